This design comes from an exercise in tuning for small area, a short achievable clock period and few clock cycles per item on the open sky130 flow, not from production work.
In this exercise RTL edits were held to simulation tests only and were not proved equivalent to the original.
Order is by start time. A run may have started before the one above it ended, and the first run may already hold edits.
Not every run is shown, and edits may drop behaviour that the tests do not exercise.

## flow/design.v

```verilog
package sit_pkg;
   localparam int COORD_BITS_DEF = 16;
   typedef enum logic [1:0] {
      KIND_NONE  = 2'd0,
      KIND_CROSS = 2'd1,
      KIND_TOUCH = 2'd2
   } hit_kind_type;
   typedef struct packed {
      logic neg;
      logic zero;
   } orient_type;
   typedef struct packed {
      logic s1;
      logic s2;
      logic s3;
      logic s4;
   } stage_en_type;
endpackage
module sit_orient #(
   parameter int COORD_BITS = sit_pkg::COORD_BITS_DEF
) (
   input  logic                         clock,
   input  sit_pkg::stage_en_type        stage_en,
   input  logic signed [COORD_BITS-1:0] p_x,
   input  logic signed [COORD_BITS-1:0] p_y,
   input  logic signed [COORD_BITS-1:0] q_x,
   input  logic signed [COORD_BITS-1:0] q_y,
   input  logic signed [COORD_BITS-1:0] r_x,
   input  logic signed [COORD_BITS-1:0] r_y,
   output sit_pkg::orient_type          sign
);
   localparam int DiffBits = COORD_BITS + 1;
   localparam int ProdBits = 2 * DiffBits;
   localparam int CrossBits = ProdBits + 1;
   logic signed [DiffBits-1:0]  d1_in, d2_in, d3_in, d4_in;
   logic signed [DiffBits-1:0]  d1_ff, d2_ff, d3_ff, d4_ff;
   logic signed [ProdBits-1:0]  m1_ff, m2_ff;
   logic signed [CrossBits-1:0] cross_diff;
   sit_pkg::orient_type         sign_in, sign_ff;
   always_comb begin
      d1_in = DiffBits'(r_y) - DiffBits'(p_y);
      d2_in = DiffBits'(q_x) - DiffBits'(r_x);
      d3_in = DiffBits'(r_x) - DiffBits'(p_x);
      d4_in = DiffBits'(q_y) - DiffBits'(r_y);
   end
   always_ff @(posedge clock) begin
      if (stage_en.s1) begin
         d1_ff <= d1_in;
         d2_ff <= d2_in;
         d3_ff <= d3_in;
         d4_ff <= d4_in;
      end
   end
   always_ff @(posedge clock) begin
      if (stage_en.s2) begin
         m1_ff <= ProdBits'(d1_ff) * ProdBits'(d2_ff);
         m2_ff <= ProdBits'(d3_ff) * ProdBits'(d4_ff);
      end
   end
   always_comb begin
      cross_diff   = CrossBits'(m1_ff) - CrossBits'(m2_ff);
      sign_in.neg  = cross_diff[CrossBits-1];
      sign_in.zero = (cross_diff == '0);
   end
   always_ff @(posedge clock) begin
      if (stage_en.s3) begin
         sign_ff <= sign_in;
      end
   end
   assign sign = sign_ff;
endmodule
module sit_box #(
   parameter int COORD_BITS = sit_pkg::COORD_BITS_DEF
) (
   input  logic                         clock,
   input  sit_pkg::stage_en_type        stage_en,
   input  logic signed [COORD_BITS-1:0] a1_x,
   input  logic signed [COORD_BITS-1:0] a1_y,
   input  logic signed [COORD_BITS-1:0] a2_x,
   input  logic signed [COORD_BITS-1:0] a2_y,
   input  logic signed [COORD_BITS-1:0] b1_x,
   input  logic signed [COORD_BITS-1:0] b1_y,
   input  logic signed [COORD_BITS-1:0] b2_x,
   input  logic signed [COORD_BITS-1:0] b2_y,
   output logic [3:0]                   in_box
);
   logic [3:0] box_in, box1_ff, box2_ff, box3_ff;
   function automatic logic box_test(
      input logic signed [COORD_BITS-1:0] px,
      input logic signed [COORD_BITS-1:0] py,
      input logic signed [COORD_BITS-1:0] sx,
      input logic signed [COORD_BITS-1:0] sy,
      input logic signed [COORD_BITS-1:0] ex,
      input logic signed [COORD_BITS-1:0] ey
   );
      logic ok_x, ok_y;
      ok_x = (px >= sx || px >= ex) && (px <= sx || px <= ex);
      ok_y = (py >= sy || py >= ey) && (py <= sy || py <= ey);
      box_test = ok_x && ok_y;
   endfunction
   always_comb begin
      box_in[0] = box_test(b1_x, b1_y, a1_x, a1_y, a2_x, a2_y);
      box_in[1] = box_test(b2_x, b2_y, a1_x, a1_y, a2_x, a2_y);
      box_in[2] = box_test(a1_x, a1_y, b1_x, b1_y, b2_x, b2_y);
      box_in[3] = box_test(a2_x, a2_y, b1_x, b1_y, b2_x, b2_y);
   end
   always_ff @(posedge clock) begin
      if (stage_en.s1) begin
         box1_ff <= box_in;
      end
      if (stage_en.s2) begin
         box2_ff <= box1_ff;
      end
      if (stage_en.s3) begin
         box3_ff <= box2_ff;
      end
   end
   assign in_box = box3_ff;
endmodule
module sit_classify (
   input  logic                        clock,
   input  sit_pkg::stage_en_type       stage_en,
   input  sit_pkg::orient_type         o1,
   input  sit_pkg::orient_type         o2,
   input  sit_pkg::orient_type         o3,
   input  sit_pkg::orient_type         o4,
   input  logic [3:0]                  in_box,
   output logic                        hit,
   output sit_pkg::hit_kind_type       hit_kind
);
   logic                  crossing, touch;
   sit_pkg::hit_kind_type kind_in, kind_ff;
   logic                  hit_ff;
   always_comb begin
      crossing = (o1 != o2) && (o3 != o4);
      touch    = (o1.zero && in_box[0]) || (o2.zero && in_box[1]) ||
                 (o3.zero && in_box[2]) || (o4.zero && in_box[3]);
      if (crossing) begin
         kind_in = sit_pkg::KIND_CROSS;
      end else if (touch) begin
         kind_in = sit_pkg::KIND_TOUCH;
      end else begin
         kind_in = sit_pkg::KIND_NONE;
      end
   end
   always_ff @(posedge clock) begin
      if (stage_en.s4) begin
         kind_ff <= kind_in;
         hit_ff  <= crossing || touch;
      end
   end
   assign hit      = hit_ff;
   assign hit_kind = kind_ff;
endmodule
module segment_intersection_test #(
   parameter int COORD_BITS = sit_pkg::COORD_BITS_DEF
) (
   input  logic                         clock,
   input  logic                         reset,
   input  logic                         req_valid,
   output logic                         req_ready,
   input  logic signed [COORD_BITS-1:0] req_a_start_x,
   input  logic signed [COORD_BITS-1:0] req_a_start_y,
   input  logic signed [COORD_BITS-1:0] req_a_end_x,
   input  logic signed [COORD_BITS-1:0] req_a_end_y,
   input  logic signed [COORD_BITS-1:0] req_b_start_x,
   input  logic signed [COORD_BITS-1:0] req_b_start_y,
   input  logic signed [COORD_BITS-1:0] req_b_end_x,
   input  logic signed [COORD_BITS-1:0] req_b_end_y,
   output logic                         rsp_valid,
   input  logic                         rsp_ready,
   output logic                         rsp_hit,
   output logic [1:0]                   rsp_hit_kind
);
   logic                  v1_ff, v2_ff, v3_ff, v4_ff;
   logic                  v1_in, v2_in, v3_in, v4_in;
   logic                  rdy1, rdy2, rdy3, rdy4;
   sit_pkg::stage_en_type stage_en;
   sit_pkg::orient_type   o1, o2, o3, o4;
   logic [3:0]            in_box;
   sit_pkg::hit_kind_type kind;
   always_comb begin
      rdy4 = rsp_ready || !v4_ff;
      rdy3 = rdy4 || !v3_ff;
      rdy2 = rdy3 || !v2_ff;
      rdy1 = rdy2 || !v1_ff;
      stage_en.s1 = rdy1;
      stage_en.s2 = rdy2;
      stage_en.s3 = rdy3;
      stage_en.s4 = rdy4;
      v1_in = rdy1 ? req_valid : v1_ff;
      v2_in = rdy2 ? v1_ff : v2_ff;
      v3_in = rdy3 ? v2_ff : v3_ff;
      v4_in = rdy4 ? v3_ff : v4_ff;
   end
   always_ff @(posedge clock) begin
      if (reset) begin
         v1_ff <= 1'b0;
         v2_ff <= 1'b0;
         v3_ff <= 1'b0;
         v4_ff <= 1'b0;
      end else begin
         v1_ff <= v1_in;
         v2_ff <= v2_in;
         v3_ff <= v3_in;
         v4_ff <= v4_in;
      end
   end
   assign req_ready = rdy1;
   assign rsp_valid = v4_ff;
   sit_orient #(.COORD_BITS(COORD_BITS)) u_orient1 (
      .clock(clock), .stage_en(stage_en),
      .p_x(req_a_start_x), .p_y(req_a_start_y), .q_x(req_a_end_x), .q_y(req_a_end_y),
      .r_x(req_b_start_x), .r_y(req_b_start_y), .sign(o1)
   );
   sit_orient #(.COORD_BITS(COORD_BITS)) u_orient2 (
      .clock(clock), .stage_en(stage_en),
      .p_x(req_a_start_x), .p_y(req_a_start_y), .q_x(req_a_end_x), .q_y(req_a_end_y),
      .r_x(req_b_end_x), .r_y(req_b_end_y), .sign(o2)
   );
   sit_orient #(.COORD_BITS(COORD_BITS)) u_orient3 (
      .clock(clock), .stage_en(stage_en),
      .p_x(req_b_start_x), .p_y(req_b_start_y), .q_x(req_b_end_x), .q_y(req_b_end_y),
      .r_x(req_a_start_x), .r_y(req_a_start_y), .sign(o3)
   );
   sit_orient #(.COORD_BITS(COORD_BITS)) u_orient4 (
      .clock(clock), .stage_en(stage_en),
      .p_x(req_b_start_x), .p_y(req_b_start_y), .q_x(req_b_end_x), .q_y(req_b_end_y),
      .r_x(req_a_end_x), .r_y(req_a_end_y), .sign(o4)
   );
   sit_box #(.COORD_BITS(COORD_BITS)) u_box (
      .clock(clock), .stage_en(stage_en),
      .a1_x(req_a_start_x), .a1_y(req_a_start_y),
      .a2_x(req_a_end_x), .a2_y(req_a_end_y),
      .b1_x(req_b_start_x), .b1_y(req_b_start_y),
      .b2_x(req_b_end_x), .b2_y(req_b_end_y),
      .in_box(in_box)
   );
   sit_classify u_classify (
      .clock(clock), .stage_en(stage_en),
      .o1(o1), .o2(o2), .o3(o3), .o4(o4), .in_box(in_box),
      .hit(rsp_hit), .hit_kind(kind)
   );
   assign rsp_hit_kind = kind;
endmodule
```

## flow/run.sh

```bash
#!/bin/bash
# synth_recipe.tcl (not shown) runs the flow's synth.tcl, then flattens the netlist and writes it again
# the make line also repeats each setting of config.mk as NAME=value (left out here)
make -C /OpenROAD-flow-scripts/flow DESIGN_CONFIG=/design/flow/config.mk WORK_HOME=/design/flow/orfs CLKGATE_MAP_FILE= SYNTH_SCRIPT=/design/flow/synth_recipe.tcl finish
```

## flow/config.mk

```make
export PLATFORM = sky130hd
export DESIGN_NAME = segment_intersection_test
export DESIGN_NICKNAME = segment_intersection_test
export VERILOG_FILES = /design/flow/design.v
export SDC_FILE = /design/flow/constraint.sdc
export NUM_CORES = 4
export LEC_CHECK = 0
export CAP_MARGIN = 20
export CORE_MARGIN = 2
export CORE_UTILIZATION = 40
export SLEW_MARGIN = 20
```

## flow/constraint.sdc

```tcl
create_clock -name core_clock -period 8.0 [get_ports {clock}]
set_input_delay 1.6000 -clock core_clock [delete_from_list [all_inputs] [get_ports {clock}]]
set_output_delay 1.6000 -clock core_clock [all_outputs]
set_load 0.01 [all_outputs]
```

==> results of run 1 <==
==> final timing paths <==
path | to | cells past startpoint | from | slack (ns)
hold / removal | u_box.box3_ff[3] | 0 | u_box.box2_ff[3] | 0.43
hold reg to reg | u_box.box3_ff[3] | 0 | u_box.box2_ff[3] | 0.43
setup reg to reg | u_orient3.m2_ff[30] | 22 | u_orient3.d4_ff[9] | 0.60
setup / recovery | u_orient3.m2_ff[30] | 22 | u_orient3.d4_ff[9] | 0.60
==> layout make-up <==
class | instances | area [um2] | share of cell area, %
tap | 3939 | 4928 | 3.873
multi-input combinational | 8793 | 91550 | 71.95
sequential | 499 | 14940 | 11.75
antenna | 16 | 40.04 | 0.03147
timing repair buffer | 326 | 2883 | 2.266
clock inverter | 44 | 439.2 | 0.3452
clock buffer | 79 | 1785 | 1.403
inverter | 2840 | 10670 | 8.384
==> cell families after synthesis <==
family	synth area share (%)
and+or+nand+nor	15.01
adders and majority gates	50.95
buffers and inverters	10.34
AOI/OAI and AO/OA	7.368
DFF	12.59
xor gates and xnor gates	3.475
muxes	0.2687
==> registers in the layout, indices dropped and copies added, names as in the netlist, 34 cells and up <==
name             flops
u_orient2.m1_ff     34
u_orient1.m2_ff     34
u_orient4.m1_ff     34
u_orient2.m2_ff     34
u_orient1.m1_ff     34
u_orient3.m1_ff     34
u_orient3.m2_ff     34
u_orient4.m2_ff     34
==> per-stage QoR <==
stage | utilization (%) | hold slack [ns] | area [um2] | std cells
floorplan | - | 0.4003 | 118700 | 12560
global placement | 42.19 | 0.4017 | 124900 | 16395
detailed placement | 42.21 | 0.4074 | 124900 | 16396
CTS | 42.96 | 0.4239 | 127200 | 16519
global route | 42.98 | 0.4237 | 127200 | 16531
finish | 42.98 | 0.4298 | 127200 | 16536
==> routing by layer <==
metal	up-vias	global-route usage, %
li1	38467	-
met1	43051	28.68
met2	1839	39.16
met3	499	2.224
met4	6	11.08
met5	-	0
==> cell usage in the layout, fill, tap and decap left out, types with 70 or more instances in the layout <==
cell / instances
xnor2_1: 352
nor3_1: 84
edfxtp_1: 495
a21o_1: 215
o21a_1: 76
fa_1: 2384
clkbuf_16: 70
ha_1: 1020
clkdlybuf4s50_1: 136
nand3_1: 83
nand2_1: 1281
nand2b_1: 106
nor2_1: 426
inv_1: 2837
nor2b_1: 119
xor2_1: 114
o21ai_0: 268
a21oi_1: 360
buf_4: 183
and2_1: 1178
==> worst reg2reg max path, delay by kind of cell, from the launching register on <==
family	cells	cell delay, ns
XOR/XNOR	1	0.08
AND/OR/NAND/NOR	3	0.44
AO/OA/AOI/OAI	7	1.70
adder cells (fa/ha/maj)	7	3.33
flip-flops	1	1.04
buffers and inverters	4	0.56
==> flow_summary.json, run 1 <==
{
  "status": "no timing/DRC/antenna violations",
  "crit_path_end_kind": "flip-flop",
  "setup_viol": 0,
  "cpMaxStageDelayCell": "edfxtp_1",
  "hold_viol_final": 0,
  "finalClockSkew_ns": 0.04167,
  "cts_tree": "built",
  "criticalPathCategory": "flip-flop to flip-flop",
  "netlist_area_um2": 118700,
  "ctsRootBufferMaster": "clkbuf_16",
  "fp-row-count": 200,
  "clkSinkCount": 499,
  "ys_seq_area_share_pct": 12.59,
  "start_util_pct": 40.10,
  "syn_inst": 12560,
  "dieWidth_um": 548.8,
  "crit_buf_inv": 4,
  "globalplace.congestion": 0.9477,
  "cp_data_arrival_time_ns": 7.83,
  "async_flop_share_pct": 0,
  "crit_path_frequent_cell": "fa_1",
  "max_freq_ghz": 0.1351,
  "vias": 83862,
  "syn_nets": 16096,
  "drt_iter0_drc": 5245,
  "synth_cell_types": 90,
  "ant_nets": 0,
  "wl_met3_mm": 13.81,
  "cts_buffers": 69,
  "worstMarginPinSlew_ns": 1.198,
  "max-slew-margin-rel_pct": 19.55,
  "fin_ws_ns": 0.5956,
  "yosysTopAreaCellShare_pct": 40.20,
  "path_cells": "buf_4, nand2_1, fa_1, inv_1, fa_1, fa_1, fa_1, fa_1, inv_1, fa_1, inv_1, ha_1, and4_1, nor2b_1, a211o_1, a41oi_1, a211o_1, o2111ai_1, a31oi_1, o21bai_1, a21oi_1, xnor2_1",
  "synth_flop_cell": "edfxtp_1",
  "synth-seq-cells": 499,
  "core_um2": 296000,
  "grt_max_degree": 130,
  "synthTopCellsByArea": "fa_1 (40%), edfxtp_1 (13%), ha_1 (11%)",
  "top_layer_used": "met5",
  "dr_wl_met2_mm": 163.9,
  "ys.warnings.count": 4,
  "grtUsageTotal_pct": 22.77,
  "clk_pin_slew_ns": 0.06,
  "worstSkewPairLatency_ns": 0.70,
  "cp_top_family": "adder cells",
  "cts_buffer_depth": 3,
  "drive_gt1_share_pct": 2.917,
  "dpl.hpwl_mm": 276.6,
  "cts_setup_buffers": 0,
  "die_h_um": 548.8,
  "via_per_inst": 5.071,
  "ctsResizeCount": 0,
  "fin_nets": 16065,
  "grt-ovfl-total": 0,
  "cp_max_fo": 19,
  "avgSynthCellArea_um2": 9.452,
  "grt_antenna_before_repair": 28,
  "dieArea_um2": 301200,
  "synth_most_common_cell": "inv_1",
  "htree_levels": 3,
  "setup_tns_ns": 0,
  "startpoint_type": "flip-flop",
  "required_ns": 8.43,
  "drc": 0,
  "boundaryPins": 137,
  "fin_crit_sh_pct": 92.55,
  "rsz0062_at_grt": "false",
  "wl_per_cell_um": 20.19,
  "dr.pass1.iters": 7,
  "yosys-top-cells-count": "inv_1 (2838), fa_1 (2384), nand2_1 (1282)",
  "max_stage_delay_ns": 1.04,
  "post-place-ws_ns": 0.6543,
  "wl_mm": 333.9,
  "grt_pass1_wl_mm": 527.8,
  "cts_hold_buf": 0,
  "timing.final.max_slew_violations": 0,
  "io_buffers": 136,
  "grt_pass1_vias": 90402,
  "yosys.area.top_type": "fa_1",
  "synth-edff-count": 495,
  "wl_met1_mm": 137.1,
  "worst_hold_path_type": "flip-flop to flip-flop",
  "drv_cap": 0,
  "areaGrowthSynthToFinish_pct": 7.174,
  "fin_crit_ns": 7.404,
  "n_fill_cell": 29021
}
Testbench counts, summed over its fixed seeds: cycles 16,032, items 16,000.
Power of run 1 is not shown: default switching activity piles up to over one toggle a cycle in this logic, so the estimate is an artifact.
--- run 2: outline of the changes from run 1 ---
flow/design.v: 245 -> 7069 lines; modules unchanged: 0
  sit_datapath: new, 6939 lines, shown in part
  sit_fa: new, 10 lines
  sit_xor: new, 7 lines
  sit_ao22: new, 9 lines
  segment_intersection_test: edited, 91 -> 93 lines
  removed: sit_orient, sit_box, sit_classify
  code outside the modules changed too, not shown
==> module sit_datapath as of run 2, first 26 of 6939 lines <==
module sit_datapath (
   input  logic        clock,
   input  logic [15:0] a1x,
   input  logic [15:0] a1y,
   input  logic [15:0] a2x,
   input  logic [15:0] a2y,
   input  logic [15:0] b1x,
   input  logic [15:0] b1y,
   input  logic [15:0] b2x,
   input  logic [15:0] b2y,
   output logic [1:0]  kind
);
   logic n130, n131, n132, n133, n134, n135, n136, n137, n138, n139, n140, n141, n142, n143, n144, n145;
   logic n146, n147, n148, n149, n150, n151, n152, n153, n154, n155, n156, n157, n158, n159, n160, n161;
   logic n162, n163, n164, n165, n166, n167, n168, n169, n170, n171, n172, n173, n174, n175, n176, n177;
   logic n178, n179, n180, n182, n184, n186, n188, n190, n192, n194, n196, n198, n200, n202, n204, n206;
   logic n208, n210, n212, n215, n216, n218, n219, n221, n222, n224, n225, n227, n228, n230, n231, n233;
   logic n234, n236, n239, n242, n243, n245, n246, n248, n249, n251, n252, n254, n255, n257, n258, n260;
   logic n263, n266, n269, n272, n273, n275, n276, n278, n279, n281, n282, n284, n287, n290, n293, n296;
   logic n299, n302, n305, n310, n311, n312, n313, n314, n315, n316, n317, n318, n319, n320, n321, n322;
   logic n323, n324, n325, n326, n327, n328, n329, n330, n331, n332, n333, n334, n335, n336, n337, n338;
   logic n339, n340, n341, n342, n343, n344, n345, n346, n347, n348, n349, n350, n351, n352, n353, n354;
   logic n355, n356, n357, n358, n359, n360, n361, n362, n363, n364, n365, n366, n367, n368, n369, n370;
   logic n371, n372, n373, n374, n375, n376, n377, n378, n379, n380, n381, n382, n383, n384, n385, n386;
   logic n387, n388, n389, n390, n391, n392, n394, n396, n398, n400, n402, n404, n406, n408, n410, n412;
   logic n414, n416, n418, n420, n422, n424, n427, n428, n430, n431, n433, n434, n436, n437, n439, n440;
==> module sit_fa as of run 2 <==
module sit_fa (
   input  logic a,
   input  logic b,
   input  logic c,
   output logic s,
   output logic co
);
   assign s  = a ^ b ^ c;
   assign co = (a & b) | (a & c) | (b & c);
endmodule
==> module sit_xor as of run 2 <==
module sit_xor (
   input  logic a,
   input  logic b,
   output logic y
);
   assign y = a ^ b;
endmodule
==> module sit_ao22 as of run 2 <==
module sit_ao22 (
   input  logic a,
   input  logic b,
   input  logic c,
   input  logic d,
   output logic y
);
   assign y = (a & b) | (c & d);
endmodule
==> module segment_intersection_test as of run 2 <==
module segment_intersection_test #(
   parameter int COORD_BITS = sit_pkg::COORD_BITS_DEF
) (
   input  logic                         clock,
   input  logic                         reset,
   input  logic                         req_valid,
   output logic                         req_ready,
   input  logic signed [COORD_BITS-1:0] req_a_start_x,
   input  logic signed [COORD_BITS-1:0] req_a_start_y,
   input  logic signed [COORD_BITS-1:0] req_a_end_x,
   input  logic signed [COORD_BITS-1:0] req_a_end_y,
   input  logic signed [COORD_BITS-1:0] req_b_start_x,
   input  logic signed [COORD_BITS-1:0] req_b_start_y,
   input  logic signed [COORD_BITS-1:0] req_b_end_x,
   input  logic signed [COORD_BITS-1:0] req_b_end_y,
   output logic                         rsp_valid,
   input  logic                         rsp_ready,
   output logic                         rsp_hit,
   output logic [1:0]                   rsp_hit_kind
);
   localparam int NS = sit_pkg::DP_STAGES;    
   localparam int QN = sit_pkg::Q_DEPTH;       
   localparam int CW = sit_pkg::Q_CNT_BITS;    
   logic [NS:0]   vld;                         
   logic          rdy_ff;
   logic [CW-1:0] cnt_ff, cnt_nx;
   logic          acc, pop;
   logic [QN-1:0] qv_ff, qv_nx;
   sit_pkg::hit_kind_type qk_ff [QN];
   sit_pkg::hit_kind_type qk_nx [QN];
   sit_pkg::hit_kind_type kind;
   logic          hit_ff;
   assign acc    = req_valid && rdy_ff;
   assign pop    = qv_ff[0] && rsp_ready;
   assign vld[0] = acc;
   always_comb begin
      logic [QN-1:0] sv;
      sit_pkg::hit_kind_type sk [QN];
      cnt_nx = cnt_ff + CW'(acc) - CW'(pop);
      for (int i = 0; i < QN; i++) begin
         sv[i] = pop ? (i + 1 < QN ? qv_ff[i + 1] : 1'b0) : qv_ff[i];
         sk[i] = pop ? (i + 1 < QN ? qk_ff[i + 1] : qk_ff[i]) : qk_ff[i];
      end
      for (int i = 0; i < QN; i++) begin
         qv_nx[i] = sv[i];
         qk_nx[i] = sk[i];
         if (vld[NS] && !sv[i] && (i == 0 || sv[i - 1])) begin
            qv_nx[i] = 1'b1;
            qk_nx[i] = kind;
         end
      end
   end
   always_ff @(posedge clock) begin
      if (reset) begin
         qv_ff  <= '0;
         cnt_ff <= '0;
         rdy_ff <= 1'b1;
      end else begin
         qv_ff  <= qv_nx;
         cnt_ff <= cnt_nx;
         rdy_ff <= (cnt_nx < CW'(QN));
      end
   end
   generate
      if (NS > 0) begin : g_vld
         logic [NS:1] vld_ff;
         always_ff @(posedge clock) begin
            if (reset) begin
               vld_ff <= '0;
            end else begin
               vld_ff <= vld[NS-1:0];
            end
         end
         assign vld[NS:1] = vld_ff;
      end
   endgenerate
   always_ff @(posedge clock) begin
      for (int i = 0; i < QN; i++) qk_ff[i] <= qk_nx[i];
      hit_ff <= (qk_nx[0] != sit_pkg::KIND_NONE);
   end
   assign req_ready    = rdy_ff;
   assign rsp_valid    = qv_ff[0];
   assign rsp_hit      = hit_ff;
   assign rsp_hit_kind = qk_ff[0];
   sit_datapath u_dp (
      .clock(clock),
      .a1x(req_a_start_x), .a1y(req_a_start_y),
      .a2x(req_a_end_x),   .a2y(req_a_end_y),
      .b1x(req_b_start_x), .b1y(req_b_start_y),
      .b2x(req_b_end_x),   .b2y(req_b_end_y),
      .kind(kind)
   );
endmodule
--- a/flow/config.mk
+++ b/flow/config.mk
@@ -7,5 +7,7 @@
 export LEC_CHECK = 0
 export CAP_MARGIN = 20
 export CORE_MARGIN = 2
-export CORE_UTILIZATION = 40
+export CORE_UTILIZATION = 50
+export SETUP_SLACK_MARGIN = 4.7
 export SLEW_MARGIN = 20
+export SYNTH_HIERARCHICAL = 1
==> run 2 against run 1 <==
Still clean. Routed wire length shrank 27%. Non-clock buffer count up 89. Global-route usage up 10 points. Clock-buffer cell count grew 53. Sequential share of layout area up 9.6 points. Register-to-register slack better by 3.9 ns. Worst hold slack worse by 0.11 ns. Via count decreased by 41%. Design area decreased by 36%. Synthesized cell count is 53% lower. Clock skew grew 0.00066 ns. Cell count decreased by 50%. Critical path type unchanged.
==> flow_summary.json, run 2 <==
{
  "cts_buffers": 99,
  "final_cell_mix": "xor2_1 (966), a22o_1 (868), dfxtp_1 (807)",
  "core_um2": 137500,
  "vias": 49563,
  "fp-row-count": 136,
  "wl_mm": 242.7,
  "dr.pass1.iters": 8,
  "rr_startpoint": "u_dp.r5139_2",
  "grt_util_met3_pct": 5.755,
  "grt-ovfl-total": 0,
  "grt.busiest_layer": "met2",
  "timing.final.max_slew_violations": 0,
  "layout_commonest_cell": "xor2_1",
  "grt_pass1_vias": 53412,
  "finalClockSkew_ns": 0.04233,
  "min_to": "u_dp.r3709_4",
  "grt_max_degree": 40,
  "avgSynthCellArea_um2": 11.75,
  "hp-start": "u_dp.r3709_3",
  "r2r_slack_ns": 4.48,
  "cp_max_fo": 2,
  "syn_inst": 5902,
  "drc": 0,
  "fin_crit_ns": 3.516,
  "fin_nets": 8094,
  "synth_most_common_cell": "fa_1",
  "synth-seq-cells": 861,
  "worst_hold_path_type": "flip-flop to flip-flop",
  "cts_tree": "built",
  "clk_pin_slew_ns": 0.06,
  "worstMarginPinSlew_ns": 1.098,
  "largest_reg_flops": 14,
  "worstRegToRegCells": 11,
  "cts_buffer_depth": 3,
  "ys_seq_area_share_pct": 25.04,
  "setup_tns_ns": 0,
  "post-place-ws_ns": 3.553,
  "rsz0062_at_grt": "true",
  "ctsRootBufferMaster": "clkbuf_16",
  "drv_cap": 0,
  "boundaryPins": 137,
  "drive_gt1_share_pct": 16.12,
  "max-slew-margin-rel_pct": 26.73,
  "criticalPathCategory": "flip-flop to flip-flop",
  "areaGrowthSynthToFinish_pct": 17.88,
  "dpl.hpwl_mm": 175.6,
  "dieArea_um2": 141600,
  "wl_per_cell_um": 29.31,
  "drt_iter0_drc": 3708,
  "grtUsageMet2_pct": 55.31,
  "synth_flop_cell": "dfxtp_1",
  "setup_viol": 0,
  "startpoint_type": "flip-flop",
  "async_flop_share_pct": 0,
  "grt_pass1_wl_mm": 342.3,
  "max_freq_ghz": 0.2844,
  "yosysTopAreaCellShare_pct": 28.85,
  "synth-edff-count": 12,
  "netlist_area_um2": 69320,
  "largest_register": "qk_ff",
  "grtUsageTotal_pct": 33.13,
  "crit_path_end_kind": "flip-flop",
  "grt_antenna_before_repair": 6,
  "htree_levels": 3,
  "clkSinkCount": 861,
  "yosys.area.top_type": "fa_1",
  "fin_ws_ns": 4.484,
  "fin_crit_sh_pct": 43.95,
  "die_h_um": 376.3,
  "met1_usage_pct": 41.21,
  "via_per_inst": 5.987,
  "io_buffers": 136,
  "ant_nets": 0,
  "globalplace.congestion": 0.9350,
  "yosys-top-cells-count": "fa_1 (999), xor2_1 (991), a22o_1 (868)",
  "status": "no timing/DRC/antenna violations",
  "ys.warnings.count": 12,
  "min_delay_path_depth": 0,
  "cp_data_arrival_time_ns": 4.12,
  "worstSkewPairLatency_ns": 0.74,
  "dieWidth_um": 376.3,
  "syn_nets": 7589,
  "hold_viol_final": 0,
  "synth_cell_types": 77,
  "start_util_pct": 50.42,
  "synthTopCellsByArea": "fa_1 (29%), dfxtp_1 (25%), xor2_1 (13%)",
  "reg2reg_to": "u_dp.r6180_3",
  "required_ns": 8.60,
  "largestRegisters": "qk_ff: 14 flops, qv_ff: 7 flops, g_vld.vld_ff: 5 flops"
}
run 2: cell types whose count changed in the layout (fill, tap and decap cells not counted), sizes merged, moves of 865 or more:
cell and change:
nand2 -1219, inv -2294, xor2 +875, and2 -1157, a22o +865, fa -1385
run 2: through the flow:
step / hold slack [ns] / cell area, um2 / std cells / util (%)
3_3_place_gp: 0.3099 / 75040 / 7913 / 54.58
2_1_floorplan: 0.3096 / 70780 / 5902 / -
3_5_place_dp: 0.3121 / 75040 / 7913 / 54.58
5_1_grt: 0.3284 / 81710 / 8277 / 59.43
6_report: 0.3214 / 81710 / 8279 / 59.43
4_1_cts: 0.3233 / 80310 / 8198 / 58.41
run 2: modules after synthesis (local to each module, per instance):
module / cell area [um2] / times used / cells / flip-flops and latches
sit_datapath: 32810 / 1 / 3015 / 830
sit_xor: 8.758 / 918 / 1 / 0
segment_intersection_test: 1403 / 1 / 131 / 31
sit_fa: 20.02 / 974 / 1 / 0
sit_ao22: 8.758 / 864 / 1 / 0
run 2: area by class of cell:
type	count	area (um2)
inverters	566	2320
repair buffers	415	4370
flip-flops and latches	861	17450
multi-input cells	4463	51820
clock buffers	132	2846
clock inverters	45	656.9
repair inverters	1	5.005
fillers	11463	55780
well taps	1794	2245
diodes	2	5.005
run 2: cell families after synthesis:
| group | share of synthesized area [%] |
|---|---|
| adder cells (fa/ha/maj) | 38.89 |
| flip-flops | 25.04 |
| buffers and inverters | 3.193 |
| XOR/XNOR | 13.77 |
| AND/OR/NAND/NOR | 5.086 |
| multiplexers | 0.2527 |
| AO/OA/AOI/OAI | 13.77 |
run 2: worst max-delay path: stages (launching register included):
cell and delay, ns:
dfxtp_2 0.32, fa_2 0.38, fa_1 0.48, fa_2 0.35
fa_2 0.36, fa_2 0.42, buf_4 0.17, buf_6 0.11
ha_4 0.15, a32o_1 0.25, a22o_1 0.20, a22o_1 0.23
run 2: worst max path at each step:
stage,startpoint,to,slack [ns],cells after the start
6_report,u_dp.r5139_2,u_dp.r6180_3,4.48,11
5_1_grt,u_dp.r5139_2,u_dp.r6127_3,4.37,12
4_1_cts,u_dp.r5139_2,u_dp.r6127_3,4.58,12
3_5_place_dp,req_a_end_x[0],u_dp.r324_1,3.55,12
3_3_place_gp,req_a_end_x[0],u_dp.r324_1,3.59,12
2_1_floorplan,u_dp.r310_1,u_dp.r2464_2,4.05,10
run 2: metal layers:
layer  wire [um]  part of all wire [%]
met5          51                 0.021
met4       14160                   5.8
met3       19370                   8.0
met2      113400                    47
met1       95670                    39
run 2: repair_timing:
action,in CTS,in global routing
hold buffers,0,0
setup endpoints to repair,396,127
setup buffers,102,70
cloned,6,9
hold endpoints to repair,0,0
resized for setup,222,185
pin swaps,74,51
Testbench counts for the RTL of run 2, summed over its fixed seeds: cycles 16,048, items 16,000.
Power of run 2 is left out for the same reason.
## Run 3: large edit since run 2, in outline
flow/design.v: 7069 -> 7018 lines; modules unchanged: 4
  sit_datapath: edited, 6939 -> 6881 lines, shown in part
  sit_or: new, 7 lines
==> module sit_datapath, changes in run 3, first 13 of 4270 lines <==
@@ -423,58 +423,55 @@
    logic n7235, n7236, n7237, n7238, n7239, n7240, n7241, n7242, n7243, n7244, n7245, n7246, n7247, n7248, n7249, n7250;
    logic n7251, n7252, n7253, n7254, n7255, n7256, n7257, n7258, n7259, n7260, n7261, n7262, n7263, n7264, n7265, n7266;
    logic n7267, n7268, n7269, n7270, n7271, n7272, n7273, n7274, n7275, n7276;
-   logic r310_1, r312_1, r314_1, r316_1, r318_1, r320_1, r322_1, r324_1, r326_1, r328_1, r330_1, r332_1, r334_1, r336_1, r338_1, r340_1;
-   logic r526_1, r528_1, r530_1, r532_1, r534_1, r536_1, r538_1, r540_1, r542_1, r544_1, r546_1, r548_1, r550_1, r552_1, r734_1, r736_1;
-   logic r738_1, r740_1, r742_1, r744_1, r746_1, r748_1, r750_1, r752_1, r754_1, r756_1, r758_1, r760_1, r762_1, r764_1, r946_1, r948_1;
-   logic r950_1, r952_1, r954_1, r956_1, r958_1, r960_1, r962_1, r964_1, r966_1, r968_1, r970_1, r972_1, r974_1, r976_1, r1158_1, r1160_1;
-   logic r1162_1, r1164_1, r1166_1, r1168_1, r1170_1, r1172_1, r1354_1, r1356_1, r1358_1, r1360_1, r1362_1, r1364_1, r1366_1, r1368_1, r1206_1, r1339_1;
-   logic r1341_1, r1343_1, r1345_1, r1347_1, r1349_1, r1351_1, r1353_1, r178_1, r1372_1, r390_1, r522_1, r1010_1, r1143_1, r1145_1, r1147_1, r1149_1;
-   logic r1151_1, r1153_1, r1155_1, r1157_1, r1752_1, r524_1, r1795_1, r2132_2, r2133_2, r2135_2, r2143_2, r2145_2, r2144_2, r2151_2, r2153_2, r2146_2;
-   logic r2154_2, r2165_2, r2167_2, r2168_2, r2179_2, r2181_2, r2180_2, r2193_2, r2195_2, r2182_2, r2197_2, r2194_2, r2196_2, r2209_2, r2198_2, r2211_2;
-   logic r2213_2, r2229_2, r2231_2, r2233_2, r2214_2, r2235_2, r2220_3, r2222_3, r2241_3, r2232_2, r2249_2, r2251_2, r2234_2, r2236_2, r2253_2, r2255_2;
==> module sit_or as of run 3 <==
module sit_or (
   input  logic a,
   input  logic b,
   output logic y
);
   assign y = a | b;
endmodule
==> run 3 against run 2 <==
Still clean. Sequential share of layout area fell by 0.19 points. Area after synthesis shrank 5.6%. Cell count down 4.3%. Synthesized cell count shrank 5.6%. Worst hold slack gained 0.0021 ns. Fmax up 3.0%.
==> flow_summary.json, run 3 <==
{
  "status": "no timing/DRC/antenna violations",
  "crit_start": "u_dp.r744_1",
  "reg2reg_to": "u_dp.r4880_2",
  "setup_viol": 0,
  "clk_pin_slew_ns": 0.06,
  "worst_hold_path_type": "flip-flop to flip-flop",
  "boundaryPins": 137,
  "synth_flop_cell": "dfxtp_1",
  "hp-start": "u_dp.r6123_3",
  "grt-ovfl-total": 0,
  "whs_ns": 0.3234,
  "synth-seq-cells": 806,
  "design_area_um2": 77740,
  "htree_levels": 3,
  "post-place-ws_ns": 3.535,
  "criticalPathCategory": "flip-flop to flip-flop",
  "cts_buffers": 91,
  "grt_pass1_vias": 52147,
  "grtUsageTotal_pct": 33.10,
  "max_stage_delay_ns": 0.56,
  "fp-row-count": 132,
  "crit_path_end": "u_dp.r4880_2",
  "placed_area_um2": 70450,
  "cpMaxStageDelayCell": "fa_2",
  "startpoint_type": "flip-flop",
  "avgSynthCellArea_um2": 11.74,
  "drive_gt1_share_pct": 15.86,
  "dieArea_um2": 133800,
  "clkSinkCount": 806,
  "ctsRootBufferMaster": "clkbuf_16",
  "rsz0062_at_grt": "true",
  "fin_nets": 7559,
  "grt_pass1_wl_mm": 326.8,
  "ys.warnings.count": 12,
  "r2r_slack_ns": 4.59,
  "syn_inst": 5574,
  "grt_antenna_before_repair": 7,
  "rr_startpoint": "u_dp.r744_1",
  "drc": 0,
  "cp_max_fo": 4,
  "cts_tree": "built",
  "yosysTopAreaCellShare_pct": 29.82,
  "areaGrowthSynthToFinish_pct": 18.75,
  "via_per_inst": 6.035,
  "cts_buffer_depth": 3,
  "synth_most_common_cell": "xor2_1",
  "crit_path_end_kind": "flip-flop",
  "synth_cell_types": 67,
  "core_um2": 129600,
  "wl_per_cell_um": 28.68,
  "yosys.area.top_type": "fa_1",
  "syn_nets": 7025,
  "largest_reg_flops": 14,
  "largestRegisters": "qk_ff: 14 flops, qv_ff: 7 flops, g_vld.vld_ff: 5 flops",
  "finalClockSkew_ns": 0.03122,
  "start_util_pct": 50.49,
  "cts_hold_buf": 0,
  "drv_cap": 0,
  "worstRegToRegCells": 10,
  "fin_crit_ns": 3.413,
  "grt_max_degree": 39,
  "async_flop_share_pct": 0,
  "ant_nets": 0,
  "ys_seq_area_share_pct": 24.83,
  "cp_data_arrival_time_ns": 4.04,
  "io_buffers": 136,
  "layout_commonest_cell": "xor2_1",
  "largest_register": "qk_ff",
  "vias": 47812,
  "drt_iter0_drc": 3687,
  "required_ns": 8.63,
  "dr.pass1.iters": 5,
  "timing.final.max_slew_violations": 0,
  "dpl.hpwl_mm": 166.4,
  "setup_tns_ns": 0,
  "yosys-top-cells-count": "xor2_1 (1033), fa_1 (975), a22o_1 (870)",
  "fin_ws_ns": 4.587,
  "synthTopCellsByArea": "fa_1 (30%), dfxtp_1 (24%), xor2_1 (14%)",
  "worstSkewPairLatency_ns": 0.71,
  "netlist_area_um2": 65460,
  "wl_mm": 227.2,
  "max_freq_ghz": 0.2930,
  "hold_viol_final": 0,
  "max-slew-margin-rel_pct": 40.59,
  "die_h_um": 365.8,
  "dieWidth_um": 365.8,
  "fin_crit_sh_pct": 42.66,
  "worstMarginPinSlew_ns": 0.8847,
  "min_delay_path_depth": 0,
  "synth-edff-count": 12,
  "final_cell_mix": "xor2_1 (990), a22o_1 (868), fa_1 (801)",
  "path_cells": "ha_4, nor2_4, buf_4, clkbuf_16, xor2_2, a22o_1, fa_1, fa_2, fa_1, fa_2",
  "globalplace.congestion": 0.9375
}
==> run 3: cell count changes after synthesis, moves of 11 or more <==
cell	change
or2_1	+227
ha_1	-212
inv_1	-207
nor2_1	-92
dfxtp_1	-55
xor2_1	+42
nand3_1	+29
fa_1	-24
a21oi_1	+22
nor4_1	-19
a21o_1	+18
nor2b_1	-17
o21a_1	+13
a31oi_1	-11
==> run 3: worst min path at each step <==
stage                   endpoint
floorplan           u_dp.r5629_4
global placement    u_dp.r5802_4
detailed placement  u_dp.r5802_4
CTS                 u_dp.r6180_4
global route        u_dp.r5777_4
finish              u_dp.r6123_4
==> run 3: cell families after synthesis <==
kind of cell | after synthesis | share of synthesized area (%)
fa+ha+maj | 1319 | 36.39
compound gates | 1167 | 14.59
xor+xnor | 1136 | 15.20
flops | 806 | 24.83
simple gates | 764 | 6.632
buf+inv | 371 | 2.166
mux | 11 | 0.1892
==> run 3: modules after synthesis (local to each module, per instance) <==
| module | cell area, um2 | flops+latches | times used |
|---|---|---|---|
| sit_fa | 20.02 | 0 | 974 |
| sit_ao22 | 8.758 | 0 | 864 |
| segment_intersection_test | 1403 | 31 | 1 |
| sit_xor | 8.758 | 0 | 918 |
| sit_or | 6.256 | 0 | 228 |
| sit_datapath | 27530 | 775 | 1 |
==> run 3: critical path: cells and delay by family, from the launching register on <==
family                   cells  cell delay (ns)
buffers and inverters        2             0.36
adder cells (fa/ha/maj)      5             2.12
flip-flops                   1             0.36
XOR/XNOR                     1             0.18
AND/OR/NAND/NOR              1             0.12
AO/OA/AOI/OAI                1             0.21
==> run 3: per-stage QoR <==
| stage | std cells | utilization [%] |
|---|---|---|
| finish | 7922 | 59.96 |
| global route | 7921 | 59.96 |
| CTS | 7843 | 58.67 |
| detailed placement | 7523 | 54.34 |
| global placement | 7523 | 54.34 |
| floorplan | 5574 | - |
==> run 3: area by class of cell <==
class	instances	area (um2)
clock buffers	123	2579
inverters	355	1481
well taps	1742	2180
repair buffers	454	4755
clock inverters	41	639.4
flip-flops and latches	806	16450
diodes	1	2.502
multi-input cells	4400	49650
fillers	10786	51910
==> run 3: timing repair <==
| action | 4_1_cts | 5_1_grt |
|---|---|---|
| cloned | 3 | 8 |
| setup endpoints to repair | 299 | 162 |
| gates resized for setup | 273 | 243 |
| pin swaps | 98 | 123 |
| setup buffers | 153 | 70 |
==> run 3: layer usage <==
metal	part of all wire, %	GRT usage [%]	vias up
met1	39	40.47	24291
li1	-	-	20398
met5	0	0	-
met4	6.3	18.21	0
met3	8.0	6.902	808
met2	47	54.69	2315
Testbench counts for the RTL of run 3, summed over its fixed seeds: cycles 16,048, items 16,000.
Power of run 3 is left out for the same reason.
==> inputs of run 4 (changes only) <==
--- a/flow/config.mk
+++ b/flow/config.mk
@@ -7,7 +7,9 @@
 export LEC_CHECK = 0
 export CAP_MARGIN = 20
 export CORE_MARGIN = 2
-export CORE_UTILIZATION = 50
+export CORE_UTILIZATION = 60
+export CTS_BUF_LIST = sky130_fd_sc_hd__clkbuf_4 sky130_fd_sc_hd__clkbuf_8
+export CTS_CLUSTER_SIZE = 30
 export SETUP_SLACK_MARGIN = 4.7
 export SLEW_MARGIN = 20
 export SYNTH_HIERARCHICAL = 1
==> run 4 against run 3 <==
Still clean. Setup slack lost 0.12 ns. Sequential cell count is the same. Via count grew 0.93%. Design area shrank 1.4%. Core utilization grew 11 points. Worst hold slack lost 0.00064 ns. First-iteration DRC count grew 8.8%. Global-route usage grew 5.2 points. Die area shrank 16%. Highest routed layer is now met5.
==> flow_summary.json, run 4 <==
{
  "wl_mm": 217.3,
  "cts_buffers": 140,
  "rsz0062_at_grt": "true",
  "worstRegToRegCells": 11,
  "regArea_um2": 16430,
  "cts_hold_buf": 0,
  "r2r_slack_ns": 4.46,
  "yosys.area.top_type": "fa_1",
  "fin_nets": 7587,
  "grtUsageTotal_pct": 38.30,
  "max_freq_ghz": 0.2827,
  "clk_pin_slew_ns": 0.06,
  "timing.final.max_slew_violations": 0,
  "final_cell_mix": "xor2_1 (997), a22o_1 (870), fa_1 (793)",
  "n_fill_cell": 8041,
  "drt_iter0_drc": 4013,
  "wl_per_cell_um": 28.37,
  "hp-start": "u_dp.r5629_3",
  "ys_seq_area_share_pct": 24.83,
  "clkSinkCount": 806,
  "core_um2": 108600,
  "multi_input_area_um2": 49420,
  "hold_viol_final": 0,
  "grt_antenna_before_repair": 9,
  "dieArea_um2": 111800,
  "vias": 48256,
  "syn_inst": 5574,
  "met1_usage_pct": 45.81,
  "worstSkewPairLatency_ns": 0.86,
  "boundaryPins": 137,
  "fin_crit_ns": 3.537,
  "grt_pass1_vias": 52284,
  "synth-edff-count": 12,
  "worst_hold_path_type": "flip-flop to flip-flop",
  "cts_tree": "built",
  "ys.warnings.count": 12,
  "reg2reg_to": "u_dp.r4880_2",
  "drive_gt1_share_pct": 16.18,
  "yosys-top-cells-count": "xor2_1 (1033), fa_1 (975), a22o_1 (870)",
  "dr.pass1.iters": 6,
  "layout_commonest_cell": "xor2_1",
  "drc": 0,
  "finalClockSkew_ns": 0.06581,
  "via_per_inst": 6.301,
  "largest_register": "qk_ff",
  "dieWidth_um": 334.3,
  "criticalPathCategory": "flip-flop to flip-flop",
  "required_ns": 8.76,
  "min_delay_path_depth": 0,
  "cts_buffer_depth": 3,
  "worstMarginPinSlew_ns": 0.9594,
  "avgSynthCellArea_um2": 11.74,
  "dpl.hpwl_mm": 157.9,
  "setup_tns_ns": 0,
  "fp-row-count": 121,
  "drv_cap": 0,
  "cp_data_arrival_time_ns": 4.30,
  "htree_levels": 4,
  "startpoint_type": "flip-flop",
  "synth_most_common_cell": "xor2_1",
  "cp_max_fo": 8,
  "start_util_pct": 60.31,
  "ant_nets": 0,
  "grt_max_degree": 39,
  "async_flop_share_pct": 0,
  "areaGrowthSynthToFinish_pct": 17.14,
  "status": "no timing/DRC/antenna violations",
  "syn_nets": 7025,
  "globalplace.congestion": 0.9521,
  "die_h_um": 334.3,
  "netlist_area_um2": 65460,
  "setup_viol": 0,
  "grt-ovfl-total": 0,
  "max-slew-margin-rel_pct": 35.58,
  "io_buffers": 136,
  "fin_crit_sh_pct": 44.22,
  "min_to": "u_dp.r5629_4",
  "synth_flop_cell": "dfxtp_1",
  "synth-seq-cells": 806,
  "grt.busiest_layer": "met2",
  "grt_util_met3_pct": 10.08,
  "rr_startpoint": "u_dp.r742_1",
  "largest_reg_flops": 14,
  "ctsRootBufferMaster": "clkbuf_8",
  "largestRegisters": "qk_ff: 14 flops, qv_ff: 7 flops, g_vld.vld_ff: 5 flops",
  "crit_path_end_kind": "flip-flop",
  "synthTopCellsByArea": "fa_1 (30%), dfxtp_1 (24%), xor2_1 (14%)",
  "yosysTopAreaCellShare_pct": 29.82,
  "grtUsageMet2_pct": 61.83,
  "grt_pass1_wl_mm": 313.9,
  "synth_cell_types": 67
}
-- run 4: area by class of cell --
type / instances / share of cell area [%]
repair buffers: 432 / 5.817
multi-input cells: 4401 / 64.45
diodes: 3 / 0.009790
flip-flops and latches: 806 / 21.42
clock inverters: 42 / 0.7098
well taps: 1414 / 2.307
clock buffers: 206 / 3.379
inverters: 355 / 1.906
-- run 4: worst max path at each step --
stage / start / slack (ns) / endpoint / depth (start not counted)
final: u_dp.r742_1 / 4.46 / u_dp.r4880_2 / 11
after detailed placement: req_a_start_y[5] / 3.64 / u_dp.r552_1 / 10
after global routing: u_dp.r742_1 / 4.44 / u_dp.r4880_2 / 11
after global placement: req_a_start_y[5] / 3.61 / u_dp.r552_1 / 10
after CTS: u_dp.r2665_2 / 4.56 / u_dp.r5748_3 / 8
after floorplan: req_a_start_y[5] / 4.55 / u_dp.r552_1 / 9
-- run 4: timing repair --
| action | in CTS | in global routing |
|---|---|---|
| setup endpoints to repair | 288 | 163 |
| cloned | 4 | 6 |
| gates resized for setup | 219 | 206 |
| setup buffers | 144 | 58 |
| pin swaps | 75 | 65 |
-- run 4: metal layers --
layer  routed length [um]  share of wire (%)
met1                80060                 37
met2                99620                 46
met3                22290                 10
met4                15250                7.0
met5                   56              0.026
-- run 4: stage by stage --
stage,std cells,hold slack [ns],cell area [um2],worst slack (ns),utilization [%]
2_1_floorplan,5574,0.3096,66240,4.549,-
3_3_place_gp,7196,0.3114,70020,3.614,64.50
3_5_place_dp,7196,0.3121,70020,3.642,64.50
4_1_cts,7592,0.3215,75260,4.559,69.33
5_1_grt,7658,0.3245,76680,4.441,70.64
6_report,7659,0.3228,76680,4.463,70.64
-- run 4: critical path: stages, from the launching register on --
cell	delay, ns
dfxtp_2	0.33
buf_6	0.11
ha_4	0.16
nor2_4	0.17
buf_12	0.14
clkbuf_16	0.16
xor2_2	0.19
a22o_1	0.22
fa_1	0.46
fa_2	0.56
fa_1	0.44
fa_2	0.53
-- run 4: Yosys stat by module, one instance, submodules excluded --
| module | flip-flops and latches | cell area (um2) | cells inside | copies in the design |
|---|---|---|---|---|
| sit_ao22 | 0 | 8.758 | 1 | 864 |
| segment_intersection_test | 31 | 1403 | 131 | 1 |
| sit_datapath | 775 | 27530 | 2459 | 1 |
| sit_fa | 0 | 20.02 | 1 | 974 |
| sit_or | 0 | 6.256 | 1 | 228 |
| sit_xor | 0 | 8.758 | 1 | 918 |
-- run 4: cells by family (layout without fill, tap and decap cells) --
kind of cell	Yosys count	in the layout	synth area share, %
AOI/OAI and AO/OA	1167	1167	14.59
xor gates and xnor gates	1136	1136	15.20
adders and majority gates	1319	1319	36.39
buffers and inverters	371	1035	2.166
DFF	806	806	24.83
muxes	11	11	0.1892
other	0	3	0
and+or+nand+nor	764	768	6.632
Power of run 4 is left out for the same reason.
==> run 5: too many edits to list; what changed since run 4 <==
flow/design.v: 7018 -> 7157 lines; modules unchanged: 3
  sit_datapath: edited, 6881 -> 7020 lines, shown in part
  sit_xnor: new, 7 lines
  sit_oai22: new, 9 lines
  removed: sit_xor, sit_ao22
==> module sit_datapath as of run 5, first 26 of 7020 lines <==
module sit_datapath (
   input  logic        clock,
   input  logic [15:0] a1x,
   input  logic [15:0] a1y,
   input  logic [15:0] a2x,
   input  logic [15:0] a2y,
   input  logic [15:0] b1x,
   input  logic [15:0] b1y,
   input  logic [15:0] b2x,
   input  logic [15:0] b2y,
   output logic [1:0]  kind
);
   logic n130, n131, n132, n133, n134, n135, n136, n137, n138, n139, n140, n141, n142, n143, n144, n145;
   logic n146, n147, n148, n149, n150, n151, n152, n153, n154, n155, n156, n157, n158, n159, n160, n161;
   logic n162, n163, n164, n165, n166, n167, n168, n169, n170, n171, n172, n173, n174, n175, n176, n177;
   logic n178, n179, n180, n182, n184, n186, n188, n190, n192, n194, n196, n198, n200, n202, n204, n206;
   logic n208, n210, n212, n215, n216, n218, n219, n221, n222, n224, n225, n227, n228, n230, n231, n233;
   logic n234, n236, n239, n242, n243, n245, n246, n248, n249, n251, n252, n254, n255, n257, n258, n260;
   logic n263, n266, n269, n272, n273, n275, n276, n278, n279, n281, n282, n284, n287, n290, n293, n296;
   logic n299, n302, n305, n310, n311, n312, n313, n314, n315, n316, n317, n318, n319, n320, n321, n322;
   logic n323, n324, n325, n326, n327, n328, n329, n330, n331, n332, n333, n334, n335, n336, n337, n338;
   logic n339, n340, n341, n342, n343, n344, n345, n346, n347, n348, n349, n350, n351, n352, n353, n354;
   logic n355, n356, n357, n358, n359, n360, n361, n362, n363, n364, n365, n366, n367, n368, n369, n370;
   logic n371, n372, n373, n374, n375, n376, n377, n378, n379, n380, n381, n382, n383, n384, n385, n386;
   logic n387, n388, n389, n390, n391, n392, n394, n396, n398, n400, n402, n404, n406, n408, n410, n412;
   logic n414, n416, n418, n420, n422, n424, n427, n428, n430, n431, n433, n434, n436, n437, n439, n440;
==> module sit_xnor as of run 5 <==
module sit_xnor (
   input  logic a,
   input  logic b,
   output logic y
);
   assign y = ~(a ^ b);
endmodule
==> module sit_oai22 as of run 5 <==
module sit_oai22 (
   input  logic a,
   input  logic b,
   input  logic c,
   input  logic d,
   output logic y
);
   assign y = ~((a | b) & (c | d));
endmodule
--- a/flow/config.mk
+++ b/flow/config.mk
@@ -7,9 +7,7 @@
 export LEC_CHECK = 0
 export CAP_MARGIN = 20
 export CORE_MARGIN = 2
-export CORE_UTILIZATION = 60
-export CTS_BUF_LIST = sky130_fd_sc_hd__clkbuf_4 sky130_fd_sc_hd__clkbuf_8
-export CTS_CLUSTER_SIZE = 30
+export CORE_UTILIZATION = 50
 export SETUP_SLACK_MARGIN = 4.7
 export SLEW_MARGIN = 20
 export SYNTH_HIERARCHICAL = 1
==> run 5 against run 4 <==
Sequential share of layout area is 1.1 points lower. Critical endpoint is now u_dp.r5038_2. Register-to-register slack worse by 0.02 ns. Die area rose by 15%. Routed wire length grew 8.6%. Sequential cell count shrank 25. Synthesized cell count up 1.4%. Clock-buffer cell count shrank 87. Critical path type unchanged. Design area is 1.8% higher. Still clean. Highest routed layer unchanged.
==> flow_summary.json, run 5 <==
{
  "areaGrowthSynthToFinish_pct": 23.89,
  "fp-row-count": 130,
  "synth-seq-cells": 781,
  "status": "no timing/DRC/antenna violations",
  "timing.final.max_slew_violations": 0,
  "cp_data_arrival_time_ns": 4.16,
  "synthTopCellsByArea": "fa_1 (31%), dfxtp_1 (24%), xnor2_1 (14%)",
  "ys.warnings.count": 12,
  "cp_top_family": "adder cells",
  "fin_ws_ns": 4.441,
  "grt_antenna_before_repair": 14,
  "worstRegToRegCells": 8,
  "grt_util_met3_pct": 10.31,
  "wl_mm": 236.1,
  "syn_inst": 5650,
  "cts_buffers": 88,
  "largest_reg_flops": 14,
  "finalClockSkew_ns": 0.05739,
  "fin_crit_sh_pct": 44.49,
  "stdcell_count": 7924,
  "dpl.hpwl_mm": 169.1,
  "die_h_um": 359.0,
  "yosys.area.top_type": "fa_1",
  "hold_viol_final": 0,
  "max_stage_delay_ns": 0.55,
  "crit_buf_inv": 1,
  "boundaryPins": 137,
  "whs_ns": 0.3246,
  "fin_nets": 7656,
  "max-slew-margin-rel_pct": 41.49,
  "path_cells": "buf_6, xnor2_1, o22ai_1, fa_1, fa_2, fa_2, fa_1, fa_1",
  "avgSynthCellArea_um2": 11.15,
  "worst_hold_path_type": "flip-flop to flip-flop",
  "cts_hold_buf": 0,
  "criticalPathCategory": "flip-flop to flip-flop",
  "syn_nets": 7104,
  "dr.pass1.iters": 8,
  "yosysTopAreaCellShare_pct": 30.98,
  "cts_buffer_depth": 3,
  "drc": 0,
  "wl_per_cell_um": 29.79,
  "synth-edff-count": 12,
  "met1_usage_pct": 44.10,
  "io_buffers": 136,
  "drv_cap": 0,
  "worstMarginPinSlew_ns": 0.8713,
  "rr_startpoint": "u_dp.r1151_1",
  "crit_path_frequent_cell": "fa_1",
  "worstSkewPairLatency_ns": 0.74,
  "r2r_slack_ns": 4.44,
  "rsz0062_at_grt": "true",
  "dieArea_um2": 128900,
  "n_fill_cell": 10116,
  "ctsRootBufferMaster": "clkbuf_16",
  "async_flop_share_pct": 0,
  "yosys-top-cells-count": "xnor2_1 (1018), fa_1 (975), o22ai_1 (869)",
  "cp_max_fo": 18,
  "fin_crit_ns": 3.559,
  "min_to": "u_dp.r6312_4",
  "required_ns": 8.60,
  "cpMaxStageDelayCell": "fa_2",
  "netlist_area_um2": 63010,
  "grt_pass1_wl_mm": 337.6,
  "dp_cells": 7491,
  "grt.busiest_layer": "met2",
  "crit_path_end_kind": "flip-flop",
  "grt-ovfl-total": 0,
  "synth_cell_types": 77,
  "clk_pin_slew_ns": 0.06,
  "max_freq_ghz": 0.2810,
  "synth_most_common_cell": "xnor2_1",
  "grtUsageMet2_pct": 57.41,
  "drt_iter0_drc": 5109,
  "cts_tree": "built",
  "clkSinkCount": 781,
  "largest_register": "qk_ff",
  "reg2reg_to": "u_dp.r5038_2",
  "synth_flop_cell": "dfxtp_1",
  "min_delay_path_depth": 0,
  "dieWidth_um": 359.0,
  "globalplace.congestion": 0.9504,
  "largestRegisters": "qk_ff: 14 flops, qv_ff: 7 flops, g_vld.vld_ff: 5 flops",
  "ant_nets": 0,
  "setup_viol": 0,
  "core_um2": 125400,
  "vias": 49464,
  "startpoint_type": "flip-flop",
  "grtUsageTotal_pct": 35.87,
  "htree_levels": 3,
  "via_per_inst": 6.242,
  "grt_pass1_vias": 51757,
  "hp-start": "u_dp.r6312_3",
  "drive_gt1_share_pct": 22.41,
  "grt_max_degree": 38,
  "ys_seq_area_share_pct": 25.00,
  "setup_tns_ns": 0,
  "post-place-ws_ns": 3.241,
  "layout_commonest_cell": "xnor2_1",
  "final_cell_mix": "xnor2_1 (811), o22ai_1 (749), dfxtp_1 (709)",
  "start_util_pct": 50.25
}
==> run 5: changes by cell type in the layout (fill, tap and decap cells not counted), moves of 119 or more <==
cell      before  now
xnor2_1      103  811
xor2_1       997  109
a22o_1       870    7
o22ai_1        4  749
o22ai_2        0  119
xnor2_2        0  174
clkbuf_8     177   13
==> run 5: cell families after synthesis <==
family                     share of synthesized area [%]
buffers and inverters                              2.679
xor gates and xnor gates                           15.73
adders and majority gates                          37.87
DFF                                                25.00
and+or+nand+nor                                    6.559
muxes                                             0.2125
AOI/OAI and AO/OA                                  11.95
==> run 5: modules after synthesis (local to each module, per instance) <==
module | copies in the design | cells | cell area, um2 | flops+latches
sit_oai22 | 864 | 1 | 6.256 | 0
segment_intersection_test | 1 | 131 | 1403 | 31
sit_datapath | 1 | 2535 | 27240 | 750
sit_or | 228 | 1 | 6.256 | 0
sit_fa | 974 | 1 | 20.02 | 0
sit_xnor | 918 | 1 | 8.758 | 0
==> run 5: area by class of cell <==
| cell class | count | area (um2) | area share, % |
|---|---|---|---|
| clock buffers | 119 | 2470 | 3.164 |
| flip-flops and latches | 781 | 15900 | 20.37 |
| clock inverters | 38 | 533.0 | 0.6828 |
| repair buffers | 478 | 5294 | 6.782 |
| multi-input cells | 4426 | 49840 | 63.84 |
| inverters | 423 | 1922 | 2.462 |
| diodes | 5 | 12.51 | 0.01603 |
| well taps | 1650 | 2064 | 2.645 |
| repair inverters | 4 | 30.03 | 0.03847 |
==> run 5: per-layer routing <==
metal | vias up | share of wire (%)
met5 | - | 0.025
met4 | 8 | 5.9
met3 | 867 | 11
met2 | 2994 | 45
met1 | 24784 | 38
li1 | 20811 | -
==> run 5: repair_timing <==
| action | in CTS | in global routing |
|---|---|---|
| resized for setup | 542 | 360 |
| endpoints found under the hold margin | 0 | 0 |
| endpoints found under the setup margin | 386 | 231 |
| pin swaps | 150 | 158 |
| setup buffers | 190 | 61 |
| cloned | 16 | 4 |
==> run 5: worst max-delay path by stage <==
| stage | start | end | slack (ns) | depth (start not counted) |
|---|---|---|---|---|
| 2_1_floorplan | u_dp.r954_1 | u_dp.r5429_2 | 4.32 | 11 |
| 3_3_place_gp | u_dp.r741_1 | u_dp.r5429_2 | 3.28 | 10 |
| 3_5_place_dp | u_dp.r739_1 | u_dp.r5429_2 | 3.24 | 10 |
| 4_1_cts | u_dp.r954_1 | u_dp.r5330_2 | 4.48 | 12 |
| 5_1_grt | u_dp.r954_1 | u_dp.r5038_2 | 4.36 | 12 |
| 6_report | u_dp.r1151_1 | u_dp.r5038_2 | 4.44 | 8 |
==> run 5: metrics by stage <==
| step | instance area (um2) | util (%) |
|---|---|---|
| 6_report | 78060 | 62.25 |
| 5_1_grt | 78050 | 62.24 |
| 4_1_cts | 75530 | 60.22 |
| 3_5_place_dp | 68060 | 54.27 |
| 3_3_place_gp | 68060 | 54.27 |
| 2_1_floorplan | 64130 | - |
Testbench counts for the RTL of run 5, summed over its fixed seeds: cycles 16,048, items 16,000.
Power of run 5 is left out for the same reason.
==> inputs of run 6 (changes only) <==
==> flow/design.v: back to that of run 3 <==
--- a/flow/config.mk
+++ b/flow/config.mk
@@ -8,6 +8,6 @@
 export CAP_MARGIN = 20
 export CORE_MARGIN = 2
 export CORE_UTILIZATION = 50
-export SETUP_SLACK_MARGIN = 4.7
+export SETUP_SLACK_MARGIN = 4.4
 export SLEW_MARGIN = 20
 export SYNTH_HIERARCHICAL = 1
==> run 6 against run 5 <==
Non-clock buffer count decreased by 150. Still clean. Critical endpoint is now u_dp.r5172_2. Global-route usage fell by 3.7 points. Area after synthesis is 3.9% higher. Fmax fell by 0.51%. First-iteration DRC count shrank 32%. Via count fell by 5.3%. Largest cell class unchanged.
==> flow_summary.json, run 6 <==
{
  "fin_crit_ns": 3.577,
  "cts_buffer_depth": 3,
  "crit_buf_inv": 1,
  "stdcell_count": 7803,
  "ctsRootBufferMaster": "clkbuf_16",
  "core_um2": 129600,
  "setup_tns_ns": 0,
  "synth_most_common_cell": "xor2_1",
  "dieWidth_um": 365.8,
  "wl_mm": 217.6,
  "globalplace.congestion": 0.9631,
  "r2r_slack_ns": 4.42,
  "startpoint_type": "flip-flop",
  "required_ns": 8.58,
  "final_core_util_pct": 57.59,
  "max_freq_ghz": 0.2796,
  "min_delay_path_depth": 0,
  "netlist_area_um2": 65460,
  "synth_flop_cell": "dfxtp_1",
  "drc": 0,
  "syn_nets": 7025,
  "hold_viol_final": 0,
  "hp-start": "u_dp.r6123_3",
  "io_buffers": 136,
  "clk_pin_slew_ns": 0.06,
  "areaGrowthSynthToFinish_pct": 14.06,
  "dr.pass1.iters": 6,
  "max_stage_delay_ns": 0.91,
  "htree_levels": 3,
  "worstMarginPinSlew_ns": 1.090,
  "cts_buffers": 91,
  "fin_nets": 7435,
  "dpl.hpwl_mm": 165.6,
  "path_cells": "nor2b_1, buf_4, a22o_1, fa_1, fa_1, fa_1, fa_1",
  "cp_top_family": "adder cells",
  "boundaryPins": 137,
  "ant_nets": 0,
  "grt_util_met3_pct": 6.059,
  "rr_startpoint": "u_dp.r4471_1",
  "regArea_um2": 16300,
  "grt-ovfl-total": 0,
  "drv_cap": 0,
  "syn_inst": 5574,
  "yosysTopAreaCellShare_pct": 29.82,
  "ys_seq_area_share_pct": 24.83,
  "design_area_um2": 74670,
  "worst_hold_path_type": "flip-flop to flip-flop",
  "largest_register": "qk_ff",
  "ys.warnings.count": 12,
  "synth_cell_types": 67,
  "timing.final.max_slew_violations": 0,
  "grt_max_degree": 39,
  "drive_gt1_share_pct": 9.061,
  "cp_data_arrival_time_ns": 4.15,
  "cts_tree": "built",
  "die_h_um": 365.8,
  "layout_commonest_cell": "xor2_1",
  "async_flop_share_pct": 0,
  "grt_antenna_before_repair": 10,
  "synth-seq-cells": 806,
  "worstSkewPairLatency_ns": 0.71,
  "reg2reg_to": "u_dp.r5172_2",
  "final_cell_mix": "xor2_1 (1021), fa_1 (933), a22o_1 (870)",
  "max-slew-margin-rel_pct": 27.11,
  "finalClockSkew_ns": 0.02104,
  "wl_per_cell_um": 27.89,
  "grtUsageTotal_pct": 32.21,
  "clkSinkCount": 806,
  "fp-row-count": 132,
  "worstRegToRegCells": 7,
  "synthTopCellsByArea": "fa_1 (30%), dfxtp_1 (24%), xor2_1 (14%)",
  "min_to": "u_dp.r6123_4",
  "cp_max_fo": 19,
  "dp_cells": 7551,
  "yosys-top-cells-count": "xor2_1 (1033), fa_1 (975), a22o_1 (870)",
  "n_fill_cell": 11001,
  "synth-edff-count": 12,
  "placed_area_um2": 70160,
  "status": "no timing/DRC/antenna violations",
  "dieArea_um2": 133800,
  "setup_viol": 0,
  "via_per_inst": 6.003,
  "crit_path_end_kind": "flip-flop",
  "largestRegisters": "qk_ff: 14 flops, qv_ff: 7 flops, g_vld.vld_ff: 5 flops",
  "vias": 46841,
  "grt.busiest_layer": "met2",
  "rsz0062_at_grt": "true",
  "cpMaxStageDelayCell": "dfxtp_1",
  "yosys.area.top_type": "fa_1",
  "grtUsageMet2_pct": 53.96,
  "largest_reg_flops": 14,
  "multi_input_area_um2": 48500,
  "drt_iter0_drc": 3452,
  "crit_path_frequent_cell": "fa_1",
  "grt_pass1_vias": 50698,
  "avgSynthCellArea_um2": 11.74,
  "start_util_pct": 50.49,
  "fin_crit_sh_pct": 44.71,
  "grt_pass1_wl_mm": 318.7,
  "criticalPathCategory": "flip-flop to flip-flop",
  "met1_usage_pct": 39.78
}
[run 6: changes by cell type in the layout (fill, tap and decap cells not counted), moves of 68 or more]
cell	before	now
xnor2_2	174	0
buf_4	216	148
o22ai_1	749	4
nor2b_1	11	98
a22o_1	7	870
fa_1	693	933
o22ai_2	119	0
xnor2_1	811	103
xor2_1	109	1021
nor2_1	175	77
fa_2	282	42
[run 6: per-module statistics from Yosys (local to each module, per instance)]
module / cell area [um2] / cells / flip-flops and latches
segment_intersection_test: 1403 / 131 / 31
sit_ao22: 8.758 / 1 / 0
sit_datapath: 27530 / 2459 / 775
sit_fa: 20.02 / 1 / 0
sit_or: 6.256 / 1 / 0
sit_xor: 8.758 / 1 / 0
[run 6: stage by stage]
step / worst slack [ns] / hold slack, ns
2_1_floorplan: 4.402 / 0.3096
3_3_place_gp: 3.552 / 0.3109
3_5_place_dp: 3.558 / 0.3121
4_1_cts: 4.401 / 0.3246
5_1_grt: 4.334 / 0.3277
6_report: 4.423 / 0.3251
[run 6: worst max-delay path by stage]
stage / from / end / slack, ns / cells after the start
after floorplan: u_dp.r962_1 / u_dp.r5339_2 / 4.40 / 9
after global placement: req_a_end_x[0] / u_dp.r340_1 / 3.55 / 9
after detailed placement: req_a_end_x[0] / u_dp.r340_1 / 3.56 / 9
after CTS: u_dp.r5248_2 / u_dp.r6127_3 / 4.40 / 9
after global routing: u_dp.r2137_2 / u_dp.r5937_3 / 4.33 / 9
final: u_dp.r4471_1 / u_dp.r5172_2 / 4.42 / 7
[run 6: metal layers]
layer  part of all wire (%)  up-vias
li1                       -    20197
met1                     40    23722
met2                     47     2214
met3                    7.7      702
met4                    5.4        6
met5                  0.018        -
[run 6: layout make-up]
class | count | area share [%]
Sequential cell | 806 | 21.83
Tap cell | 1742 | 2.919
Antenna cell | 2 | 0.006703
Timing Repair Buffer | 328 | 4.176
Inverter | 355 | 1.879
Clock inverter | 42 | 0.6753
Multi-Input combinational cell | 4402 | 64.96
Clock buffer | 126 | 3.551
[run 6: kinds of logic (layout without fill, tap and decap cells)]
kind of cell / count (synthesis) / after routing / synth area share (%)
compound gates: 1167 / 1167 / 14.59
xor+xnor: 1136 / 1136 / 15.20
fa+ha+maj: 1319 / 1319 / 36.39
buf+inv: 371 / 851 / 2.166
flops: 806 / 806 / 24.83
mux: 11 / 11 / 0.1892
other cells: 0 / 2 / 0
simple gates: 764 / 769 / 6.632
[run 6: timing repair]
item	in CTS	in global routing
setup buffers	60	16
resized for setup	73	99
endpoints found under the setup margin	180	88
hold endpoints to repair	0	0
hold buffers	0	0
cloned	5	1
pin swaps	23	27
Testbench counts for the RTL of run 6, summed over its fixed seeds: cycles 16,048, items 16,000.
Power of run 6 is left out for the same reason.
==> inputs of run 7 (changes only) <==
--- a/flow/config.mk
+++ b/flow/config.mk
@@ -8,6 +8,7 @@
 export CAP_MARGIN = 20
 export CORE_MARGIN = 2
 export CORE_UTILIZATION = 50
-export SETUP_SLACK_MARGIN = 4.4
+export PLACE_DENSITY = 0.75
+export SETUP_SLACK_MARGIN = 4.7
 export SLEW_MARGIN = 20
 export SYNTH_HIERARCHICAL = 1
==> run 7 against run 6 <==
Sequential cell count unchanged. Setup slack improved by 0.071 ns. Critical path depth increased by 3. Worst hold slack improved by 0.00051 ns. Synthesized cell count unchanged. Via count increased by 4.7%. Routed wire length increased by 2.6%. Sequential share of layout area decreased by 0.66 points. Critical endpoint is now u_dp.r5748_3. Clock-buffer cell count decreased by 8. Critical path type unchanged.
==> flow_summary.json, run 7 <==
{
  "setup_tns_ns": 0,
  "finalClockSkew_ns": 0.02603,
  "ys_seq_area_share_pct": 24.83,
  "timing.final.max_slew_violations": 0,
  "synth_compound_area_share_pct": 14.59,
  "cp_data_arrival_time_ns": 4.13,
  "max_freq_ghz": 0.2852,
  "fin_nets": 7578,
  "die_h_um": 365.8,
  "boundaryPins": 137,
  "fin_ws_ns": 4.494,
  "avgSynthCellArea_um2": 11.74,
  "top_layer_used": "met5",
  "drive_gt1_share_pct": 16.19,
  "reg2reg_to": "u_dp.r5748_3",
  "wl_mm": 223.2,
  "async_flop_share_pct": 0,
  "design_area_um2": 77690,
  "clk_pin_slew_ns": 0.06,
  "drv_cap": 0,
  "min_delay_path_depth": 0,
  "fp-row-count": 132,
  "clkSinkCount": 806,
  "grt_antenna_before_repair": 6,
  "via_per_inst": 6.179,
  "criticalPathCategory": "flip-flop to flip-flop",
  "n_fill_cell": 10240,
  "areaGrowthSynthToFinish_pct": 18.67,
  "max_stage_delay_ns": 0.48,
  "synth_most_common_cell": "xor2_1",
  "core_um2": 129600,
  "crit_path_frequent_cell": "fa_2",
  "worst_hold_path_type": "flip-flop to flip-flop",
  "required_ns": 8.63,
  "syn_nets": 7025,
  "muxShareOfSynthArea_pct": 0.1892,
  "largest_reg_flops": 14,
  "largest_register": "qk_ff",
  "synth-seq-cells": 806,
  "largestRegisters": "qk_ff: 14 flops, qv_ff: 7 flops, g_vld.vld_ff: 5 flops",
  "fin_crit_ns": 3.506,
  "max-slew-margin-rel_pct": 30.65,
  "drt_iter0_drc": 4100,
  "wl_met1_mm": 78.96,
  "yosys-top-cells-count": "xor2_1 (1033), fa_1 (975), a22o_1 (870)",
  "min_to": "u_dp.r6123_4",
  "synth_flop_cell": "dfxtp_1",
  "hold_viol_final": 0,
  "ys.warnings.count": 12,
  "drc": 0,
  "rsz0062_at_grt": "true",
  "wl_met3_mm": 21.13,
  "cts_hold_buf": 0,
  "post-place-ws_ns": 3.662,
  "wl_per_cell_um": 28.12,
  "cts_buffers": 88,
  "syn_inst": 5574,
  "cpMaxStageDelayCell": "fa_1",
  "rr_startpoint": "u_dp.r2500_2",
  "cts_tree": "built",
  "yosys.area.top_type": "fa_1",
  "setup_viol": 0,
  "grtUsageTotal_pct": 32.49,
  "worstMarginPinSlew_ns": 1.035,
  "dr_wl_met2_mm": 104.5,
  "cts_buffer_depth": 3,
  "dieWidth_um": 365.8,
  "synth_comb_area_leader": "adder cells",
  "crit_path_end_kind": "flip-flop",
  "synth_cell_types": 67,
  "fin_crit_sh_pct": 43.83,
  "num_antenna_cells": 0,
  "htree_levels": 3,
  "synthTopCellsByArea": "fa_1 (30%), dfxtp_1 (24%), xor2_1 (14%)",
  "grt-ovfl-total": 0,
  "startpoint_type": "flip-flop",
  "synth_fa_ha_area_share_pct": 36.39,
  "hp-start": "u_dp.r6123_3",
  "worstSkewPairLatency_ns": 0.73,
  "r2r_slack_ns": 4.49,
  "status": "no timing/DRC/antenna violations",
  "synth_xor_xnor_area_share_pct": 15.20,
  "io_buffers": 136,
  "final_cell_mix": "xor2_1 (982), a22o_1 (870), fa_1 (802)",
  "synth-edff-count": 12,
  "placed_area_um2": 70380,
  "grt_pass1_wl_mm": 324.1,
  "worstRegToRegCells": 10,
  "netlist_area_um2": 65460,
  "start_util_pct": 50.49,
  "path_cells": "fa_2, fa_1, fa_2, fa_2, fa_2, or2_1, ha_1, nor4_2, nand2_1, nor4_4",
  "synth-simple-area-share_pct": 6.632,
  "dr.pass1.iters": 6,
  "layout_commonest_cell": "xor2_1",
  "dieArea_um2": 133800,
  "ctsRootBufferMaster": "clkbuf_16",
  "globalplace.congestion": 0.9792,
  "yosysTopAreaCellShare_pct": 29.82,
  "cp_max_fo": 3,
  "vias": 49057,
  "grt_max_degree": 39,
  "grt_pass1_vias": 53580,
  "ant_nets": 0,
  "dpl.hpwl_mm": 158.9
}
==> run 7: changes by cell type in the layout (fill, tap and decap cells not counted), sizes merged, moves of 2 or more <==
| cell | delta |
|---|---|
| dlymetal6s2s | +17 |
| clkdlybuf4s50 | -29 |
| diode | -2 |
| clkinv | +2 |
| bufinv | -2 |
| dlygate4sd2 | +9 |
| buf | +140 |
==> run 7: cell families after synthesis <==
kind of cell               Yosys count
muxes                               11
DFF                                806
xor gates and xnor gates          1136
adders and majority gates         1319
buffers and inverters              371
AOI/OAI and AO/OA                 1167
and+or+nand+nor                    764
==> run 7: routing by layer <==
layer,up-vias,GRT usage (%)
met4,8,22.64
li1,20427,-
met3,1169,7.994
met5,-,0
met2,2962,54.26
met1,24491,36.54
==> run 7: how the worst max path moves through the flow <==
stage | start | endpoint
6_report | u_dp.r2500_2 | u_dp.r5748_3
5_1_grt | u_dp.r2496_2 | u_dp.r5748_3
4_1_cts | u_dp.r2582_2 | u_dp.r5748_3
3_5_place_dp | req_a_end_x[0] | u_dp.r340_1
3_3_place_gp | req_a_end_x[0] | u_dp.r340_1
2_1_floorplan | req_a_start_y[5] | u_dp.r552_1
==> run 7: worst max-delay path: cells and delay by family, from the launching register on <==
kind | cells | cell delay, ns
adder cells (fa/ha/maj) | 6 | 2.35
AND/OR/NAND/NOR | 4 | 0.74
flip-flops | 1 | 0.32
==> run 7: area by class of cell <==
cell class	instances	area [um2]	share of cell area, %
Clock buffer	118	2527	3.253
Sequential cell	806	16450	21.18
Tap cell	1742	2180	2.806
Timing Repair Buffer	474	4817	6.201
Inverter	355	1489	1.917
Clock inverter	42	491.7	0.6330
Multi-Input combinational cell	4402	49730	64.01
==> run 7: per-stage QoR <==
stage,util (%),hold slack (ns),cells
6_report,59.92,0.3256,7939
3_3_place_gp,54.29,0.3130,7518
2_1_floorplan,-,0.3096,5574
4_1_cts,58.49,0.3261,7845
5_1_grt,59.92,0.3334,7939
3_5_place_dp,54.29,0.3121,7518
==> run 7: modules after synthesis, one instance, submodules excluded <==
module                     flip-flops and latches  area, um2  times used  cells
sit_fa                                          0      20.02         974      1
sit_datapath                                  775      27530           1   2459
segment_intersection_test                      31       1403           1    131
sit_ao22                                        0      8.758         864      1
sit_xor                                         0      8.758         918      1
sit_or                                          0      6.256         228      1
==> run 7: repair_timing <==
item                                    4_1_cts  5_1_grt
endpoints found under the setup margin      293      172
setup buffers                               162       90
gates resized for setup                     251      259
gates cloned                                  5        4
pin swaps                                    95      101
Power of run 7 is left out for the same reason.
==> run 8: too many edits to list; what changed since run 7 <==
flow/design.v: 7018 -> 7211 lines; modules unchanged: 5
  sit_datapath: edited, 6881 -> 7074 lines, shown in part
  code outside the modules changed too, not shown
==> module sit_datapath as of run 8, first 26 of 7074 lines <==
module sit_datapath (
   input  logic        clock,
   input  logic [15:0] a1x,
   input  logic [15:0] a1y,
   input  logic [15:0] a2x,
   input  logic [15:0] a2y,
   input  logic [15:0] b1x,
   input  logic [15:0] b1y,
   input  logic [15:0] b2x,
   input  logic [15:0] b2y,
   output logic [1:0]  kind
);
   logic n130, n131, n132, n133, n134, n135, n136, n137, n138, n139, n140, n141, n142, n143, n144, n145;
   logic n146, n147, n148, n149, n150, n151, n152, n153, n154, n155, n156, n157, n158, n159, n160, n161;
   logic n162, n163, n164, n165, n166, n167, n168, n169, n170, n171, n172, n173, n174, n175, n176, n177;
   logic n178, n179, n180, n182, n184, n186, n188, n190, n192, n194, n196, n198, n200, n202, n204, n206;
   logic n208, n210, n212, n215, n216, n218, n219, n221, n222, n224, n225, n227, n228, n230, n231, n233;
   logic n234, n236, n239, n242, n243, n245, n246, n248, n249, n251, n252, n254, n255, n257, n258, n260;
   logic n263, n266, n269, n272, n273, n275, n276, n278, n279, n281, n282, n284, n287, n290, n293, n296;
   logic n299, n302, n305, n310, n311, n312, n313, n314, n315, n316, n317, n318, n319, n320, n321, n322;
   logic n323, n324, n325, n326, n327, n328, n329, n330, n331, n332, n333, n334, n335, n336, n337, n338;
   logic n339, n340, n341, n342, n343, n344, n345, n346, n347, n348, n349, n350, n351, n352, n353, n354;
   logic n355, n356, n357, n358, n359, n360, n361, n362, n363, n364, n365, n366, n367, n368, n369, n370;
   logic n371, n372, n373, n374, n375, n376, n377, n378, n379, n380, n381, n382, n383, n384, n385, n386;
   logic n387, n388, n389, n390, n391, n392, n394, n396, n398, n400, n402, n404, n406, n408, n410, n412;
   logic n414, n416, n418, n420, n422, n424, n427, n428, n430, n431, n433, n434, n436, n437, n439, n440;
--- a/flow/config.mk
+++ b/flow/config.mk
@@ -8,7 +8,6 @@
 export CAP_MARGIN = 20
 export CORE_MARGIN = 2
 export CORE_UTILIZATION = 50
-export PLACE_DENSITY = 0.75
-export SETUP_SLACK_MARGIN = 4.7
+export SETUP_SLACK_MARGIN = 4.9
 export SLEW_MARGIN = 20
 export SYNTH_HIERARCHICAL = 1
==> run 8 against run 7 <==
Still clean on timing, DRC and antenna. First-iteration DRC count up 7.9%. Non-clock buffer count up 84. Die area is 6.1% higher. Clock-buffer cell count rose by 31. Register-to-register slack better by 0.19 ns. Area after synthesis increased by 6.2%.
==> flow_summary.json, run 8 <==
{
  "status": "no timing/DRC/antenna violations",
  "boundaryPins": 137,
  "setup_tns_ns": 0,
  "syn_inst": 5766,
  "syn_nets": 7222,
  "crit_start": "u_dp.r2242_4",
  "max-slew-margin-rel_pct": 26.75,
  "ant_nets": 0,
  "worstRegToRegCells": 9,
  "setup_viol": 0,
  "fin_nets": 7873,
  "drc": 0,
  "cp_max_fo": 2,
  "crit_path_end": "u_dp.r5749_5",
  "grt_antenna_before_repair": 6,
  "yosys.area.top_type": "dfxtp_1",
  "clk_pin_slew_ns": 0.07,
  "worstMarginPinSlew_ns": 1.095,
  "synth_most_common_cell": "xor2_1",
  "htree_levels": 3,
  "avgSynthCellArea_um2": 12.06,
  "dieArea_um2": 142000,
  "crit_path_end_kind": "flip-flop",
  "synth_cell_types": 85,
  "drive_gt1_share_pct": 19.88,
  "wl_mm": 243.8,
  "startpoint_type": "flip-flop",
  "largestRegisters": "qk_ff: 16 flops, qv_ff: 8 flops, g_vld.vld_ff: 6 flops",
  "via_per_inst": 6.025,
  "yosysTopAreaCellShare_pct": 28.19,
  "fin_crit_sh_pct": 41.41,
  "cts_hold_buf": 0,
  "cts_tree": "built",
  "synth-edff-count": 14,
  "synth-seq-cells": 993,
  "layout_commonest_cell": "xor2_1",
  "clkSinkCount": 993,
  "grt-ovfl-total": 0,
  "largest_reg_flops": 16,
  "grt_max_degree": 37,
  "synthTopCellsByArea": "dfxtp_1 (28%), fa_1 (28%), xor2_1 (13%)",
  "vias": 50032,
  "ys_seq_area_share_pct": 28.79,
  "start_util_pct": 50.50,
  "wl_per_cell_um": 29.36,
  "dieWidth_um": 376.9,
  "grt_pass1_vias": 52746,
  "rr_startpoint": "u_dp.r2242_4",
  "criticalPathCategory": "flip-flop to flip-flop",
  "drt_iter0_drc": 4425,
  "cp_data_arrival_time_ns": 3.93,
  "cts_buffer_depth": 3,
  "worstSkewPairLatency_ns": 0.75,
  "final_cell_mix": "xor2_1 (889), a22o_1 (873), dfxtp_1 (846)",
  "r2r_slack_ns": 4.69,
  "worst_hold_path_type": "flip-flop to flip-flop",
  "io_buffers": 136,
  "max_freq_ghz": 0.3019,
  "ctsRootBufferMaster": "clkbuf_16",
  "ys.warnings.count": 12,
  "hold_viol_final": 0,
  "dpl.hpwl_mm": 170.6,
  "reg2reg_to": "u_dp.r5749_5",
  "largest_register": "qk_ff",
  "netlist_area_um2": 69520,
  "yosys-top-cells-count": "xor2_1 (1009), dfxtp_1 (979), fa_1 (975)",
  "cts_buffers": 109,
  "globalplace.congestion": 0.9243,
  "async_flop_share_pct": 0,
  "fp-row-count": 136,
  "core_um2": 137700,
  "rsz0062_at_grt": "true",
  "areaGrowthSynthToFinish_pct": 21.97,
  "timing.final.max_slew_violations": 0,
  "grtUsageTotal_pct": 33.98,
  "drv_cap": 0,
  "fin_crit_ns": 3.313,
  "required_ns": 8.62,
  "dr.pass1.iters": 6,
  "finalClockSkew_ns": 0.03821,
  "grt_pass1_wl_mm": 349.5,
  "die_h_um": 376.9,
  "synth_flop_cell": "dfxtp_1"
}
run 8: changes by cell type in the layout (fill, tap and decap cells not counted), moves of 24 or more:
cell	delta
and2_1	+89
buf_12	+60
clkdlybuf4s50_1	+24
dfxtp_1	+132
dfxtp_4	+33
fa_1	-90
fa_2	+90
nand2b_1	-32
nor2_1	+28
nor2_4	-25
nor2b_1	-67
xor2_1	-93
xor2_2	+53
run 8: through the flow:
step           util, %  instance area, um2  setup WS, ns  hold slack [ns]  instances
2_1_floorplan        -               69890         4.758           0.3096       5766
3_3_place_gp     53.69               73900         3.897           0.3103       7742
3_5_place_dp     53.69               73900         3.884           0.3121       7742
4_1_cts          59.55               81970         4.660           0.3242       8186
5_1_grt          61.60               84800         4.616           0.3286       8302
6_report         61.60               84800         4.687           0.3203       8304
run 8: how the worst min path moves through the flow:
stage / start / end / slack [ns] / cells past startpoint
finish: u_dp.r7257_2 / u_dp.r7257_3 / 0.32 / 0
global route: u_dp.r5491_4 / u_dp.r5491_5 / 0.33 / 0
CTS: u_dp.r5491_4 / u_dp.r5491_5 / 0.32 / 0
detailed placement: u_dp.r3778_4 / u_dp.r3778_5 / 0.31 / 0
global placement: u_dp.r5801_4 / u_dp.r5801_5 / 0.31 / 0
floorplan: u_dp.r2478_4 / u_dp.r2478_5 / 0.31 / 0
run 8: cell families after synthesis:
kind of cell               synth area share, %
adders and majority gates                34.36
buffers and inverters                    1.906
DFF                                      28.79
AOI/OAI and AO/OA                        14.07
and+or+nand+nor                          6.250
muxes                                   0.4481
xor gates and xnor gates                 14.17
run 8: final cells by class:
class | instances | area [um2]
Fill cell | 11009 | 52860
Multi-Input combinational cell | 4431 | 50920
Sequential cell | 993 | 20360
Timing Repair Buffer | 558 | 6317
Clock buffer | 149 | 3070
Tap cell | 1794 | 2245
Inverter | 324 | 1216
Clock inverter | 53 | 665.6
Antenna cell | 2 | 5.005
run 8: layer usage:
metal	GRT usage [%]	vias up	wire length (um)
met5	0	-	13
met4	16.02	2	13940
met3	9.076	781	22800
met2	54.73	2516	111300
met1	42.51	25452	95710
li1	-	21281	-
run 8: per-module statistics from Yosys, one instance, submodules excluded:
| module | flops+latches | cells inside | area [um2] | copies in the design |
|---|---|---|---|---|
| segment_intersection_test | 36 | 159 | 1700 | 1 |
| sit_ao22 | 0 | 1 | 8.758 | 864 |
| sit_datapath | 957 | 2623 | 31290 | 1 |
| sit_fa | 0 | 1 | 20.02 | 974 |
| sit_or | 0 | 1 | 6.256 | 228 |
| sit_xor | 0 | 1 | 8.758 | 918 |
run 8: repair_timing:
| item | in CTS | in global routing |
|---|---|---|
| gates cloned | 3 | 6 |
| endpoints found under the setup margin | 366 | 177 |
| pin swaps | 122 | 174 |
| gates resized for setup | 357 | 357 |
| setup buffers | 239 | 110 |
run 8: worst max-delay path: stages, from the launching register on:
cell and delay (ns):
dfxtp_2 0.33, fa_2 0.39, fa_2 0.35, fa_2 0.36, fa_2 0.38, fa_2 0.67, ha_4 0.23, nor4b_2 0.21
nand2_1 0.09, nor4_2 0.17
Testbench counts for the RTL of run 8, summed over its fixed seeds: cycles 16,056, items 16,000.
Power of run 8 is left out for the same reason.
==> inputs of run 9 (changes only) <==
==> flow/design.v: back to that of run 3 <==
--- a/flow/config.mk
+++ b/flow/config.mk
@@ -5,9 +5,9 @@
 export SDC_FILE = /design/flow/constraint.sdc
 export NUM_CORES = 4
 export LEC_CHECK = 0
-export CAP_MARGIN = 20
+export CAP_MARGIN = 10
 export CORE_MARGIN = 2
 export CORE_UTILIZATION = 50
-export SETUP_SLACK_MARGIN = 4.9
-export SLEW_MARGIN = 20
+export SETUP_SLACK_MARGIN = 4.7
+export SLEW_MARGIN = 10
 export SYNTH_HIERARCHICAL = 1
==> run 9 against run 8 <==
Clock skew down 0.0070 ns. Critical path depth up 1. Setup slack worse by 0.10 ns. Design area down 8.3%. Fmax down 2.9%. Cell count down 4.6%. Sequential cell count down 187. Sequential share of layout area down 2.9 points. Critical path type unchanged. Largest cell class unchanged. Highest routed layer is now met4.
==> flow_summary.json, run 9 <==
{
  "status": "no timing/DRC/antenna violations",
  "rr_startpoint": "u_dp.r744_1",
  "placed_area_um2": 70450,
  "cts_hold_buf": 0,
  "finalClockSkew_ns": 0.03122,
  "areaGrowthSynthToFinish_pct": 18.75,
  "ant_nets": 0,
  "yosys.area.top_type": "fa_1",
  "dr.pass1.iters": 5,
  "dp_cells": 7523,
  "syn_nets": 7025,
  "cp_data_arrival_time_ns": 4.04,
  "synth_most_common_cell": "xor2_1",
  "rsz0062_at_grt": "true",
  "hold_viol_final": 0,
  "grt_pass1_wl_mm": 326.8,
  "fin_crit_sh_pct": 42.66,
  "setup_viol": 0,
  "syn_inst": 5574,
  "grtUsageTotal_pct": 33.10,
  "vias": 47812,
  "start_util_pct": 50.49,
  "ys.warnings.count": 12,
  "synth-edff-count": 12,
  "worstMarginPinSlew_ns": 0.8847,
  "io_buffers": 136,
  "fin_nets": 7559,
  "boundaryPins": 137,
  "n_fill_cell": 10786,
  "dieArea_um2": 133800,
  "multi_input_area_um2": 49650,
  "cts_buffer_depth": 3,
  "layout_commonest_cell": "xor2_1",
  "synthTopCellsByArea": "fa_1 (30%), dfxtp_1 (24%), xor2_1 (14%)",
  "die_h_um": 365.8,
  "ys_seq_area_share_pct": 24.83,
  "required_ns": 8.63,
  "ctsRootBufferMaster": "clkbuf_16",
  "clk_pin_slew_ns": 0.06,
  "cts_tree": "built",
  "yosys-top-cells-count": "xor2_1 (1033), fa_1 (975), a22o_1 (870)",
  "synth_cell_types": 67,
  "avgSynthCellArea_um2": 11.74,
  "grt_max_degree": 39,
  "core_um2": 129600,
  "regArea_um2": 16450,
  "startpoint_type": "flip-flop",
  "worst_hold_path_type": "flip-flop to flip-flop",
  "crit_start": "u_dp.r744_1",
  "drt_iter0_drc": 3687,
  "netlist_area_um2": 65460,
  "synth_flop_cell": "dfxtp_1",
  "grt_antenna_before_repair": 7,
  "clkSinkCount": 806,
  "stdcell_count": 7922,
  "dpl.hpwl_mm": 166.4,
  "final_core_util_pct": 59.96,
  "fin_crit_ns": 3.413,
  "dieWidth_um": 365.8,
  "drv_cap": 0,
  "wl_mm": 227.2,
  "wl_met3_mm": 18.24,
  "cp_max_fo": 4,
  "cts_buffers": 91,
  "dr_wl_met2_mm": 105.9,
  "crit_path_end_kind": "flip-flop",
  "timing.final.max_slew_violations": 0,
  "grt_pass1_vias": 52147,
  "fp-row-count": 132,
  "design_area_um2": 77740,
  "hp-start": "u_dp.r6123_3",
  "synth-seq-cells": 806,
  "criticalPathCategory": "flip-flop to flip-flop",
  "max-slew-margin-rel_pct": 40.59,
  "setup_tns_ns": 0,
  "drive_gt1_share_pct": 15.86,
  "drc": 0,
  "wl_met1_mm": 88.82,
  "via_per_inst": 6.035,
  "max_freq_ghz": 0.2930,
  "largestRegisters": "qk_ff: 14 flops, qv_ff: 7 flops, g_vld.vld_ff: 5 flops",
  "wl_per_cell_um": 28.68,
  "htree_levels": 3,
  "final_cell_mix": "xor2_1 (990), a22o_1 (868), fa_1 (801)",
  "globalplace.congestion": 0.9375,
  "largest_register": "qk_ff",
  "top_layer_used": "met4",
  "async_flop_share_pct": 0,
  "worstSkewPairLatency_ns": 0.71,
  "largest_reg_flops": 14,
  "yosysTopAreaCellShare_pct": 29.82,
  "grt-ovfl-total": 0
}
run 9: path summary, 6_finish.rpt:
kind,end,slack (ns),cells after the start
min,u_dp.r6123_4,0.32,0
min reg2reg,u_dp.r6123_4,0.32,0
max,u_dp.r4880_2,4.59,10
max reg2reg,u_dp.r4880_2,4.59,10
run 9: final cells by class:
type                            count  share of cell area (%)
Multi-Input combinational cell   4400                   63.87
Sequential cell                   806                   21.16
Timing Repair Buffer              454                   6.116
Clock buffer                      123                   3.317
Tap cell                         1742                   2.804
Inverter                          355                   1.906
Clock inverter                     41                  0.8225
Antenna cell                        1                0.003219
run 9: through the flow:
step	setup slack (ns)	hold slack (ns)
floorplan	4.549	0.3096
global placement	3.522	0.3107
detailed placement	3.535	0.3121
CTS	4.504	0.3268
global route	4.473	0.3299
finish	4.587	0.3234
run 9: timing repair:
action | CTS | global route
endpoints found under the hold margin | 0 | 0
setup buffers | 153 | 70
pin swaps | 98 | 123
gates resized for setup | 273 | 243
setup endpoints to repair | 299 | 162
gates cloned | 3 | 8
run 9: layer usage:
metal | track usage (%) | up-vias
li1 | - | 20398
met1 | 40.47 | 24291
met2 | 54.69 | 2315
met3 | 6.902 | 808
met4 | 18.21 | 0
met5 | 0 | -
run 9: cell families (layout without fill, tap and decap cells):
| kind of cell | count (synthesis) | count (layout) | share of synthesized area [%] |
|---|---|---|---|
| and+or+nand+nor | 764 | 767 | 6.632 |
| buffers and inverters | 371 | 973 | 2.166 |
| xor gates and xnor gates | 1136 | 1136 | 15.20 |
| muxes | 11 | 11 | 0.1892 |
| adders and majority gates | 1319 | 1319 | 36.39 |
| AOI/OAI and AO/OA | 1167 | 1167 | 14.59 |
| other | 0 | 1 | 0 |
| DFF | 806 | 806 | 24.83 |
run 9: critical path: stages, from the launching register on:
cell,delay [ns]
dfxtp_4,0.36
ha_4,0.16
nor2_4,0.12
buf_4,0.18
clkbuf_16,0.18
xor2_2,0.18
a22o_1,0.21
fa_1,0.44
fa_2,0.56
fa_1,0.44
fa_2,0.52
run 9: Yosys stat by module (local to each module, per instance):
module                     cells  flip-flops and latches  times used
segment_intersection_test    131                      31           1
sit_ao22                       1                       0         864
sit_datapath                2459                     775           1
sit_fa                         1                       0         974
sit_or                         1                       0         228
sit_xor                        1                       0         918
Testbench counts for the RTL of run 9, summed over its fixed seeds: cycles 16,048, items 16,000.
Power of run 9 is left out for the same reason.
==> inputs of run 10 (changes only) <==
--- a/flow/config.mk
+++ b/flow/config.mk
@@ -5,9 +5,10 @@
 export SDC_FILE = /design/flow/constraint.sdc
 export NUM_CORES = 4
 export LEC_CHECK = 0
-export CAP_MARGIN = 10
+export CAP_MARGIN = 20
 export CORE_MARGIN = 2
 export CORE_UTILIZATION = 50
+export PLACE_DENSITY = 0.5
 export SETUP_SLACK_MARGIN = 4.7
-export SLEW_MARGIN = 10
+export SLEW_MARGIN = 20
 export SYNTH_HIERARCHICAL = 1
==> run 10 against run 9 <==
Still clean on timing, DRC and antenna. Clock skew up 0.020 ns. Cell count increased by 0.19%. Design area is essentially flat. Die area unchanged. Highest routed layer unchanged.
==> flow_summary.json, run 10 <==
{
  "fin_nets": 7572,
  "max_freq_ghz": 0.2945,
  "netlist_area_um2": 65460,
  "rr_startpoint": "u_dp.r2582_2",
  "ys.warnings.count": 12,
  "async_flop_share_pct": 0,
  "finalClockSkew_ns": 0.05093,
  "yosys-top-cells-count": "xor2_1 (1033), fa_1 (975), a22o_1 (870)",
  "cpMaxStageDelayCell": "fa_2",
  "largest_register": "qk_ff",
  "criticalPathCategory": "flip-flop to flip-flop",
  "drive_gt1_share_pct": 16.01,
  "largestRegisters": "qk_ff: 14 flops, qv_ff: 7 flops, g_vld.vld_ff: 5 flops",
  "dr.pass1.iters": 7,
  "synth-seq-cells": 806,
  "clkSinkCount": 806,
  "dieWidth_um": 365.8,
  "required_ns": 8.67,
  "ys_seq_area_share_pct": 24.83,
  "path_cells": "fa_2, fa_1, fa_2, fa_2, fa_2, buf_6, buf_6, fa_2, fa_2",
  "hold_viol_final": 0,
  "num_antenna_cells": 0,
  "start_util_pct": 50.49,
  "rsz0062_at_grt": "true",
  "grt-ovfl-total": 0,
  "worst_hold_path_type": "flip-flop to flip-flop",
  "fin_crit_sh_pct": 42.45,
  "layout_commonest_cell": "xor2_1",
  "syn_inst": 5574,
  "cp_max_fo": 2,
  "drc": 0,
  "cp_data_arrival_time_ns": 4.07,
  "largest_reg_flops": 14,
  "worstRegToRegCells": 9,
  "grtUsageTotal_pct": 33.35,
  "avgSynthCellArea_um2": 11.74,
  "grt_max_degree": 39,
  "cts_tree": "built",
  "areaGrowthSynthToFinish_pct": 18.67,
  "n_fill_cell": 10788,
  "synthTopCellsByArea": "fa_1 (30%), dfxtp_1 (24%), xor2_1 (14%)",
  "wl_per_cell_um": 28.77,
  "worstSkewPairLatency_ns": 0.73,
  "die_h_um": 365.8,
  "synth_cell_types": 67,
  "syn_nets": 7025,
  "clk_pin_slew_ns": 0.06,
  "drt_iter0_drc": 3508,
  "crit_buf_inv": 2,
  "wl_mm": 228.3,
  "grt_pass1_wl_mm": 329.0,
  "globalplace.congestion": 0.9138,
  "crit_path_frequent_cell": "fa_2",
  "crit_path_end_kind": "flip-flop",
  "drv_cap": 0,
  "status": "no timing/DRC/antenna violations",
  "synth_most_common_cell": "xor2_1",
  "timing.final.max_slew_violations": 0,
  "dpl.hpwl_mm": 168.7,
  "cts_buffer_depth": 3,
  "io_buffers": 136,
  "setup_tns_ns": 0,
  "synth_flop_cell": "dfxtp_1",
  "worstMarginPinSlew_ns": 0.9292,
  "final_cell_mix": "xor2_1 (988), a22o_1 (870), fa_1 (801)",
  "setup_viol": 0,
  "ant_nets": 0,
  "boundaryPins": 137,
  "cp_top_family": "adder cells",
  "max-slew-margin-rel_pct": 37.61,
  "yosys.area.top_type": "fa_1",
  "cts_buffers": 91,
  "r2r_slack_ns": 4.60,
  "design_area_um2": 77680,
  "grt_antenna_before_repair": 4,
  "fp-row-count": 132,
  "htree_levels": 3,
  "max_stage_delay_ns": 0.52,
  "vias": 47589,
  "core_um2": 129600,
  "yosysTopAreaCellShare_pct": 29.82,
  "fin_crit_ns": 3.396,
  "hp-start": "u_dp.r7259_3",
  "ctsRootBufferMaster": "clkbuf_16",
  "min_to": "u_dp.r7259_4",
  "reg2reg_to": "u_dp.r5446_3",
  "synth-edff-count": 12,
  "via_per_inst": 5.996,
  "startpoint_type": "flip-flop",
  "placed_area_um2": 70470,
  "min_delay_path_depth": 0,
  "grt_pass1_vias": 51423,
  "dieArea_um2": 133800
}
-- run 10: cell count changes in the layout (fill, tap and decap cells not counted), moves of 5 or more --
cell and change:
buf_4 +14, buf_6 +5, bufinv_16 -6, clkbuf_16 -5, clkbuf_8 -5, clkinv_4 +5
inv_1 +5
-- run 10: worst max-delay path by stage --
stage / slack, ns / start / cells past startpoint / end
after CTS: 4.52 / u_dp.r2582_2 / 10 / u_dp.r5748_3
after global placement: 3.54 / req_a_start_y[0] / 10 / u_dp.r552_1
after detailed placement: 3.55 / req_a_end_x[0] / 9 / u_dp.r340_1
final: 4.60 / u_dp.r2582_2 / 9 / u_dp.r5446_3
after floorplan: 4.55 / req_a_start_y[5] / 9 / u_dp.r552_1
after global routing: 4.50 / u_dp.r2582_2 / 10 / u_dp.r5748_3
-- run 10: per-layer routing --
| layer | share of wire [%] | wire length, um | GRT usage [%] |
|---|---|---|---|
| met1 | 40 | 91890 | 41.86 |
| met2 | 47 | 106400 | 54.95 |
| met3 | 7.3 | 16660 | 6.150 |
| met4 | 5.9 | 13430 | 17.24 |
| met5 | 0 | 0 | 0 |
-- run 10: kinds of logic (layout without fill, tap and decap cells) --
group,Yosys count,after routing,share of synthesized area (%)
adder cells (fa/ha/maj),1319,1319,36.39
buffers and inverters,371,988,2.166
AND/OR/NAND/NOR,764,768,6.632
flip-flops,806,806,24.83
XOR/XNOR,1136,1136,15.20
AO/OA/AOI/OAI,1167,1167,14.59
multiplexers,11,11,0.1892
-- run 10: layout make-up --
cell class	count	area (um2)	area share, %
Clock buffer	119	2514	3.236
Clock inverter	48	590.6	0.7602
Tap cell	1742	2180	2.806
Timing Repair Buffer	466	4752	6.117
Sequential cell	806	16450	21.17
Inverter	355	1463	1.883
Multi-Input combinational cell	4401	49740	64.03
-- run 10: timing repair --
item,CTS,global route
hold buffers,0,0
setup buffers,141,96
gates resized for setup,269,247
setup endpoints to repair,324,158
pin swaps,89,91
gates cloned,4,4
-- run 10: through the flow --
| stage | setup WS, ns | std cells | util, % | hold slack [ns] |
|---|---|---|---|---|
| detailed placement | 3.549 | 7525 | 54.35 | 0.3121 |
| finish | 4.604 | 7937 | 59.92 | 0.3250 |
| global placement | 3.535 | 7525 | 54.35 | 0.3104 |
| CTS | 4.516 | 7837 | 58.51 | 0.3256 |
| global route | 4.503 | 7937 | 59.92 | 0.3324 |
| floorplan | 4.549 | 5574 | - | 0.3096 |
-- run 10: per-module statistics from Yosys (local to each module, per instance) --
module | flops+latches | cells inside | times used | cell area, um2
sit_ao22 | 0 | 1 | 864 | 8.758
segment_intersection_test | 31 | 131 | 1 | 1403
sit_datapath | 775 | 2459 | 1 | 27530
sit_fa | 0 | 1 | 974 | 20.02
sit_or | 0 | 1 | 228 | 6.256
sit_xor | 0 | 1 | 918 | 8.758
Power of run 10 is left out for the same reason.
==> inputs of run 11 (changes only) <==
--- a/flow/config.mk
+++ b/flow/config.mk
@@ -9,6 +9,6 @@
 export CORE_MARGIN = 2
 export CORE_UTILIZATION = 50
 export PLACE_DENSITY = 0.5
-export SETUP_SLACK_MARGIN = 4.7
+export SETUP_SLACK_MARGIN = 4.85
 export SLEW_MARGIN = 20
 export SYNTH_HIERARCHICAL = 1
==> run 11 against run 10 <==
Still clean. Core utilization is 2.2 points higher. Fmax decreased by 1.8%. Routed wire length up 5.0%. Sequential share of layout area down 0.67 points. Synthesized cell count is the same. Clock skew shrank 0.016 ns. Global-route usage increased by 1.4 points. First-iteration DRC count grew 8.0%. Clock-buffer cell count is 1 higher. Critical path depth rose by 3. Via count grew 1.9%. Critical endpoint is now u_dp.r5201_2. Largest cell class unchanged.
==> flow_summary.json, run 11 <==
{
  "required_ns": 8.58,
  "stdcell_count": 8029,
  "synth_compound_area_share_pct": 14.59,
  "final_core_util_pct": 62.12,
  "cts_tree": "built",
  "grt_max_degree": 39,
  "synthTopCellsByArea": "fa_1 (30%), dfxtp_1 (24%), xor2_1 (14%)",
  "cp_data_arrival_time_ns": 4.04,
  "die_h_um": 365.8,
  "cp_max_fo": 6,
  "synth_fa_ha_area_share_pct": 36.39,
  "rsz0062_at_grt": "true",
  "synth-simple-area-share_pct": 6.632,
  "rr_startpoint": "u_dp.r954_1",
  "boundaryPins": 137,
  "largest_reg_flops": 14,
  "htree_levels": 3,
  "cts_buffers": 94,
  "dieArea_um2": 133800,
  "cts_buffer_depth": 3,
  "startpoint_type": "flip-flop",
  "worst_hold_path_type": "flip-flop to flip-flop",
  "setup_viol": 0,
  "min_delay_path_depth": 0,
  "grt-ovfl-total": 0,
  "path_cells": "buf_12, inv_12, ha_4, nor2_4, buf_12, buf_16, xor2_2, a22o_1, fa_2, fa_1, fa_1, fa_2",
  "status": "no timing/DRC/antenna violations",
  "layout_commonest_cell": "xor2_1",
  "timing.final.max_slew_violations": 0,
  "max-slew-margin-rel_pct": 34.67,
  "fp-row-count": 132,
  "core_um2": 129600,
  "largestRegisters": "qk_ff: 14 flops, qv_ff: 7 flops, g_vld.vld_ff: 5 flops",
  "crit_path_end_kind": "flip-flop",
  "ctsRootBufferMaster": "clkbuf_16",
  "clkSinkCount": 806,
  "dr.pass1.iters": 7,
  "worstSkewPairLatency_ns": 0.73,
  "n_fill_cell": 10444,
  "worstMarginPinSlew_ns": 0.9764,
  "drive_gt1_share_pct": 21.89,
  "globalplace.congestion": 0.9217,
  "vias": 48504,
  "synth_flop_cell": "dfxtp_1",
  "r2r_slack_ns": 4.54,
  "synth_comb_area_leader": "adder cells",
  "min_to": "u_dp.r5744_4",
  "via_per_inst": 6.041,
  "ys.warnings.count": 12,
  "avgSynthCellArea_um2": 11.74,
  "cp_top_family": "adder cells",
  "worstRegToRegCells": 12,
  "dieWidth_um": 365.8,
  "fin_crit_ns": 3.459,
  "final_cell_mix": "xor2_1 (956), a22o_1 (868), dfxtp_1 (692)",
  "cpMaxStageDelayCell": "fa_1",
  "drv_cap": 0,
  "syn_nets": 7025,
  "yosysTopAreaCellShare_pct": 29.82,
  "synth-seq-cells": 806,
  "wl_mm": 239.9,
  "yosys-top-cells-count": "xor2_1 (1033), fa_1 (975), a22o_1 (870)",
  "muxShareOfSynthArea_pct": 0.1892,
  "netlist_area_um2": 65460,
  "crit_buf_inv": 4,
  "drc": 0,
  "post-place-ws_ns": 3.494,
  "synth_xor_xnor_area_share_pct": 15.20,
  "start_util_pct": 50.49,
  "dpl.hpwl_mm": 169.1,
  "grt_pass1_wl_mm": 340.2,
  "ant_nets": 0,
  "max_freq_ghz": 0.2891,
  "synth-edff-count": 12,
  "async_flop_share_pct": 0,
  "syn_inst": 5574,
  "fin_crit_sh_pct": 43.24,
  "drt_iter0_drc": 3789,
  "fin_nets": 7656,
  "areaGrowthSynthToFinish_pct": 23.02,
  "ys_seq_area_share_pct": 24.83,
  "grtUsageTotal_pct": 34.79,
  "wl_per_cell_um": 29.87,
  "cts_hold_buf": 0,
  "criticalPathCategory": "flip-flop to flip-flop",
  "fin_ws_ns": 4.541,
  "hp-start": "u_dp.r5744_3",
  "grt_pass1_vias": 52579,
  "synth_most_common_cell": "xor2_1",
  "largest_register": "qk_ff",
  "clk_pin_slew_ns": 0.06,
  "dp_cells": 7515,
  "synth_cell_types": 67,
  "hold_viol_final": 0,
  "io_buffers": 136,
  "max_stage_delay_ns": 0.54,
  "setup_tns_ns": 0,
  "yosys.area.top_type": "fa_1",
  "finalClockSkew_ns": 0.03532,
  "grt_antenna_before_repair": 6,
  "reg2reg_to": "u_dp.r5201_2"
}
## run 11: Yosys stat by module, one instance, submodules excluded
module	area, um2	flops+latches
sit_or	6.256	0
sit_datapath	27530	775
segment_intersection_test	1403	31
sit_fa	20.02	0
sit_xor	8.758	0
sit_ao22	8.758	0
## run 11: worst max-delay path by stage
stage | from | to | depth (start not counted)
after floorplan | req_a_start_y[5] | u_dp.r552_1 | 9
after global placement | req_a_end_x[0] | u_dp.r340_1 | 9
after detailed placement | req_a_end_x[0] | u_dp.r340_1 | 9
after CTS | u_dp.r5007_2 | u_dp.r6120_3 | 8
after global routing | u_dp.r2557_2 | u_dp.r5748_3 | 10
final | u_dp.r954_1 | u_dp.r5201_2 | 12
## run 11: cell families after synthesis
logic type               count (synthesis)
adder cells (fa/ha/maj)               1319
AO/OA/AOI/OAI                         1167
XOR/XNOR                              1136
flip-flops                             806
AND/OR/NAND/NOR                        764
buffers and inverters                  371
multiplexers                            11
## run 11: worst register-to-register path: cells and delay by family (launching register included)
family | cells | cell delay [ns]
AOI/OAI and AO/OA | 1 | 0.28
xor gates and xnor gates | 1 | 0.09
adders and majority gates | 5 | 1.98
buffers and inverters | 4 | 0.44
DFF | 1 | 0.37
and+or+nand+nor | 1 | 0.16
## run 11: metrics by stage
stage / instance area [um2] / hold slack (ns)
global route: 80530 / 0.3241
floorplan: 66830 / 0.3096
CTS: 78640 / 0.3221
finish: 80530 / 0.3218
detailed placement: 70970 / 0.3121
global placement: 70970 / 0.3097
## run 11: timing repair
action | 4_1_cts | 5_1_grt
setup buffers | 233 | 85
pin swaps | 211 | 189
endpoints found under the hold margin | 0 | 0
gates resized for setup | 487 | 301
cloned | 12 | 6
setup endpoints to repair | 356 | 181
## run 11: per-layer routing
metal / wire length (um) / track usage (%) / share of wire [%]
met5: 8 / 0 / 0.0033
met1: 92600 / 42.62 / 39
met3: 19830 / 6.801 / 8.3
met4: 18030 / 21.45 / 7.5
met2: 109400 / 56.69 / 46
## run 11: area by class of cell
class / instances / area (um2) / share of cell area [%]
Clock inverter: 56 / 680.7 / 0.8452
Inverter: 355 / 1554 / 1.930
Multi-Input combinational cell: 4402 / 50740 / 63.00
Antenna cell: 2 / 5.005 / 0.006214
Timing Repair Buffer: 546 / 6247 / 7.757
Tap cell: 1742 / 2180 / 2.706
Clock buffer: 120 / 2623 / 3.256
Sequential cell: 806 / 16510 / 20.50
Power of run 11 is left out for the same reason.
==> inputs of run 12 (changes only) <==
--- a/flow/config.mk
+++ b/flow/config.mk
@@ -8,7 +8,7 @@
 export CAP_MARGIN = 20
 export CORE_MARGIN = 2
 export CORE_UTILIZATION = 50
-export PLACE_DENSITY = 0.5
-export SETUP_SLACK_MARGIN = 4.85
+export PLACE_DENSITY = 0.42
+export SETUP_SLACK_MARGIN = 4.7
 export SLEW_MARGIN = 20
 export SYNTH_HIERARCHICAL = 1
==> run 12 against run 11 <==
Critical path type unchanged. Cell count decreased by 1.1%. Via count decreased by 1.9%. Die area unchanged. Highest routed layer is now met4. Critical endpoint is now u_dp.r5446_3.
==> flow_summary.json, run 12 <==
{
  "cp_max_fo": 2,
  "max_stage_delay_ns": 0.52,
  "fin_crit_sh_pct": 42.45,
  "clk_pin_slew_ns": 0.06,
  "worst_hold_path_type": "flip-flop to flip-flop",
  "layout_commonest_cell": "xor2_1",
  "syn_inst": 5574,
  "die_h_um": 365.8,
  "core_um2": 129600,
  "dr.pass1.iters": 7,
  "drive_gt1_share_pct": 16.01,
  "timing.final.max_slew_violations": 0,
  "crit_path_end_kind": "flip-flop",
  "fin_nets": 7572,
  "fin_crit_ns": 3.396,
  "path_cells": "fa_2, fa_1, fa_2, fa_2, fa_2, buf_6, buf_6, fa_2, fa_2",
  "required_ns": 8.67,
  "largestRegisters": "qk_ff: 14 flops, qv_ff: 7 flops, g_vld.vld_ff: 5 flops",
  "dp_cells": 7525,
  "boundaryPins": 137,
  "wl_per_cell_um": 28.77,
  "synth-seq-cells": 806,
  "clkSinkCount": 806,
  "drc": 0,
  "grt_max_degree": 39,
  "dieWidth_um": 365.8,
  "max_freq_ghz": 0.2945,
  "n_fill_cell": 10788,
  "cts_hold_buf": 0,
  "grt-ovfl-total": 0,
  "syn_nets": 7025,
  "start_util_pct": 50.49,
  "io_buffers": 136,
  "yosysTopAreaCellShare_pct": 29.82,
  "drv_cap": 0,
  "worstMarginPinSlew_ns": 0.9292,
  "htree_levels": 3,
  "setup_viol": 0,
  "synth_most_common_cell": "xor2_1",
  "async_flop_share_pct": 0,
  "via_per_inst": 5.996,
  "hold_viol_final": 0,
  "yosys.area.top_type": "fa_1",
  "synth_flop_cell": "dfxtp_1",
  "worstSkewPairLatency_ns": 0.73,
  "vias": 47589,
  "cp_data_arrival_time_ns": 4.07,
  "yosys-top-cells-count": "xor2_1 (1033), fa_1 (975), a22o_1 (870)",
  "grt_antenna_before_repair": 4,
  "stdcell_count": 7937,
  "cts_buffers": 91,
  "grtUsageTotal_pct": 33.35,
  "drt_iter0_drc": 3508,
  "netlist_area_um2": 65460,
  "ys_seq_area_share_pct": 24.83,
  "num_antenna_cells": 0,
  "status": "no timing/DRC/antenna violations",
  "ctsRootBufferMaster": "clkbuf_16",
  "crit_path_frequent_cell": "fa_2",
  "dieArea_um2": 133800,
  "final_cell_mix": "xor2_1 (988), a22o_1 (870), fa_1 (801)",
  "grt_pass1_wl_mm": 329.0,
  "finalClockSkew_ns": 0.05093,
  "globalplace.congestion": 0.9138,
  "synth-edff-count": 12,
  "r2r_slack_ns": 4.60,
  "ant_nets": 0,
  "fin_ws_ns": 4.604,
  "areaGrowthSynthToFinish_pct": 18.67,
  "cpMaxStageDelayCell": "fa_2",
  "largest_reg_flops": 14,
  "fp-row-count": 132,
  "synth_cell_types": 67,
  "avgSynthCellArea_um2": 11.74,
  "criticalPathCategory": "flip-flop to flip-flop",
  "setup_tns_ns": 0,
  "largest_register": "qk_ff",
  "max-slew-margin-rel_pct": 37.61,
  "ys.warnings.count": 12,
  "cts_buffer_depth": 3,
  "wl_mm": 228.3,
  "grt_pass1_vias": 51423,
  "startpoint_type": "flip-flop",
  "rsz0062_at_grt": "true",
  "cts_tree": "built",
  "post-place-ws_ns": 3.549,
  "dpl.hpwl_mm": 168.7,
  "synthTopCellsByArea": "fa_1 (30%), dfxtp_1 (24%), xor2_1 (14%)",
  "final_core_util_pct": 59.92
}
==> run 12: cell counts after synthesis <==
No cell type changed its count.
==> run 12: final timing paths <==
| path | start | to | cells past startpoint |
|---|---|---|---|
| max reg2reg | u_dp.r2582_2 | u_dp.r5446_3 | 9 |
| min reg2reg | u_dp.r7259_3 | u_dp.r7259_4 | 0 |
| min | u_dp.r7259_3 | u_dp.r7259_4 | 0 |
| max | u_dp.r2582_2 | u_dp.r5446_3 | 9 |
==> run 12: critical path: cells and delay by family, from the launching register on <==
kind                       cells  cell delay [ns]
adders and majority gates      7             2.78
buffers and inverters          2             0.25
DFF                            1             0.32
==> run 12: cells by family after synthesis <==
kind of cell | after synthesis | share of synthesized area, %
flops | 806 | 24.83
mux | 11 | 0.1892
compound gates | 1167 | 14.59
simple gates | 764 | 6.632
fa+ha+maj | 1319 | 36.39
xor+xnor | 1136 | 15.20
buf+inv | 371 | 2.166
==> run 12: modules after synthesis, one instance, submodules excluded <==
| module | cell area (um2) | cells | times used |
|---|---|---|---|
| sit_fa | 20.02 | 1 | 974 |
| sit_xor | 8.758 | 1 | 918 |
| sit_or | 6.256 | 1 | 228 |
| segment_intersection_test | 1403 | 131 | 1 |
| sit_ao22 | 8.758 | 1 | 864 |
| sit_datapath | 27530 | 2459 | 1 |
==> run 12: repair_timing <==
action	in CTS	in global routing
gates cloned	4	4
setup buffers	141	96
endpoints found under the setup margin	324	158
pin swaps	89	91
resized for setup	269	247
==> run 12: final cells by class <==
| type | count | area [um2] | share of cell area [%] |
|---|---|---|---|
| Clock buffer | 119 | 2514 | 3.236 |
| Clock inverter | 48 | 590.6 | 0.7602 |
| Inverter | 355 | 1463 | 1.883 |
| Multi-Input combinational cell | 4401 | 49740 | 64.03 |
| Sequential cell | 806 | 16450 | 21.17 |
| Tap cell | 1742 | 2180 | 2.806 |
| Timing Repair Buffer | 466 | 4752 | 6.117 |
==> run 12: layer usage <==
layer / vias up / GRT usage, % / wire length, um
met2: 2178 / 54.95 / 106400
met5: - / 0 / 0
met1: 24271 / 41.86 / 91890
met3: 715 / 6.150 / 16660
met4: 0 / 17.24 / 13430
li1: 20425 / - / -
==> run 12: through the flow <==
step / hold WS (ns) / instance area (um2)
6_report: 0.3250 / 77680
5_1_grt: 0.3324 / 77680
4_1_cts: 0.3256 / 75860
3_5_place_dp: 0.3121 / 70470
3_3_place_gp: 0.3104 / 70470
2_1_floorplan: 0.3096 / 66240
Power of run 12 is left out for the same reason.
==> inputs of run 13 (changes only) <==
--- a/flow/design.v
+++ b/flow/design.v
@@ -434,55 +434,54 @@
    logic n7235, n7236, n7237, n7238, n7239, n7240, n7241, n7242, n7243, n7244, n7245, n7246, n7247, n7248, n7249, n7250;
    logic n7251, n7252, n7253, n7254, n7255, n7256, n7257, n7258, n7259, n7260, n7261, n7262, n7263, n7264, n7265, n7266;
    logic n7267, n7268, n7269, n7270, n7271, n7272, n7273, n7274, n7275, n7276;
-   logic r324_1, r326_1, r328_1, r330_1, r332_1, r334_1, r336_1, r338_1, r340_1, r538_1, r540_1, r542_1, r544_1, r546_1, r548_1, r550_1;
-   logic r552_1, r742_1, r744_1, r746_1, r748_1, r750_1, r752_1, r754_1, r756_1, r758_1, r760_1, r762_1, r764_1, r954_1, r956_1, r958_1;
-   logic r960_1, r962_1, r964_1, r966_1, r968_1, r970_1, r972_1, r974_1, r976_1, r1158_1, r1160_1, r1162_1, r1164_1, r1166_1, r1168_1, r1170_1;
-   logic r1172_1, r1354_1, r1356_1, r1358_1, r1360_1, r1362_1, r1364_1, r1366_1, r1368_1, r311_1, r1343_1, r1345_1, r1347_1, r1349_1, r1351_1, r1353_1;
-   logic r178_1, r1373_1, r1372_1, r1374_1, r1375_1, r1409_1, r1410_1, r315_1, r1414_1, r1206_1, r1339_1, r1341_1, r314_1, r316_1, r318_1, r319_1;
-   logic r1457_1, r320_1, r322_1, r323_1, r1500_1, r1010_1, r1753_1, r1143_1, r1145_1, r1147_1, r1149_1, r1151_1, r1153_1, r1155_1, r1157_1, r390_1;
-   logic r1752_1, r1790_1, r1791_1, r1795_1, r526_1, r528_1, r530_1, r1836_1, r532_1, r534_1, r1878_1, r536_1, r1920_1, r2146_2, r2148_2, r2155_2;
-   logic r2156_2, r2169_2, r2170_2, r2183_2, r2182_2, r2197_2, r2199_2, r2184_2, r2200_2, r2215_2, r2217_2, r2218_2, r2237_2, r2239_2, r2238_2, r2255_2;
-   logic r2257_2, r2240_2, r2259_2, r2256_2, r2258_2, r2279_2, r2260_2, r2281_2, r2283_2, r2264_3, r2266_3, r2289_3, r2282_2, r2284_2, r2305_2, r2307_2;
-   logic r2309_2, r2290_3, r2315_3, r2308_2, r2310_2, r2335_2, r2337_2, r2339_2, r2316_3, r2345_3, r2336_2, r2361_2, r2363_2, r2338_2, r2340_2, r2365_2;
-   logic r2367_2, r2346_3, r2375_3, r2368_2, r2399_2, r2401_2, r2403_2, r2376_3, r2409_3, r2400_2, r2429_2, r2431_2, r2402_2, r2404_2, r2433_2, r2435_2;
-   logic r2410_3, r2443_3, r2432_2, r2462_2, r2464_2, r2434_2, r2436_2, r2466_2, r2468_2, r2463_2, r2465_2, r2493_2, r2467_2, r2495_2, r2497_2, r2469_2;
-   logic r2499_2, r2496_2, r2498_2, r2525_2, r2500_2, r2527_2, r2529_2, r2530_2, r2556_2, r2558_2, r2560_2, r2557_2, r2580_2, r2582_2, r2559_2, r2561_2;
-   logic r2584_2, r2583_2, r2604_2, r2606_2, r2585_2, r2608_2, r2609_2, r2626_2, r2628_2, r2630_2, r2629_2, r2631_2, r2649_2, r2651_2, r2648_2, r2650_2;
-   logic r2665_2, r2652_2, r2667_2, r2684_2, r2686_2, r2685_2, r2696_2, r2698_2, r2687_2, r2699_2, r2709_2, r2711_2, r2712_2, r2721_2, r2722_2, r2730_2;
-   logic r2729_2, r2731_2, r2734_2, r2735_2, r2739_2, r951_1, r953_1, r2743_1, r2744_1, r2745_1, r814_1, r947_1, r949_1, r602_1, r735_1, r737_1;
-   logic r739_1, r741_1, r3412_2, r3414_2, r3421_2, r3422_2, r3435_2, r3436_2, r3449_2, r3448_2, r3463_2, r3465_2, r3450_2, r3466_2, r3481_2, r3483_2;
-   logic r3484_2, r3503_2, r3505_2, r3504_2, r3521_2, r3523_2, r3506_2, r3525_2, r3522_2, r3524_2, r3545_2, r3526_2, r3547_2, r3549_2, r3530_3, r3532_3;
-   logic r3555_3, r3548_2, r3550_2, r3571_2, r3573_2, r3575_2, r3556_3, r3581_3, r3574_2, r3576_2, r3601_2, r3603_2, r3605_2, r3582_3, r3611_3, r3602_2;
-   logic r3627_2, r3629_2, r3604_2, r3606_2, r3631_2, r3633_2, r3612_3, r3641_3, r3634_2, r3665_2, r3667_2, r3669_2, r3642_3, r3675_3, r3666_2, r3695_2;
-   logic r3697_2, r3668_2, r3670_2, r3699_2, r3701_2, r3676_3, r3709_3, r3698_2, r3728_2, r3730_2, r3700_2, r3702_2, r3732_2, r3734_2, r3729_2, r3731_2;
-   logic r3759_2, r3733_2, r3761_2, r3763_2, r3735_2, r3765_2, r3762_2, r3764_2, r3791_2, r3766_2, r3793_2, r3795_2, r3796_2, r3822_2, r3824_2, r3826_2;
-   logic r3823_2, r3846_2, r3848_2, r3825_2, r3827_2, r3850_2, r3849_2, r3870_2, r3872_2, r3851_2, r3874_2, r3875_2, r3892_2, r3894_2, r3896_2, r3895_2;
-   logic r3897_2, r3915_2, r3917_2, r3914_2, r3916_2, r3931_2, r3918_2, r3933_2, r3950_2, r3952_2, r3951_2, r3962_2, r3964_2, r3953_2, r3965_2, r3975_2;
-   logic r3977_2, r3978_2, r3987_2, r3988_2, r3996_2, r3995_2, r3997_2, r4000_2, r4001_2, r4005_2, r4012_1, r4011_1, r4013_1, r4014_1, r4054_1, r4048_1;
-   logic r4051_1, r4091_1, r4092_1, r4392_1, r4393_1, r4391_1, r4394_1, r4395_1, r4434_1, r4429_1, r4432_1, r4471_1, r4472_1, r4785_2, r4787_2, r4794_2;
-   logic r4795_2, r4808_2, r4809_2, r4822_2, r4823_2, r4840_2, r4841_2, r4858_2, r4859_2, r4880_2, r4879_2, r4898_2, r4900_2, r4881_2, r4901_2, r4924_2;
-   logic r4926_2, r4903_3, r4905_3, r4928_3, r4925_2, r4946_2, r4948_2, r4927_2, r4950_2, r4929_3, r4954_3, r4951_2, r4976_2, r4978_2, r4980_2, r4955_3;
-   logic r4984_3, r4981_2, r5006_2, r5008_2, r5010_2, r4985_3, r5014_3, r5007_2, r5038_2, r5040_2, r5009_2, r5011_2, r5042_2, r5015_3, r5048_3, r5074_2;
-   logic r5076_2, r5078_2, r5049_3, r5082_3, r5077_2, r5107_2, r5109_2, r5079_2, r5111_2, r5108_2, r5110_2, r5138_2, r5112_2, r5140_2, r5142_2, r5141_2;
-   logic r5143_2, r5170_2, r5172_2, r5171_2, r5173_2, r5199_2, r5201_2, r5198_2, r5200_2, r5223_2, r5202_2, r5225_2, r5224_2, r5226_2, r5247_2, r5249_2;
-   logic r5248_2, r5265_2, r5267_2, r5250_2, r5269_2, r5268_2, r5270_2, r5288_2, r5290_2, r5291_2, r5306_2, r5308_2, r5309_2, r5323_2, r5325_2, r5326_2;
-   logic r5339_2, r5340_2, r5352_2, r5351_2, r5353_2, r5360_2, r5361_2, r5369_2, r5374_2, r5376_2, r5378_2, r2137_2, r3403_2, r5387_2, r2147_2, r3413_2;
-   logic r2221_3, r3487_3, r5399_3, r2243_3, r3509_3, r2265_3, r3531_3, r2411_4, r3677_4, r5413_4, r2445_4, r3711_4, r2478_3, r3744_3, r3712_4, r5418_4;
-   logic r2511_3, r2511_4, r3777_3, r3777_4, r5419_4, r2512_3, r2539_3, r3805_3, r3778_3, r3778_4, r5424_4, r2568_3, r3834_3, r2569_3, r2592_3, r3858_3;
-   logic r3835_3, r2616_3, r3882_3, r3883_3, r5436_3, r3924_3, r5441_3, r5442_3, r3957_3, r5447_3, r5448_3, r3982_3, r5453_3, r5454_3, r2740_2, r4006_2;
-   logic r4776_2, r5520_2, r4786_2, r4860_3, r5532_3, r4882_3, r4904_3, r5050_4, r5546_4, r5084_4, r5117_3, r5150_3, r5552_3, r5491_4, r5554_4, r5556_4;
-   logic r5560_3, r5207_3, r5561_3, r5568_3, r5255_3, r5569_3, r5576_3, r5577_3, r5580_3, r5585_3, r5587_3, r5588_3, r5593_3, r5595_3, r5596_3, r5375_2;
-   logic r5379_2, r5513_2, r5719_2, r5720_2, r5723_3, r5727_4, r5728_4, r5741_4, r5745_3, r5748_3, r5748_4, r5749_4, r5744_3, r5744_4, r5758_3, r5779_2;
-   logic r5794_3, r5802_3, r5802_4, r5798_4, r5801_3, r5801_4, r5799_4, r5803_4, r5778_3, r5778_4, r5777_3, r5777_4, r5629_3, r5629_4, r5428_4, r5440_3;
-   logic r5446_3, r5452_3, r5458_3, r5463_3, r5464_3, r5386_2, r5398_3, r5410_4, r5412_4, r5432_4, r5462_3, r5468_3, r5846_2, r5858_3, r5870_4, r5888_4;
-   logic r5911_2, r5917_4, r5930_4, r5937_3, r5937_4, r5940_4, r5936_4, r5945_2, r5952_4, r5957_4, r5836_4, r5966_4, r5978_3, r5978_4, r5986_4, r5985_4;
-   logic r5962_4, r5841_4, r5468_4, r6102_3, r6106_4, r6107_4, r6115_2, r6120_3, r6120_4, r6124_3, r6127_3, r6127_4, r6128_4, r6123_3, r6123_4, r6137_3;
-   logic r6158_2, r6166_3, r6165_3, r6173_3, r6181_3, r6181_4, r6177_4, r6180_3, r6180_4, r6178_4, r6182_4, r6157_3, r6157_4, r6156_3, r6156_4, r6008_3;
-   logic r6008_4, r5553_4, r5562_4, r5586_3, r5594_3, r5602_3, r5607_3, r5610_3, r5519_2, r5531_3, r5543_4, r5545_4, r5566_4, r5606_3, r5614_3, r6204_3;
-   logic r6228_2, r6240_3, r6252_4, r6293_2, r6299_4, r6304_4, r6312_4, r6319_3, r6319_4, r6322_4, r6318_4, r6327_2, r6334_4, r6342_4, r6341_4, r6356_4;
-   logic r6368_3, r6368_4, r6376_4, r6375_4, r6352_4, r6351_4, r6204_4, r6404_1, r6486_1, r6629_1, r6756_1, r6403_1, r6532_1, r6675_1, r6802_1, r6838_1;
-   logic r6920_1, r7063_1, r7190_1, r6837_1, r6966_1, r7109_1, r7236_1, r7263_5, r7266_5, r7257_2, r7257_3, r7257_4, r7258_2, r7258_3, r7258_4, r7259_2;
-   logic r7259_3, r7259_4, r7260_2, r7260_3, r7260_4, r7271_5, r7273_5;
+   logic r318_1, r320_1, r322_1, r324_1, r326_1, r328_1, r330_1, r332_1, r334_1, r336_1, r338_1, r340_1, r530_1, r532_1, r534_1, r536_1;
+   logic r538_1, r540_1, r542_1, r544_1, r546_1, r548_1, r550_1, r552_1, r740_1, r742_1, r744_1, r746_1, r748_1, r750_1, r752_1, r754_1;
+   logic r756_1, r758_1, r760_1, r762_1, r764_1, r952_1, r954_1, r956_1, r958_1, r960_1, r962_1, r964_1, r966_1, r968_1, r970_1, r972_1;
+   logic r974_1, r976_1, r1158_1, r1160_1, r1162_1, r1164_1, r1166_1, r1168_1, r1170_1, r1172_1, r1354_1, r1356_1, r1358_1, r1360_1, r1362_1, r1364_1;
+   logic r1366_1, r1368_1, r311_1, r1206_1, r1339_1, r1341_1, r1343_1, r1345_1, r1347_1, r1349_1, r1351_1, r1353_1, r178_1, r1372_1, r1409_1, r1410_1;
+   logic r315_1, r1414_1, r314_1, r316_1, r1457_1, r1010_1, r1753_1, r1143_1, r1145_1, r1147_1, r1149_1, r1151_1, r1153_1, r1155_1, r1157_1, r390_1;
+   logic r1752_1, r1790_1, r1791_1, r1795_1, r526_1, r528_1, r1836_1, r2146_2, r2148_2, r2155_2, r2156_2, r2169_2, r2170_2, r2183_2, r2182_2, r2197_2;
+   logic r2199_2, r2184_2, r2200_2, r2215_2, r2217_2, r2218_2, r2237_2, r2239_2, r2238_2, r2255_2, r2257_2, r2240_2, r2259_2, r2256_2, r2258_2, r2279_2;
+   logic r2260_2, r2281_2, r2283_2, r2264_3, r2266_3, r2289_3, r2282_2, r2284_2, r2305_2, r2307_2, r2309_2, r2290_3, r2315_3, r2308_2, r2310_2, r2335_2;
+   logic r2337_2, r2339_2, r2316_3, r2345_3, r2336_2, r2361_2, r2363_2, r2338_2, r2340_2, r2365_2, r2367_2, r2346_3, r2375_3, r2368_2, r2399_2, r2401_2;
+   logic r2403_2, r2376_3, r2409_3, r2400_2, r2429_2, r2431_2, r2402_2, r2404_2, r2433_2, r2435_2, r2410_3, r2443_3, r2432_2, r2462_2, r2464_2, r2434_2;
+   logic r2436_2, r2466_2, r2468_2, r2463_2, r2465_2, r2493_2, r2467_2, r2495_2, r2497_2, r2469_2, r2499_2, r2496_2, r2498_2, r2525_2, r2500_2, r2527_2;
+   logic r2529_2, r2530_2, r2556_2, r2558_2, r2560_2, r2557_2, r2580_2, r2582_2, r2559_2, r2561_2, r2584_2, r2583_2, r2604_2, r2606_2, r2585_2, r2608_2;
+   logic r2609_2, r2626_2, r2628_2, r2630_2, r2629_2, r2631_2, r2649_2, r2651_2, r2648_2, r2650_2, r2665_2, r2652_2, r2667_2, r2684_2, r2686_2, r2685_2;
+   logic r2696_2, r2698_2, r2687_2, r2699_2, r2709_2, r2711_2, r2712_2, r2721_2, r2722_2, r2730_2, r2729_2, r2731_2, r2734_2, r2735_2, r2739_2, r814_1;
+   logic r947_1, r949_1, r951_1, r602_1, r735_1, r737_1, r739_1, r3412_2, r3414_2, r3421_2, r3422_2, r3435_2, r3436_2, r3449_2, r3448_2, r3463_2;
+   logic r3465_2, r3450_2, r3466_2, r3481_2, r3483_2, r3484_2, r3503_2, r3505_2, r3504_2, r3521_2, r3523_2, r3506_2, r3525_2, r3522_2, r3524_2, r3545_2;
+   logic r3526_2, r3547_2, r3549_2, r3530_3, r3532_3, r3555_3, r3548_2, r3550_2, r3571_2, r3573_2, r3575_2, r3556_3, r3581_3, r3574_2, r3576_2, r3601_2;
+   logic r3603_2, r3605_2, r3582_3, r3611_3, r3602_2, r3627_2, r3629_2, r3604_2, r3606_2, r3631_2, r3633_2, r3612_3, r3641_3, r3634_2, r3665_2, r3667_2;
+   logic r3669_2, r3642_3, r3675_3, r3666_2, r3695_2, r3697_2, r3668_2, r3670_2, r3699_2, r3701_2, r3676_3, r3709_3, r3698_2, r3728_2, r3730_2, r3700_2;
+   logic r3702_2, r3732_2, r3734_2, r3729_2, r3731_2, r3759_2, r3733_2, r3761_2, r3763_2, r3735_2, r3765_2, r3762_2, r3764_2, r3791_2, r3766_2, r3793_2;
+   logic r3795_2, r3796_2, r3822_2, r3824_2, r3826_2, r3823_2, r3846_2, r3848_2, r3825_2, r3827_2, r3850_2, r3849_2, r3870_2, r3872_2, r3851_2, r3874_2;
+   logic r3875_2, r3892_2, r3894_2, r3896_2, r3895_2, r3897_2, r3915_2, r3917_2, r3914_2, r3916_2, r3931_2, r3918_2, r3933_2, r3950_2, r3952_2, r3951_2;
+   logic r3962_2, r3964_2, r3953_2, r3965_2, r3975_2, r3977_2, r3978_2, r3987_2, r3988_2, r3996_2, r3995_2, r3997_2, r4000_2, r4001_2, r4005_2, r4012_1;
+   logic r4011_1, r4013_1, r4054_1, r4048_1, r4051_1, r4091_1, r4392_1, r4393_1, r4391_1, r4394_1, r4434_1, r4429_1, r4432_1, r4471_1, r4785_2, r4787_2;
+   logic r4794_2, r4795_2, r4808_2, r4809_2, r4822_2, r4823_2, r4840_2, r4839_2, r4854_2, r4856_2, r4841_2, r4857_2, r4876_2, r4878_2, r4879_2, r4898_2;
+   logic r4900_2, r4901_2, r4924_2, r4926_2, r4903_3, r4905_3, r4928_3, r4925_2, r4946_2, r4948_2, r4927_2, r4950_2, r4929_3, r4954_3, r4951_2, r4976_2;
+   logic r4978_2, r4980_2, r4955_3, r4984_3, r4981_2, r5006_2, r5008_2, r5010_2, r4985_3, r5014_3, r5007_2, r5038_2, r5040_2, r5009_2, r5011_2, r5042_2;
+   logic r5015_3, r5048_3, r5041_2, r5043_2, r5072_2, r5074_2, r5076_2, r5049_3, r5082_3, r5077_2, r5107_2, r5109_2, r5111_2, r5108_2, r5110_2, r5138_2;
+   logic r5112_2, r5140_2, r5142_2, r5139_2, r5166_2, r5168_2, r5141_2, r5143_2, r5170_2, r5171_2, r5199_2, r5201_2, r5198_2, r5200_2, r5223_2, r5202_2;
+   logic r5225_2, r5224_2, r5226_2, r5247_2, r5249_2, r5248_2, r5265_2, r5267_2, r5250_2, r5269_2, r5268_2, r5270_2, r5288_2, r5290_2, r5291_2, r5306_2;
+   logic r5308_2, r5309_2, r5323_2, r5325_2, r5326_2, r5339_2, r5340_2, r5352_2, r5351_2, r5353_2, r5360_2, r5361_2, r5369_2, r5374_2, r5376_2, r5378_2;
+   logic r2137_2, r3403_2, r5387_2, r2147_2, r3413_2, r2221_3, r3487_3, r5399_3, r2243_3, r3509_3, r2265_3, r3531_3, r2411_4, r3677_4, r5413_4, r2445_4;
+   logic r3711_4, r2478_3, r3744_3, r3712_4, r5418_4, r2511_3, r2511_4, r3777_3, r3777_4, r5419_4, r2512_3, r2539_3, r3805_3, r3778_3, r3778_4, r5424_4;
+   logic r2568_3, r3834_3, r2569_3, r2592_3, r3858_3, r3835_3, r2616_3, r3882_3, r3883_3, r5436_3, r3924_3, r5441_3, r5442_3, r3957_3, r5447_3, r5448_3;
+   logic r3982_3, r5453_3, r5454_3, r2740_2, r4006_2, r4776_2, r5520_2, r4786_2, r4860_3, r5532_3, r4882_3, r4904_3, r5050_4, r5546_4, r5084_4, r5117_3;
+   logic r5150_3, r5491_4, r5554_4, r5556_4, r5151_3, r5178_3, r5207_3, r5208_3, r5231_3, r5496_3, r5255_3, r5576_3, r5577_3, r5580_3, r5585_3, r5587_3;
+   logic r5588_3, r5593_3, r5595_3, r5596_3, r5375_2, r5379_2, r5513_2, r5719_2, r5720_2, r5723_3, r5727_4, r5728_4, r5741_4, r5745_3, r5748_3, r5748_4;
+   logic r5749_4, r5744_3, r5744_4, r5758_3, r5779_2, r5794_3, r5802_3, r5802_4, r5798_4, r5801_3, r5801_4, r5799_4, r5803_4, r5778_3, r5778_4, r5777_3;
+   logic r5777_4, r5629_3, r5629_4, r5428_4, r5440_3, r5446_3, r5452_3, r5458_3, r5463_3, r5464_3, r5386_2, r5398_3, r5410_4, r5412_4, r5432_4, r5462_3;
+   logic r5468_3, r5846_2, r5858_3, r5870_4, r5888_4, r5911_2, r5917_4, r5930_4, r5937_3, r5937_4, r5940_4, r5936_4, r5945_2, r5952_4, r5957_4, r5836_4;
+   logic r5966_4, r5978_3, r5978_4, r5986_4, r5985_4, r5962_4, r5841_4, r5468_4, r6102_3, r6106_4, r6107_4, r6115_2, r6120_4, r6124_3, r6127_3, r6127_4;
+   logic r6128_4, r6123_3, r6123_4, r6137_3, r6158_2, r6173_3, r6181_3, r6181_4, r6177_4, r6180_3, r6180_4, r6178_4, r6182_4, r6157_3, r6157_4, r6156_3;
+   logic r6156_4, r6008_3, r6008_4, r5553_4, r5562_4, r5586_3, r5594_3, r5602_3, r5607_3, r5610_3, r5519_2, r5531_3, r5543_4, r5545_4, r5566_4, r5606_3;
+   logic r5614_3, r6204_3, r6228_2, r6240_3, r6252_4, r6293_2, r6299_4, r6304_4, r6312_4, r6319_3, r6319_4, r6322_4, r6318_4, r6327_2, r6334_4, r6342_4;
+   logic r6341_4, r6356_4, r6368_3, r6368_4, r6376_4, r6375_4, r6352_4, r6351_4, r6204_4, r6404_1, r6486_1, r6629_1, r6756_1, r6403_1, r6532_1, r6675_1;
+   logic r6802_1, r6838_1, r6920_1, r7063_1, r7190_1, r6837_1, r6966_1, r7109_1, r7236_1, r7263_5, r7266_5, r7257_2, r7257_3, r7257_4, r7258_2, r7258_3;
+   logic r7258_4, r7259_2, r7259_3, r7259_4, r7260_2, r7260_3, r7260_4, r7271_5, r7273_5;
    assign n130 = ~a1x[0];
    assign n131 = ~a1x[1];
    assign n132 = ~a1x[2];
@@ -607,11 +606,11 @@
    assign n316 = n186 ^ n239;
    assign n317 = ~n316;
    assign n318 = n188 ^ n260;
-   assign n319 = ~n318;
+   assign n319 = ~r318_1;
    assign n320 = n190 ^ n263;
-   assign n321 = ~n320;
+   assign n321 = ~r320_1;
    assign n322 = n192 ^ n266;
-   assign n323 = ~n322;
+   assign n323 = ~r322_1;
    assign n324 = n194 ^ n269;
    assign n325 = ~r324_1;
    assign n326 = n196 ^ n284;
@@ -754,13 +753,13 @@
    assign n528 = n398 ^ n451;
    assign n529 = ~n528;
    assign n530 = n400 ^ n472;
-   assign n531 = ~n530;
+   assign n531 = ~r530_1;
    assign n532 = n402 ^ n475;
-   assign n533 = ~n532;
+   assign n533 = ~r532_1;
    assign n534 = n404 ^ n478;
-   assign n535 = ~n534;
+   assign n535 = ~r534_1;
    assign n536 = n406 ^ n481;
-   assign n537 = ~n536;
+   assign n537 = ~r536_1;
    assign n538 = n408 ^ n496;
    assign n539 = ~r538_1;
    assign n540 = n410 ^ n499;
@@ -899,7 +898,7 @@
    assign n738 = n608 ^ n660;
    assign n739 = ~n738;
    assign n740 = n610 ^ n663;
-   assign n741 = ~n740;
+   assign n741 = ~r740_1;
    assign n742 = n612 ^ n684;
    assign n743 = ~r742_1;
    assign n744 = n614 ^ n687;
@@ -1046,7 +1045,7 @@
    assign n950 = n820 ^ n872;
    assign n951 = ~n950;
    assign n952 = n822 ^ n875;
-   assign n953 = ~n952;
+   assign n953 = ~r952_1;
    assign n954 = n824 ^ n896;
    assign n955 = ~r954_1;
    assign n956 = n826 ^ n899;
@@ -1366,9 +1365,9 @@
    assign n1370 = n178 ^ n310;
    assign n1371 = ~n1370;
    assign n1372 = n179 & n1371;
-   sit_xor u_x1373 (.a(n311), .b(n1206), .y(n1373));
-   sit_xor u_x1374 (.a(n311), .b(n1339), .y(n1374));
-   sit_xor u_x1375 (.a(n311), .b(n1341), .y(n1375));
+   sit_xor u_x1373 (.a(r311_1), .b(r1206_1), .y(n1373));
+   sit_xor u_x1374 (.a(r311_1), .b(r1339_1), .y(n1374));
+   sit_xor u_x1375 (.a(r311_1), .b(r1341_1), .y(n1375));
    sit_xor u_x1376 (.a(r311_1), .b(r1343_1), .y(n1376));
    sit_xor u_x1377 (.a(r311_1), .b(r1345_1), .y(n1377));
    sit_xor u_x1378 (.a(r311_1), .b(r1347_1), .y(n1378));
@@ -1383,10 +1382,10 @@
    sit_xor u_x1387 (.a(r311_1), .b(n1365), .y(n1387));
    sit_xor u_x1388 (.a(r311_1), .b(n1367), .y(n1388));
    sit_xor u_x1389 (.a(r311_1), .b(n1369), .y(n1389));
-   sit_ao22 u_p1390 (.a(r178_1), .b(r1373_1), .c(r1372_1), .d(r311_1), .y(n1390));
-   sit_ao22 u_p1391 (.a(r178_1), .b(r1374_1), .c(r1372_1), .d(r1373_1), .y(n1391));
-   sit_ao22 u_p1392 (.a(r178_1), .b(r1375_1), .c(r1372_1), .d(r1374_1), .y(n1392));
-   sit_ao22 u_p1393 (.a(r178_1), .b(n1376), .c(r1372_1), .d(r1375_1), .y(n1393));
+   sit_ao22 u_p1390 (.a(r178_1), .b(n1373), .c(r1372_1), .d(r311_1), .y(n1390));
+   sit_ao22 u_p1391 (.a(r178_1), .b(n1374), .c(r1372_1), .d(n1373), .y(n1391));
+   sit_ao22 u_p1392 (.a(r178_1), .b(n1375), .c(r1372_1), .d(n1374), .y(n1392));
+   sit_ao22 u_p1393 (.a(r178_1), .b(n1376), .c(r1372_1), .d(n1375), .y(n1393));
    sit_ao22 u_p1394 (.a(r178_1), .b(n1377), .c(r1372_1), .d(n1376), .y(n1394));
    sit_ao22 u_p1395 (.a(r178_1), .b(n1378), .c(r1372_1), .d(n1377), .y(n1395));
    sit_ao22 u_p1396 (.a(r178_1), .b(n1379), .c(r1372_1), .d(n1378), .y(n1396));
@@ -1451,7 +1450,7 @@
    assign n1455 = n1453 & n1454;
    assign n1456 = n315 & n317;
    assign n1457 = ~n1456;
-   assign n1458 = r319_1 & r1457_1;
+   assign n1458 = n319 & r1457_1;
    sit_xor u_x1459 (.a(r1206_1), .b(n1458), .y(n1459));
    sit_xor u_x1460 (.a(r1339_1), .b(n1458), .y(n1460));
    sit_xor u_x1461 (.a(r1341_1), .b(n1458), .y(n1461));
@@ -1494,7 +1493,7 @@
    assign n1498 = n1496 & n1497;
    assign n1499 = n319 & n321;
    assign n1500 = ~n1499;
-   assign n1501 = r323_1 & r1500_1;
+   assign n1501 = n323 & n1500;
    sit_xor u_x1502 (.a(r1206_1), .b(n1501), .y(n1502));
    sit_xor u_x1503 (.a(r1339_1), .b(n1501), .y(n1503));
    sit_xor u_x1504 (.a(r1341_1), .b(n1501), .y(n1504));
@@ -1535,7 +1534,7 @@
    assign n1539 = r324_1 ^ r326_1;
    assign n1540 = ~n1538;
    assign n1541 = n1539 & n1540;
-   assign n1542 = r323_1 & n325;
+   assign n1542 = n323 & n325;
    assign n1543 = ~n1542;
    assign n1544 = n327 & n1543;
    sit_xor u_x1545 (.a(r1206_1), .b(n1544), .y(n1545));
@@ -1871,7 +1870,7 @@
    assign n1876 = ~n1874;
    assign n1877 = n1875 & n1876;
    assign n1878 = n531 | n533;
-   assign n1879 = r534_1 & r1878_1;
+   assign n1879 = r534_1 & n1878;
    sit_xor u_x1880 (.a(r1010_1), .b(n1879), .y(n1880));
    sit_xor u_x1881 (.a(r1143_1), .b(n1879), .y(n1881));
    sit_xor u_x1882 (.a(r1145_1), .b(n1879), .y(n1882));
@@ -1913,7 +1912,7 @@
    assign n1918 = ~n1916;
    assign n1919 = n1917 & n1918;
    assign n1920 = n535 | n537;
-   assign n1921 = r538_1 & r1920_1;
+   assign n1921 = r538_1 & n1920;
    sit_xor u_x1922 (.a(r1010_1), .b(n1921), .y(n1922));
    sit_xor u_x1923 (.a(r1143_1), .b(n1921), .y(n1923));
    sit_xor u_x1924 (.a(r1145_1), .b(n1921), .y(n1924));
@@ -2437,11 +2436,11 @@
    assign n2739 = ~n2738;
    assign n2740 = n1749 | n2122;
    sit_fa u_fa2741 (.a(r2735_2), .b(n2737), .c(r2739_2), .s(n2741), .co(n2742));
-   sit_xor u_x2743 (.a(n311), .b(n814), .y(n2743));
-   sit_xor u_x2744 (.a(n311), .b(n947), .y(n2744));
-   sit_xor u_x2745 (.a(n311), .b(n949), .y(n2745));
+   sit_xor u_x2743 (.a(r311_1), .b(r814_1), .y(n2743));
+   sit_xor u_x2744 (.a(r311_1), .b(r947_1), .y(n2744));
+   sit_xor u_x2745 (.a(r311_1), .b(r949_1), .y(n2745));
    sit_xor u_x2746 (.a(r311_1), .b(r951_1), .y(n2746));
-   sit_xor u_x2747 (.a(r311_1), .b(r953_1), .y(n2747));
+   sit_xor u_x2747 (.a(r311_1), .b(n953), .y(n2747));
    sit_xor u_x2748 (.a(r311_1), .b(n955), .y(n2748));
    sit_xor u_x2749 (.a(r311_1), .b(n957), .y(n2749));
    sit_xor u_x2750 (.a(r311_1), .b(n959), .y(n2750));
@@ -2454,10 +2453,10 @@
    sit_xor u_x2757 (.a(r311_1), .b(n973), .y(n2757));
    sit_xor u_x2758 (.a(r311_1), .b(n975), .y(n2758));
    sit_xor u_x2759 (.a(r311_1), .b(n977), .y(n2759));
-   sit_ao22 u_p2760 (.a(r178_1), .b(r2743_1), .c(r1372_1), .d(r311_1), .y(n2760));
-   sit_ao22 u_p2761 (.a(r178_1), .b(r2744_1), .c(r1372_1), .d(r2743_1), .y(n2761));
-   sit_ao22 u_p2762 (.a(r178_1), .b(r2745_1), .c(r1372_1), .d(r2744_1), .y(n2762));
-   sit_ao22 u_p2763 (.a(r178_1), .b(n2746), .c(r1372_1), .d(r2745_1), .y(n2763));
+   sit_ao22 u_p2760 (.a(r178_1), .b(n2743), .c(r1372_1), .d(r311_1), .y(n2760));
+   sit_ao22 u_p2761 (.a(r178_1), .b(n2744), .c(r1372_1), .d(n2743), .y(n2761));
+   sit_ao22 u_p2762 (.a(r178_1), .b(n2745), .c(r1372_1), .d(n2744), .y(n2762));
+   sit_ao22 u_p2763 (.a(r178_1), .b(n2746), .c(r1372_1), .d(n2745), .y(n2763));
    sit_ao22 u_p2764 (.a(r178_1), .b(n2747), .c(r1372_1), .d(n2746), .y(n2764));
    sit_ao22 u_p2765 (.a(r178_1), .b(n2748), .c(r1372_1), .d(n2747), .y(n2765));
    sit_ao22 u_p2766 (.a(r178_1), .b(n2749), .c(r1372_1), .d(n2748), .y(n2766));
@@ -2477,7 +2476,7 @@
    sit_xor u_x2780 (.a(r947_1), .b(n1415), .y(n2780));
    sit_xor u_x2781 (.a(r949_1), .b(n1415), .y(n2781));
    sit_xor u_x2782 (.a(r951_1), .b(n1415), .y(n2782));
-   sit_xor u_x2783 (.a(r953_1), .b(n1415), .y(n2783));
+   sit_xor u_x2783 (.a(n953), .b(n1415), .y(n2783));
    sit_xor u_x2784 (.a(n955), .b(n1415), .y(n2784));
    sit_xor u_x2785 (.a(n957), .b(n1415), .y(n2785));
    sit_xor u_x2786 (.a(n959), .b(n1415), .y(n2786));
@@ -2513,7 +2512,7 @@
    sit_xor u_x2816 (.a(r947_1), .b(n1458), .y(n2816));
    sit_xor u_x2817 (.a(r949_1), .b(n1458), .y(n2817));
    sit_xor u_x2818 (.a(r951_1), .b(n1458), .y(n2818));
-   sit_xor u_x2819 (.a(r953_1), .b(n1458), .y(n2819));
+   sit_xor u_x2819 (.a(n953), .b(n1458), .y(n2819));
    sit_xor u_x2820 (.a(n955), .b(n1458), .y(n2820));
    sit_xor u_x2821 (.a(n957), .b(n1458), .y(n2821));
    sit_xor u_x2822 (.a(n959), .b(n1458), .y(n2822));
@@ -2549,7 +2548,7 @@
    sit_xor u_x2852 (.a(r947_1), .b(n1501), .y(n2852));
    sit_xor u_x2853 (.a(r949_1), .b(n1501), .y(n2853));
    sit_xor u_x2854 (.a(r951_1), .b(n1501), .y(n2854));
-   sit_xor u_x2855 (.a(r953_1), .b(n1501), .y(n2855));
+   sit_xor u_x2855 (.a(n953), .b(n1501), .y(n2855));
    sit_xor u_x2856 (.a(n955), .b(n1501), .y(n2856));
    sit_xor u_x2857 (.a(n957), .b(n1501), .y(n2857));
    sit_xor u_x2858 (.a(n959), .b(n1501), .y(n2858));
@@ -2585,7 +2584,7 @@
    sit_xor u_x2888 (.a(r947_1), .b(n1544), .y(n2888));
    sit_xor u_x2889 (.a(r949_1), .b(n1544), .y(n2889));
    sit_xor u_x2890 (.a(r951_1), .b(n1544), .y(n2890));
-   sit_xor u_x2891 (.a(r953_1), .b(n1544), .y(n2891));
+   sit_xor u_x2891 (.a(n953), .b(n1544), .y(n2891));
    sit_xor u_x2892 (.a(n955), .b(n1544), .y(n2892));
    sit_xor u_x2893 (.a(n957), .b(n1544), .y(n2893));
    sit_xor u_x2894 (.a(n959), .b(n1544), .y(n2894));
@@ -2621,7 +2620,7 @@
    sit_xor u_x2924 (.a(r947_1), .b(n1587), .y(n2924));
    sit_xor u_x2925 (.a(r949_1), .b(n1587), .y(n2925));
    sit_xor u_x2926 (.a(r951_1), .b(n1587), .y(n2926));
-   sit_xor u_x2927 (.a(r953_1), .b(n1587), .y(n2927));
+   sit_xor u_x2927 (.a(n953), .b(n1587), .y(n2927));
    sit_xor u_x2928 (.a(n955), .b(n1587), .y(n2928));
    sit_xor u_x2929 (.a(n957), .b(n1587), .y(n2929));
    sit_xor u_x2930 (.a(n959), .b(n1587), .y(n2930));
@@ -2657,7 +2656,7 @@
    sit_xor u_x2960 (.a(r947_1), .b(n1630), .y(n2960));
    sit_xor u_x2961 (.a(r949_1), .b(n1630), .y(n2961));
    sit_xor u_x2962 (.a(r951_1), .b(n1630), .y(n2962));
-   sit_xor u_x2963 (.a(r953_1), .b(n1630), .y(n2963));
+   sit_xor u_x2963 (.a(n953), .b(n1630), .y(n2963));
    sit_xor u_x2964 (.a(n955), .b(n1630), .y(n2964));
    sit_xor u_x2965 (.a(n957), .b(n1630), .y(n2965));
    sit_xor u_x2966 (.a(n959), .b(n1630), .y(n2966));
@@ -2693,7 +2692,7 @@
    sit_xor u_x2996 (.a(r947_1), .b(n1673), .y(n2996));
    sit_xor u_x2997 (.a(r949_1), .b(n1673), .y(n2997));
    sit_xor u_x2998 (.a(r951_1), .b(n1673), .y(n2998));
-   sit_xor u_x2999 (.a(r953_1), .b(n1673), .y(n2999));
+   sit_xor u_x2999 (.a(n953), .b(n1673), .y(n2999));
    sit_xor u_x3000 (.a(n955), .b(n1673), .y(n3000));
    sit_xor u_x3001 (.a(n957), .b(n1673), .y(n3001));
    sit_xor u_x3002 (.a(n959), .b(n1673), .y(n3002));
@@ -2729,7 +2728,7 @@
    sit_xor u_x3032 (.a(r947_1), .b(n1714), .y(n3032));
    sit_xor u_x3033 (.a(r949_1), .b(n1714), .y(n3033));
    sit_xor u_x3034 (.a(r951_1), .b(n1714), .y(n3034));
-   sit_xor u_x3035 (.a(r953_1), .b(n1714), .y(n3035));
+   sit_xor u_x3035 (.a(n953), .b(n1714), .y(n3035));
    sit_xor u_x3036 (.a(n955), .b(n1714), .y(n3036));
    sit_xor u_x3037 (.a(n957), .b(n1714), .y(n3037));
    sit_xor u_x3038 (.a(n959), .b(n1714), .y(n3038));
@@ -2764,7 +2763,7 @@
    sit_xor u_x3067 (.a(r735_1), .b(r1753_1), .y(n3067));
    sit_xor u_x3068 (.a(r737_1), .b(r1753_1), .y(n3068));
    sit_xor u_x3069 (.a(r739_1), .b(r1753_1), .y(n3069));
-   sit_xor u_x3070 (.a(r741_1), .b(r1753_1), .y(n3070));
+   sit_xor u_x3070 (.a(n741), .b(r1753_1), .y(n3070));
    sit_xor u_x3071 (.a(n743), .b(r1753_1), .y(n3071));
    sit_xor u_x3072 (.a(n745), .b(r1753_1), .y(n3072));
    sit_xor u_x3073 (.a(n747), .b(r1753_1), .y(n3073));
@@ -2800,7 +2799,7 @@
    sit_xor u_x3103 (.a(r735_1), .b(r1795_1), .y(n3103));
    sit_xor u_x3104 (.a(r737_1), .b(r1795_1), .y(n3104));
    sit_xor u_x3105 (.a(r739_1), .b(r1795_1), .y(n3105));
-   sit_xor u_x3106 (.a(r741_1), .b(r1795_1), .y(n3106));
+   sit_xor u_x3106 (.a(n741), .b(r1795_1), .y(n3106));
    sit_xor u_x3107 (.a(n743), .b(r1795_1), .y(n3107));
    sit_xor u_x3108 (.a(n745), .b(r1795_1), .y(n3108));
    sit_xor u_x3109 (.a(n747), .b(r1795_1), .y(n3109));
@@ -2836,7 +2835,7 @@
    sit_xor u_x3139 (.a(r735_1), .b(n1837), .y(n3139));
    sit_xor u_x3140 (.a(r737_1), .b(n1837), .y(n3140));
    sit_xor u_x3141 (.a(r739_1), .b(n1837), .y(n3141));
-   sit_xor u_x3142 (.a(r741_1), .b(n1837), .y(n3142));
+   sit_xor u_x3142 (.a(n741), .b(n1837), .y(n3142));
    sit_xor u_x3143 (.a(n743), .b(n1837), .y(n3143));
    sit_xor u_x3144 (.a(n745), .b(n1837), .y(n3144));
    sit_xor u_x3145 (.a(n747), .b(n1837), .y(n3145));
@@ -2872,7 +2871,7 @@
    sit_xor u_x3175 (.a(r735_1), .b(n1879), .y(n3175));
    sit_xor u_x3176 (.a(r737_1), .b(n1879), .y(n3176));
    sit_xor u_x3177 (.a(r739_1), .b(n1879), .y(n3177));
-   sit_xor u_x3178 (.a(r741_1), .b(n1879), .y(n3178));
+   sit_xor u_x3178 (.a(n741), .b(n1879), .y(n3178));
    sit_xor u_x3179 (.a(n743), .b(n1879), .y(n3179));
    sit_xor u_x3180 (.a(n745), .b(n1879), .y(n3180));
    sit_xor u_x3181 (.a(n747), .b(n1879), .y(n3181));
@@ -2908,7 +2907,7 @@
    sit_xor u_x3211 (.a(r735_1), .b(n1921), .y(n3211));
    sit_xor u_x3212 (.a(r737_1), .b(n1921), .y(n3212));
    sit_xor u_x3213 (.a(r739_1), .b(n1921), .y(n3213));
-   sit_xor u_x3214 (.a(r741_1), .b(n1921), .y(n3214));
+   sit_xor u_x3214 (.a(n741), .b(n1921), .y(n3214));
    sit_xor u_x3215 (.a(n743), .b(n1921), .y(n3215));
    sit_xor u_x3216 (.a(n745), .b(n1921), .y(n3216));
    sit_xor u_x3217 (.a(n747), .b(n1921), .y(n3217));
@@ -2944,7 +2943,7 @@
    sit_xor u_x3247 (.a(r735_1), .b(n1963), .y(n3247));
    sit_xor u_x3248 (.a(r737_1), .b(n1963), .y(n3248));
    sit_xor u_x3249 (.a(r739_1), .b(n1963), .y(n3249));
-   sit_xor u_x3250 (.a(r741_1), .b(n1963), .y(n3250));
+   sit_xor u_x3250 (.a(n741), .b(n1963), .y(n3250));
    sit_xor u_x3251 (.a(n743), .b(n1963), .y(n3251));
    sit_xor u_x3252 (.a(n745), .b(n1963), .y(n3252));
    sit_xor u_x3253 (.a(n747), .b(n1963), .y(n3253));
@@ -2980,7 +2979,7 @@
    sit_xor u_x3283 (.a(r735_1), .b(n2005), .y(n3283));
    sit_xor u_x3284 (.a(r737_1), .b(n2005), .y(n3284));
    sit_xor u_x3285 (.a(r739_1), .b(n2005), .y(n3285));
-   sit_xor u_x3286 (.a(r741_1), .b(n2005), .y(n3286));
+   sit_xor u_x3286 (.a(n741), .b(n2005), .y(n3286));
    sit_xor u_x3287 (.a(n743), .b(n2005), .y(n3287));
    sit_xor u_x3288 (.a(n745), .b(n2005), .y(n3288));
    sit_xor u_x3289 (.a(n747), .b(n2005), .y(n3289));
@@ -3016,7 +3015,7 @@
    sit_xor u_x3319 (.a(r735_1), .b(n2047), .y(n3319));
    sit_xor u_x3320 (.a(r737_1), .b(n2047), .y(n3320));
    sit_xor u_x3321 (.a(r739_1), .b(n2047), .y(n3321));
-   sit_xor u_x3322 (.a(r741_1), .b(n2047), .y(n3322));
+   sit_xor u_x3322 (.a(n741), .b(n2047), .y(n3322));
    sit_xor u_x3323 (.a(n743), .b(n2047), .y(n3323));
    sit_xor u_x3324 (.a(n745), .b(n2047), .y(n3324));
    sit_xor u_x3325 (.a(n747), .b(n2047), .y(n3325));
@@ -3052,7 +3051,7 @@
    sit_xor u_x3355 (.a(r735_1), .b(n2087), .y(n3355));
    sit_xor u_x3356 (.a(r737_1), .b(n2087), .y(n3356));
    sit_xor u_x3357 (.a(r739_1), .b(n2087), .y(n3357));
-   sit_xor u_x3358 (.a(r741_1), .b(n2087), .y(n3358));
+   sit_xor u_x3358 (.a(n741), .b(n2087), .y(n3358));
    sit_xor u_x3359 (.a(n743), .b(n2087), .y(n3359));
    sit_xor u_x3360 (.a(n745), .b(n2087), .y(n3360));
    sit_xor u_x3361 (.a(n747), .b(n2087), .y(n3361));
@@ -3411,7 +3410,7 @@
    assign n4011 = n815 & n4010;
    sit_xor u_x4012 (.a(n947), .b(n1010), .y(n4012));
    sit_xor u_x4013 (.a(n947), .b(n1143), .y(n4013));
-   sit_xor u_x4014 (.a(n947), .b(n1145), .y(n4014));
+   sit_xor u_x4014 (.a(r947_1), .b(r1145_1), .y(n4014));
    sit_xor u_x4015 (.a(r947_1), .b(r1147_1), .y(n4015));
    sit_xor u_x4016 (.a(r947_1), .b(r1149_1), .y(n4016));
    sit_xor u_x4017 (.a(r947_1), .b(r1151_1), .y(n4017));
@@ -3428,8 +3427,8 @@
    sit_xor u_x4028 (.a(r947_1), .b(n1173), .y(n4028));
    sit_ao22 u_p4029 (.a(r814_1), .b(r4012_1), .c(r4011_1), .d(r947_1), .y(n4029));
    sit_ao22 u_p4030 (.a(r814_1), .b(r4013_1), .c(r4011_1), .d(r4012_1), .y(n4030));
-   sit_ao22 u_p4031 (.a(r814_1), .b(r4014_1), .c(r4011_1), .d(r4013_1), .y(n4031));
-   sit_ao22 u_p4032 (.a(r814_1), .b(n4015), .c(r4011_1), .d(r4014_1), .y(n4032));
+   sit_ao22 u_p4031 (.a(r814_1), .b(n4014), .c(r4011_1), .d(r4013_1), .y(n4031));
+   sit_ao22 u_p4032 (.a(r814_1), .b(n4015), .c(r4011_1), .d(n4014), .y(n4032));
    sit_ao22 u_p4033 (.a(r814_1), .b(n4016), .c(r4011_1), .d(n4015), .y(n4033));
    sit_ao22 u_p4034 (.a(r814_1), .b(n4017), .c(r4011_1), .d(n4016), .y(n4034));
    sit_ao22 u_p4035 (.a(r814_1), .b(n4018), .c(r4011_1), .d(n4017), .y(n4035));
@@ -3489,10 +3488,10 @@
    sit_ao22 u_p4089 (.a(r4048_1), .b(n4071), .c(r4051_1), .d(n4071), .y(n4089));
    assign n4090 = ~n4089;
    assign n4091 = n950 ^ n952;
-   assign n4092 = n952 ^ n954;
+   assign n4092 = r952_1 ^ r954_1;
    assign n4093 = ~r4091_1;
-   assign n4094 = r4092_1 & n4093;
-   assign n4095 = r951_1 & r953_1;
+   assign n4094 = n4092 & n4093;
+   assign n4095 = r951_1 & n953;
    assign n4096 = ~n4095;
    assign n4097 = n955 & n4096;
    sit_xor u_x4098 (.a(r1010_1), .b(n4097), .y(n4098));
@@ -3791,7 +3790,7 @@
    assign n4392 = n602 & n734;
    sit_xor u_x4393 (.a(n1206), .b(n4392), .y(n4393));
    sit_xor u_x4394 (.a(n1339), .b(n4392), .y(n4394));
-   sit_xor u_x4395 (.a(n1341), .b(n4392), .y(n4395));
+   sit_xor u_x4395 (.a(r1341_1), .b(r4392_1), .y(n4395));
    sit_xor u_x4396 (.a(r1343_1), .b(r4392_1), .y(n4396));
    sit_xor u_x4397 (.a(r1345_1), .b(r4392_1), .y(n4397));
    sit_xor u_x4398 (.a(r1347_1), .b(r4392_1), .y(n4398));
@@ -3808,8 +3807,8 @@
    sit_xor u_x4409 (.a(n1369), .b(r4392_1), .y(n4409));
    sit_ao22 u_p4410 (.a(r602_1), .b(r4393_1), .c(r4391_1), .d(r4392_1), .y(n4410));
    sit_ao22 u_p4411 (.a(r602_1), .b(r4394_1), .c(r4391_1), .d(r4393_1), .y(n4411));
-   sit_ao22 u_p4412 (.a(r602_1), .b(r4395_1), .c(r4391_1), .d(r4394_1), .y(n4412));
-   sit_ao22 u_p4413 (.a(r602_1), .b(n4396), .c(r4391_1), .d(r4395_1), .y(n4413));
+   sit_ao22 u_p4412 (.a(r602_1), .b(n4395), .c(r4391_1), .d(r4394_1), .y(n4412));
+   sit_ao22 u_p4413 (.a(r602_1), .b(n4396), .c(r4391_1), .d(n4395), .y(n4413));
    sit_ao22 u_p4414 (.a(r602_1), .b(n4397), .c(r4391_1), .d(n4396), .y(n4414));
    sit_ao22 u_p4415 (.a(r602_1), .b(n4398), .c(r4391_1), .d(n4397), .y(n4415));
    sit_ao22 u_p4416 (.a(r602_1), .b(n4399), .c(r4391_1), .d(n4398), .y(n4416));
@@ -3868,10 +3867,10 @@
    sit_ao22 u_p4469 (.a(r4429_1), .b(n4451), .c(r4432_1), .d(n4451), .y(n4469));
    assign n4470 = ~n4469;
    assign n4471 = n738 ^ n740;
-   assign n4472 = n740 ^ n742;
+   assign n4472 = r740_1 ^ r742_1;
    assign n4473 = ~r4471_1;
-   assign n4474 = r4472_1 & n4473;
-   assign n4475 = r739_1 | r741_1;
+   assign n4474 = n4472 & n4473;
+   assign n4475 = r739_1 | n741;
    assign n4476 = r742_1 & n4475;
    sit_xor u_x4477 (.a(r1206_1), .b(n4476), .y(n4477));
    sit_xor u_x4478 (.a(r1339_1), .b(n4476), .y(n4478));
@@ -4205,8 +4204,8 @@
    sit_fa u_fa4852 (.a(n4831), .b(n4844), .c(n4846), .s(n4852), .co(n4853));
    sit_fa u_fa4854 (.a(n4833), .b(n4835), .c(n4848), .s(n4854), .co(n4855));
    sit_fa u_fa4856 (.a(n4837), .b(n4850), .c(n4852), .s(n4856), .co(n4857));
-   sit_fa u_fa4858 (.a(n4839), .b(n4854), .c(n4856), .s(n4858), .co(n4859));
-   sit_fa u_fa4860 (.a(r4841_2), .b(n4843), .c(r4858_2), .s(n4860), .co(n4861));
+   sit_fa u_fa4858 (.a(r4839_2), .b(r4854_2), .c(r4856_2), .s(n4858), .co(n4859));
+   sit_fa u_fa4860 (.a(r4841_2), .b(n4843), .c(n4858), .s(n4860), .co(n4861));
    sit_fa u_fa4862 (.a(n4080), .b(n4460), .c(n4602), .s(n4862), .co(n4863));
    sit_fa u_fa4864 (.a(n4121), .b(n4226), .c(n4500), .s(n4864), .co(n4865));
    sit_fa u_fa4866 (.a(n4039), .b(n4420), .c(n4540), .s(n4866), .co(n4867));
@@ -4216,8 +4215,8 @@
    sit_fa u_fa4874 (.a(n4849), .b(n4851), .c(n4866), .s(n4874), .co(n4875));
    sit_fa u_fa4876 (.a(n4868), .b(n4870), .c(n4872), .s(n4876), .co(n4877));
    sit_fa u_fa4878 (.a(n4853), .b(n4855), .c(n4874), .s(n4878), .co(n4879));
-   sit_fa u_fa4880 (.a(n4857), .b(n4876), .c(n4878), .s(n4880), .co(n4881));
-   sit_fa u_fa4882 (.a(r4859_2), .b(n4861), .c(r4880_2), .s(n4882), .co(n4883));
+   sit_fa u_fa4880 (.a(r4857_2), .b(r4876_2), .c(r4878_2), .s(n4880), .co(n4881));
+   sit_fa u_fa4882 (.a(n4859), .b(n4861), .c(n4880), .s(n4882), .co(n4883));
    sit_fa u_fa4884 (.a(n4040), .b(n4122), .c(n4501), .s(n4884), .co(n4885));
    sit_fa u_fa4886 (.a(n4081), .b(n4421), .c(n4461), .s(n4886), .co(n4887));
    sit_fa u_fa4888 (.a(n4163), .b(n4541), .c(n4581), .s(n4888), .co(n4889));
@@ -4228,7 +4227,7 @@
    sit_fa u_fa4898 (.a(n4873), .b(n4875), .c(n4892), .s(n4898), .co(n4899));
    sit_fa u_fa4900 (.a(n4877), .b(n4894), .c(n4896), .s(n4900), .co(n4901));
    sit_fa u_fa4902 (.a(r4879_2), .b(r4898_2), .c(r4900_2), .s(n4902), .co(n4903));
-   sit_fa u_fa4904 (.a(r4881_2), .b(n4883), .c(n4902), .s(n4904), .co(n4905));
+   sit_fa u_fa4904 (.a(n4881), .b(n4883), .c(n4902), .s(n4904), .co(n4905));
    sit_fa u_fa4906 (.a(n4269), .b(n4502), .c(n4644), .s(n4906), .co(n4907));
    sit_fa u_fa4908 (.a(n4041), .b(n4082), .c(n4123), .s(n4908), .co(n4909));
    sit_fa u_fa4910 (.a(n4422), .b(n4462), .c(n4542), .s(n4910), .co(n4911));
@@ -4315,9 +4314,9 @@
    sit_fa u_fa5072 (.a(n5033), .b(n5062), .c(n5064), .s(n5072), .co(n5073));
    sit_fa u_fa5074 (.a(n5035), .b(n5037), .c(n5066), .s(n5074), .co(n5075));
    sit_fa u_fa5076 (.a(n5039), .b(n5068), .c(n5070), .s(n5076), .co(n5077));
-   sit_fa u_fa5078 (.a(n5041), .b(n5043), .c(n5072), .s(n5078), .co(n5079));
+   sit_fa u_fa5078 (.a(r5041_2), .b(r5043_2), .c(r5072_2), .s(n5078), .co(n5079));
    sit_fa u_fa5080 (.a(n5045), .b(r5074_2), .c(r5076_2), .s(n5080), .co(n5081));
-   sit_fa u_fa5082 (.a(n5047), .b(r5078_2), .c(n5080), .s(n5082), .co(n5083));
+   sit_fa u_fa5082 (.a(n5047), .b(n5078), .c(n5080), .s(n5082), .co(n5083));
    sit_fa u_fa5084 (.a(r5049_3), .b(n5051), .c(r5082_3), .s(n5084), .co(n5085));
    assign n5086 = n4088 ^ n4129;
    assign n5087 = ~n5086;
@@ -4335,7 +4334,7 @@
    sit_fa u_fa5109 (.a(n5071), .b(n5101), .c(n5103), .s(n5109), .co(n5110));
    sit_fa u_fa5111 (.a(n5073), .b(n5075), .c(n5105), .s(n5111), .co(n5112));
    sit_fa u_fa5113 (.a(r5077_2), .b(r5107_2), .c(r5109_2), .s(n5113), .co(n5114));
-   sit_fa u_fa5115 (.a(r5079_2), .b(r5111_2), .c(n5113), .s(n5115), .co(n5116));
+   sit_fa u_fa5115 (.a(n5079), .b(r5111_2), .c(n5113), .s(n5115), .co(n5116));
    sit_fa u_fa5117 (.a(n5081), .b(n5083), .c(n5115), .s(n5117), .co(n5118));
    assign n5119 = n4130 ^ n4509;
    assign n5120 = ~n5119;
@@ -4365,9 +4364,9 @@
    sit_fa u_fa5166 (.a(n5131), .b(n5156), .c(n5158), .s(n5166), .co(n5167));
    sit_fa u_fa5168 (.a(n5133), .b(n5160), .c(n5162), .s(n5168), .co(n5169));
    sit_fa u_fa5170 (.a(n5135), .b(n5137), .c(n5164), .s(n5170), .co(n5171));
-   sit_fa u_fa5172 (.a(n5139), .b(n5166), .c(n5168), .s(n5172), .co(n5173));
+   sit_fa u_fa5172 (.a(r5139_2), .b(r5166_2), .c(r5168_2), .s(n5172), .co(n5173));
    sit_fa u_fa5174 (.a(r5141_2), .b(r5143_2), .c(r5170_2), .s(n5174), .co(n5175));
-   sit_fa u_fa5176 (.a(n5145), .b(r5172_2), .c(n5174), .s(n5176), .co(n5177));
+   sit_fa u_fa5176 (.a(n5145), .b(n5172), .c(n5174), .s(n5176), .co(n5177));
    sit_fa u_fa5178 (.a(n5147), .b(n5149), .c(n5176), .s(n5178), .co(n5179));
    assign n5180 = n4132 ^ n4511;
    assign n5181 = ~n5180;
@@ -4382,7 +4381,7 @@
    sit_fa u_fa5197 (.a(n5163), .b(n5189), .c(n5191), .s(n5197), .co(n5198));
    sit_fa u_fa5199 (.a(n5165), .b(n5167), .c(n5193), .s(n5199), .co(n5200));
    sit_fa u_fa5201 (.a(n5169), .b(n5195), .c(n5197), .s(n5201), .co(n5202));
-   sit_fa u_fa5203 (.a(r5171_2), .b(r5173_2), .c(r5199_2), .s(n5203), .co(n5204));
+   sit_fa u_fa5203 (.a(r5171_2), .b(n5173), .c(r5199_2), .s(n5203), .co(n5204));
    sit_fa u_fa5205 (.a(n5175), .b(r5201_2), .c(n5203), .s(n5205), .co(n5206));
    sit_fa u_fa5207 (.a(n5177), .b(n5179), .c(n5205), .s(n5207), .co(n5208));
    sit_fa u_fa5209 (.a(n4174), .b(n4552), .c(n4592), .s(n5209), .co(n5210));
@@ -4544,10 +4543,10 @@
    assign n5487 = ~r3677_4;
    assign n5488 = ~r3711_4;
    assign n5489 = ~n3712;
-   assign n5490 = ~n3744;
+   assign n5490 = ~r3744_3;
    assign n5491 = ~r3777_3;
    assign n5492 = ~r3778_3;
-   assign n5493 = ~n3805;
+   assign n5493 = ~r3805_3;
    assign n5494 = ~r3834_3;
    assign n5495 = ~r3835_3;
    assign n5496 = ~n3858;
@@ -4588,22 +4587,22 @@
    sit_fa u_fa5547 (.a(r5050_4), .b(n5487), .c(r5546_4), .s(n5547), .co(n5548));
    sit_fa u_fa5549 (.a(r5084_4), .b(n5488), .c(n5548), .s(n5549), .co(n5550));
    assign n5551 = r3744_3 ^ r5117_3;
-   assign n5552 = n5117 | n5490;
+   assign n5552 = r5117_3 | n5490;
    sit_fa u_fa5553 (.a(n5085), .b(n5489), .c(n5551), .s(n5553), .co(n5554));
-   assign n5555 = r5150_3 ^ r5552_3;
+   assign n5555 = r5150_3 ^ n5552;
    assign n5556 = ~n5555;
-   assign n5557 = r5150_3 | r5552_3;
+   assign n5557 = r5150_3 | n5552;
    sit_fa u_fa5558 (.a(r5491_4), .b(r5554_4), .c(r5556_4), .s(n5558), .co(n5559));
-   sit_fa u_fa5560 (.a(n5151), .b(n5178), .c(n5493), .s(n5560), .co(n5561));
-   sit_fa u_fa5562 (.a(n5492), .b(n5557), .c(r5560_3), .s(n5562), .co(n5563));
+   sit_fa u_fa5560 (.a(r5151_3), .b(r5178_3), .c(n5493), .s(n5560), .co(n5561));
+   sit_fa u_fa5562 (.a(n5492), .b(n5557), .c(n5560), .s(n5562), .co(n5563));
    assign n5564 = r3834_3 ^ r5207_3;
    assign n5565 = r5207_3 | n5494;
-   sit_fa u_fa5566 (.a(r5561_3), .b(n5563), .c(n5564), .s(n5566), .co(n5567));
-   sit_fa u_fa5568 (.a(n5208), .b(n5231), .c(n5496), .s(n5568), .co(n5569));
-   sit_fa u_fa5570 (.a(n5495), .b(n5565), .c(r5568_3), .s(n5570), .co(n5571));
+   sit_fa u_fa5566 (.a(n5561), .b(n5563), .c(n5564), .s(n5566), .co(n5567));
+   sit_fa u_fa5568 (.a(r5208_3), .b(r5231_3), .c(r5496_3), .s(n5568), .co(n5569));
+   sit_fa u_fa5570 (.a(n5495), .b(n5565), .c(n5568), .s(n5570), .co(n5571));
    assign n5572 = r3882_3 ^ r5255_3;
    assign n5573 = r5255_3 | n5497;
-   sit_fa u_fa5574 (.a(r5569_3), .b(n5571), .c(n5572), .s(n5574), .co(n5575));
+   sit_fa u_fa5574 (.a(n5569), .b(n5571), .c(n5572), .s(n5574), .co(n5575));
    sit_fa u_fa5576 (.a(n5256), .b(n5275), .c(n5499), .s(n5576), .co(n5577));
    sit_fa u_fa5578 (.a(n5498), .b(n5573), .c(r5576_3), .s(n5578), .co(n5579));
    assign n5580 = n3923 ^ n5296;
@@ -4982,8 +4981,8 @@
    assign n5998 = r5468_4 ^ n5996;
    assign n5999 = n4410 ^ n4762;
    assign n6000 = n5085 ^ r5117_3;
-   assign n6001 = n5151 ^ n5178;
-   assign n6002 = n5208 ^ n5231;
+   assign n6001 = r5151_3 ^ r5178_3;
+   assign n6002 = r5208_3 ^ r5231_3;
    assign n6003 = n5256 ^ n5275;
    assign n6004 = n5297 ^ n5312;
    assign n6005 = n5330 ^ n5341;
@@ -4992,8 +4991,8 @@
    assign n6008 = r5379_2 ^ n5381;
    sit_or u_o6009 (.a(n4410), .b(n4762), .y(n6009));
    sit_or u_o6010 (.a(n5085), .b(r5117_3), .y(n6010));
-   sit_or u_o6011 (.a(n5151), .b(n5178), .y(n6011));
-   sit_or u_o6012 (.a(n5208), .b(n5231), .y(n6012));
+   sit_or u_o6011 (.a(r5151_3), .b(r5178_3), .y(n6011));
+   sit_or u_o6012 (.a(r5208_3), .b(r5231_3), .y(n6012));
    sit_or u_o6013 (.a(n5256), .b(n5275), .y(n6013));
    sit_or u_o6014 (.a(n5297), .b(n5312), .y(n6014));
    sit_or u_o6015 (.a(n5330), .b(n5341), .y(n6015));
@@ -5001,8 +5000,8 @@
    sit_or u_o6017 (.a(n5372), .b(r5375_2), .y(n6017));
    assign n6019 = n4410 & n4762;
    assign n6020 = n5085 & r5117_3;
-   assign n6021 = n5151 & n5178;
-   assign n6022 = n5208 & n5231;
+   assign n6021 = r5151_3 & r5178_3;
+   assign n6022 = r5208_3 & r5231_3;
    assign n6023 = n5256 & n5275;
    assign n6024 = n5297 & n5312;
    assign n6025 = n5330 & n5341;
@@ -5047,13 +5046,13 @@
    assign n6065 = ~n6064;
    assign n6066 = r5150_3 ^ n6010;
    assign n6067 = ~n6066;
-   assign n6068 = n5150 ^ n6001;
+   assign n6068 = r5150_3 ^ n6001;
    assign n6069 = ~n6068;
-   assign n6070 = n5207 ^ n6011;
+   assign n6070 = r5207_3 ^ n6011;
    assign n6071 = ~n6070;
-   assign n6072 = n5207 ^ n6002;
+   assign n6072 = r5207_3 ^ n6002;
    assign n6073 = ~n6072;
-   assign n6074 = n5255 ^ n6012;
+   assign n6074 = r5255_3 ^ n6012;
    assign n6075 = ~n6074;
    assign n6076 = n5255 ^ n6003;
    assign n6077 = ~n6076;
@@ -5122,10 +5121,10 @@
    assign n6141 = n5050 & n5084;
    assign n6142 = r5150_3 & n6020;
    assign n6143 = r5150_3 & n6010;
-   assign n6144 = n5207 & n6021;
-   assign n6145 = n5207 & n6011;
-   assign n6146 = n5255 & n6022;
-   assign n6147 = n5255 & n6012;
+   assign n6144 = r5207_3 & n6021;
+   assign n6145 = r5207_3 & n6011;
+   assign n6146 = r5255_3 & n6022;
+   assign n6147 = r5255_3 & n6012;
    assign n6148 = n5296 & n6023;
    assign n6149 = n5296 & n6013;
    assign n6150 = n5329 & n6024;
@@ -5149,8 +5148,8 @@
    assign n6172 = n6153 & n6155;
    assign n6173 = r6158_2 & n6160;
    assign n6175 = n6161 & n6162;
-   assign n6177 = (r6166_3 & n6142) | r6165_3;
-   assign n6178 = n6163 & r6166_3;
+   assign n6177 = (n6166 & n6142) | n6165;
+   assign n6178 = n6163 & n6166;
    assign n6180 = (n6172 & n6168) | n6171;
    assign n6181 = n6169 & n6172;
    assign n6182 = r6173_3 & n6175;
@@ -6118,10 +6117,8 @@
       r315_1 <= n315;
       r316_1 <= n316;
       r318_1 <= n318;
-      r319_1 <= n319;
       r320_1 <= n320;
       r322_1 <= n322;
-      r323_1 <= n323;
       r324_1 <= n324;
       r326_1 <= n326;
       r328_1 <= n328;
@@ -6150,7 +6147,7 @@
       r735_1 <= n735;
       r737_1 <= n737;
       r739_1 <= n739;
-      r741_1 <= n741;
+      r740_1 <= n740;
       r742_1 <= n742;
       r744_1 <= n744;
       r746_1 <= n746;
@@ -6167,7 +6164,7 @@
       r947_1 <= n947;
       r949_1 <= n949;
       r951_1 <= n951;
-      r953_1 <= n953;
+      r952_1 <= n952;
       r954_1 <= n954;
       r956_1 <= n956;
       r958_1 <= n958;
@@ -6215,44 +6212,31 @@
       r1366_1 <= n1366;
       r1368_1 <= n1368;
       r1372_1 <= n1372;
-      r1373_1 <= n1373;
-      r1374_1 <= n1374;
-      r1375_1 <= n1375;
       r1409_1 <= n1409;
       r1410_1 <= n1410;
       r1414_1 <= n1414;
       r1457_1 <= n1457;
-      r1500_1 <= n1500;
       r1752_1 <= n1752;
       r1753_1 <= n1753;
       r1790_1 <= n1790;
       r1791_1 <= n1791;
       r1795_1 <= n1795;
       r1836_1 <= n1836;
-      r1878_1 <= n1878;
-      r1920_1 <= n1920;
-      r2743_1 <= n2743;
-      r2744_1 <= n2744;
-      r2745_1 <= n2745;
       r4011_1 <= n4011;
       r4012_1 <= n4012;
       r4013_1 <= n4013;
-      r4014_1 <= n4014;
       r4048_1 <= n4048;
       r4051_1 <= n4051;
       r4054_1 <= n4054;
       r4091_1 <= n4091;
-      r4092_1 <= n4092;
       r4391_1 <= n4391;
       r4392_1 <= n4392;
       r4393_1 <= n4393;
       r4394_1 <= n4394;
-      r4395_1 <= n4395;
       r4429_1 <= n4429;
       r4432_1 <= n4432;
       r4434_1 <= n4434;
       r4471_1 <= n4471;
-      r4472_1 <= n4472;
       r6403_1 <= n6403;
       r6404_1 <= n6404;
       r6486_1 <= n6486;
@@ -6531,13 +6515,15 @@
       r4809_2 <= n4809;
       r4822_2 <= n4822;
       r4823_2 <= n4823;
+      r4839_2 <= n4839;
       r4840_2 <= n4840;
       r4841_2 <= n4841;
-      r4858_2 <= n4858;
-      r4859_2 <= n4859;
+      r4854_2 <= n4854;
+      r4856_2 <= n4856;
+      r4857_2 <= n4857;
+      r4876_2 <= n4876;
+      r4878_2 <= n4878;
       r4879_2 <= n4879;
-      r4880_2 <= n4880;
-      r4881_2 <= n4881;
       r4898_2 <= n4898;
       r4900_2 <= n4900;
       r4901_2 <= n4901;
@@ -6561,12 +6547,13 @@
       r5011_2 <= n5011;
       r5038_2 <= n5038;
       r5040_2 <= n5040;
+      r5041_2 <= n5041;
       r5042_2 <= n5042;
+      r5043_2 <= n5043;
+      r5072_2 <= n5072;
       r5074_2 <= n5074;
       r5076_2 <= n5076;
       r5077_2 <= n5077;
-      r5078_2 <= n5078;
-      r5079_2 <= n5079;
       r5107_2 <= n5107;
       r5108_2 <= n5108;
       r5109_2 <= n5109;
@@ -6574,14 +6561,15 @@
       r5111_2 <= n5111;
       r5112_2 <= n5112;
       r5138_2 <= n5138;
+      r5139_2 <= n5139;
       r5140_2 <= n5140;
       r5141_2 <= n5141;
       r5142_2 <= n5142;
       r5143_2 <= n5143;
+      r5166_2 <= n5166;
+      r5168_2 <= n5168;
       r5170_2 <= n5170;
       r5171_2 <= n5171;
-      r5172_2 <= n5172;
-      r5173_2 <= n5173;
       r5198_2 <= n5198;
       r5199_2 <= n5199;
       r5200_2 <= n5200;
@@ -6712,7 +6700,11 @@
       r5082_3 <= n5082;
       r5117_3 <= n5117;
       r5150_3 <= n5150;
+      r5151_3 <= n5151;
+      r5178_3 <= n5178;
       r5207_3 <= n5207;
+      r5208_3 <= n5208;
+      r5231_3 <= n5231;
       r5255_3 <= n5255;
       r5398_3 <= n5398;
       r5399_3 <= n5399;
@@ -6731,13 +6723,9 @@
       r5463_3 <= n5463;
       r5464_3 <= n5464;
       r5468_3 <= n5468;
+      r5496_3 <= n5496;
       r5531_3 <= n5531;
       r5532_3 <= n5532;
-      r5552_3 <= n5552;
-      r5560_3 <= n5560;
-      r5561_3 <= n5561;
-      r5568_3 <= n5568;
-      r5569_3 <= n5569;
       r5576_3 <= n5576;
       r5577_3 <= n5577;
       r5580_3 <= n5580;
@@ -6770,15 +6758,12 @@
       r5978_3 <= n5978;
       r6008_3 <= n6008;
       r6102_3 <= n6102;
-      r6120_3 <= n6120;
       r6123_3 <= n6123;
       r6124_3 <= n6124;
       r6127_3 <= n6127;
       r6137_3 <= n6137;
       r6156_3 <= n6156;
       r6157_3 <= n6157;
-      r6165_3 <= n6165;
-      r6166_3 <= n6166;
       r6173_3 <= n6173;
       r6180_3 <= n6180;
       r6181_3 <= n6181;
@@ -6851,7 +6836,7 @@
       r6008_4 <= r6008_3;
       r6106_4 <= n6106;
       r6107_4 <= n6107;
-      r6120_4 <= r6120_3;
+      r6120_4 <= n6120;
       r6123_4 <= r6123_3;
       r6127_4 <= r6127_3;
       r6128_4 <= n6128;
--- a/flow/config.mk
+++ b/flow/config.mk
@@ -8,7 +8,7 @@
 export CAP_MARGIN = 20
 export CORE_MARGIN = 2
 export CORE_UTILIZATION = 50
-export PLACE_DENSITY = 0.42
+export PLACE_DENSITY = 0.5
 export SETUP_SLACK_MARGIN = 4.7
 export SLEW_MARGIN = 20
 export SYNTH_HIERARCHICAL = 1
==> run 13 against run 12 <==
Register-to-register slack worse by 0.06 ns. Fmax down 1.6%. Still clean on timing, DRC and antenna. Routed wire length up 0.75%. Clock skew decreased by 0.0083 ns. Core utilization fell by 0.66 points. Global-route usage grew 0.69 points. Non-clock buffer count down 54. First-iteration DRC count down 0.23%. Largest cell class unchanged. Worst hold slack worse by 0.012 ns.
==> flow_summary.json, run 13 <==
{
  "status": "no timing/DRC/antenna violations",
  "netlist_area_um2": 65240,
  "cp_data_arrival_time_ns": 4.11,
  "startpoint_type": "flip-flop",
  "syn_inst": 5557,
  "max-slew-margin-rel_pct": 37.69,
  "criticalPathCategory": "flip-flop to flip-flop",
  "path_cells": "fa_2, fa_1, fa_2, fa_2, fa_2, buf_6, fa_2, fa_2",
  "cp_max_fo": 2,
  "fin_crit_sh_pct": 43.13,
  "setup_viol": 0,
  "core_um2": 129500,
  "ys.warnings.count": 12,
  "max_freq_ghz": 0.2898,
  "crit_buf_inv": 1,
  "htree_levels": 3,
  "yosys-top-cells-count": "xor2_1 (1022), fa_1 (975), a22o_1 (870)",
  "avgSynthCellArea_um2": 11.74,
  "synth_most_common_cell": "xor2_1",
  "crit_path_end_kind": "flip-flop",
  "setup_tns_ns": 0,
  "min_to": "u_dp.r6180_4",
  "required_ns": 8.66,
  "synth_flop_cell": "dfxtp_1",
  "hold_viol_final": 0,
  "start_util_pct": 50.38,
  "crit_path_frequent_cell": "fa_2",
  "wl_mm": 230.1,
  "grtUsageTotal_pct": 34.04,
  "cpMaxStageDelayCell": "fa_1",
  "grt-ovfl-total": 0,
  "largest_reg_flops": 14,
  "cts_buffer_depth": 3,
  "cts_tree": "built",
  "worst_hold_path_type": "flip-flop to flip-flop",
  "cp_top_family": "adder cells",
  "dieArea_um2": 133400,
  "grt_max_degree": 39,
  "final_cell_mix": "xor2_1 (991), a22o_1 (870), fa_1 (805)",
  "worstSkewPairLatency_ns": 0.72,
  "grt_antenna_before_repair": 9,
  "syn_nets": 7013,
  "dr.pass1.iters": 5,
  "vias": 47064,
  "grt_pass1_wl_mm": 327.2,
  "drv_cap": 0,
  "layout_commonest_cell": "xor2_1",
  "largestRegisters": "qk_ff: 14 flops, qv_ff: 7 flops, g_vld.vld_ff: 5 flops",
  "ant_nets": 0,
  "rr_startpoint": "u_dp.r2529_2",
  "drt_iter0_drc": 3500,
  "ctsRootBufferMaster": "clkbuf_16",
  "largest_register": "qk_ff",
  "reg2reg_to": "u_dp.r5440_3",
  "globalplace.congestion": 0.9055,
  "drive_gt1_share_pct": 14.28,
  "drc": 0,
  "die_h_um": 365.2,
  "worstMarginPinSlew_ns": 0.9336,
  "via_per_inst": 5.978,
  "r2r_slack_ns": 4.55,
  "areaGrowthSynthToFinish_pct": 17.62,
  "boundaryPins": 137,
  "fin_nets": 7506,
  "worstRegToRegCells": 8,
  "synth-edff-count": 12,
  "grt_pass1_vias": 50846,
  "synthTopCellsByArea": "fa_1 (30%), dfxtp_1 (24%), xor2_1 (14%)",
  "finalClockSkew_ns": 0.04265,
  "wl_per_cell_um": 29.22,
  "cts_buffers": 91,
  "fp-row-count": 132,
  "rsz0062_at_grt": "true",
  "async_flop_share_pct": 0,
  "whs_ns": 0.3133,
  "hp-start": "u_dp.r6180_3",
  "clk_pin_slew_ns": 0.06,
  "ys_seq_area_share_pct": 24.49,
  "synth-seq-cells": 792,
  "yosysTopAreaCellShare_pct": 29.92,
  "timing.final.max_slew_violations": 0,
  "dieWidth_um": 365.2,
  "max_stage_delay_ns": 0.52,
  "dpl.hpwl_mm": 168.8,
  "min_delay_path_depth": 0,
  "synth_cell_types": 75,
  "clkSinkCount": 792,
  "fin_crit_ns": 3.451,
  "io_buffers": 136,
  "yosys.area.top_type": "fa_1"
}
run 13: cell count changes after synthesis, sizes merged, moves of 7 or more:
cell and delta:
dfxtp -14, a211oi -11, nor2 +10, a221oi +8, nor3 +13, inv +8, nand2 -7, nand3 -10
xor2 -11
run 13: worst max path at each step:
stage	from	depth (start not counted)	slack [ns]	endpoint
2_1_floorplan	u_dp.r952_1	8	4.52	u_dp.r5201_2
3_3_place_gp	req_a_start_y[0]	9	3.91	u_dp.r538_1
3_5_place_dp	req_a_start_y[0]	9	3.88	u_dp.r538_1
4_1_cts	u_dp.r2529_2	10	4.57	u_dp.r5748_3
5_1_grt	u_dp.r2529_2	10	4.48	u_dp.r5748_3
6_report	u_dp.r2529_2	8	4.55	u_dp.r5440_3
run 13: Yosys stat by module, one instance, submodules excluded:
module / area (um2) / cells inside / flip-flops and latches / times used
sit_xor: 8.758 / 1 / 0 / 918
sit_or: 6.256 / 1 / 0 / 228
sit_fa: 20.02 / 1 / 0 / 974
segment_intersection_test: 1403 / 131 / 31 / 1
sit_ao22: 8.758 / 1 / 0 / 864
sit_datapath: 27300 / 2442 / 761 / 1
run 13: final cells by class:
type | count | area, um2
Antenna cell | 5 | 12.51
Clock buffer | 125 | 2658
Clock inverter | 44 | 489.2
Fill cell | 11023 | 52750
Inverter | 363 | 1488
Multi-Input combinational cell | 4390 | 49370
Sequential cell | 792 | 16100
Tap cell | 1742 | 2180
Timing Repair Buffer | 412 | 4431
run 13: cells by family after synthesis:
| logic type | Yosys count | synth area share (%) |
|---|---|---|
| compound gates | 1159 | 14.65 |
| xor+xnor | 1128 | 15.14 |
| fa+ha+maj | 1324 | 36.61 |
| buf+inv | 378 | 2.213 |
| flops | 792 | 24.49 |
| mux | 11 | 0.1899 |
| simple gates | 765 | 6.701 |
run 13: per-layer routing:
layer | vias up | share of wire, % | track usage (%)
met5 | - | 0.0057 | 0
met4 | 2 | 6.5 | 19.88
met3 | 758 | 7.0 | 6.166
met2 | 2153 | 47 | 56.74
met1 | 23857 | 39 | 41.35
li1 | 20294 | - | -
run 13: timing repair:
action | CTS | global route
gates resized for setup | 231 | 189
cloned | 3 | 4
setup buffers | 108 | 67
setup endpoints to repair | 297 | 165
hold buffers | 0 | 0
pin swaps | 93 | 59
run 13: through the flow:
stage	instances	utilization [%]	setup WS, ns	area, um2
2_1_floorplan	5557	-	4.519	66020
3_3_place_gp	7517	54.25	3.907	70250
3_5_place_dp	7517	54.25	3.879	70250
4_1_cts	7797	58.21	4.572	75370
5_1_grt	7869	59.25	4.476	76720
6_report	7873	59.26	4.549	76730
Testbench counts for the RTL of run 13, summed over its fixed seeds: cycles 16,048, items 16,000.
Power of run 13 is left out for the same reason.
==> inputs of run 14 (changes only) <==
==> flow/design.v: back to that of run 3 <==
--- a/flow/config.mk
+++ b/flow/config.mk
@@ -9,6 +9,6 @@
 export CORE_MARGIN = 2
 export CORE_UTILIZATION = 50
 export PLACE_DENSITY = 0.5
-export SETUP_SLACK_MARGIN = 4.7
+export SETUP_SLACK_MARGIN = 4.6
 export SLEW_MARGIN = 20
 export SYNTH_HIERARCHICAL = 1
==> run 14 against run 13 <==
Non-clock buffer count fell by 48. Setup slack got worse by 0.0080 ns. Register-to-register slack barely moved. Critical path type unchanged. Still clean on timing, DRC and antenna. Core utilization fell by 0.51 points. Fmax fell by 0.23%. Largest cell class unchanged.
==> flow_summary.json, run 14 <==
{
  "syn_nets": 7025,
  "grt_pass1_vias": 51851,
  "largest_reg_flops": 14,
  "avgSynthCellArea_um2": 11.74,
  "cts_tree": "built",
  "wl_per_cell_um": 28.06,
  "stdcell_count": 7837,
  "wl_mm": 219.9,
  "hold_viol_final": 0,
  "reg2reg_to": "u_dp.r5440_3",
  "fin_ws_ns": 4.541,
  "num_antenna_cells": 0,
  "fp-row-count": 132,
  "startpoint_type": "flip-flop",
  "yosys.area.top_type": "fa_1",
  "vias": 46677,
  "post-place-ws_ns": 3.543,
  "criticalPathCategory": "flip-flop to flip-flop",
  "drv_cap": 0,
  "max-slew-margin-rel_pct": 34.80,
  "dp_cells": 7535,
  "yosys-top-cells-count": "xor2_1 (1033), fa_1 (975), a22o_1 (870)",
  "rsz0062_at_grt": "true",
  "cp_data_arrival_time_ns": 4.07,
  "clkSinkCount": 806,
  "status": "no timing/DRC/antenna violations",
  "boundaryPins": 137,
  "grt_util_met3_pct": 6.059,
  "grtUsageMet2_pct": 54.36,
  "ctsRootBufferMaster": "clkbuf_16",
  "r2r_slack_ns": 4.54,
  "syn_inst": 5574,
  "core_um2": 129600,
  "areaGrowthSynthToFinish_pct": 16.36,
  "worstMarginPinSlew_ns": 0.9745,
  "worstSkewPairLatency_ns": 0.74,
  "drive_gt1_share_pct": 12.39,
  "io_buffers": 136,
  "fin_crit_sh_pct": 43.23,
  "synth-seq-cells": 806,
  "grtUsageTotal_pct": 32.57,
  "synth_flop_cell": "dfxtp_1",
  "die_h_um": 365.8,
  "grt-ovfl-total": 0,
  "synth-edff-count": 12,
  "dr.pass1.iters": 7,
  "largestRegisters": "qk_ff: 14 flops, qv_ff: 7 flops, g_vld.vld_ff: 5 flops",
  "crit_start": "u_dp.r2496_2",
  "dieWidth_um": 365.8,
  "grt_pass1_wl_mm": 322.5,
  "drc": 0,
  "crit_path_end_kind": "flip-flop",
  "met1_usage_pct": 40.34,
  "max_freq_ghz": 0.2891,
  "ant_nets": 0,
  "timing.final.max_slew_violations": 0,
  "n_fill_cell": 10992,
  "layout_commonest_cell": "xor2_1",
  "largest_register": "qk_ff",
  "synthTopCellsByArea": "fa_1 (30%), dfxtp_1 (24%), xor2_1 (14%)",
  "ys_seq_area_share_pct": 24.83,
  "fin_nets": 7470,
  "dieArea_um2": 133800,
  "worstRegToRegCells": 8,
  "netlist_area_um2": 65460,
  "required_ns": 8.61,
  "worst_hold_path_type": "flip-flop to flip-flop",
  "cp_max_fo": 2,
  "globalplace.congestion": 0.9231,
  "dpl.hpwl_mm": 168.6,
  "yosysTopAreaCellShare_pct": 29.82,
  "cts_buffer_depth": 3,
  "grt_max_degree": 39,
  "grt.busiest_layer": "met2",
  "min_delay_path_depth": 0,
  "via_per_inst": 5.956,
  "setup_viol": 0,
  "rr_startpoint": "u_dp.r2496_2",
  "crit_path_end": "u_dp.r5440_3",
  "start_util_pct": 50.49,
  "htree_levels": 3,
  "grt_antenna_before_repair": 6,
  "synth_cell_types": 67,
  "cts_buffers": 92,
  "fin_crit_ns": 3.459,
  "synth_most_common_cell": "xor2_1",
  "setup_tns_ns": 0,
  "ys.warnings.count": 12,
  "clk_pin_slew_ns": 0.06,
  "drt_iter0_drc": 3039,
  "finalClockSkew_ns": 0.05368,
  "final_cell_mix": "xor2_1 (1007), a22o_1 (870), fa_1 (869)",
  "async_flop_share_pct": 0
}
run 14: cell count changes in the layout (fill, tap and decap cells not counted), sizes merged, moves of 10 or more:
cell,change
buf,-48
dfxtp,+14
nor3,-13
a211oi,+11
xor2,+11
nand3,+10
nor2,-10
run 14: logic make-up after synthesis:
family	after synthesis	share of synthesized area, %
fa+ha+maj	1319	36.39
compound gates	1167	14.59
xor+xnor	1136	15.20
flops	806	24.83
simple gates	764	6.632
buf+inv	371	2.166
mux	11	0.1892
run 14: critical path: stages, from the launching register on:
cell and delay [ns]:
dfxtp_2 0.34, fa_2 0.40, fa_1 0.52, fa_2 0.41, fa_2 0.36, fa_2 0.39, buf_6 0.15, fa_2 0.34
fa_1 0.42
run 14: through the flow:
stage               hold slack (ns)  area, um2  util [%]
CTS                          0.3261      75170     57.98
floorplan                    0.3096      66000         -
global route                 0.3297      76170     58.75
finish                       0.3220      76170     58.75
global placement             0.3104      70310     54.23
detailed placement           0.3121      70310     54.23
run 14: layout make-up:
type / instances / area, um2 / share of cell area [%]
clock buffers: 122 / 2586 / 3.395
clock inverters: 48 / 648.1 / 0.8509
inverters: 355 / 1446 / 1.899
multi-input cells: 4400 / 49210 / 64.61
flip-flops and latches: 806 / 16390 / 21.51
well taps: 1742 / 2180 / 2.861
repair buffers: 364 / 3711 / 4.872
run 14: worst min-delay path by stage:
stage                  from           end  slack, ns
5_1_grt        u_dp.r6127_3  u_dp.r6127_4       0.33
6_report       u_dp.r6008_3  u_dp.r6008_4       0.32
3_3_place_gp   u_dp.r5937_3  u_dp.r5937_4       0.31
2_1_floorplan  u_dp.r5629_3  u_dp.r5629_4       0.31
3_5_place_dp   u_dp.r5801_3  u_dp.r5801_4       0.31
4_1_cts        u_dp.r5744_3  u_dp.r5744_4       0.33
run 14: metal layers:
metal	up-vias	share of wire (%)
met5	-	0.010
met4	4	5.7
met3	694	7.1
met2	1825	47
met1	23903	40
li1	20251	-
run 14: per-module statistics from Yosys (local to each module, per instance):
module | cells | copies in the design | cell area, um2 | flops+latches
segment_intersection_test | 131 | 1 | 1403 | 31
sit_ao22 | 1 | 864 | 8.758 | 0
sit_xor | 1 | 918 | 8.758 | 0
sit_or | 1 | 228 | 6.256 | 0
sit_fa | 1 | 974 | 20.02 | 0
sit_datapath | 2459 | 1 | 27530 | 775
run 14: repair_timing:
action	4_1_cts	5_1_grt
gates resized for setup	188	172
endpoints found under the setup margin	248	148
pin swaps	81	54
hold buffers	0	0
setup buffers	94	33
gates cloned	3	2
Testbench counts for the RTL of run 14, summed over its fixed seeds: cycles 16,048, items 16,000.
Power of run 14 is left out for the same reason.
==> inputs of run 15 (changes only) <==
--- a/flow/config.mk
+++ b/flow/config.mk
@@ -8,7 +8,8 @@
 export CAP_MARGIN = 20
 export CORE_MARGIN = 2
 export CORE_UTILIZATION = 50
+export GPL_ROUTABILITY_DRIVEN = 0
 export PLACE_DENSITY = 0.5
-export SETUP_SLACK_MARGIN = 4.6
+export SETUP_SLACK_MARGIN = 4.7
 export SLEW_MARGIN = 20
 export SYNTH_HIERARCHICAL = 1
==> run 15 against run 14 <==
Clock-buffer cell count is 15 lower. First-iteration DRC count up 20%. Critical path depth is 2 higher. Sequential share of layout area decreased by 0.37 points. Clock skew decreased by 0.019 ns. Design area up 2.0%. Via count grew 2.4%. Register-to-register slack barely moved. Worst hold slack worse by 0.0049 ns. Synthesized cell count unchanged.
==> flow_summary.json, run 15 <==
{
  "status": "no timing/DRC/antenna violations",
  "via_per_inst": 6.024,
  "ant_nets": 0,
  "cts_hold_buf": 0,
  "wl_per_cell_um": 28.72,
  "ys_seq_area_share_pct": 24.83,
  "clk_pin_slew_ns": 0.06,
  "grt_pass1_vias": 51561,
  "stdcell_count": 7931,
  "vias": 47780,
  "largest_register": "qk_ff",
  "io_buffers": 136,
  "ys.warnings.count": 12,
  "boundaryPins": 137,
  "drc": 0,
  "grt_pass1_wl_mm": 327.4,
  "dieArea_um2": 133800,
  "grt_antenna_before_repair": 12,
  "dpl.hpwl_mm": 167.4,
  "whs_ns": 0.3171,
  "synth_flop_cell": "dfxtp_1",
  "cts_buffer_depth": 3,
  "synth_cell_types": 67,
  "rsz0062_at_grt": "true",
  "fin_crit_ns": 3.467,
  "setup_tns_ns": 0,
  "fin_crit_sh_pct": 43.33,
  "synth-edff-count": 12,
  "max-slew-margin-rel_pct": 32.92,
  "criticalPathCategory": "flip-flop to flip-flop",
  "crit_start": "u_dp.r2582_2",
  "avgSynthCellArea_um2": 11.74,
  "met1_usage_pct": 41.76,
  "hold_viol_final": 0,
  "areaGrowthSynthToFinish_pct": 18.63,
  "netlist_area_um2": 65460,
  "worst_hold_path_type": "flip-flop to flip-flop",
  "drt_iter0_drc": 3650,
  "cts_buffers": 92,
  "wl_mm": 227.8,
  "grtUsageTotal_pct": 33.14,
  "setup_viol": 0,
  "yosys.area.top_type": "fa_1",
  "drv_cap": 0,
  "required_ns": 8.58,
  "grt_util_met3_pct": 5.503,
  "syn_inst": 5574,
  "finalClockSkew_ns": 0.03457,
  "hp-start": "u_dp.r6127_3",
  "async_flop_share_pct": 0,
  "rr_startpoint": "u_dp.r2582_2",
  "grt_max_degree": 39,
  "grt-ovfl-total": 0,
  "start_util_pct": 50.49,
  "dp_cells": 7529,
  "crit_path_end_kind": "flip-flop",
  "synth_most_common_cell": "xor2_1",
  "max_freq_ghz": 0.2885,
  "grtUsageMet2_pct": 54.35,
  "layout_commonest_cell": "xor2_1",
  "yosys-top-cells-count": "xor2_1 (1033), fa_1 (975), a22o_1 (870)",
  "dieWidth_um": 365.8,
  "final_cell_mix": "xor2_1 (991), a22o_1 (869), fa_1 (794)",
  "synth-seq-cells": 806,
  "syn_nets": 7025,
  "yosysTopAreaCellShare_pct": 29.82,
  "timing.final.max_slew_violations": 0,
  "fin_nets": 7560,
  "htree_levels": 3,
  "ctsRootBufferMaster": "clkbuf_16",
  "cts_tree": "built",
  "worstMarginPinSlew_ns": 1.003,
  "grt.busiest_layer": "met2",
  "die_h_um": 365.8,
  "drive_gt1_share_pct": 15.84,
  "dr.pass1.iters": 6,
  "largest_reg_flops": 14,
  "worstSkewPairLatency_ns": 0.73,
  "synthTopCellsByArea": "fa_1 (30%), dfxtp_1 (24%), xor2_1 (14%)",
  "largestRegisters": "qk_ff: 14 flops, qv_ff: 7 flops, g_vld.vld_ff: 5 flops",
  "cp_data_arrival_time_ns": 4.05,
  "core_um2": 129600,
  "fp-row-count": 132,
  "clkSinkCount": 806,
  "startpoint_type": "flip-flop",
  "cp_max_fo": 2
}
-- run 15: layout make-up --
type                    instances  area, um2
multi-input cells            4401      49560
clock buffers                 107       2450
flip-flops and latches        806      16420
fillers                     10813      51990
clock inverters                66      817.0
inverters                     355       1481
diodes                          1      2.502
repair buffers                453       4740
well taps                    1742       2180
-- run 15: routing by layer --
layer,vias to the layer above,share of wire (%)
li1,20416,-
met1,24261,40
met2,2327,46
met3,774,7.2
met4,2,6.3
met5,-,0.0088
-- run 15: critical path: stages, from the launching register on --
cell and delay [ns]:
dfxtp_2 0.32, fa_2 0.38, fa_1 0.48, fa_2 0.38, fa_2 0.35, fa_2 0.36
or2_1 0.24, ha_2 0.17, a32o_1 0.22, a22o_1 0.18, a22o_1 0.26
-- run 15: what timing repair did --
item / 4_1_cts / 5_1_grt
endpoints found under the setup margin: 315 / 155
hold endpoints to repair: 0 / 0
setup buffers: 147 / 68
cloned: 7 / 6
resized for setup: 248 / 226
pin swaps: 79 / 103
-- run 15: cells by family (layout without fill, tap and decap cells) --
logic type,Yosys count,after routing,synth area share (%)
adders and majority gates,1319,1319,36.39
AOI/OAI and AO/OA,1167,1167,14.59
xor gates and xnor gates,1136,1136,15.20
DFF,806,806,24.83
and+or+nand+nor,764,768,6.632
buffers and inverters,371,981,2.166
muxes,11,11,0.1892
other,0,1,0
-- run 15: per-module statistics from Yosys, one instance, submodules excluded --
module                     cell area [um2]  cells inside  flops+latches
sit_xor                              8.758             1              0
segment_intersection_test             1403           131             31
sit_datapath                         27530          2459            775
sit_ao22                             8.758             1              0
sit_fa                               20.02             1              0
sit_or                               6.256             1              0
-- run 15: final timing paths --
| check | cells past startpoint | to | slack, ns |
|---|---|---|---|
| worst max-delay path | 10 | u_dp.r5801_3 | 4.53 |
| worst min-delay path | 0 | u_dp.r6127_4 | 0.32 |
| worst max register to register | 10 | u_dp.r5801_3 | 4.53 |
| worst min register to register | 0 | u_dp.r6127_4 | 0.32 |
-- run 15: stage by stage --
stage	utilization (%)	area (um2)	setup WS (ns)
2_1_floorplan	-	66240	4.549
3_3_place_gp	54.36	70480	3.611
3_5_place_dp	54.36	70480	3.579
4_1_cts	58.71	76110	4.550
5_1_grt	59.90	77650	4.504
6_report	59.90	77660	4.533
Power of run 15 is left out for the same reason.

re-timing with driven ports:
In the flow no input, the clock included, has a driving cell. The finished layouts below were timed again as built, in two steps.
Step 1: set_driving_cell puts a clkbuf_16 on clock and a buf_2 on each other input, an assumption about the parent block.
Step 2 times the ports against the registers' clock, not the clock port: input delays grow and output delays shrink by t, the midpoint of the rising clock arrivals with the driver on.
Slacks: ideal / step 1 / step 2; pairs: ideal / step 1.
| run | t, ns | setup WS [ns] | worst setup path after step 2 | clock arrival spread, ns |
|---|---|---|---|---|
| run 1 | 0.769 | 0.596 / 0.596 / 0.596 | register to register | 0.048 / 0.048 |
| run 2 | 0.793 | 4.484 / 4.484 / 4.032 | input to register | 0.047 / 0.046 |
| run 3 | 0.769 | 4.587 / 4.587 / 4.065 | input to register | 0.033 / 0.034 |
| run 4 | 0.899 | 4.463 / 4.463 / 3.913 | input to register | 0.066 / 0.065 |
| run 5 | 0.799 | 4.441 / 4.441 / 3.990 | input to register | 0.057 / 0.057 |
| run 6 | 0.777 | 4.423 / 4.423 / 3.738 | input to register | 0.022 / 0.022 |
| run 7 | 0.799 | 4.494 / 4.494 / 3.992 | input to register | 0.026 / 0.026 |
| run 8 | 0.817 | 4.687 / 4.687 / 4.298 | input to register | 0.041 / 0.042 |
| run 9 | 0.769 | 4.587 / 4.587 / 4.065 | input to register | 0.033 / 0.034 |
| run 10 | 0.786 | 4.604 / 4.604 / 3.986 | input to register | 0.052 / 0.053 |
| run 11 | 0.795 | 4.541 / 4.541 / 4.158 | input to register | 0.038 / 0.038 |
| run 12 | 0.786 | 4.604 / 4.604 / 3.986 | input to register | 0.052 / 0.053 |
| run 13 | 0.788 | 4.549 / 4.549 / 3.983 | input to register | 0.043 / 0.043 |
| run 14 | 0.792 | 4.541 / 4.541 / 3.911 | input to register | 0.054 / 0.054 |
| run 15 | 0.795 | 4.533 / 4.533 / 3.976 | input to register | 0.036 / 0.037 |
After both steps every run listed still meets setup and hold. The setup slack of run 6, which loses most, moves by 0.000 ns with the drivers and by -0.685 ns with both steps.
